Context: an optimization exercise on an open-source flow, tuned for small area and a short achievable clock period. The choices shown serve that exercise and are no tape-out recipe. Where RTL was checked, it was by simulation tests only, not by an equivalence proof against the original. Order is by start time. A run may have started before the one above it ended, and the first run may already hold edits. Not every run is shown, and edits may drop behaviour that the tests do not exercise. For runs 2 to 7, only the layout was checked, not whether the RTL still works. Power is estimated from default activity; no workload was simulated.

==> design.v <==
`timescale 1ns/10ps
module median_window_buffer (
	input  logic         clk,
	input  logic         rst,
	input  logic         i_clken,
	input  logic [39:0]  i_column,
	input  logic         i_mode,
	output logic         o_valid,
	output logic         o_mode,
	output logic [199:0] o_pixels,
	output logic [24:0]  o_alive,
	output logic [4:0]   o_below
);
	logic [199:0] cols;
	logic mode_q;
	logic [4:0] fill;
	logic [199:0] win_d;
	logic [199:0] win_pixels;
	logic win_mode;
	logic win_valid;
	always_comb begin
		for (int r = 0; r < 5; r++) begin
			for (int c = 0; c < 5; c++) begin
				win_d[(r * 5 + c) * 8 +: 8] = cols[(4 - c) * 40 + r * 8 +: 8];
			end
		end
	end
	always_ff @(posedge clk) begin
		if (i_clken) begin
			cols <= {cols[159:0], i_column};
			win_pixels <= win_d;
		end
	end
	always_ff @(posedge clk or negedge rst) begin
		if (!rst) begin
			fill <= 5'd0;
			mode_q <= 1'b1;
			win_mode <= 1'b1;
			win_valid <= 1'b0;
		end else if (i_clken) begin
			if (fill != 5'd5) begin
				fill <= fill + 5'd1;
			end
			mode_q <= i_mode;
			win_mode <= mode_q;
			win_valid <= (fill == 5'd5);
		end
	end
	assign o_valid = win_valid;
	assign o_mode = win_mode;
	assign o_pixels = win_pixels;
	assign o_alive = win_mode ? 25'h1FFFFFF : 25'b0000001110011100111000000;
	assign o_below = 5'd0;
endmodule
module median_bitplane_stage #(
	parameter int BIT = 7
) (
	input  logic         clk,
	input  logic         rst,
	input  logic         i_clken,
	input  logic         i_valid,
	input  logic         i_mode,
	input  logic [199:0] i_pixels,
	input  logic [24:0]  i_alive,
	input  logic [4:0]   i_below,
	output logic         o_valid,
	output logic         o_mode,
	output logic [199:0] o_pixels,
	output logic [24:0]  o_alive,
	output logic [4:0]   o_below
);
	logic [4:0] zeros;
	logic [4:0] total;
	logic [4:0] rank;
	logic median_zero;
	logic [24:0] alive_d;
	logic [4:0] below_d;
	logic valid_q;
	logic mode_q;
	logic [199:0] pixels_q;
	logic [24:0] alive_q;
	logic [4:0] below_q;
	always_comb begin
		zeros = 5'd0;
		for (int i = 0; i < 25; i++) begin
			if (i_alive[i] && !i_pixels[i * 8 + BIT]) begin
				zeros = zeros + 5'd1;
			end
		end
		total = i_below + zeros;
		rank = i_mode ? 5'd13 : 5'd5;
		median_zero = (total >= rank);
		for (int i = 0; i < 25; i++) begin
			if (median_zero) begin
				alive_d[i] = i_alive[i] & ~i_pixels[i * 8 + BIT];
			end else begin
				alive_d[i] = i_alive[i] & i_pixels[i * 8 + BIT];
			end
		end
		below_d = median_zero ? i_below : total;
	end
	always_ff @(posedge clk) begin
		if (i_clken) begin
			pixels_q <= i_pixels;
			alive_q <= alive_d;
			below_q <= below_d;
		end
	end
	always_ff @(posedge clk or negedge rst) begin
		if (!rst) begin
			valid_q <= 1'b0;
			mode_q <= 1'b1;
		end else if (i_clken) begin
			valid_q <= i_valid;
			mode_q <= i_mode;
		end
	end
	assign o_valid = valid_q;
	assign o_mode = mode_q;
	assign o_pixels = pixels_q;
	assign o_alive = alive_q;
	assign o_below = below_q;
endmodule
module median_output_stage (
	input  logic         clk,
	input  logic         rst,
	input  logic         i_clken,
	input  logic         i_valid,
	input  logic [199:0] i_pixels,
	input  logic [24:0]  i_alive,
	output logic [7:0]   o_median,
	output logic         o_valid
);
	logic [7:0] med_d;
	always_comb begin
		med_d = 8'd0;
		for (int i = 0; i < 25; i++) begin
			if (i_alive[i]) begin
				med_d = med_d | i_pixels[i * 8 +: 8];
			end
		end
	end
	always_ff @(posedge clk or negedge rst) begin
		if (!rst) begin
			o_median <= 8'd0;
			o_valid <= 1'b0;
		end else if (i_clken) begin
			o_valid <= i_valid;
			if (i_valid) begin
				o_median <= med_d;
			end
		end
	end
endmodule
module median_filter (
	input  logic        clk,
	input  logic        rst,
	input  logic        i_clken,
	input  logic        i_mode,
	input  logic [39:0] i_column,
	output logic [7:0]  o_median,
	output logic        o_valid
);
	logic [8:0]        l_valid;
	logic [8:0]        l_mode;
	logic [8:0][199:0] l_pixels;
	logic [8:0][24:0]  l_alive;
	logic [8:0][4:0]   l_below;
	median_window_buffer u_window_buffer (
		.clk      (clk),
		.rst      (rst),
		.i_clken  (i_clken),
		.i_column (i_column),
		.i_mode   (i_mode),
		.o_valid  (l_valid[0]),
		.o_mode   (l_mode[0]),
		.o_pixels (l_pixels[0]),
		.o_alive  (l_alive[0]),
		.o_below  (l_below[0])
	);
	genvar s;
	generate
		for (s = 0; s < 8; s++) begin : g_stage
			median_bitplane_stage #(
				.BIT (7 - s)
			) u_stage (
				.clk      (clk),
				.rst      (rst),
				.i_clken  (i_clken),
				.i_valid  (l_valid[s]),
				.i_mode   (l_mode[s]),
				.i_pixels (l_pixels[s]),
				.i_alive  (l_alive[s]),
				.i_below  (l_below[s]),
				.o_valid  (l_valid[s+1]),
				.o_mode   (l_mode[s+1]),
				.o_pixels (l_pixels[s+1]),
				.o_alive  (l_alive[s+1]),
				.o_below  (l_below[s+1])
			);
		end
	endgenerate
	median_output_stage u_median_output (
		.clk      (clk),
		.rst      (rst),
		.i_clken  (i_clken),
		.i_valid  (l_valid[8]),
		.i_pixels (l_pixels[8]),
		.i_alive  (l_alive[8]),
		.o_median (o_median),
		.o_valid  (o_valid)
	);
endmodule
==> run.sh <==
#!/bin/bash
# synth_recipe.tcl (not shown) runs the flow's synth.tcl, then flattens the netlist and writes it again
# the make line also repeats each setting of config.mk as NAME=value (left out here)
make -C /OpenROAD-flow-scripts/flow DESIGN_CONFIG=/design/flow/config.mk WORK_HOME=/design/flow/orfs CLKGATE_MAP_FILE= SYNTH_SCRIPT=/design/flow/synth_recipe.tcl finish
==> config.mk <==
export PLATFORM = sky130hd
export DESIGN_NAME = median_filter
export DESIGN_NICKNAME = median_filter
export VERILOG_FILES = /design/flow/design.v
export SDC_FILE = /design/flow/constraint.sdc
export NUM_CORES = 4
export LEC_CHECK = 0
export CAP_MARGIN = 20
export CORE_MARGIN = 2
export CORE_UTILIZATION = 40
export SLEW_MARGIN = 20
==> constraint.sdc <==
create_clock -name core_clock -period 22.0 [get_ports {clk}]
set_input_delay 4.4000 -clock core_clock [delete_from_list [all_inputs] [get_ports {clk}]]
set_output_delay 4.4000 -clock core_clock [all_outputs]
set_load 0.01 [all_outputs]
==> summary.txt, run 1 <==
- The placed instances occupy a cell area of 57,900 um2.
* Total met2 wirelength after detailed routing: 60,200 um
- Final Max Tran Viols: 0
- Total non-filler cell area in the finished layout: 61,200 um2
- Total overflow reported by the global router: 0
* Width of the die: 377 um
* Endpoint required time on the critical path: 22.49 ns
- I/O pin total: 53
- The number of placed instances, taps included, is 6,921.
- CTS HTree Levels: 3
* CP max stage delay: 0.46 ns
- The hold violation total from the final report is 0.
* Min-Delay Startpoint: u_window_buffer.cols[179]
- The most used flip-flop cell after synthesis is edfxtp_1.
- After filler insertion, the fill cell instance count of the layout stands at 12.8k.
- Clk sink count: 827
- Relative to the synthesized area, the layout overhead comes to 9.75%.
* Antenna viol nets, final: 0
* Synthesized flop and latch total: 827
- Total DRC errors in the routed layout: 0
* Yosys warning count: 10
* Buffers on Ports: 52
- Sort of element at the start of the critical path: register
* Final HPWL DP: 93,600 um
* Maximum count of clock buffers along a single path: 3
- The setup path with the least slack is of type reg -> reg.
- The root buffer cell chosen for the clock tree is clkbuf_16.
- GRT Total Usage: 17.7%
- Classification of the worst-slack hold path: reg -> reg
- The worst path needs 18.32 ns of the cycle, external delays included.
- Measured along the y axis, the die boundary spans 377 um.
- Launching instance or port of the critical path: g_stage[7].u_stage.pixels_q[8]
- The largest individual stage delay along the critical path comes from the cell ha_1.
- Dividing the synthesized area by the synthesized cell count gives 10.6 um2.
* Count of distinct cell types in the synthesized netlist: 105
* Average vias per placed instance: 5.42
- Counting every net in the synthesized netlist gives 5,518.
- Run status: complete, no violations
- Buffers inserted during clock tree synthesis total 94.
- Number of flops mapped to enable cells by yosys: 795
- Setup violations remaining at the end of the flow were counted as 0.
- STA classifies the critical path endpoint as a register.
- In this design, the critical path's most frequently occurring cell is xnor2_1.
- The synthesized netlist occupies a cell area of 55,800 um2.
- Number of rows created at floorplan: 136
- Met3 routed WL: 5400 um
* Clock tree skew after final layout: 0.0650 ns
- Number of cells in the finished layout apart from fillers: 7,098
- Post-CTS timing repair inserted 0 buffers for setup.
- The floorplan step defined a die boundary enclosing 142,000 um2.
- Max-capacitance violation count: 0
- For the pin with the worst max-slew slack, the measured transition is 1.07 ns.
- The detailed router finished its first iteration with 2,875 violations.
* Period Utilization, post-route: 83.3%
- Antenna violations before repair: 1
* Maximum number of pins on one net before global-route repair: 87
- Share of final-layout standard cells stronger than drive strength 1: 6.22%
* Maximum fanout count along the critical path: 25
* Wire length of the first global-routing pass: 202,000 um
* Antenna cell count: 0
- DRT Pass-1 Iters: 5
* R2R Path Start: g_stage[7].u_stage.pixels_q[8]
* Clock tree from TritonCTS: done
- In this run the tightest slew margin relative to its limit is 28.9%.
- Clock-pin slew was measured on the worst setup and hold paths at 0.07 ns.
- Max Clk Rate: 54.6 MHz
- Setup repair after global routing missed its margin: no
- Routability Congestion: 0.913
* Area inside the core boundary: 138,000 um2
- Fraction of synthesis flops using an asynchronous set or reset pin: 3.87%
- The number of global-route vias before repair is 36.5k.
- Critical Path AT: 18.82 ns
* Mapped Cells: 5,246
* Count of instances resized after the clock tree is built: 0
* Starting density of the core: 40.4%
- Average wire per cell in the routed design: 18.0 um
- For this block, the via count after detailed routing is 38.5k.
- Post-Route M1 WL: 58,400 um
- The highest metal layer carrying signal wires in the routed design is met4.
* Worst-skew pair later-pin latency: 0.73 ns
- For this block, the routed nets add up to 128,000 um of wire.
* Sequential area share after synthesis: 44.3%
- Net count, final: 5,495
- Hold bufs inserted after CTS: 0
- Summed over all failing endpoints, the final setup total negative slack is 0 ns.
==> area by class of cell <==
type	instances	area, um2	share of cell area, %
clock buffer	108	2410	3.95
tap	1794	2240	3.67
sequential	827	24700	40.3
clock inverter	69	828	1.35
timing repair buffer	77	708	1.16
multi-input combinational	4064	29700	48.6
inverter	159	597	0.975
==> metal layers <==
| layer | GRT usage [%] | up-vias |
|---|---|---|
| met5 | 0 | - |
| met3 | 2.33 | 172 |
| met4 | 6.13 | 0 |
| met1 | 23.9 | 18400 |
| li1 | - | 19100 |
| met2 | 29.4 | 749 |
==> cell usage after synthesis (14+ instances only) <==
library cell,n,area (um2)
a211oi_1,27,203
a21boi_0,15,113
a21o_1,32,240
a21oi_1,177,886
a221oi_1,23,201
a22o_1,22,193
a22oi_1,81,608
a31oi_1,64,400
and2_1,41,257
and3_1,28,175
buf_2,17,85.1
clkbuf_1,157,589
dfrtp_1,23,576
edfxtp_1,795,23900
ha_1,221,2770
inv_1,152,571
mux2_1,17,191
mux2_2,39,439
mux2i_1,185,1850
nand2_1,623,2340
nand2b_1,188,1180
nand3_1,124,621
nand3b_1,58,435
nand4_1,56,350
nor2_1,278,1040
nor2b_1,176,1100
nor3_1,81,405
nor3b_1,25,188
nor4_1,19,119
o211ai_1,34,255
o21a_1,21,158
o21ai_0,194,971
o21ai_1,19,95.1
o22ai_1,35,219
o31a_1,16,140
o31ai_1,31,233
or3_1,24,150
or4_1,14,105
xnor2_1,520,4550
xnor2_2,24,390
xnor3_1,58,1310
xor2_1,174,1520
==> critical path, delay by kind of cell, from the launching register on <==
kind            cells  cell delay [ns]
simple gates       11             1.51
buf+inv             3             0.61
compound gates     23             4.64
mux                 6             1.54
fa+ha+maj          13             3.97
flops               1             0.42
xor+xnor           26             5.36
==> flip-flops by register name, indices dropped and copies added, names as in the netlist <==
register,flops
u_window_buffer.cols,199
u_window_buffer.mode_q,1
u_window_buffer.fill,5
u_window_buffer.win_valid,1
g_stage.u_stage.pixels_q,320
g_stage.u_stage.mode_q,7
u_median_output.o_median,8
g_stage.u_stage.valid_q,8
g_stage.u_stage.below_q,35
u_window_buffer.win_pixels,41
u_window_buffer.win_mode,1
u_median_output.o_valid,1
g_stage.u_stage.alive_q,200
==> per-stage QoR <==
| stage | setup WS, ns | hold WS [ns] | utilization, % |
|---|---|---|---|
| final | 3.68 | 0.394 | 44.4 |
| after global routing | 2.18 | 0.385 | 44.4 |
| after CTS | 3.66 | 0.388 | 44.4 |
| after detailed placement | 3.74 | 0.405 | 42.0 |
| after global placement | 3.70 | 0.401 | 42.0 |
| after floorplan | 6.04 | 0.400 | - |
==> placed cells by master, fill, tap and decap left out, drive strengths merged, types with 65 or more instances in the layout <==
master  Yosys  routed
xnor3      65      65
xnor2     552     552
nor2b     176     176
nor2      279     279
inv       159     164
ha        221     221
edfxtp    795     795
a21oi     178     178
nand2     624     624
a22oi      81      81
mux2i     186     186
nor3       81      81
o21ai     213     213
clkbuf    158     108
nand2b    188     188
xor2      186     186
nand3     124     124
==> final timing paths <==
kind                                             endpoint  slack [ns]  depth (start not counted)
setup / recovery           g_stage[7].u_stage.alive_q[15]        3.68                         82
hold / removal             u_window_buffer.win_pixels[83]        0.39                          0
setup reg to reg           g_stage[7].u_stage.alive_q[15]        3.68                         82
hold reg to reg            u_window_buffer.win_pixels[83]        0.39                          0
max in group asynchronous      g_stage[3].u_stage.valid_q       17.65                          2
min in group asynchronous     u_median_output.o_median[6]        3.84                          2
==> cells by family after synthesis <==
logic type	Yosys count	synth area share, %
AO/OA/AOI/OAI	953	11.5
XOR/XNOR	810	15.3
adder cells (fa/ha/maj)	239	5.41
buffers and inverters	355	2.51
flip-flops	827	44.3
multiplexers	245	4.56
other	1	0.00673
AND/OR/NAND/NOR	1816	16.4
Power of run 1 is not shown: default switching activity piles up to over one toggle a cycle in this logic, so the estimate is an artifact.
==> run 2: too many edits to list; what changed since run 1 <==
design.v: 213 -> 1562 lines; modules unchanged: 0
  median_filter: edited, 59 -> 1542 lines, shown in part
  median_fa: new, 10 lines
  median_ha: new, 9 lines
  removed: median_window_buffer, median_bitplane_stage, median_output_stage
==> module median_filter, changes in run 2, first 72 of 1586 lines <==
@@ -7,53 +7,1536 @@
 	output logic [7:0]  o_median,
 	output logic        o_valid
 );
-	logic [8:0]        l_valid;
-	logic [8:0]        l_mode;
-	logic [8:0][199:0] l_pixels;
-	logic [8:0][24:0]  l_alive;
-	logic [8:0][4:0]   l_below;
-	median_window_buffer u_window_buffer (
-		.clk      (clk),
-		.rst      (rst),
-		.i_clken  (i_clken),
-		.i_column (i_column),
-		.i_mode   (i_mode),
-		.o_valid  (l_valid[0]),
-		.o_mode   (l_mode[0]),
-		.o_pixels (l_pixels[0]),
-		.o_alive  (l_alive[0]),
-		.o_below  (l_below[0])
-	);
-	genvar s;
-	generate
-		for (s = 0; s < 8; s++) begin : g_stage
-			median_bitplane_stage #(
-				.BIT (7 - s)
-			) u_stage (
-				.clk      (clk),
-				.rst      (rst),
-				.i_clken  (i_clken),
-				.i_valid  (l_valid[s]),
-				.i_mode   (l_mode[s]),
-				.i_pixels (l_pixels[s]),
-				.i_alive  (l_alive[s]),
-				.i_below  (l_below[s]),
-				.o_valid  (l_valid[s+1]),
-				.o_mode   (l_mode[s+1]),
-				.o_pixels (l_pixels[s+1]),
-				.o_alive  (l_alive[s+1]),
-				.o_below  (l_below[s+1])
-			);
-		end
-	endgenerate
-	median_output_stage u_median_output (
-		.clk      (clk),
-		.rst      (rst),
-		.i_clken  (i_clken),
-		.i_valid  (l_valid[8]),
-		.i_pixels (l_pixels[8]),
-		.i_alive  (l_alive[8]),
-		.o_median (o_median),
-		.o_valid  (o_valid)
-	);
+	logic [7:0][39:0] h;
+	logic [1:0] mode_q;
+	always_ff @(posedge clk) begin
+		if (i_clken) begin
+			h <= {h[6:0], i_column};
+			mode_q <= {mode_q[0], i_mode};
+		end
+	end
+	logic [24:0] s1_alive;
+	logic [4:0] s1_q;
+	assign s1_alive[0] = mode_q[0];
+	assign s1_alive[1] = mode_q[0];
+	assign s1_alive[2] = mode_q[0];
+	assign s1_alive[3] = mode_q[0];
+	assign s1_alive[4] = mode_q[0];
+	assign s1_alive[5] = mode_q[0];
+	assign s1_alive[6] = 1;
+	assign s1_alive[7] = 1;
+	assign s1_alive[8] = 1;
==> module median_fa as of run 2 <==
module median_fa (
	input  logic a,
	input  logic b,
	input  logic c,
	output logic s,
	output logic co
);
	assign s = a ^ b ^ c;
	assign co = (a & b) | (a & c) | (b & c);
endmodule
==> module median_ha as of run 2 <==
module median_ha (
	input  logic a,
	input  logic b,
	output logic s,
	output logic co
);
	assign s = a ^ b;
	assign co = a & b;
endmodule
removed: run.sh
==> flow/run.sh (new file) <==
#!/bin/bash
# standard layout, with setup repair aiming well below the clock period
set -euo pipefail
bash standard.sh SETUP_SLACK_MARGIN=18 finish > standard_make.log 2>&1
==> standard.sh (new file) <==
#!/bin/bash
# synth_recipe.tcl (not shown) runs the flow's synth.tcl, then flattens the netlist and writes it again
# the make line also repeats each setting of config.mk as NAME=value (left out here)
make -C /OpenROAD-flow-scripts/flow DESIGN_CONFIG=/design/flow/config.mk WORK_HOME=/design/flow/orfs CLKGATE_MAP_FILE= SYNTH_SCRIPT=/design/flow/synth_recipe.tcl "${@:-finish}"
--- a/config.mk
+++ b/config.mk
@@ -9,3 +9,5 @@
 export CORE_MARGIN = 2
 export CORE_UTILIZATION = 40
 export SLEW_MARGIN = 20
+export SYNTH_HIERARCHICAL = 1
+export SYNTH_MINIMUM_KEEP_SIZE = 0
==> run 2 against run 1 <==
  * Non-clock buffer count grew 227
  * Area after synthesis fell by 59%
  * Synthesized cell count fell by 72%
  * First-iteration DRC count decreased by 75%
==> summary.txt, run 2 <==
* Starting density of the core: 40.2%
- In this run, CTS created clock tree buffers numbering 49.
- Antenna violations before repair: 0
* Antenna viol nets, final: 0
- Cell breakdown of the critical path: buf_2
- CTS HTree Levels: 2
- The detailed router placed 13.2k vias in this run.
* Number of global-route vias before repair: 14.3k
- The floorplan has 88 rows.
- In this run the standard cell core region covers 57,400 um2.
- P per Cell Area: 129 nW/um2
- In the final layout, the share of cells above drive strength 1 is 51.0%.
* Antenna cell count: 0
- During placement, the flow inserted port buffers numbering 52.
- Top cell types by occurrence after synthesis: 417 x edfxtp_1, 276 x fa_1, 151 x xnor2_1
* Most common flop cell mapped by yosys: edfxtp_1
* Worst-case hold slack: 0.409 ns
- Clock latency on the worst-skew pair, taken at its later pin, is 0.59 ns.
- Average wire per cell in the routed design: 21.9 um
- Most flop-heavy register: h
* Area share of the largest cell type after synthesis: 54.3%
- CP max stage delay: 0.40 ns
* Total overflow reported by the global router: 0
- In this run the clock root is driven by a clkbuf_16.
- From left edge to right edge, the die measures 244 um.
- Maximum fanout count along the critical path: 2
* Most common cell after layout, fill and taps aside: edfxtp_1
- IR analysis of the VDD net gives a maximum drop of 0.000164 V.
* Classification of the worst-slack hold path: reg -> reg
* Net count, final: 2,167
* Number of fillers in the final layout: 4,147
* Setup repair after global routing missed its margin: yes
- edfxtp_1 is the most common cell in the netlist.
- Summed over all instances, the cell type with the most area after synthesis is edfxtp_1.
- After clock tree synthesis, the clock-pin slew on the worst setup and hold paths is 0.06 ns.
* Number of cells in the finished layout apart from fillers: 2,607
* Clock tree from TritonCTS: done
* Fraction of synthesis flops using an asynchronous set or reset pin: 3.02%
- GRT Total Usage: 19.3%
* Critical Path AT: 1.13 ns
* Number of design-rule violations left by the first detailed-router iteration: 720
* Largest delay share family, worst path: flip-flops
- Final total power: 4.35 mW
- The routed design has 57,000 um of wire.
- Yosys printed 7 warnings.
* Net count of the mapped netlist: 1,833
- Layout overhead on the synthesized area: 45.8%
- Placed standard-cell area: 25,300 um2
- The worst pin sits at a relative slew slack of 67.3%.
* Routability Congestion: 0.839
* Setup CP Type: reg -> out
* Clock tree skew after final layout: 0.0162 ns
- Number of flops mapped to enable cells by yosys: 417
- The worst setup path is launched from a register.
- After synthesis, flip-flops and latches occupy 55.7% of the total area.
- Setup total negative slack on the finished layout was measured at 0 ns.
* DRT Pass-1 Iters: 5
- Measured along the y axis, the die boundary spans 244 um.
* Period Utilization, post-route: 25.1%
- Leading registers by flop count: h (290), res (48)
* Leakage component of the power: 13.0 nW
- The slowest stage of the critical path is the dfrtp_1 cell.
* Final hold violation count: 0
* Largest cells by area after synthesis: edfxtp_1 54%, fa_1 24%, xnor2_1 5.7%
- The top cell types in the final layout, fill and taps aside, are 417 x edfxtp_1, 140 x fa_2, 136 x fa_1.
- Summing all non-filler instances in the final layout gives an area of 33,600 um2.
- Endpoint required time on the critical path: 17.60 ns
* Minimum clock period: 5.53 ns
- In this run, placement finished with an instance count of 2,265.
* Max FFs per register: 290
- Entering global routing, the biggest net connects 27 pins.
- Derived from the worst setup path, the maximum achievable clock frequency is 181 MHz.
- Average vias per placed instance: 5.04
- Hold bufs inserted after CTS: 0
* Total DRC errors in the routed layout: 0
* I/O pin total: 53
* Max-capacitance violation count: 0
* Avg Synthesized Cell Area: 15.7 um2
- Final Max Tran Viols: 0
* Maximum count of clock buffers along a single path: 3
* Count of distinct cell types in the synthesized netlist: 38
- Run status: complete, no violations
- The die covers 59,600 um2.
* Kind of end point of the critical path: primary output
- Clock tree synthesis found a total of 430 sinks.
* Synthesized flop and latch total: 430
- Setup violations remaining at the end of the flow were counted as 0.
- Area of the mapped netlist: 23,100 um2
* Wire length of the first global-routing pass: 85,900 um
- The number of buffers and inverters on the critical path is 1.
- In the synthesized netlist, the number of instances is 1,468.
- Summed over all nets, the half-perimeter wirelength after detailed placement is 33,700 um.
- Measured slew at the worst slew-check pin: 0.486 ns
-- run 2: cell types whose count changed in the layout (fill, tap and decap cells not counted), moves of 117 or more --
cell and change:
o21ai_0 -194, fa_2 +140, edfxtp_1 -378, xnor2_1 -438, nor2b_1 -167, a21oi_1 -135
fa_1 +129, mux2i_1 -175, xor2_1 -174, nand2_1 -603, ha_1 -191, nor2_1 -244
nand3_1 -117, nand2b_1 -186
-- run 2: per-module statistics from Yosys (local to each module, per instance) --
module | times used | cells
median_filter | 1 | 1156
median_ha | 36 | 1
median_fa | 276 | 1
-- run 2: routing by layer --
metal / GRT usage (%) / part of all wire, % / vias up
met1: 24.9 / 40 / 6913
met5: 0 / 0 / -
met2: 33.7 / 53 / 273
met4: 6.69 / 3.3 / 0
li1: - / - / 5870
met3: 2.27 / 3.4 / 94
-- run 2: path summary, 6_finish.rpt --
check / startpoint / to / slack (ns) / depth (start not counted)
max: o_median[2] / o_median[2] / 16.47 / 1
min: h[59] / h[99] / 0.41 / 0
max reg2reg: s2_med_q[5] / s3_q_q[0] / 16.74 / 16
min reg2reg: h[59] / h[99] / 0.41 / 0
max in group asynchronous: rst / fill[3] / 18.08 / 1
min in group asynchronous: rst / o_median[2] / 3.70 / 1
-- run 2: where the power goes --
part           switching [mW]  internal (mW)  leakage [nW]  total (mW)
sequential              0.109           1.07          4.22        1.17
clock                   0.343          0.494         0.791       0.836
combinational            1.15           1.19          7.98        2.34
total                    1.60           2.75          13.0        4.35
-- run 2: final cells by class --
class | instances | area, um2 | share of cell area, %
timing repair inverter | 6 | 134 | 0.398
clock inverter | 29 | 283 | 0.840
timing repair buffer | 304 | 4940 | 14.7
multi-input combinational | 930 | 12800 | 38.0
inverter | 81 | 324 | 0.963
clock buffer | 62 | 1380 | 4.10
sequential | 430 | 12800 | 38.2
tap | 765 | 957 | 2.84
-- run 2: timing repair --
| action | in CTS | in global routing |
|---|---|---|
| pin swaps | 158 | 137 |
| setup buffers | 123 | 39 |
| cloned | 84 | 5 |
| gates resized for setup | 681 | 193 |
| endpoints found under the setup margin | 516 | 503 |
-- run 2: logic make-up after synthesis --
group,Yosys count,share of synthesized area [%]
DFF,430,55.7
muxes,18,0.824
xor gates and xnor gates,151,5.73
and+or+nand+nor,310,6.14
buffers and inverters,110,2.17
adders and majority gates,321,26.4
AOI/OAI and AO/OA,128,3.10
-- run 2: metrics by stage --
stage / util (%) / setup WS (ns)
floorplan: - / 16.94
global placement: 44.2 / 15.51
detailed placement: 44.2 / 15.43
CTS: 56.1 / 16.43
global route: 58.7 / 16.44
finish: 58.7 / 16.47
==> run 3: changes to the inputs <==
==> flow/run.sh (replaced) <==
#!/bin/bash
# standard layout, with setup repair aiming well below the clock period
set -euo pipefail
bash standard.sh SETUP_SLACK_MARGIN=17 finish > standard_make.log 2>&1
==> run 3 against run 2 <==
  * Area after synthesis stayed put
  * Final cell count is 7.1% lower
  * Clock skew is 0.011 ns higher
  * Power is 7.6% lower
  * Register-to-register slack worse by 0.03 ns
  * Via count is 8.5% lower
  * Sequential share of layout area is 5.3 points higher
  * Routed wire length is 13% lower
  * Synthesized cell count stayed put
  * Count of clock-buffer cells in the layout is 6 lower
  * Combinational power is 12% lower
  * Highest routed layer unchanged
==> summary.txt, run 3 <==
* Register area: 12,800 um2
* Minimum clock period: 5.50 ns
- CP max stage delay: 0.39 ns
- Max FFs per register: 290
- 0 antenna diodes ended up in the layout.
* Worst hold path stage count: 0
* Share of final-layout standard cells stronger than drive strength 1: 36.3%
- Broken down by cell family, the worst path's largest delay share belongs to flip-flops.
- During I/O placement, the number of pins put on the boundary was 53.
- Slowest stage cell on the critical path: dfrtp_1
- The clock reaches the later pin of the worst-skew pair after 0.60 ns.
- The number of antenna violations at the first check in global routing came to 0.
- The final layout contains 1,985 nets.
* R2R Path Start: s2_med_q[5]
* Top cell types by occurrence after synthesis: 417 x edfxtp_1, 276 x fa_1, 151 x xnor2_1
* Int Power: 2.53 mW
- Global-route met2 utilization: 28.6%
* Most common cell after layout, fill and taps aside: edfxtp_1
* Hold bufs inserted after CTS: 0
- Number of global-route vias before repair: 12.8k
- Worst Reg-to-Reg Cells: 17
- Kind of end point of the critical path: primary output
* Routability Congestion: 0.891
* Final setup violation count: 0
- Number of vias after detailed routing: 12.0k
- Measured against its own limit, the worst slew margin works out to 61.2%.
- The worst-case IR drop observed on VDD is 0.000162 V.
* Maximum count of clock buffers along a single path: 3
- Dividing the detail-routed wire length by the instance count gives 20.4 um.
- In this run the horizontal extent of the chip is 244 um.
* Average vias per placed instance: 4.97
* GRT Total Usage: 16.5%
- For the final database, setup skew stands at 0.0272 ns.
* Comb pwr share: 51.1%
- For the final routed database, the setup TNS stands at 0 ns.
- Cell with the most instances after synthesis: edfxtp_1
* Clk sink count: 430
- The critical path is of the reg -> out type.
- Count of distinct cell types in the synthesized netlist: 38
- For this run, the leading register cell type out of synthesis is edfxtp_1.
- From bottom edge to top edge, the die measures 244 um.
- Launching instance or port of the critical path: o_median[1]
- Yosys warning count: 7
- The tool flagged a number of max-cap violations equal to 0.
- Clock network fraction of design power: 19.8%
- Run status: complete, no violations
* Final Max Tran Viols: 0
- The number of buffers and inverters on the critical path is 1.
* Layout overhead on the synthesized area: 28.0%
* Critical Path AT: 1.10 ns
- Total overflow reported by the global router: 0
* Fraction of synthesis flops using an asynchronous set or reset pin: 3.02%
- Buffers on Ports: 52
* Sequential area share after synthesis: 55.7%
- Hold worst-path end: res[37]
* Net count of the mapped netlist: 1,833
* Proportion of total power due to net switching: 37.1%
- The synthesized design contains 430 register bits.
* Number of flops mapped to enable cells by yosys: 417
* Clock input transition at the sequential cells of the worst setup and hold paths: 0.06 ns
- The hold violation total from the final report is 0.
- The root buffer cell chosen for the clock tree is clkbuf_16.
* Endpoint required time on the critical path: 17.60 ns
- h holds more flip-flops than any other register.
* Met3 demand-to-capacity share in global routing: 2.93%
- Summed over all cells, the static leakage comes to 11.3 nW.
* Capture point of the worst reg-to-reg path: s3_q_q[0]
* CTS HTree Levels: 2
- For this block, the routed nets add up to 49,300 um of wire.
* Die area: 59,600 um2
- For this configuration, the core starts out at a cell density of 40.2%.
- In this run the cell area of the synthesized design comes to 23,100 um2.
* Antenna viol nets, final: 0
* Min-Delay Startpoint: res[29]
- Leading registers by flop count: h (290), res (48)
- Maximum fanout count along the critical path: 2
- Internal reg-to-reg setup slack: 16.71 ns
- Cell type with the highest aggregate area in the netlist: edfxtp_1
- For this run, global-route usage on met1 was measured as 21.5%.
* Total DRC errors in the routed layout: 0
- Clock tree from TritonCTS: done
- Number of rows created at floorplan: 88
- Net switching component of the power: 1.49 mW
- Final HPWL DP: 33,900 um
* Final core occ: 51.5%
- Measured slew at the worst slew-check pin: 0.580 ns
* Avg Synthesized Cell Area: 15.7 um2
* Area inside the core boundary: 57,400 um2
* Sequential share of power: 29.1%
- The worst path uses 25.0% of the clock period.
- Mapped Cells: 1,468
- Number of fillers in the final layout: 4,632
- Clock buffer count from CTS: 49
- The detailed router finished its first iteration with 749 violations.
- Top Usage Layer GRT: met2
- Wire length of the first global-routing pass: 74,800 um
- Ranked by total cell area, the synthesized netlist is headed by edfxtp_1 54%, fa_1 24%, xnor2_1 5.7%.
- The signal on the critical path passes through buf_6.
- Sort of element at the start of the critical path: register
* P per Cell Area: 136 nW/um2
* Classification of the worst-slack hold path: reg -> reg
- Final total power: 4.02 mW
- Setup repair after global routing missed its margin: yes
- Entering global routing, the biggest net connects 74 pins.
* Top library cells by usage in the layout, fill and taps aside: 417 x edfxtp_1, 198 x fa_1, 78 x fa_2
- DRT Pass-1 Iters: 5
- Combined area of the multi-input logic cells: 12,300 um2
* Area share of the largest cell type after synthesis: 54.3%
* Max Clk Rate: 182 MHz
## run 3: cell counts after synthesis
No cell type changed its count.
## run 3: cells by family (layout without fill, tap and decap cells)
logic type                 count (synthesis)  after routing  share of synthesized area, %
AOI/OAI and AO/OA                        128            128                          3.10
xor gates and xnor gates                 151            151                          5.73
adders and majority gates                321            321                          26.4
buffers and inverters                    110            299                          2.17
DFF                                      430            430                          55.7
muxes                                     18             18                         0.824
and+or+nand+nor                          310            310                          6.14
## run 3: worst max-delay path by stage
stage / endpoint / slack (ns) / cells past startpoint
final: o_median[1] / 16.50 / 1
after global routing: o_median[4] / 16.44 / 1
after CTS: o_median[1] / 16.44 / 1
after detailed placement: h[161] / 14.95 / 3
after global placement: h[160] / 15.04 / 3
after floorplan: s3_q_q[0] / 16.94 / 16
## run 3: Yosys stat by module (local to each module, per instance)
module	times used	area [um2]	flops+latches
median_filter	1	17100	430
median_ha	36	12.5	0
median_fa	276	20.0	0
## run 3: metrics by stage
| stage | std cells | cell area [um2] | hold slack [ns] | setup WS (ns) |
|---|---|---|---|---|
| global route | 2422 | 29500 | 0.422 | 16.44 |
| finish | 2422 | 29500 | 0.416 | 16.50 |
| detailed placement | 2268 | 24800 | 0.405 | 14.95 |
| floorplan | 1468 | 23400 | 0.400 | 16.94 |
| global placement | 2268 | 24800 | 0.402 | 15.04 |
| CTS | 2386 | 27400 | 0.418 | 16.44 |
## run 3: routing by layer
layer  wire length (um)  part of all wire [%]
met5                  0                     0
met4               1130                   2.3
met3               1610                   3.3
met2              26600                    54
met1              20000                    40
## run 3: layout make-up
type / count / share of cell area (%)
flip-flops and latches: 430 / 43.5
multi-input cells: 928 / 41.7
repair buffers: 130 / 5.31
clock buffers: 56 / 4.24
well taps: 765 / 3.24
inverters: 81 / 1.03
clock inverters: 32 / 1.03
## run 3: power by group through the flow
stage | Clock (mW) | Sequential [mW] | Combinational (mW)
after floorplan | 0 | 1.14 | 1.23
after global placement | 0 | 1.18 | 1.58
after detailed placement | 0 | 1.19 | 1.61
after CTS | 0.824 | 1.16 | 1.80
after global routing | 0.857 | 1.18 | 2.28
final | 0.796 | 1.17 | 2.06
## run 3: worst register-to-register path: cells and delay by family (launching register included)
family                     cells  cell delay [ns]
adders and majority gates      8             3.13
buffers and inverters          3             0.54
DFF                            1             0.40
AOI/OAI and AO/OA              3             0.36
muxes                          1             0.27
xor gates and xnor gates       1             0.17
and+or+nand+nor                1             0.17
## run 3: repair_timing
item,in CTS,in global routing
setup buffers,24,30
cloned,6,6
endpoints found under the setup margin,386,151
gates resized for setup,205,335
pin swaps,29,139
==> run 4: changes to the inputs <==
==> flow/run.sh (replaced) <==
#!/bin/bash
# standard layout, with setup repair aiming well below the clock period
set -euo pipefail
bash standard.sh SETUP_SLACK_MARGIN=16.5 finish > standard_make.log 2>&1
==> run 4 against run 3 <==
  * Worst hold slack got worse by 0.0012 ns
  * Combinational power decreased by 9%
  * First-iteration DRC count decreased by 12%
  * Final area decreased by 6.0%
  * Critical path type unchanged
  * Critical endpoint is now o_median[0]
  * Largest power group unchanged
==> summary.txt, run 4 <==
- Number of flops mapped to enable cells by yosys: 417
* Max FFs per register: 290
* Min-Delay Startpoint: res[22]
- Placed standard-cell area: 24,400 um2
* Share of final-layout standard cells stronger than drive strength 1: 22.7%
* Cell type with the highest aggregate area in the netlist: edfxtp_1
* Buffers on Ports: 52
- Worst Reg-to-Reg Cells: 16
* Wire length reported by the detailed router: 46,300 um
- Die height: 244 um
- Cell with the most instances after synthesis: edfxtp_1
- Total overflow reported by the global router: 0
- Area share of the largest cell type after synthesis: 54.3%
* Critical Path AT: 1.09 ns
- Per report_power, the sequential group accounts for 29.7% of the total.
- The first global-routing pass estimated 70,800 um of wire.
* Average vias per placed instance: 4.87
- The critical path is of the reg -> out type.
- Final setup violation count: 0
- The commonest cells after synthesis are 417 x edfxtp_1, 276 x fa_1, 151 x xnor2_1.
- Slowest stage cell on the critical path: dfrtp_1
* Max Clk Rate: 182 MHz
- Clock tree from TritonCTS: done
- Count of distinct cell types in the synthesized netlist: 38
- Internal reg-to-reg setup slack: 16.59 ns
- From left edge to right edge, the die measures 244 um.
* Number of global-route vias before repair: 12.4k
- The top cell types in the final layout, fill and taps aside, are 417 x edfxtp_1, 239 x fa_1, 130 x xnor2_1.
- I/O pin total: 53
* Antenna cell count: 0
- Comb pwr share: 48.1%
* Final total power: 3.89 mW
- Clock input transition at the sequential cells of the worst setup and hold paths: 0.06 ns
- Worst-case hold slack: 0.415 ns
- Final Max Tran Viols: 0
- Classification of the worst-slack hold path: reg -> reg
- Minimum clock period: 5.49 ns
* Clock tree skew after final layout: 0.0220 ns
- Most common cell after layout, fill and taps aside: edfxtp_1
* Measured slew at the worst slew-check pin: 0.606 ns
- Period Utilization, post-route: 25.0%
- In the final timing run, aggregate negative setup slack is 0 ns.
- Number of design-rule violations left by the first detailed-router iteration: 659
* P per Cell Area: 140 nW/um2
- Of the synthesized area, sequential elements account for 55.7%.
- After floorplanning, the core was divided into 88 placement rows.
- Together, buffers and inverters on the worst path number 1.
- Most flop-heavy register: h
- Entering global routing, the biggest net connects 125 pins.
- Clock network fraction of design power: 22.2%
- Starting density of the core: 40.2%
- Maximum count of clock buffers along a single path: 3
- The worst hold path terminates at res[30].
* Net switching component of the power: 1.40 mW
- Antenna violations before repair: 0
- Cell breakdown of the critical path: buf_6
* Fraction of synthesis flops using an asynchronous set or reset pin: 3.02%
* Worst hold path stage count: 0
- After technology mapping, the gate count stands at 1,468.
- R2R Path Start: s1_med_q[6]
- At the worst endpoint, the required time is 17.60 ns.
* CTS HTree Levels: 2
- For this run, the total global-route usage over all layers was measured as 15.6%.
- Maximum fanout count along the critical path: 2
* Sort of element at the start of the critical path: register
* Peak ir drop on the vdd network: 0.000133 V
- After legalization and detailed placement, the total HPWL measured 33,300 um.
- Leading registers by flop count: h (290), res (48)
- Routability Congestion: 0.883
- The worst pin sits at a relative slew slack of 59.5%.
* Net count, final: 1,960
- In the post-synthesis netlist, the biggest area contributors are edfxtp_1 54%, fa_1 24%, xnor2_1 5.7%.
- Synthesized flop and latch total: 430
* Leakage component of the power: 10.7 nW
- Avg Synthesized Cell Area: 15.7 um2
- Layout overhead on the synthesized area: 20.3%
- Int Power: 2.49 mW
- Yosys warning count: 7
- Kind of end point of the critical path: primary output
* Area of the mapped netlist: 23,100 um2
* Max-capacitance violation count: 0
* Proportion of total power due to net switching: 36.0%
- In this run the clock root is driven by a clkbuf_16.
- Clk sink count: 430
- For this run, the share of the core covered by cells in the final layout is 48.4%.
- Among all flip-flop cells after synthesis, the most frequent one is edfxtp_1.
- Clock buffer count from CTS: 49
- Antenna viol nets, final: 0
* Total DRC errors in the routed layout: 0
* Setup repair after global routing missed its margin: yes
- The flow ran to the end and the layout has no timing, DRC or antenna violations.
- The endpoint identified for the worst register-to-register timing path is s2_q_q[2].
- The pre-antenna-repair detailed-routing pass consisted of 5 iterations.
* Total non-filler cell area in the finished layout: 27,800 um2
- On the worst path, the slowest cell contributes a delay of 0.39 ns.
- Die area: 59,600 um2
- For the worst-skew pair, the clock arrives at the later sink with an insertion delay of 0.59 ns.
- In this design, the largest share of critical-path delay is due to flip-flops.
- The hold violation total from the final report was 0.
* Area inside the core boundary: 57,400 um2
- Net count of the mapped netlist: 1,833
- The routed layout has 11.7k vias.
- After detailed routing, the average wire length per cell comes to 19.3 um.
[run 4: cell types whose count changed in the layout (fill, tap and decap cells not counted), moves of 14 or more]
cell,before,now
xnor2_2,71,21
fa_2,78,37
nor3_4,31,16
a21oi_1,56,71
nand3_1,6,29
fa_1,198,239
nor3_1,15,44
xnor2_1,67,130
nor2_4,19,1
nand3_4,27,3
nor2_2,35,20
nor3_2,44,30
nor2_1,47,80
[run 4: how the worst max path moves through the flow]
stage	slack (ns)	cells past startpoint	end	start
finish	16.51	1	o_median[0]	o_median[0]
global placement	14.60	3	s3_alive_q[14]	i_clken
floorplan	16.74	16	s2_q_q[1]	s1_med_q[6]
global route	16.41	16	s2_q_q[2]	s1_med_q[6]
CTS	16.45	1	o_median[0]	o_median[0]
detailed placement	14.49	3	h[27]	i_clken
[run 4: cells by family (layout without fill, tap and decap cells)]
kind of cell             after synthesis  count (layout)  synth area share (%)
XOR/XNOR                             151             151                  5.73
multiplexers                          18              18                 0.824
AO/OA/AOI/OAI                        128             128                  3.10
flip-flops                           430             430                  55.7
adder cells (fa/ha/maj)              321             321                  26.4
AND/OR/NAND/NOR                      310             310                  6.14
buffers and inverters                110             277                  2.17
[run 4: area by class of cell]
type                       instances  area, um2
timing repair buffer             105       1150
sequential                       430      12800
fill                            4821      29600
clock inverter                    35        435
clock buffer                      56       1310
multi-input combinational        928      10800
inverter                          81        309
tap                              765        957
[run 4: modules after synthesis, one instance, submodules excluded]
module         area, um2  flip-flops and latches
median_ha           12.5                       0
median_fa           20.0                       0
median_filter      17100                     430
[run 4: stage by stage]
stage / setup slack, ns / cells
detailed placement: 14.49 / 2267
global route: 16.41 / 2400
global placement: 14.60 / 2267
floorplan: 16.74 / 1468
CTS: 16.45 / 2373
finish: 16.51 / 2400
[run 4: power groups by stage]
stage               clock network, mW  logic [mW]  registers, mW
floorplan                           0        1.17           1.14
global placement                    0        1.55           1.17
detailed placement                  0        1.59           1.17
CTS                             0.888        1.65           1.15
global route                    0.921        2.11           1.17
finish                          0.862        1.87           1.16
[run 4: timing repair]
action                     4_1_cts  5_1_grt
setup endpoints to repair      324      133
hold endpoints to repair         0        0
cloned                           1        5
gates resized for setup        107      204
pin swaps                        9       47
hold buffers                     0        0
setup buffers                   14       22
[run 4: metal layers]
metal	vias to the layer above	routed length, um	track usage [%]
li1	5405	-	-
met1	5967	19300	20.0
met2	219	23900	26.6
met3	89	1480	2.73
met4	0	1610	5.74
met5	-	0	0
==> run 5: changes to the inputs <==
--- a/config.mk
+++ b/config.mk
@@ -7,7 +7,7 @@
 export LEC_CHECK = 0
 export CAP_MARGIN = 20
 export CORE_MARGIN = 2
-export CORE_UTILIZATION = 40
+export CORE_UTILIZATION = 65
 export SLEW_MARGIN = 20
 export SYNTH_HIERARCHICAL = 1
 export SYNTH_MINIMUM_KEEP_SIZE = 0
==> run 5 against run 4 <==
  * Still clean
  * Largest cell class unchanged
  * Sequential power is essentially flat
  * Die area down 38%
  * Combinational power barely moved
==> summary.txt, run 5 <==
* Max FFs per register: 290
- Entering global routing, the biggest net connects 88 pins.
- Buffers plus inverters on the worst setup path: 1
- Area inside the core boundary: 35,200 um2
* Wire length of the first global-routing pass: 71,400 um
- In this run switching power makes up 36.2% of total power.
* Measured slew at the worst slew-check pin: 0.602 ns
- The synthesized design contains 430 register bits.
- Setup repair after global routing could not meet its margin everywhere.
* Total overflow reported by the global router: 0
- Die area: 37,000 um2
* I/O pin total: 53
- 0 antenna diodes ended up in the layout.
- Number of global-route vias before repair: 12.5k
* Worst-case hold slack: 0.415 ns
- In the routed design, unresolved DRC markers number 0.
- Cell breakdown of the critical path: buf_2
- Detailed placement finished with a half-perimeter wire length of 32,900 um.
- Min-Delay Startpoint: res[9]
- The count of pins over their slew limit is 0.
* Net switching component of the power: 1.38 mW
* Slowest stage cell on the critical path: dfrtp_1
* Setup CP Type: reg -> out
* Leading registers by flop count: h (290), res (48)
- At the worst endpoint, the required time is 17.60 ns.
- Clk sink count: 430
- Using the TritonRoute via totals, the vias-per-cell ratio works out to 5.83.
- During placement, the flow inserted port buffers numbering 52.
- GRT Total Usage: 26.5%
- Maximum count of clock buffers along a single path: 3
- Int Power: 2.44 mW
* Layout overhead on the synthesized area: 18.6%
* Average wire per cell in the routed design: 22.7 um
- Yosys warning count: 7
* Clock buffer count from CTS: 46
- The net count of the finished layout is 1,964.
* Aggregate negative setup slack: 0 ns
- The top cell type by area accounts for 54.3% of the synthesized area.
* Width of the die: 192 um
* Largest cells by area after synthesis: edfxtp_1 54%, fa_1 24%, xnor2_1 5.7%
- The hold violation total from the final report was 0.
* Sequential area share after synthesis: 55.7%
* Leakage component of the power: 10.7 nW
- Cell with the most instances after synthesis: edfxtp_1
- Classification of the worst-slack hold path: reg -> reg
- Counting every net in the synthesized netlist gives 1,833.
- Count of distinct cell types in the synthesized netlist: 38
- Clock tree from TritonCTS: done
* Worst-skew pair later-pin latency: 0.59 ns
- The worst setup path is captured at a primary output.
- Mapped Cells: 1,468
- Setup violations remaining at the end of the flow were counted as 0.
- Once the floorplan was initialized, standard cells occupied 65.5% of the core.
- CTS HTree Levels: 2
- The routed layout has 12.2k vias.
- CP max stage delay: 0.38 ns
- STA classifies the critical path startpoint as a register.
- The most critical setup path has its startpoint at o_median[5].
- Comb pwr share: 48.2%
* Share of final-layout standard cells stronger than drive strength 1: 22.7%
* Clk root buf: clkbuf_16
- Max Clk Rate: 182 MHz
* Maximum fanout count along the critical path: 2
- Antenna viol nets, final: 0
* Most common cell after layout, fill and taps aside: edfxtp_1
- Cells fill 77.7% of the core in the end.
- The biggest area contributor in the post-synthesis netlist is edfxtp_1.
- The clock network accounts for 21.4% of the total power.
* Most flop-heavy register: h
* Antenna violations before repair: 0
- Top library cells by usage in the layout, fill and taps aside: 417 x edfxtp_1, 231 x fa_1, 124 x xnor2_1
- Final total power: 3.82 mW
- After synthesis the cells add up to 23,100 um2.
* Max-slew headroom: 59.7%
- Run status: complete, no violations
- VDD sags by at most 0.000131 V.
- Number of rows created at floorplan: 69
- The routed design could run at a clock period as short as 5.50 ns.
- By count the netlist is led by 417 x edfxtp_1, 276 x fa_1, 151 x xnor2_1.
* Clock tree skew after final layout: 0.0151 ns
* DRT Pass-1 Iters: 5
- The congestion estimate from routability-driven global placement came to 0.891.
- Clock input transition at the sequential cells of the worst setup and hold paths: 0.06 ns
- Die height: 192 um
- The share of total power dissipated in sequential elements is 30.4%.
- Period Utilization, post-route: 25.0%
* Number of design-rule violations left by the first detailed-router iteration: 879
- Critical Path AT: 1.10 ns
* Most common flop cell mapped by yosys: edfxtp_1
* Hold bufs inserted after CTS: 0
- Fraction of synthesis flops using an asynchronous set or reset pin: 3.02%
- Wire length reported by the detailed router: 47,600 um
- Among cell families on the critical path, the largest total delay comes from flip-flops.
- Max-capacitance violation count: 0
- The worst register-to-register path begins at s2_med_q[5].
- P per Cell Area: 139 nW/um2
- Avg Synthesized Cell Area: 15.7 um2
* Number of flops mapped to enable cells by yosys: 417
-- run 5: final cells by class --
cell class	count	area, um2
Inverter	81	308
Clock inverter	30	347
Tap cell	461	577
Timing Repair Buffer	112	1210
Multi-Input combinational cell	928	10800
Fill cell	2025	7850
Clock buffer	55	1270
Sequential cell	430	12800
-- run 5: power groups by stage --
stage | clock network [mW] | logic, mW | registers (mW)
after floorplan | 0 | 1.17 | 1.14
after global placement | 0 | 1.53 | 1.17
after detailed placement | 0 | 1.58 | 1.18
after CTS | 0.834 | 1.64 | 1.15
after global routing | 0.863 | 2.06 | 1.17
final | 0.818 | 1.84 | 1.16
-- run 5: Yosys stat by module, one instance, submodules excluded --
module	copies in the design	cell area, um2
median_filter	1	17100
median_fa	276	20.0
median_ha	36	12.5
-- run 5: cell families after synthesis --
logic type	Yosys count	synth area share (%)
xor gates and xnor gates	151	5.73
adders and majority gates	321	26.4
and+or+nand+nor	310	6.14
muxes	18	0.824
AOI/OAI and AO/OA	128	3.10
DFF	430	55.7
buffers and inverters	110	2.17
-- run 5: worst paths after layout --
check                      cells after the start     endpoint  slack, ns
min in group asynchronous                      1  o_median[2]       4.20
setup reg to reg                              17    s3_q_q[4]      16.53
max in group asynchronous                      1  o_median[3]      17.41
hold reg to reg                                0      res[17]       0.41
hold / removal                                 0      res[17]       0.41
setup / recovery                               1  o_median[5]      16.50
-- run 5: layer usage --
metal | track usage [%] | share of wire [%] | vias to the layer above
met3 | 5.95 | 6.6 | 66
met4 | 6.55 | 2.0 | 0
met2 | 39.9 | 47 | 378
met1 | 40.2 | 44 | 6380
met5 | 0 | 0 | -
li1 | - | - | 5405
-- run 5: metrics by stage --
| stage | std cells | setup slack (ns) | cell area (um2) |
|---|---|---|---|
| 6_report | 2097 | 16.50 | 27400 |
| 5_1_grt | 2097 | 16.39 | 27400 |
| 4_1_cts | 2057 | 16.46 | 26100 |
| 3_5_place_dp | 1962 | 14.83 | 24100 |
| 3_3_place_gp | 1962 | 14.89 | 24100 |
| 2_1_floorplan | 1468 | 16.74 | 23100 |
-- run 5: worst reg2reg max path: cells and delay by family, from the launching register on --
family | cells | cell delay [ns]
adder cells (fa/ha/maj) | 8 | 3.36
multiplexers | 1 | 0.23
AO/OA/AOI/OAI | 2 | 0.38
XOR/XNOR | 1 | 0.15
AND/OR/NAND/NOR | 2 | 0.15
buffers and inverters | 3 | 0.47
flip-flops | 1 | 0.46
-- run 5: timing repair --
action,in CTS,in global routing
gates resized for setup,106,197
gates cloned,2,5
pin swaps,4,42
setup buffers,8,35
endpoints found under the setup margin,349,22
==> run 6: changes to the inputs <==
--- a/design.v
+++ b/design.v
@@ -10,10 +10,30 @@
 );
 	logic [7:0][39:0] h;
 	logic [1:0] mode_q;
+	logic step;
+	always_ff @(posedge clk or negedge rst) begin
+		if (!rst) begin
+			step <= 1'b0;
+		end else begin
+			step <= i_clken;
+		end
+	end
+	logic [39:0] h_new;
+	logic [7:1][39:0] h_old;
+	logic mode_new;
+	logic mode_old;
+	assign h = {h_old, h_new};
+	assign mode_q = {mode_old, mode_new};
 	always_ff @(posedge clk) begin
 		if (i_clken) begin
-			h <= {h[6:0], i_column};
-			mode_q <= {mode_q[0], i_mode};
+			h_new <= i_column;
+			mode_new <= i_mode;
+		end
+	end
+	always_ff @(posedge clk) begin
+		if (step) begin
+			h_old <= h[6:0];
+			mode_old <= mode_new;
 		end
 	end
 	logic [24:0] s1_alive;
@@ -390,7 +410,7 @@
 	logic [4:0] s1_q_q;
 	logic [7:6] s1_med_q;
 	always_ff @(posedge clk) begin
-		if (i_clken) begin
+		if (step) begin
 			s1_q_q <= s1_q_d;
 			s1_med_q <= s1_v;
 		end
@@ -770,7 +790,7 @@
 	logic [7:4] s2_med_q;
 	logic [24:0] s2_alive_q;
 	always_ff @(posedge clk) begin
-		if (i_clken) begin
+		if (step) begin
 			s2_q_q <= s2_q_d;
 			s2_med_q <= {s1_med_q, s2_v};
 			s2_alive_q <= s2_alive;
@@ -1151,7 +1171,7 @@
 	logic [7:2] s3_med_q;
 	logic [24:0] s3_alive_q;
 	always_ff @(posedge clk) begin
-		if (i_clken) begin
+		if (step) begin
 			s3_q_q <= s3_q_d;
 			s3_med_q <= {s2_med_q, s3_v};
 			s3_alive_q <= s3_alive;
@@ -1519,10 +1539,10 @@
 	logic [1:0] s4_v;
 	assign s4_v[0] = (s4_t[1] & !s4_t[2]) | s4_t[3];
 	assign s4_v[1] = s4_t[2];
-	logic [5:0][7:0] res;
+	logic [6:0][7:0] res;
 	always_ff @(posedge clk) begin
-		if (i_clken) begin
-			res <= {res[4:0], {s3_med_q, s4_v}};
+		if (step) begin
+			res <= {res[5:0], {s3_med_q, s4_v}};
 		end
 	end
 	logic [3:0] fill;
@@ -1536,7 +1556,7 @@
 				fill <= fill + 4'd1;
 			end else begin
 				o_valid <= 1'b1;
-				o_median <= res[5];
+				o_median <= step ? res[5] : res[6];
 			end
 		end
 	end
--- a/config.mk
+++ b/config.mk
@@ -7,7 +7,7 @@
 export LEC_CHECK = 0
 export CAP_MARGIN = 20
 export CORE_MARGIN = 2
-export CORE_UTILIZATION = 65
+export CORE_UTILIZATION = 40
 export SLEW_MARGIN = 20
 export SYNTH_HIERARCHICAL = 1
 export SYNTH_MINIMUM_KEEP_SIZE = 0
==> run 6 against run 5 <==
  * Non-clock buffer count is 2 lower
  * Clock power down 2.7%
  * Flip-flop and latch count rose by 9
  * First-iteration DRC count is 13% lower
  * Critical path depth is the same
  * Synthesized cell count up 1.9%
  * Power is 3.2% higher
  * Worst hold slack worse by 0.0047 ns
  * Register-to-register slack better by 0.05 ns
  * Sequential share of layout area is 0.20 points lower
==> summary.txt, run 6 <==
- Maximum fanout count along the critical path: 2
- Hold bufs inserted after CTS: 0
* Average vias per placed instance: 5.00
- Number of fillers in the final layout: 4,926
- The largest registers in the layout are h_old (250), res (56), h_new (40).
* Placed Cells: 2,293
- Mapped Cells: 1,496
- Measured slew at the worst slew-check pin: 1.04 ns
- The routed design has 48,500 um of wire.
- The first global-routing pass estimated 74,500 um of wire.
* Count of distinct cell types in the synthesized netlist: 35
- Net count of the mapped netlist: 1,861
* Endpoint required time on the critical path: 17.60 ns
- Run status: complete, no violations
* Worst slack at placement: 15.77 ns
* Routability Congestion: 0.885
- Across the run, the number of max-cap violations was 0.
- Net count, final: 1,992
* Number of rows created at floorplan: 88
- Sort of element at the start of the critical path: register
- Dividing the detail-routed wire length by the instance count gives 19.9 um.
- In the final layout, the share of cells above drive strength 1 is 21.0%.
* Final Max Tran Viols: 0
* Maximum number of pins on one net before global-route repair: 175
* Synthesized flop and latch total: 439
- Worst-skew pair later-pin latency: 0.59 ns
- Area share of the largest cell type after synthesis: 54.4%
- Leaving out fill and tap cells, the most frequent cell in the layout is edfxtp_1.
- Maximum count of clock buffers along a single path: 3
- Area inside the core boundary: 57,800 um2
* Die height: 246 um
- The detail route stage leaves a number of antenna-violating nets equal to 0.
- Summing all non-filler instances in the final layout gives an area of 28,100 um2.
* Most common flop cell mapped by yosys: edfxtp_1
* Buffers on Ports: 52
* Clock tree skew after final layout: 0.0205 ns
- Classification of the worst-slack hold path: reg -> reg
* Sequential area share after synthesis: 55.9%
- Leakage component of the power: 10.9 nW
* P per Cell Area: 140 nW/um2
- Antenna cell count: 0
- In this run the cell area measured after placement is 24,800 um2.
* I/O pin total: 53
- Setup CP Type: reg -> out
* Max Clk Rate: 181 MHz
- Top cell types by occurrence after synthesis: 425 x edfxtp_1, 276 x fa_1, 151 x xnor2_1
* CTS HTree Levels: 2
- After the flow finishes, the layout carries non-filler instances totaling 2,430.
- By area the synthesized netlist is led by edfxtp_1 54%, fa_1 24%, xnor2_1 5.6%.
- The critical path goes through buf_2.
* Layout overhead on the synthesized area: 19.7%
- Setup repair after global routing could not meet its margin everywhere.
- Post-route worst setup slack: 16.48 ns
- DRT Pass-1 Iters: 5
* Die area: 60,600 um2
- The worst-case IR drop observed on VDD is 0.000156 V.
- Final hold violation count: 0
- Yosys warning count: 7
- Cell type with the highest aggregate area in the netlist: edfxtp_1
- Global routing consumed, over all layers together, 16.1% of the routing resources.
* Starting density of the core: 40.6%
- Critical Path AT: 1.12 ns
* Clock input transition at the sequential cells of the worst setup and hold paths: 0.06 ns
- STA classifies the critical path endpoint as a primary output.
- Summing every instance area after synthesis gives 23,400 um2.
- In the routed design, unresolved DRC markers number 0.
- The synthesized design contains 425 enable-type register cells.
* Period Utilization, post-route: 25.1%
- TritonCTS created 50 clock buffers.
- For the finished layout, the period the worst path requires is 5.52 ns.
- Most flop-heavy register: h_old
- In the synthesized netlist the async set-or-reset flop fraction comes to 3.19%.
* Clk root buf: clkbuf_16
- Buffers plus inverters on the worst setup path: 1
- Max-slew headroom: 30.7%
- Clock tree from TritonCTS: done
- Final HPWL DP: 34,500 um
* Top library cells by usage in the layout, fill and taps aside: 425 x edfxtp_1, 240 x fa_1, 122 x xnor2_1
* Width of the die: 246 um
* Largest delay share family, worst path: flip-flops
* Max FFs per register: 250
* Avg Synthesized Cell Area: 15.7 um2
- Among all stages on the critical path, the largest delay is contributed by dfrtp_1.
* Number of design-rule violations left by the first detailed-router iteration: 761
* Number of vias after detailed routing: 12.2k
- Antenna violations before repair: 0
- Total overflow reported by the global router: 0
- Summed over all failing endpoints, the final setup total negative slack is 0 ns.
- Clk sink count: 439
* Final total power: 3.94 mW
- Number of global-route vias before repair: 13.0k
- Final setup violation count: 0
* CP max stage delay: 0.39 ns
- Cell with the most instances after synthesis: edfxtp_1
[run 6: cell types whose count changed after synthesis, sizes merged, moves of 2 or more]
cell,delta
nand2,+8
o21ai,+8
mux2i,+8
mux2,-8
edfxtp,+8
clkbuf,+2
[run 6: cell families (layout without fill, tap and decap cells)]
family                     count (synthesis)  after routing  synth area share [%]
DFF                                      439            439                  55.9
adders and majority gates                321            321                  26.0
and+or+nand+nor                          319            319                  6.16
xor gates and xnor gates                 151            151                  5.64
AOI/OAI and AO/OA                        136            136                  3.29
buffers and inverters                    112            281                  2.24
muxes                                     18             18                 0.768
[run 6: final timing paths]
path                                  start     endpoint  slack [ns]  cells past startpoint
min in group asynchronous               rst  o_median[2]        4.22                      1
worst min-delay path              h_old[34]    h_old[74]        0.41                      0
worst max register to register  s1_med_q[6]    s2_q_q[0]       16.58                     17
worst min register to register    h_old[34]    h_old[74]        0.41                      0
max in group asynchronous               rst         step       17.28                      1
worst max-delay path            o_median[0]  o_median[0]       16.48                      1
[run 6: what timing repair did]
item / CTS / global route
gates resized for setup: 64 / 249
pin swaps: 3 / 64
endpoints found under the setup margin: 31 / 21
hold endpoints to repair: 0 / 0
setup buffers: 13 / 30
cloned: 0 / 4
[run 6: layout make-up]
class | count | area (um2) | area share (%)
clock buffers | 65 | 1330 | 4.73
clock inverters | 25 | 216 | 0.771
inverters | 81 | 309 | 1.10
multi-input cells | 945 | 11000 | 39.2
flip-flops and latches | 439 | 13100 | 46.7
well taps | 765 | 957 | 3.41
repair buffers | 110 | 1130 | 4.04
[run 6: layer usage]
metal	global-route usage (%)	share of wire [%]	vias up
li1	-	-	5511
met1	21.8	42	6329
met2	27.1	52	237
met3	2.77	3.6	83
met4	4.26	2.6	0
met5	0	0	-
[run 6: per-module statistics from Yosys (local to each module, per instance)]
module,cells,flip-flops and latches
median_filter,1184,439
median_ha,1,0
median_fa,1,0
[run 6: stage by stage]
step / utilization, % / hold WS (ns)
2_1_floorplan: - / 0.400
3_3_place_gp: 42.9 / 0.402
5_1_grt: 48.6 / 0.414
4_1_cts: 45.9 / 0.416
3_5_place_dp: 42.9 / 0.405
6_report: 48.6 / 0.410
[run 6: report_power, final]
group | total (mW) | switching, mW | leakage (nW) | internal [mW]
combinational | 1.95 | 1.00 | 5.83 | 0.941
sequential | 1.20 | 0.104 | 4.31 | 1.09
clock | 0.796 | 0.327 | 0.744 | 0.469
==> run 7: changes to the inputs <==
--- a/design.v
+++ b/design.v
@@ -10,30 +10,10 @@
 );
 	logic [7:0][39:0] h;
 	logic [1:0] mode_q;
-	logic step;
-	always_ff @(posedge clk or negedge rst) begin
-		if (!rst) begin
-			step <= 1'b0;
-		end else begin
-			step <= i_clken;
-		end
-	end
-	logic [39:0] h_new;
-	logic [7:1][39:0] h_old;
-	logic mode_new;
-	logic mode_old;
-	assign h = {h_old, h_new};
-	assign mode_q = {mode_old, mode_new};
 	always_ff @(posedge clk) begin
 		if (i_clken) begin
-			h_new <= i_column;
-			mode_new <= i_mode;
-		end
-	end
-	always_ff @(posedge clk) begin
-		if (step) begin
-			h_old <= h[6:0];
-			mode_old <= mode_new;
+			h <= {h[6:0], i_column};
+			mode_q <= {mode_q[0], i_mode};
 		end
 	end
 	logic [24:0] s1_alive;
@@ -410,7 +390,7 @@
 	logic [4:0] s1_q_q;
 	logic [7:6] s1_med_q;
 	always_ff @(posedge clk) begin
-		if (step) begin
+		if (i_clken) begin
 			s1_q_q <= s1_q_d;
 			s1_med_q <= s1_v;
 		end
@@ -790,7 +770,7 @@
 	logic [7:4] s2_med_q;
 	logic [24:0] s2_alive_q;
 	always_ff @(posedge clk) begin
-		if (step) begin
+		if (i_clken) begin
 			s2_q_q <= s2_q_d;
 			s2_med_q <= {s1_med_q, s2_v};
 			s2_alive_q <= s2_alive;
@@ -1171,7 +1151,7 @@
 	logic [7:2] s3_med_q;
 	logic [24:0] s3_alive_q;
 	always_ff @(posedge clk) begin
-		if (step) begin
+		if (i_clken) begin
 			s3_q_q <= s3_q_d;
 			s3_med_q <= {s2_med_q, s3_v};
 			s3_alive_q <= s3_alive;
@@ -1539,10 +1519,10 @@
 	logic [1:0] s4_v;
 	assign s4_v[0] = (s4_t[1] & !s4_t[2]) | s4_t[3];
 	assign s4_v[1] = s4_t[2];
-	logic [6:0][7:0] res;
+	logic [5:0][7:0] res;
 	always_ff @(posedge clk) begin
-		if (step) begin
-			res <= {res[5:0], {s3_med_q, s4_v}};
+		if (i_clken) begin
+			res <= {res[4:0], {s3_med_q, s4_v}};
 		end
 	end
 	logic [3:0] fill;
@@ -1556,7 +1536,7 @@
 				fill <= fill + 4'd1;
 			end else begin
 				o_valid <= 1'b1;
-				o_median <= step ? res[5] : res[6];
+				o_median <= res[5];
 			end
 		end
 	end
--- a/config.mk
+++ b/config.mk
@@ -8,6 +8,8 @@
 export CAP_MARGIN = 20
 export CORE_MARGIN = 2
 export CORE_UTILIZATION = 40
+export CTS_CLUSTER_DIAMETER = 100
+export CTS_CLUSTER_SIZE = 30
 export SLEW_MARGIN = 20
 export SYNTH_HIERARCHICAL = 1
 export SYNTH_MINIMUM_KEEP_SIZE = 0
==> run 7 against run 6 <==
  * Still clean on timing, DRC and antenna
  * Maximum frequency increased by 0.35%
  * Worst hold slack worse by 0.0075 ns
  * Critical path depth did not move
  * Count of clock-buffer cells in the layout fell by 40
  * Power decreased by 12%
  * First-iteration DRC count is 15% lower
==> summary.txt, run 7 <==
- The flow ran to the end and the layout has no timing, DRC or antenna violations.
- Data arrives at the worst endpoint at 1.10 ns.
- The die covers 59,600 um2.
- From left edge to right edge, the die measures 244 um.
* Net count, final: 1,932
* Buffers plus inverters on the worst setup path: 1
- After detailed routing, the average wire length per cell comes to 19.4 um.
- Buffers inserted during clock tree synthesis total 21.
- IR analysis of the VDD net gives a maximum drop of 0.000143 V.
* Max-capacitance violation count: 0
* Net count of the mapped netlist: 1,833
- Largest delay share family, worst path: flip-flops
- Averaged over all synthesized cells, the footprint is 15.7 um2.
- Measured along the y axis, the die boundary spans 244 um.
- The first global-routing pass estimated 69,800 um of wire.
- Starting density of the core: 40.2%
- In the routed layout, each cell is associated on average with a via count of 4.90.
- In this run the tool buffered the top-level ports with 52 buffer cells.
- Of all nets on the critical path, the largest fanout is 2.
- Most common cell after layout, fill and taps aside: edfxtp_1
* Worst-skew pair later-pin latency: 0.58 ns
- Number of rows created at floorplan: 88
- By count the netlist is led by 417 x edfxtp_1, 276 x fa_1, 151 x xnor2_1.
- Hold is met by 0.403 ns.
- Number of vias after detailed routing: 11.5k
* Number of flops mapped to enable cells by yosys: 417
* Final Max Tran Viols: 0
* Final HPWL DP: 33,300 um
- Number of design-rule violations left by the first detailed-router iteration: 648
* Area inside the core boundary: 57,400 um2
* Endpoint required time on the critical path: 17.60 ns
- Ranked by total cell area, the synthesized netlist is headed by edfxtp_1 54%, fa_1 24%, xnor2_1 5.7%.
- The signal on the critical path passes through buf_6.
- GRT Total Usage: 15.2%
* Top library cells by usage in the layout, fill and taps aside: 417 x edfxtp_1, 242 x fa_1, 133 x xnor2_1
- Total DRC errors in the routed layout: 0
* Synthesized flop and latch total: 430
* Mapped Cells: 1,468
- The path class of the tightest hold or removal check is reg -> reg.
- For this design the static power due to leakage is 10.2 nW.
* P per Cell Area: 130 nW/um2
* Number of global-route vias before repair: 12.1k
- Placed Cells: 2,267
- No sink is reached through more buffers than the 3 on the longest clock path.
- The register with the most flip-flops in the layout has 290 of them.
- Setup CP Type: reg -> out
* Clock network fraction of design power: 13.7%
- Share of final-layout standard cells stronger than drive strength 1: 20.9%
- Entering global routing, the biggest net connects 125 pins.
* Leading registers by flop count: h (290), res (48)
* Clk sink count: 430
* Area of the mapped netlist: 23,100 um2
- The worst path needs 5.50 ns of the cycle, external delays included.
- Layout overhead on the synthesized area: 15.7%
- Max-slew headroom: 59.6%
* Most common flop cell mapped by yosys: edfxtp_1
* Comb pwr share: 53.1%
- Kind of end point of the critical path: primary output
* Final core occ: 46.6%
- Aggregate negative setup slack: 0 ns
* Routability Congestion: 0.883
* Clock tree skew after final layout: 0.0309 ns
- Total overflow reported by the global router: 0
* Final hold violation count: 0
- In this run the clock root is driven by a clkbuf_16.
* Cell with the most instances after synthesis: edfxtp_1
* Sort of element at the start of the critical path: register
* CP max stage delay: 0.41 ns
- Proportion of total power due to net switching: 38.4%
- Measured slew at the worst slew-check pin: 0.604 ns
- I/O pin total: 53
- The Yosys step of the flow raised 7 warnings.
* Antenna viol nets, final: 0
* Number of cells in the finished layout apart from fillers: 2,345
- The number of antenna violations at the first check in global routing is 0.
- Setup repair after global routing missed its margin: yes
- Sequential share of power: 33.3%
- Sequential area share after synthesis: 55.7%
- Synthesis instantiated 38 different standard cells from the library.
- Summed over all instances, the cell type with the most area after synthesis is edfxtp_1.
* Slowest stage cell on the critical path: dfrtp_1
- Area share of the largest cell type after synthesis: 54.3%
- Clock tree from TritonCTS: done
* Net switching component of the power: 1.33 mW
- Placed standard-cell area: 24,400 um2
- Clock input transition at the sequential cells of the worst setup and hold paths: 0.12 ns
- The internal portion of the total power is 2.13 mW.
- Max Clk Rate: 182 MHz
* Fraction of synthesis flops using an asynchronous set or reset pin: 3.02%
* DRT Pass-1 Iters: 5
- The filler cells instantiated in the layout total 4,958.
- Antenna cell count: 0
- Counting flops per register, the top entry is h.
* Wire length reported by the detailed router: 45,600 um
- In the finished design, the share of the clock period the worst path needs comes to 25.0%.
- Setup violations remaining at the end of the flow were counted as 0.
- Total non-filler cell area in the finished layout: 26,700 um2
- CTS HTree Levels: 1
[run 7: area by class of cell]
cell class	instances	area (um2)	share of cell area, %
clock buffer	25	572	2.14
clock inverter	11	140	0.525
inverter	81	309	1.16
multi-input combinational	928	10800	40.3
sequential	430	12800	48.1
tap	765	957	3.58
timing repair buffer	105	1130	4.22
[run 7: metrics by stage]
stage / power [mW] / setup slack [ns]
after global routing: 3.76 / 16.39
after detailed placement: 2.76 / 14.49
after global placement: 2.72 / 14.60
after floorplan: 2.31 / 16.74
after CTS: 3.29 / 16.45
final: 3.47 / 16.50
[run 7: cells by family after synthesis]
| family | synth area share [%] |
|---|---|
| buffers and inverters | 2.17 |
| muxes | 0.824 |
| adders and majority gates | 26.4 |
| and+or+nand+nor | 6.14 |
| DFF | 55.7 |
| AOI/OAI and AO/OA | 3.10 |
| xor gates and xnor gates | 5.73 |
[run 7: modules after synthesis (local to each module, per instance)]
| module | flops+latches | cells inside |
|---|---|---|
| median_fa | 0 | 1 |
| median_filter | 430 | 1156 |
| median_ha | 0 | 1 |
[run 7: final timing paths]
check | startpoint | end | slack, ns | depth (start not counted)
max reg2reg | s1_med_q[7] | s2_q_q[3] | 16.59 | 16
min | h[66] | h[106] | 0.40 | 0
min in group asynchronous | rst | o_median[2] | 4.21 | 1
min reg2reg | h[66] | h[106] | 0.40 | 0
max | o_median[0] | o_median[0] | 16.50 | 1
max in group asynchronous | rst | o_valid | 17.40 | 1
[run 7: power by group through the flow]
| stage | clock network, mW | logic [mW] | registers (mW) |
|---|---|---|---|
| after floorplan | 0 | 1.17 | 1.14 |
| after global placement | 0 | 1.55 | 1.17 |
| after detailed placement | 0 | 1.59 | 1.17 |
| after CTS | 0.492 | 1.65 | 1.15 |
| after global routing | 0.518 | 2.07 | 1.17 |
| final | 0.474 | 1.84 | 1.15 |
[run 7: per-layer routing]
layer | part of all wire [%] | routed length [um] | vias up | GRT usage, %
met4 | 2.9 | 1340 | 0 | 5.15
li1 | - | - | 5311 | -
met5 | 0 | 0 | - | 0
met1 | 42 | 19300 | 5943 | 19.9
met3 | 2.6 | 1170 | 61 | 1.54
met2 | 52 | 23800 | 164 | 26.6
[run 7: repair_timing]
action	CTS	global route
pin swaps	4	33
cloned	1	3
setup buffers	11	27
hold buffers	0	0
gates resized for setup	117	194
setup endpoints to repair	324	146
## Run 8: large edit since run 7, in outline
design.v: 1562 -> 2315 lines; modules unchanged: 2
  median_filter: edited, 1542 -> 2295 lines, shown in part
==> module median_filter, changes in run 8, first 47 of 1311 lines <==
@@ -122,6 +122,35 @@
 	logic s1_c1_w50;
 	logic s1_c1_w51;
 	logic s1_c1_w52;
+	logic s1_c1_w53;
+	logic s1_c1_w54;
+	logic s1_c1_w55;
+	logic s1_c1_w56;
+	logic s1_c1_w57;
+	logic s1_c1_w58;
+	logic s1_c1_w59;
+	logic s1_c1_w60;
+	logic s1_c1_w61;
+	logic s1_c1_w62;
+	logic s1_c1_w63;
+	logic s1_c1_w64;
+	logic s1_c1_w65;
+	logic s1_c1_w66;
+	logic s1_c1_w67;
+	logic s1_c1_w68;
+	logic s1_c1_w69;
+	logic s1_c1_w70;
+	logic s1_c1_w71;
+	logic s1_c1_w72;
+	logic s1_c1_w73;
+	logic s1_c1_w74;
+	logic s1_c1_w75;
+	logic s1_c1_w76;
+	logic s1_c1_w77;
+	logic s1_c1_w78;
+	logic s1_c1_w79;
+	logic s1_c1_w80;
+	logic s1_c1_w81;
 	assign s1_c1_w1 = ~(s1_b1[0] ^ s1_b1[10]);
 	assign s1_c1_w2 = s1_b1[0] | s1_b1[10];
 	median_fa u_s1_c1_w3 (.a(s1_b1[11]), .b(s1_b1[12]), .c(s1_b1[13]), .s(s1_c1_w3), .co(s1_c1_w4));
@@ -135,23 +164,56 @@
 	median_fa u_s1_c1_w19 (.a(s1_c1_w11), .b(s1_c1_w13), .c(s1_c1_w15), .s(s1_c1_w19), .co(s1_c1_w20));
 	median_fa u_s1_c1_w21 (.a(s1_c1_w3), .b(s1_c1_w5), .c(s1_c1_w7), .s(s1_c1_w21), .co(s1_c1_w22));
 	median_fa u_s1_c1_w23 (.a(s1_c1_w9), .b(s1_c1_w17), .c(s1_c1_w19), .s(s1_c1_w23), .co(s1_c1_w24));
-	median_ha u_s1_c1_w25 (.a(s1_c1_w21), .b(s1_c1_w23), .s(s1_c1_w25), .co(s1_c1_w26));
-	assign s1_c1_w27 = ~(s1_c1_w2 ^ s1_c1_w10);
-	assign s1_c1_w28 = s1_c1_w2 | s1_c1_w10;
-	median_fa u_s1_c1_w29 (.a(s1_c1_w12), .b(s1_c1_w14), .c(s1_c1_w16), .s(s1_c1_w29), .co(s1_c1_w30));
-	median_fa u_s1_c1_w31 (.a(s1_c1_w4), .b(s1_c1_w6), .c(s1_c1_w8), .s(s1_c1_w31), .co(s1_c1_w32));
-	median_fa u_s1_c1_w33 (.a(s1_c1_w18), .b(s1_c1_w27), .c(s1_c1_w20), .s(s1_c1_w33), .co(s1_c1_w34));
-	median_fa u_s1_c1_w35 (.a(s1_c1_w22), .b(s1_c1_w29), .c(s1_c1_w31), .s(s1_c1_w35), .co(s1_c1_w36));
==> run 8 against run 7 <==
  * Global-route usage is 0.34 points higher
  * Critical path type unchanged
  * Area after synthesis is 0.40% higher
  * Flip-flop and latch count stayed put
  * Critical path depth stayed put
  * Largest power group unchanged
  * Highest routed layer unchanged
  * First-iteration DRC count is 13% higher
==> summary.txt, run 8 <==
* Period Utilization, post-route: 25.2%
- Total met2 wirelength after detailed routing: 22,900 um
- Top library cells by usage in the layout, fill and taps aside: 417 x edfxtp_1, 255 x fa_1, 162 x xnor2_1
* Layout overhead on the synthesized area: 10.0%
- The number of cells on the worst reg-to-reg path is 15.
* Clock buffer count from CTS: 22
- Aggregate negative setup slack: 0 ns
- Number of design-rule violations left by the first detailed-router iteration: 729
- Maximum count of clock buffers along a single path: 3
- Dividing the detail-routed via count by the number of cells gives 4.95.
* Number of rows created at floorplan: 88
* Slowest stage cell on the critical path: dfrtp_1
- The worst hold path begins at res[4].
* Buffers plus inverters on the worst setup path: 1
- Detailed placement finished with a half-perimeter wire length of 34,200 um.
* Final Max Tran Viols: 0
* P per Cell Area: 131 nW/um2
* Yosys warning count: 7
* CP max stage delay: 0.42 ns
- Synthesis produced a netlist whose cell count is 1,512.
- Placed standard-cell area: 24,600 um2
* Width of the die: 245 um
- Based on the critical path, the design can be clocked at up to 180 MHz.
- Yosys mapped a number of flops with a built-in enable equal to 417.
* Number of vias after detailed routing: 11.7k
- For this run the aggregate overflow at the end of global routing stands at 0.
* Final hold violation count: 0
- A synthesized cell averages 15.3 um2.
- h holds more flip-flops than any other register.
- Minimum clock period: 5.55 ns
- In the synthesized netlist, the cells that appear most often are 417 x edfxtp_1, 255 x fa_1, 162 x xnor2_1.
* Max FFs per register: 290
- The cell family contributing the most delay on the critical path is flip-flops.
- Sequential cells were found to cover 55.4% of the synthesized design area.
* R2R Path Start: s2_med_q[4]
- Synthesized flop and latch total: 430
* CTS HTree Levels: 1
- The net count of the finished layout is 1,923.
- Share of final-layout standard cells stronger than drive strength 1: 5.84%
- STA classifies the critical path startpoint as a register.
* Antenna viol nets, final: 0
* Die area: 59,900 um2
- The worst pin sits at a relative slew slack of 47.5%.
- In this run the number of cells on the critical path is 1.
- The flow ran to the end and the layout has no timing, DRC or antenna violations.
- Between clock sinks in the finished design, the worst skew comes to 0.0306 ns.
- Fraction of synthesis flops using an asynchronous set or reset pin: 3.02%
- Measured slew at the worst slew-check pin: 0.788 ns
* Placed Cells: 2,314
* Number of fillers in the final layout: 5,131
* Most common cell after layout, fill and taps aside: edfxtp_1
* Peak ir drop on the vdd network: 0.000111 V
- Entering global routing, the biggest net connects 92 pins.
- Clock input transition at the sequential cells of the worst setup and hold paths: 0.11 ns
- For hold timing, the worst endpoint is res[12].
- The count of buffers added on input and output ports is 52.
- For this run, the leading register cell type out of synthesis is edfxtp_1.
- Once layout is complete, the cells apart from fillers number 2,357.
- Antenna violations before repair: 0
- GRT Total Usage: 15.6%
- Along the worst path, the maximum fanout reaches 2.
- Starting density of the core: 40.3%
- The first detailed-routing pass ran for 5 iterations.
* Number of global-route vias before repair: 12.4k
- Hold bufs inserted after CTS: 0
- Final setup violation count: 0
- Total non-filler cell area in the finished layout: 25,500 um2
- Highest metal layer used by the detailed router: met4
* Average wire per cell in the routed design: 19.1 um
* Area of the mapped netlist: 23,200 um2
- Capture point of the worst reg-to-reg path: s3_q_q[3]
* Routability Congestion: 0.883
- Classification of the worst-slack hold path: reg -> reg
* I/O pin total: 53
* Max-capacitance violation count: 0
* Net count of the mapped netlist: 1,858
- Endpoint required time on the critical path: 17.60 ns
* Count of distinct cell types in the synthesized netlist: 49
* Setup repair after global routing missed its margin: yes
* Critical Path AT: 1.15 ns
* Worst hold path stage count: 0
- The region available for standard cell placement spans 57,500 um2.
- Clock tree from TritonCTS: done
- The routed design has 45,100 um of wire.
* Worst-skew pair later-pin latency: 0.58 ns
* Total DRC errors in the routed layout: 0
* Cell type with the highest aggregate area in the netlist: edfxtp_1
- Final core occ: 44.4%
* Internal reg-to-reg setup slack: 16.76 ns
- CTS placed an instance of clkbuf_16 at the clock tree root.
* Clk sink count: 430
- Leading registers by flop count: h (290), res (48)
- Met3 routed WL: 1670 um
* Die height: 245 um
- Antenna cell count: 0
- Post-Route M1 WL: 19,300 um
- Setup CP Type: reg -> out
- The analysis attributes to cell leakage a power of 9.91 nW.
* Wire length of the first global-routing pass: 71,500 um
- STA classifies the critical path endpoint as a primary output.
* Cell breakdown of the critical path: buf_2
* Final total power: 3.35 mW
- The share of synthesized area in the top cell type comes to 54.0%.
* Largest cells by area after synthesis: edfxtp_1 54%, fa_1 22%, xnor2_1 6.1%
- Cell with the most instances after synthesis: edfxtp_1
==> run 8: area by class of cell <==
class	count	area, um2	area share, %
tap	765	957	3.75
inverter	77	293	1.15
clock buffer	25	562	2.20
sequential	430	12800	50.4
multi-input combinational	978	9940	39.0
timing repair buffer	68	704	2.76
clock inverter	14	188	0.736
==> run 8: worst max path at each step <==
stage,to,startpoint
2_1_floorplan,o_median[0],i_clken
3_3_place_gp,h[209],i_clken
3_5_place_dp,h[312],i_clken
4_1_cts,o_median[3],o_median[3]
5_1_grt,o_median[3],o_median[3]
6_report,o_median[3],o_median[3]
==> run 8: timing repair <==
item,4_1_cts,5_1_grt
setup buffers,2,2
pin swaps,1,0
resized for setup,46,26
setup endpoints to repair,257,101
==> run 8: Yosys stat by module, one instance, submodules excluded <==
| module | copies in the design | cells |
|---|---|---|
| median_fa | 255 | 1 |
| median_filter | 1 | 1257 |
==> run 8: cell families (layout without fill, tap and decap cells) <==
logic type / Yosys count / count (layout) / share of synthesized area [%]
and+or+nand+nor: 323 / 323 / 6.46
xor gates and xnor gates: 174 / 174 / 6.58
adders and majority gates: 302 / 302 / 24.6
buffers and inverters: 104 / 184 / 1.85
AOI/OAI and AO/OA: 147 / 147 / 3.67
muxes: 32 / 32 / 1.43
DFF: 430 / 430 / 55.4
==> run 8: power by group <==
group / total [mW] / leakage [nW] / switching, mW / internal (mW)
logic: 1.71 / 5.33 / 0.940 / 0.771
clock network: 0.490 / 0.362 / 0.288 / 0.203
registers: 1.14 / 4.22 / 0.0817 / 1.06
==> run 8: routing by layer <==
| layer | global-route usage (%) | vias to the layer above |
|---|---|---|
| met5 | 0 | - |
| met4 | 4.12 | 0 |
| met3 | 2.29 | 57 |
| met2 | 26.7 | 209 |
| met1 | 20.8 | 5946 |
| li1 | - | 5466 |
==> run 8: per-stage QoR <==
step	hold slack [ns]	setup slack (ns)
final	0.406	16.45
after global routing	0.412	16.39
after CTS	0.406	16.41
after detailed placement	0.405	15.11
after global placement	0.402	15.23
after floorplan	0.400	16.83
==> run 9: changes to the inputs <==
==> flow/run.sh (replaced) <==
#!/bin/bash
# standard layout, with setup repair aiming well below the clock period
set -euo pipefail
bash standard.sh SETUP_SLACK_MARGIN=16.0 finish > standard_make.log 2>&1
==> run 9 against run 8 <==
  * Die area unchanged
  * Flip-flop and latch count unchanged
  * Sequential share of layout area increased by 0.23 points
  * Critical path depth unchanged
  * Still clean
  * Core utilization down 0.20 points
  * Highest routed layer unchanged
  * Setup slack lost 0.39 ns
  * Final cell count down 0.17%
  * Global-route usage hardly changed
  * Area after synthesis did not move
  * Power shrank 0.30%
  * Non-clock buffer count is 4 lower
==> summary.txt, run 9 <==
- Critical Path AT: 1.54 ns
- In this run the number of cells on the critical path is 1.
* Sequential area share after synthesis: 55.4%
- For the worst-skew pair, the clock arrives at the later sink with an insertion delay of 0.58 ns.
- Buffers on Ports: 52
- Antenna viol nets, final: 0
- Row generation in the floorplan step produced 88 rows.
- The hold violation total from the final report was 0.
- The number of buffers and inverters on the critical path is 1.
- The library cells used most frequently in the layout, excluding fill and tap cells, are 417 x edfxtp_1, 255 x fa_1, 162 x xnor2_1.
- Once the floorplan was initialized, standard cells occupied 40.3% of the core.
- Area inside the core boundary: 57,500 um2
- Aggregate negative setup slack: 0 ns
- The register with the most flip-flops in the layout has 290 of them.
* Sequential share of power: 34.3%
- Setup repair after global routing left no endpoint under its margin.
* Wire length reported by the detailed router: 44,800 um
- Proportion of total power due to net switching: 39.1%
- The sequential cells in the finished layout cover a total of 12,800 um2.
* CP max stage delay: 0.57 ns
- Yosys mapped a number of flops with a built-in enable equal to 417.
* Sort of element at the start of the critical path: register
* Total DRC errors in the routed layout: 0
* Largest delay share family, worst path: buffers and inverters
- The average instance in the mapped netlist occupies 15.3 um2.
- Global routing consumed, over all layers together, 15.6% of the routing resources.
- Worst-case hold slack: 0.405 ns
* Count of distinct cell types in the synthesized netlist: 49
- The worst hold path belongs to the class reg -> reg.
- In this run the worst setup path terminates at o_median[1].
- Endpoint required time on the critical path: 17.60 ns
* Period Utilization, post-route: 27.0%
- P per Cell Area: 131 nW/um2
* Clock tree skew after final layout: 0.0287 ns
- Summed over its instances, the top area cell type makes up 54.0% of the synthesized netlist area.
- Final Max Tran Viols: 0
- 53 I/O pins were placed.
- Counting flops and latches in the post-synthesis netlist gives 430.
- Summing all multi-input logic gate instances after layout gives 9890 um2.
- Number of fillers in the final layout: 5,147
* Fraction of synthesis flops using an asynchronous set or reset pin: 3.02%
- Clock input transition at the sequential cells of the worst setup and hold paths: 0.11 ns
- Cell breakdown of the critical path: clkdlybuf4s50_1
* Top cell types by occurrence after synthesis: 417 x edfxtp_1, 255 x fa_1, 162 x xnor2_1
* Number of design-rule violations left by the first detailed-router iteration: 766
- Dividing the detail-routed wire length by the instance count gives 19.1 um.
- Clk root buf: clkbuf_16
* Int Power: 2.03 mW
- Net count of the mapped netlist: 1,858
- Average vias per placed instance: 4.94
- In this run the worst setup path begins at o_median[1].
* Maximum fanout count along the critical path: 2
- Mapped Cells: 1,512
- Clock tree synthesis found a total of 430 sinks.
- For the pin with the worst max-slew slack, the measured transition is 0.957 ns.
- From synthesis to final layout, the design area changed by 9.50%.
* Peak ir drop on the vdd network: 0.000109 V
- In the final layout, the share of cells above drive strength 1 is 4.28%.
* Cell with the most instances after synthesis: edfxtp_1
* Routability Congestion: 0.883
* Max Clk Rate: 168 MHz
- Hold bufs inserted after CTS: 0
- In this run the static leakage power is 9.86 nW.
- Comb pwr share: 51.0%
- In this run the number of H-tree levels came out at 1.
- Entering global routing, the biggest net connects 92 pins.
* Maximum count of clock buffers along a single path: 3
* Total overflow reported by the global router: 0
- Most flop-heavy register: h
- The largest total area in the synthesized netlist belongs to edfxtp_1.
* Number of vias after detailed routing: 11.6k
- The library cell used most frequently in the layout, excluding fill and tap cells, is edfxtp_1.
* Max-slew headroom: 36.2%
* Number of global-route vias before repair: 12.3k
- The run finished with no timing, DRC or antenna violations.
- Clock buffer count from CTS: 22
- In the post-synthesis netlist, the biggest area contributors are edfxtp_1 54%, fa_1 22%, xnor2_1 6.1%.
* Area of the mapped netlist: 23,200 um2
- Die height: 245 um
* Final setup violation count: 0
- R2R Path Start: s2_med_q[4]
- TritonCTS built the clock tree.
* DRT Pass-1 Iters: 5
* Most common flop cell mapped by yosys: edfxtp_1
- For this run, the number of Yosys warnings is 7.
- Kind of end point of the critical path: primary output
- Slowest stage cell on the critical path: clkdlybuf4s50_1
- Antenna cell count: 0
* Wire length of the first global-routing pass: 71,400 um
* Net count, final: 1,919
- Leading registers by flop count: h (290), res (48)
* Max-capacitance violation count: 0
- Final HPWL DP: 34,200 um
- Width of the die: 245 um
* Clock network fraction of design power: 14.7%
* Net switching component of the power: 1.30 mW
- Internal reg-to-reg setup slack: 16.52 ns
- Antenna violations before repair: 0
- The worst setup path is of the reg -> out kind.
- Worst Reg-to-Reg Cells: 15
- Die area: 59,900 um2
* Minimum clock period: 5.94 ns
- Capture point of the worst reg-to-reg path: s3_q_q[3]
[run 9: cell counts after synthesis]
No cell type changed its count.
[run 9: routing by layer]
layer,share of wire [%],up-vias,GRT usage (%),routed length [um]
met5,0,-,0,0
met4,2.8,0,4.12,1270
met3,3.7,57,2.29,1650
met2,51,206,26.7,22800
met1,43,5906,20.8,19100
li1,-,5462,-,-
[run 9: repair_timing]
item                                    CTS  global route
setup buffers                             0             0
endpoints found under the setup margin   78             8
gates cloned                              0             0
hold endpoints to repair                  0             0
gates resized for setup                   3             1
[run 9: final cells by class]
cell class,instances,area share (%)
multi-input cells,978,39.0
well taps,765,3.77
clock buffers,25,2.21
clock inverters,14,0.740
repair buffers,64,2.51
flip-flops and latches,430,50.6
inverters,77,1.14
[run 9: worst min-delay path by stage]
| stage | start | endpoint | depth (start not counted) |
|---|---|---|---|
| 4_1_cts | res[4] | res[12] | 0 |
| 5_1_grt | res[13] | res[21] | 0 |
| 3_3_place_gp | res[38] | res[46] | 0 |
| 6_report | res[4] | res[12] | 0 |
| 3_5_place_dp | h[64] | h[104] | 0 |
| 2_1_floorplan | h[64] | h[104] | 0 |
[run 9: through the flow]
stage	std cells	util [%]	worst slack, ns	cell area [um2]	power (mW)
floorplan	1512	-	16.83	23200	2.41
global placement	2314	42.8	15.23	24600	2.83
detailed placement	2314	42.8	15.11	24600	2.88
CTS	2353	44.1	16.01	25400	3.38
global route	2353	44.1	16.00	25400	3.63
finish	2353	44.1	16.06	25400	3.34
[run 9: power groups by stage]
stage               Clock [mW]  Combinational, mW  Sequential, mW
floorplan                    0               1.27            1.14
global placement             0               1.66            1.16
detailed placement           0               1.71            1.16
CTS                      0.510               1.72            1.15
global route             0.537               1.93            1.16
finish                   0.490               1.70            1.14
[run 9: cells by family after synthesis]
family	share of synthesized area (%)
AOI/OAI and AO/OA	3.67
xor gates and xnor gates	6.58
adders and majority gates	24.6
buffers and inverters	1.85
DFF	55.4
muxes	1.43
and+or+nand+nor	6.46
[run 9: worst register-to-register path: stages, from the launching register on]
cell and delay (ns):
edfxtp_1 0.35, buf_4 0.45, xnor2_1 0.19, nand3_1 0.23, a21oi_1 0.26, fa_1 0.50
fa_1 0.51, fa_1 0.42, fa_1 0.42, fa_1 0.38, ha_1 0.35, a21o_1 0.23
a31oi_4 0.27, nand2b_1 0.32, mux2i_1 0.28, o21ai_1 0.09
[run 9: per-module statistics from Yosys, one instance, submodules excluded]
| module | copies in the design | cells inside | cell area, um2 | flops+latches |
|---|---|---|---|---|
| median_filter | 1 | 1257 | 18100 | 430 |
| median_fa | 255 | 1 | 20.0 | 0 |
==> run 10: changes to the inputs <==
==> flow/run.sh (replaced) <==
#!/bin/bash
# standard layout, with setup repair aiming well below the clock period
set -euo pipefail
bash standard.sh SETUP_SLACK_MARGIN=16.8 finish > standard_make.log 2>&1
==> run 10 against run 9 <==
  * Still clean
  * Core utilization rose by 1.1 points
  * Area after synthesis did not move
  * Sequential share of layout area fell by 1.3 points
  * Critical path depth did not move
  * First-iteration DRC count fell by 6.9%
  * Routed wire length rose by 2.6%
  * Register-to-register slack improved by 0.45 ns
  * Non-clock buffer count rose by 14
  * Final cell count rose by 0.64%
==> summary.txt, run 10 <==
- The region available for standard cell placement spans 57,500 um2.
- Placed Cells: 2,314
* Slowest stage cell on the critical path: dfrtp_1
- Measured against its own limit, the worst slew margin works out to 47.6%.
- Data arrives at the worst endpoint at 1.15 ns.
* Cell with the most instances after synthesis: edfxtp_1
- CTS built an H-tree with a depth of 1.
- During I/O placement, the number of pins put on the boundary was 53.
* Internal reg-to-reg setup slack: 16.97 ns
- The clock passes through at most 3 buffers.
- Fraction of synthesis flops using an asynchronous set or reset pin: 3.02%
- GRT Total Usage: 15.7%
- The worst path in the final design needs a cycle of 5.55 ns, including I/O delays and setup.
* Width of the die: 245 um
- Once detailed placement completed, the half-perimeter wirelength came to 34,200 um.
- Max-capacitance violation count: 0
- Synthesized flop and latch total: 430
- Sort of element at the start of the critical path: register
* Clk root buf: clkbuf_16
- Average wire per cell in the routed design: 19.4 um
- Cells fill 45.3% of the core in the end.
- Number of rows created at floorplan: 88
* Classification of the worst-slack hold path: reg -> reg
- Top library cells by usage in the layout, fill and taps aside: 417 x edfxtp_1, 255 x fa_1, 159 x xnor2_1
- Together, buffers and inverters on the worst path number 1.
- Kind of end point of the critical path: primary output
* Top cell types by occurrence after synthesis: 417 x edfxtp_1, 255 x fa_1, 162 x xnor2_1
- Area share of the largest cell type after synthesis: 54.0%
* R2R Path Start: s2_med_q[4]
- The run finished with no timing, DRC or antenna violations.
- Broken down by cell family, the worst path's largest delay share belongs to flip-flops.
* Aggregate negative setup slack: 0 ns
- The count of pins over their slew limit came to 0.
- Summing all placed instances gives a cell area of 24,600 um2.
- Counting flops per register, the top entry is h.
- Period Utilization, post-route: 25.2%
- Largest cells by area after synthesis: edfxtp_1 54%, fa_1 22%, xnor2_1 6.1%
- Starting density of the core: 40.3%
- For this run, design rule violations remaining after detail routing come to 0.
- Cell type with the highest aggregate area in the netlist: edfxtp_1
* Net count, final: 1,934
- Most common cell after layout, fill and taps aside: edfxtp_1
- The worst hold path terminates at res[12].
- Number of global-route vias before repair: 12.4k
- Setup violations remaining at the end of the flow were counted as 0.
- The post-route netlist has 10.2% of its cells at a drive strength greater than 1.
- The startpoint identified for the worst hold timing path is res[4].
- Sequential area share after synthesis: 55.4%
- Max FFs per register: 290
* Leakage component of the power: 10.1 nW
- Die height: 245 um
- Number of design-rule violations left by the first detailed-router iteration: 713
* Average vias per placed instance: 4.96
* Routability Congestion: 0.883
- Leading registers by flop count: h (290), res (48)
- Endpoint required time on the critical path: 17.60 ns
* Measured slew at the worst slew-check pin: 0.786 ns
- Before antenna repair, the detailed router went through 4 iterations.
- Clk sink count: 430
* Max Clk Rate: 180 MHz
* Most common flop cell mapped by yosys: edfxtp_1
- After routing the design area is 26,000 um2.
- Clock tree from TritonCTS: done
* Wire length of the first global-routing pass: 72,100 um
* Maximum fanout count along the critical path: 2
- On the worst path, the slowest cell contributes a delay of 0.42 ns.
- P per Cell Area: 131 nW/um2
- Total overflow reported by the global router: 0
- Number of flops mapped to enable cells by yosys: 417
- Wire length reported by the detailed router: 46,000 um
- Clock tree skew after final layout: 0.0276 ns
- Clock-pin slew was measured on the worst setup and hold paths at 0.11 ns.
* Antenna violations before repair: 0
* Combined area of the multi-input logic cells: 10,300 um2
* Buffers on Ports: 52
- In this run, CTS created clock tree buffers numbering 22.
* Capture point of the worst reg-to-reg path: s3_q_q[3]
- Die area: 59,900 um2
- Antenna cell count: 0
* Final hold violation count: 0
- Yosys warning count: 7
- Worst-skew pair later-pin latency: 0.58 ns
* Worst hold path stage count: 0
* Antenna viol nets, final: 0
* Peak ir drop on the vdd network: 0.000111 V
- Area of the mapped netlist: 23,200 um2
- Count of distinct cell types in the synthesized netlist: 49
- Number of fillers in the final layout: 5,067
* Number of cells in the finished layout apart from fillers: 2,368
* Avg Synthesized Cell Area: 15.3 um2
- Measured in cells, the most critical reg-to-reg path has a length of 15.
* Setup CP Type: reg -> out
* Number of vias after detailed routing: 11.7k
- Net count of the mapped netlist: 1,858
* Maximum number of pins on one net before global-route repair: 92
* Mapped Cells: 1,512
* Cell breakdown of the critical path: buf_2
- Register area: 12,800 um2
* Setup repair after global routing missed its margin: yes
- Layout overhead on the synthesized area: 12.4%
[run 10: cell count changes in the layout (fill, tap and decap cells not counted), moves of 4 or more]
cell / delta
a21oi_1: -21
a21oi_2: +19
buf_12: +6
buf_16: +4
buf_2: +6
clkdlybuf4s50_1: -9
nand3_1: -25
nand3_2: +25
nor3_1: -18
nor3_2: +17
[run 10: cell families (layout without fill, tap and decap cells)]
logic type | count (synthesis) | after routing | synth area share [%]
compound gates | 147 | 147 | 3.67
xor+xnor | 174 | 174 | 6.58
fa+ha+maj | 302 | 302 | 24.6
buf+inv | 104 | 195 | 1.85
flops | 430 | 430 | 55.4
mux | 32 | 32 | 1.43
simple gates | 323 | 323 | 6.46
[run 10: stage by stage]
step	setup slack (ns)	total power [mW]	hold slack, ns
after detailed placement	15.11	2.88	0.405
after CTS	16.41	3.39	0.406
after global placement	15.23	2.83	0.402
after floorplan	16.83	2.41	0.400
final	16.45	3.41	0.406
after global routing	16.39	3.70	0.412
[run 10: how the worst max path moves through the flow]
| stage | to | cells past startpoint | slack (ns) | from |
|---|---|---|---|---|
| detailed placement | h[312] | 3 | 15.11 | i_clken |
| global placement | h[209] | 3 | 15.23 | i_clken |
| finish | o_median[3] | 1 | 16.45 | o_median[3] |
| CTS | o_median[3] | 1 | 16.41 | o_median[3] |
| floorplan | o_median[0] | 2 | 16.83 | i_clken |
| global route | o_median[3] | 1 | 16.39 | o_median[3] |
[run 10: what timing repair did]
| item | 4_1_cts | 5_1_grt |
|---|---|---|
| resized for setup | 73 | 79 |
| setup buffers | 5 | 6 |
| hold endpoints to repair | 0 | 0 |
| hold buffers | 0 | 0 |
| setup endpoints to repair | 367 | 59 |
| gates cloned | 2 | 2 |
| pin swaps | 1 | 6 |
[run 10: per-module statistics from Yosys, one instance, submodules excluded]
module / copies in the design / cells inside / flip-flops and latches
median_filter: 1 / 1257 / 430
median_fa: 255 / 1 / 0
[run 10: final cells by class]
type | instances | area share [%]
sequential | 430 | 49.3
multi-input combinational | 978 | 39.4
tap | 765 | 3.68
timing repair buffer | 78 | 3.57
clock buffer | 25 | 2.16
inverter | 77 | 1.12
clock inverter | 14 | 0.721
timing repair inverter | 1 | 0.0192
[run 10: report_power, final]
group | total, mW | switching [mW] | internal (mW)
registers | 1.15 | 0.0855 | 1.06
clock network | 0.490 | 0.287 | 0.203
logic | 1.77 | 0.961 | 0.808
[run 10: layer usage]
metal  up-vias  GRT usage, %  share of wire, %
met5         -             0                 0
met4         0          4.12               3.0
met3        63          2.24               3.4
met2       200          27.0                51
met1      5985          21.0                43
li1       5491             -                 -
==> run 11: changes to the inputs <==
==> flow/run.sh (replaced) <==
#!/bin/bash
# standard layout, with setup repair aiming well below the clock period
# and the smallest buffer on the ports
set -euo pipefail
bash standard.sh SETUP_SLACK_MARGIN=16.5 "BUFFER_PORTS_ARGS=-buffer_cell sky130_fd_sc_hd__buf_1" finish > standard_make.log 2>&1
--- a/config.mk
+++ b/config.mk
@@ -8,8 +8,8 @@
 export CAP_MARGIN = 20
 export CORE_MARGIN = 2
 export CORE_UTILIZATION = 40
-export CTS_CLUSTER_DIAMETER = 100
-export CTS_CLUSTER_SIZE = 30
+export CTS_CLUSTER_DIAMETER = 200
+export CTS_CLUSTER_SIZE = 31
 export SLEW_MARGIN = 20
 export SYNTH_HIERARCHICAL = 1
 export SYNTH_MINIMUM_KEEP_SIZE = 0
==> run 11 against run 10 <==
  * Routed wire length shrank 1.1%
  * Final area fell by 3.5%
  * Via count fell by 1.1%
  * Sequential power hardly changed
  * Non-clock buffer count grew 1
  * Flip-flop and latch count did not move
  * Largest cell class unchanged
  * Clock skew shrank 0.013 ns
  * Critical path depth unchanged
  * Critical endpoint is now o_median[2]
==> summary.txt, run 11 <==
* Clk sink count: 430
* Number of flops mapped to enable cells by yosys: 417
* Average wire per cell in the routed design: 19.3 um
- Total DRC errors in the routed layout: 0
- Net count of the mapped netlist: 1,858
- The die covers 59,900 um2.
- STA puts the critical path data arrival time at 1.11 ns.
* Largest delay share family, worst path: flip-flops
- Wire length of the first global-routing pass: 72,000 um
- TritonCTS built the clock tree.
- For this block, the routed nets add up to 45,500 um of wire.
- Max-slew headroom: 39.5%
- Most flop-heavy register: h
- DRT Pass-1 Iters: 5
* Leading registers by flop count: h (290), res (48)
* Max Clk Rate: 182 MHz
* Setup repair after global routing missed its margin: yes
- Top Usage Layer GRT: met2
- Port buffering added 52 buffers.
- In the layout the commonest cells are 417 x edfxtp_1, 255 x fa_1, 162 x xnor2_1.
- The detail route stage leaves a number of antenna-violating nets equal to 0.
* Register area: 12,800 um2
- For this run, the register share of the synthesized area comes to 55.4%.
* Minimum clock period: 5.51 ns
- The detailed router placed 11.6k vias in this run.
- CP max stage delay: 0.41 ns
- Setup violations remaining at the end of the flow were counted as 0.
- The worst setup path is launched from a register.
- Global routing used 21.2% of the available met1 tracks.
* Antenna cell count: 0
* Final hold violation count: 0
- The register with the most flip-flops in the layout has 290 of them.
- Average vias per placed instance: 4.93
- CTS built an H-tree with a depth of 1.
- Fraction of synthesis flops using an asynchronous set or reset pin: 3.02%
- Yosys warning count: 7
- Max-capacitance violation count: 0
* Worst-skew pair later-pin latency: 0.56 ns
- After filler insertion, the fill cell instance count of the layout stands at 5,185.
* Kind of end point of the critical path: primary output
* Slowest stage cell on the critical path: dfrtp_1
- In the final layout, the multi-input gates occupy 9920 um2.
- Hold bufs inserted after CTS: 0
- Run status: complete, no violations
- The cell sitting at the root of the clock tree is a clkbuf_16.
* Net count, final: 1,929
* Peak ir drop on the vdd network: 0.000104 V
- Area share of the largest cell type after synthesis: 54.0%
* GRT Total Usage: 15.7%
* Maximum fanout count along the critical path: 2
* Layout overhead on the synthesized area: 8.46%
- Classification of the worst-slack hold path: reg -> reg
- Leakage component of the power: 9.77 nW
* Largest cells by area after synthesis: edfxtp_1 54%, fa_1 22%, xnor2_1 6.1%
- The library cell used most frequently in the layout, excluding fill and tap cells, is edfxtp_1.
* Area of the mapped netlist: 23,200 um2
- Synthesis inferred 430 register bits.
- Traced cell by cell, the critical path runs through buf_2.
- edfxtp_1 takes more of the synthesized area than any other cell.
* Starting density of the core: 40.3%
* Number of rows created at floorplan: 88
* Endpoint required time on the critical path: 17.60 ns
* I/O pin total: 53
- Worst slack at placement: 14.09 ns
* Die height: 245 um
- Post-route worst setup slack: 16.49 ns
* Setup CP Type: reg -> out
- Global-route met2 utilization: 27.5%
- Clock tree skew after final layout: 0.0142 ns
- The clock passes through at most 3 buffers.
* Avg Synthesized Cell Area: 15.3 um2
- After global routing the overflow that remains totals 0.
- In the final timing run, aggregate negative setup slack is 0 ns.
* Count of distinct cell types in the synthesized netlist: 49
* Share of final-layout standard cells stronger than drive strength 1: 5.41%
* Mapped Cells: 1,512
- In this run the horizontal extent of the chip is 245 um.
- Routability Congestion: 0.875
* Top cell types by occurrence after synthesis: 417 x edfxtp_1, 255 x fa_1, 162 x xnor2_1
- Buffers plus inverters on the worst setup path: 1
- In this run, the number of DRC markers left after iteration 0 of detailed routing was 778.
- After clock tree synthesis, the clock-pin slew on the worst setup and hold paths is 0.12 ns.
- P per Cell Area: 129 nW/um2
- Yosys instantiated no cell more often than edfxtp_1.
- Maximum number of pins on one net before global-route repair: 74
* Period Utilization, post-route: 25.0%
- The number of global-route vias before repair was 12.4k.
* Met3 demand-to-capacity share in global routing: 1.62%
* Final Max Tran Viols: 0
- Once detailed placement completed, the half-perimeter wirelength came to 34,900 um.
- Most common flop cell mapped by yosys: edfxtp_1
- In this run the standard cell core region covers 57,500 um2.
- Antenna violations before repair: 0
- Measured slew at the worst slew-check pin: 0.907 ns
- Clock tree synthesis inserted a total of 17 buffers.
-- run 11: cell types whose count changed in the layout (fill, tap and decap cells not counted), sizes merged, moves of 5 or more --
| cell | previous run | this run |
|---|---|---|
| inv | 82 | 77 |
| clkdlybuf4s50 | 42 | 0 |
| clkinv | 8 | 0 |
| buf | 33 | 73 |
-- run 11: where the power goes --
part,internal (mW),leakage [nW],switching (mW),total [mW]
Clock,0.159,0.236,0.246,0.405
Combinational,0.771,5.32,0.932,1.70
Sequential,1.06,4.22,0.0827,1.15
-- run 11: kinds of logic (layout without fill, tap and decap cells) --
| kind of cell | after synthesis | in the layout | synth area share, % |
|---|---|---|---|
| muxes | 32 | 32 | 1.43 |
| DFF | 430 | 430 | 55.4 |
| and+or+nand+nor | 323 | 323 | 6.46 |
| AOI/OAI and AO/OA | 147 | 147 | 3.67 |
| xor gates and xnor gates | 174 | 174 | 6.58 |
| buffers and inverters | 104 | 182 | 1.85 |
| adders and majority gates | 302 | 302 | 24.6 |
-- run 11: area by class of cell --
class,count,area share (%)
Clock buffer,24,1.80
Clock inverter,2,0.154
Inverter,77,1.16
Multi-Input combinational cell,978,39.5
Sequential cell,430,51.1
Tap cell,765,3.81
Timing Repair Buffer,79,2.47
-- run 11: timing repair --
| action | 4_1_cts | 5_1_grt |
|---|---|---|
| endpoints found under the setup margin | 362 | 29 |
| setup buffers | 8 | 3 |
| gates resized for setup | 32 | 15 |
| pin swaps | 1 | 0 |
| gates cloned | 3 | 0 |
-- run 11: layer usage --
| layer | share of wire [%] | up-vias |
|---|---|---|
| met2 | 52 | 151 |
| met4 | 2.3 | 0 |
| met1 | 44 | 5945 |
| met3 | 2.3 | 44 |
| li1 | - | 5465 |
| met5 | 0 | - |
-- run 11: metrics by stage --
step	total power [mW]	util [%]	hold WS [ns]	instances	cell area, um2
after floorplan	2.41	-	0.400	1512	23200
after global placement	2.81	42.3	0.403	2315	24300
after detailed placement	2.85	42.3	0.405	2315	24300
after CTS	3.28	43.6	0.428	2352	25100
after global routing	3.52	43.7	0.431	2355	25100
final	3.25	43.7	0.425	2355	25100
-- run 11: path summary, 6_finish.rpt --
kind	start	endpoint	slack, ns	cells after the start
setup reg to reg	s1_med_q[6]	s2_q_q[1]	16.76	15
min in group asynchronous	rst	fill[0]	3.86	1
hold reg to reg	res[8]	res[16]	0.43	0
max in group asynchronous	rst	o_median[1]	17.67	1
setup / recovery	o_median[2]	o_median[2]	16.49	1
hold / removal	res[8]	res[16]	0.43	0
-- run 11: modules after synthesis, one instance, submodules excluded --
module         flip-flops and latches  copies in the design
median_filter                     430                     1
median_fa                           0                   255
==> run 12: changes to the inputs <==
--- a/config.mk
+++ b/config.mk
@@ -8,8 +8,8 @@
 export CAP_MARGIN = 20
 export CORE_MARGIN = 2
 export CORE_UTILIZATION = 40
-export CTS_CLUSTER_DIAMETER = 200
-export CTS_CLUSTER_SIZE = 31
+export CTS_CLUSTER_DIAMETER = 100
+export CTS_CLUSTER_SIZE = 30
 export SLEW_MARGIN = 20
 export SYNTH_HIERARCHICAL = 1
 export SYNTH_MINIMUM_KEEP_SIZE = 0
==> run 12 against run 11 <==
  * Highest routed layer unchanged
  * Critical path type unchanged
  * Power grew 0.61%
  * Count of clock-buffer cells in the layout is the same
  * Maximum frequency fell by 0.20%
  * Register-to-register slack barely moved
  * Combinational power about the same
==> summary.txt, run 12 <==
- Run status: complete, no violations
* Leading registers by flop count: h (290), res (48)
* Clock tree from TritonCTS: done
* Most flop-heavy register: h
* Peak ir drop on the vdd network: 0.0000972 V
* Clk root buf: clkbuf_16
- Max Clk Rate: 181 MHz
- Starting density of the core: 40.3%
- Worst slack at placement: 14.09 ns
* Synthesized flop and latch total: 430
- Buffers on Ports: 52
- Net count of the mapped netlist: 1,858
- Max-cap violations in this run came to 0.
* Worst Reg-to-Reg Cells: 15
* Final setup violation count: 0
* Setup repair after global routing missed its margin: yes
- At the end of the flow, the number of nets in the layout was 1,931.
- CP max stage delay: 0.41 ns
- Setup slack on the critical path of the routed design comes to 16.48 ns.
- The kind of cell with the highest combined delay along the critical path is flip-flops.
- The largest individual stage delay along the critical path comes from the cell dfrtp_1.
- Instance count on the critical path: 1
- Kind of end point of the critical path: primary output
* Min-Delay Startpoint: res[31]
- In this run the mean area of a mapped cell was 15.3 um2.
- Yosys warning count: 7
- Final HPWL DP: 34,900 um
* Maximum count of clock buffers along a single path: 3
- Routability Congestion: 0.875
* Number of global-route vias before repair: 12.4k
* Launching instance or port of the critical path: o_median[2]
* Worst-case hold slack: 0.408 ns
- Cell breakdown of the critical path: buf_2
* Fraction of synthesis flops using an asynchronous set or reset pin: 3.02%
- Critical Path AT: 1.12 ns
* Area inside the core boundary: 57,500 um2
- For the pin with the worst max-slew slack, the measured transition is 0.921 ns.
- The synthesized design contains 417 enable-type register cells.
* Largest cells by area after synthesis: edfxtp_1 54%, fa_1 22%, xnor2_1 6.1%
- The number of antenna violations at the first check in global routing was 0.
* Wire length reported by the detailed router: 45,700 um
* Average wire per cell in the routed design: 19.3 um
- The number of antenna diodes in the final layout is 0.
- Number of fillers in the final layout: 5,170
* Die height: 245 um
- Total overflow reported by the global router: 0
- Classification of the worst-slack hold path: reg -> reg
- Counting every sink on the clock net gives 430.
- The most common cell in the synthesized netlist is edfxtp_1.
- Capture point of the worst reg-to-reg path: s3_q_q[2]
- In the final timing run, aggregate negative setup slack is 0 ns.
- Width of the die: 245 um
- In this run the biggest area consumer among cell types represents 54.0% of the synthesized area.
- CTS HTree Levels: 1
- P per Cell Area: 130 nW/um2
* Final hold violation count: 0
- Layout overhead on the synthesized area: 8.77%
* Register area: 12,800 um2
* Final Max Tran Viols: 0
* Number of vias after detailed routing: 11.7k
- Buffers plus inverters on the worst setup path: 1
- In the routed layout, each cell is associated on average with a via count of 4.94.
- The die covers 59,900 um2.
- The most critical setup path has its endpoint at o_median[2].
- Period Utilization, post-route: 25.1%
- In the synthesized netlist the dominant register cell turns out to be edfxtp_1.
- Total DRC errors in the routed layout: 0
- Top cell types by occurrence after synthesis: 417 x edfxtp_1, 255 x fa_1, 162 x xnor2_1
- The register with the most flip-flops in the layout has 290 of them.
* GRT Total Usage: 15.7%
* Setup CP Type: reg -> out
- Antenna viol nets, final: 0
- For flop-to-flop paths, the worst setup slack is 16.77 ns.
- DRT Pass-1 Iters: 5
- Cell type with the highest aggregate area in the netlist: edfxtp_1
* Most common cell after layout, fill and taps aside: edfxtp_1
- Clock tree skew after final layout: 0.0291 ns
- Number of rows created at floorplan: 88
- Of the cells placed in the final design, the portion with a size suffix greater than 1 is 5.76%.
- Mapped Cells: 1,512
- Area of the mapped netlist: 23,200 um2
- In this run, CTS created clock tree buffers numbering 19.
- The worst path in the final design needs a cycle of 5.52 ns, including I/O delays and setup.
- For this design, the CTS-stage hold fixing added 0 buffers.
* Combined area of the multi-input logic cells: 9920 um2
- Maximum number of pins on one net before global-route repair: 74
- Leakage component of the power: 9.81 nW
* Final core occ: 43.9%
- Top library cells by usage in the layout, fill and taps aside: 417 x edfxtp_1, 255 x fa_1, 162 x xnor2_1
* Endpoint required time on the critical path: 17.60 ns
- After clock tree synthesis, the clock-pin slew on the worst setup and hold paths is 0.11 ns.
* Worst-skew pair later-pin latency: 0.56 ns
- Yosys mapped the design onto 49 distinct sky130hd cell types.
- Sort of element at the start of the critical path: register
- Sequential area share after synthesis: 55.4%
- The first global-routing pass estimated 72,100 um of wire.
- I/O pin total: 53
- Max-slew headroom: 38.6%
- Number of design-rule violations left by the first detailed-router iteration: 809
- R2R Path Start: s2_med_q[5]
* Maximum fanout count along the critical path: 2
run 12: cell counts after synthesis:
No cell type changed its count.
run 12: logic make-up after synthesis:
| logic type | Yosys count | share of synthesized area [%] |
|---|---|---|
| buf+inv | 104 | 1.85 |
| flops | 430 | 55.4 |
| xor+xnor | 174 | 6.58 |
| mux | 32 | 1.43 |
| fa+ha+maj | 302 | 24.6 |
| simple gates | 323 | 6.46 |
| compound gates | 147 | 3.67 |
run 12: layer usage:
layer / part of all wire [%] / GRT usage (%) / vias to the layer above
li1: - / - / 5483
met1: 43 / 21.2 / 5949
met2: 51 / 27.4 / 196
met3: 2.7 / 1.67 / 45
met4: 2.5 / 3.69 / 0
met5: 0 / 0 / -
run 12: timing repair:
action,in CTS,in global routing
pin swaps,1,0
setup buffers,8,3
endpoints found under the setup margin,370,29
gates resized for setup,32,14
gates cloned,3,0
run 12: how the worst min path moves through the flow:
| stage | end | cells past startpoint | slack (ns) |
|---|---|---|---|
| after floorplan | h[104] | 0 | 0.40 |
| after global placement | h[115] | 0 | 0.40 |
| after detailed placement | h[50] | 0 | 0.40 |
| after CTS | h[115] | 0 | 0.41 |
| after global routing | h[115] | 0 | 0.42 |
| final | res[39] | 0 | 0.41 |
run 12: final cells by class:
cell class,count,area share [%]
clock inverter,9,0.288
sequential,430,51.0
tap,765,3.80
clock buffer,24,1.96
inverter,77,1.16
timing repair buffer,79,2.46
multi-input combinational,978,39.4
run 12: power breakdown:
part           switching [mW]  leakage [nW]  internal, mW
registers              0.0829          4.22          1.06
clock network           0.256         0.272         0.168
logic                   0.932          5.33         0.771
total                    1.27          9.81          2.00
run 12: through the flow:
step,cells,area [um2],power (mW)
2_1_floorplan,1512,23200,2.41
3_3_place_gp,2315,24300,2.81
3_5_place_dp,2315,24300,2.85
4_1_cts,2359,25100,3.31
5_1_grt,2362,25200,3.54
6_report,2362,25200,3.27
run 12: Yosys stat by module (local to each module, per instance):
module         times used  cells  flip-flops and latches  area, um2
median_filter           1   1257                     430      18100
median_fa             255      1                       0       20.0
==> run 13: changes to the inputs <==
--- a/config.mk
+++ b/config.mk
@@ -7,7 +7,7 @@
 export LEC_CHECK = 0
 export CAP_MARGIN = 20
 export CORE_MARGIN = 2
-export CORE_UTILIZATION = 40
+export CORE_UTILIZATION = 65
 export CTS_CLUSTER_DIAMETER = 100
 export CTS_CLUSTER_SIZE = 30
 export SLEW_MARGIN = 20
==> run 13 against run 12 <==
  * Synthesized cell count is the same
  * Critical endpoint is now h[76]
  * Worst hold slack improved by 0.0088 ns
  * Routed wire length decreased by 1.6%
  * Count of clock-buffer cells in the layout fell by 1
  * Still clean
  * Power is 1.7% higher
  * Sequential share of layout area rose by 1.0 points
  * Largest power group unchanged
  * Final area down 2.0%
  * Setup slack gained 0.035 ns
==> summary.txt, run 13 <==
* Clock tree from TritonCTS: done
* Die area: 37,200 um2
- Total DRC errors in the routed layout: 0
- Aggregate negative setup slack: 0 ns
* Sequential area share after synthesis: 55.4%
* CTS HTree Levels: 1
* Top library cells by usage in the layout, fill and taps aside: 417 x edfxtp_1, 255 x fa_1, 161 x xnor2_1
* Measured slew at the worst slew-check pin: 0.758 ns
- Launching instance or port of the critical path: i_clken
* Final HPWL DP: 34,800 um
* Total overflow reported by the global router: 0
* Number of fillers in the final layout: 2,402
* Comb pwr share: 53.1%
- Sort of element at the start of the critical path: input port
- R2R Path Start: s3_med_q[2]
* Fraction of synthesis flops using an asynchronous set or reset pin: 3.02%
- VDD sags by at most 0.000105 V.
- At the end of routability-driven placement, the weighted congestion stood at 0.935.
* Register area: 12,800 um2
* Classification of the worst-slack hold path: reg -> reg
- Clk root buf: clkbuf_16
- The hold violation total from the final report was 0.
- More flip-flops sit in one register than any other, and that register is h.
- From synthesis to final layout, the design area changed by 6.65%.
- CTS saw 430 sinks.
* Kind of end point of the critical path: register
- The count of buffers added on input and output ports is 52.
* Min-Delay Startpoint: h[59]
* Number of vias after detailed routing: 11.9k
* Run status: complete, no violations
* Setup repair after global routing missed its margin: yes
- STA puts the critical path data arrival time at 5.70 ns.
- The die is 193 um tall.
* Worst slack at placement: 15.08 ns
- Clock tree skew after final layout: 0.0176 ns
- Synthesized flop and latch total: 430
- Period Utilization, post-route: 24.9%
- The synthesized netlist occupies a cell area of 23,200 um2.
* Minimum clock period: 5.48 ns
* Final Max Tran Viols: 0
* Final setup violation count: 0
* Maximum number of pins on one net before global-route repair: 85
- The worst setup path is of the in -> reg kind.
- Wire length of the first global-routing pass: 70,400 um
- In the final layout, the multi-input gates occupy 9990 um2.
* Clock buffer count from CTS: 19
- Area share of the largest cell type after synthesis: 54.0%
- Most common cell after layout, fill and taps aside: edfxtp_1
- Counting tap cells, the placed design contains a total of 2,011 instances.
- Net count, final: 1,923
* Final total power: 3.33 mW
- Net switching is 39.8% of the power.
- In this run, the number of DRC markers left after iteration 0 of detailed routing was 987.
* Number of cells in the finished layout apart from fillers: 2,046
* Max Clk Rate: 182 MHz
- Number of global-route vias before repair: 12.4k
- The largest registers in the layout are h (290), res (48).
* Max-capacitance violation count: 0
- GRT Total Usage: 25.8%
- The core region is 35,300 um2.
- The initial utilization of the core area, before any placement, comes to 65.6%.
- Summed over all nets, the switching power comes to 1.32 mW.
- Number of rows created at floorplan: 69
- Yosys warning count: 7
- Sequential share of power: 34.4%
- Antenna violations before repair: 0
- The die is 193 um wide.
* Endpoint required time on the critical path: 22.21 ns
- Maximum fanout count along the critical path: 84
- Maximum count of clock buffers along a single path: 3
- Cell with the most instances after synthesis: edfxtp_1
- Clock network fraction of design power: 12.5%
- Post-route worst setup slack: 16.52 ns
- The analysis attributes to cell leakage a power of 9.73 nW.
* Largest cells by area after synthesis: edfxtp_1 54%, fa_1 22%, xnor2_1 6.1%
* Avg Synthesized Cell Area: 15.3 um2
* Share of final-layout standard cells stronger than drive strength 1: 5.99%
* Final core occ: 70.0%
- Max-slew headroom: 49.5%
* Wire length reported by the detailed router: 44,900 um
- I/O pin total: 53
- Hold bufs inserted after CTS: 0
- Int Power: 2.00 mW
- The register with the most flip-flops in the layout has 290 of them.
* Clock input transition at the sequential cells of the worst setup and hold paths: 0.11 ns
- Once detail routing completed, the nets flagged for antenna violations numbered 0.
* Mapped Cells: 1,512
- At the later pin of the worst-skew pair, clock insertion delay measures 0.54 ns.
- Synthesis produced a netlist with a net count of 1,858.
* Most common flop cell mapped by yosys: edfxtp_1
* Average wire per cell in the routed design: 22.0 um
- Top cell types by occurrence after synthesis: 417 x edfxtp_1, 255 x fa_1, 162 x xnor2_1
- Yosys mapped a number of flops with a built-in enable equal to 417.
- In this run the power density over the cells is 135 nW/um2.
- Count of distinct cell types in the synthesized netlist: 49
* DRT Pass-1 Iters: 5
* Average vias per placed instance: 5.84
- Antenna cell count: 0
- Cell type with the highest aggregate area in the netlist: edfxtp_1
run 13: layout make-up:
type / count / area share [%]
clock buffers: 23 / 1.98
well taps: 461 / 2.33
repair buffers: 71 / 1.86
multi-input cells: 978 / 40.4
inverters: 77 / 1.17
flip-flops and latches: 430 / 52.0
clock inverters: 6 / 0.238
run 13: per-layer routing:
metal	vias to the layer above	share of wire, %	wire (um)	GRT usage, %
li1	5454	-	-	-
met1	6095	47	20900	40.7
met2	347	45	20300	38.9
met3	44	6.1	2760	4.09
met4	0	2.1	942	5.11
met5	-	0	0	0
run 13: cells by family (layout without fill, tap and decap cells):
logic type	count (synthesis)	in the layout	share of synthesized area (%)
AOI/OAI and AO/OA	147	147	3.67
xor gates and xnor gates	174	174	6.58
adders and majority gates	302	302	24.6
buffers and inverters	104	177	1.85
DFF	430	430	55.4
muxes	32	32	1.43
and+or+nand+nor	323	323	6.46
run 13: path summary, 6_finish.rpt:
kind                                to  slack, ns  cells past startpoint
max                              h[76]      16.52                      3
min                              h[99]       0.42                      0
max reg2reg                     res[0]      16.73                     14
min reg2reg                      h[99]       0.42                      0
max in group asynchronous  o_median[2]      17.63                      1
min in group asynchronous  o_median[1]       3.90                      1
run 13: critical path, cell delays in order:
cell and delay [ns]:
clkbuf_4 0.39, buf_12 0.44, buf_12 0.36
run 13: power by group through the flow:
stage	Combinational, mW	Sequential, mW	Clock [mW]
after floorplan	1.27	1.14	0
after global placement	1.70	1.17	0
after detailed placement	1.73	1.17	0
after CTS	1.76	1.15	0.428
after global routing	1.99	1.16	0.453
final	1.77	1.14	0.415
run 13: per-stage QoR:
stage,hold slack (ns),cell area (um2)
final,0.416,24700
after global routing,0.433,24700
after CTS,0.420,24600
after detailed placement,0.405,23900
after global placement,0.401,23900
after floorplan,0.400,23200
run 13: timing repair:
item                       4_1_cts  5_1_grt
setup endpoints to repair      224      237
setup buffers                    6        0
gates resized for setup         12       46
run 13: Yosys stat by module, one instance, submodules excluded:
| module | flip-flops and latches | times used |
|---|---|---|
| median_filter | 430 | 1 |
| median_fa | 0 | 255 |
==> run 14: changes to the inputs <==
--- a/config.mk
+++ b/config.mk
@@ -7,7 +7,7 @@
 export LEC_CHECK = 0
 export CAP_MARGIN = 20
 export CORE_MARGIN = 2
-export CORE_UTILIZATION = 65
+export CORE_UTILIZATION = 75
 export CTS_CLUSTER_DIAMETER = 100
 export CTS_CLUSTER_SIZE = 30
 export SLEW_MARGIN = 20
==> run 14 against run 13 <==
  * Via count rose by 2.7%
  * Still clean
  * Combinational power barely moved
  * Count of clock-buffer cells in the layout rose by 2
  * Clock power fell by 4%
  * Clock skew rose by 0.016 ns
  * Critical path type is now reg -> out
  * Worst hold slack got worse by 0.0049 ns
  * Largest cell class unchanged
  * Global-route usage rose by 3.9 points
==> summary.txt, run 14 <==
- DRT Pass-1 Iters: 6
* Die height: 180 um
- Of all cell types, the one taking the most synthesized area is edfxtp_1.
* Number of design-rule violations left by the first detailed-router iteration: 1,103
- In this design, the stage delay of the slowest critical-path cell is 0.39 ns.
* Total overflow reported by the global router: 0
- P per Cell Area: 135 nW/um2
* Measured slew at the worst slew-check pin: 0.676 ns
- Clock-pin slew was measured on the worst setup and hold paths at 0.11 ns.
* Net count, final: 1,923
* Final core occ: 80.5%
* Top library cells by usage in the layout, fill and taps aside: 417 x edfxtp_1, 255 x fa_1, 162 x xnor2_1
- In this run the critical register-to-register path is captured at s3_q_q[3].
- The number of global-route vias before repair is 12.8k.
- Max-slew headroom: 54.9%
- STA classifies the critical path endpoint as a primary output.
- Largest cells by area after synthesis: edfxtp_1 54%, fa_1 22%, xnor2_1 6.1%
- Endpoint required time on the critical path: 17.60 ns
- For this run, the number of Yosys warnings is 7.
* Sequential area share after synthesis: 55.4%
* Critical Path AT: 1.08 ns
* Slowest stage cell on the critical path: dfrtp_1
* Synthesized flop and latch total: 430
- For this block, the via count after detailed routing is 12.3k.
* Final Max Tran Viols: 0
* Clock tree skew after final layout: 0.0334 ns
- The routed design could run at a clock period as short as 5.48 ns.
- 53 I/O pins were placed.
- The run finished with no timing, DRC or antenna violations.
- Synthesis produced 1,512 cells.
- Across every metal layer, demand over resource in global routing totals 29.7%.
- Together, buffers and inverters on the worst path number 1.
* Number of rows created at floorplan: 64
* Max Clk Rate: 183 MHz
- Net count of the mapped netlist: 1,858
- The initial utilization of the core area, before any placement, comes to 75.9%.
- TritonCTS created 18 clock buffers.
- The critical path is of the reg -> out type.
- Most common flop cell mapped by yosys: edfxtp_1
* Aggregate negative setup slack: 0 ns
- The tree built by TritonCTS fans out to 430 sinks.
- Routability Congestion: 0.960
* Count of distinct cell types in the synthesized netlist: 49
* Cell breakdown of the critical path: buf_2
- Max FFs per register: 290
- Width of the die: 180 um
* CTS HTree Levels: 1
- Largest delay share family, worst path: flip-flops
- Ranked by flip-flop count, first place goes to h.
- In this run the standard cell core region covers 30,500 um2.
- Number of flops mapped to enable cells by yosys: 417
- The path with the worst hold slack has its endpoint at h[61].
* Maximum fanout count along the critical path: 2
- Max-capacitance violation count: 0
* Period Utilization, post-route: 24.9%
- Ranked by instance count, the synthesized netlist is headed by 417 x edfxtp_1, 255 x fa_1, 162 x xnor2_1.
- Leading registers by flop count: h (290), res (48)
- Total DRC errors in the routed layout: 0
- The number of antenna violations at the first check in global routing is 0.
- Share of final-layout standard cells stronger than drive strength 1: 4.86%
- Worst Reg-to-Reg Cells: 15
- The floorplan step defined a die boundary enclosing 32,300 um2.
* Min-Delay Startpoint: h[21]
- Antenna cell count: 0
* Sort of element at the start of the critical path: register
- Average wire per cell in the routed design: 23.1 um
- Dividing the detail-routed via count by the number of cells gives 6.19.
- Setup repair after global routing missed its margin: yes
- Internal reg-to-reg setup slack: 16.70 ns
* Maximum number of pins on one net before global-route repair: 85
- Layout overhead on the synthesized area: 6.01%
* Most common cell after layout, fill and taps aside: edfxtp_1
* R2R Path Start: s2_med_q[5]
* Final setup violation count: 0
- The first global-routing pass estimated 71,900 um of wire.
- Avg Synthesized Cell Area: 15.3 um2
- Wire length reported by the detailed router: 45,800 um
* Final HPWL DP: 35,500 um
- Along the worst hold path, the cell count comes to 0.
- Leakage component of the power: 9.70 nW
- Worst-skew pair later-pin latency: 0.56 ns
- Among all cell types in the netlist, the one instantiated most often is edfxtp_1.
- Final hold violation count: 0
- The tightest min-delay check is of the reg -> reg type.
- Buffers on Ports: 52
- The worst-case IR drop observed on VDD is 0.000170 V.
- Number of fillers in the final layout: 1,647
* Clock tree from TritonCTS: done
* Clk root buf: clkbuf_16
* Fraction of synthesis flops using an asynchronous set or reset pin: 3.02%
- The mapped netlist covers 23,200 um2.
* Antenna viol nets, final: 0
- Area share of the largest cell type after synthesis: 54.0%
- Maximum count of clock buffers along a single path: 3
-- run 14: final cells by class --
cell class                      instances  area [um2]  share of cell area, %
Clock buffer                           25         498                   2.03
Clock inverter                          2        25.0                  0.102
Inverter                               77         289                   1.18
Multi-Input combinational cell        978        9940                   40.5
Sequential cell                       430       12800                   52.3
Tap cell                              396         495                   2.02
Timing Repair Buffer                   72         467                   1.90
-- run 14: worst max-delay path by stage --
stage / to / cells after the start / from / slack (ns)
3_3_place_gp: h[154] / 3 / i_clken / 15.01
2_1_floorplan: o_median[0] / 2 / i_clken / 16.83
6_report: o_median[6] / 1 / o_median[6] / 16.52
5_1_grt: o_median[6] / 1 / o_median[6] / 16.49
4_1_cts: h[150] / 3 / i_clken / 16.50
3_5_place_dp: h[154] / 3 / i_clken / 14.97
-- run 14: stage by stage --
step	hold slack, ns	setup WS (ns)	cells	power [mW]	cell area, um2
finish	0.411	16.52	1980	3.32	24600
floorplan	0.400	16.83	1512	2.41	23200
global route	0.429	16.49	1980	3.56	24600
CTS	0.414	16.50	1977	3.31	24400
global placement	0.400	15.01	1946	2.83	23800
detailed placement	0.405	14.97	1946	2.90	23800
-- run 14: routing by layer --
metal	wire length, um	global-route usage (%)	vias up
met5	0	0	-
met4	921	5.98	0
met3	4400	8.00	55
met2	21400	45.2	496
met1	19100	44.8	6261
li1	-	-	5449
-- run 14: kinds of logic after synthesis --
kind of cell / count (synthesis) / share of synthesized area (%)
flip-flops: 430 / 55.4
AND/OR/NAND/NOR: 323 / 6.46
adder cells (fa/ha/maj): 302 / 24.6
XOR/XNOR: 174 / 6.58
AO/OA/AOI/OAI: 147 / 3.67
buffers and inverters: 104 / 1.85
multiplexers: 32 / 1.43
-- run 14: what timing repair did --
action | in CTS | in global routing
hold buffers | 0 | 0
endpoints found under the setup margin | 302 | 158
setup buffers | 4 | 3
pin swaps | 1 | 0
gates resized for setup | 17 | 24
-- run 14: power breakdown --
| group | internal, mW | switching, mW | total (mW) | leakage (nW) |
|---|---|---|---|---|
| Clock | 0.163 | 0.237 | 0.399 | 0.253 |
| Combinational | 0.778 | 0.997 | 1.78 | 5.23 |
| Sequential | 1.06 | 0.0838 | 1.15 | 4.22 |
-- run 14: modules after synthesis, one instance, submodules excluded --
| module | copies in the design | cell area [um2] |
|---|---|---|
| median_fa | 255 | 20.0 |
| median_filter | 1 | 18100 |
==> run 15: changes to the inputs <==
--- a/config.mk
+++ b/config.mk
@@ -7,7 +7,7 @@
 export LEC_CHECK = 0
 export CAP_MARGIN = 20
 export CORE_MARGIN = 2
-export CORE_UTILIZATION = 75
+export CORE_UTILIZATION = 55
 export CTS_CLUSTER_DIAMETER = 100
 export CTS_CLUSTER_SIZE = 30
 export SLEW_MARGIN = 20
==> run 15 against run 14 <==
  * Setup slack got worse by 0.00090 ns
  * Clock skew down 0.0086 ns
  * First-iteration DRC count down 17%
  * Still clean on timing, DRC and antenna
  * Critical endpoint is now o_median[7]
  * Worst hold slack better by 0.0085 ns
  * Sequential power hardly changed
  * Largest cell class unchanged
  * Clock power increased by 5.5%
  * Power about the same
  * Count of clock-buffer cells in the layout is 1 lower
  * Final cell count increased by 7.1%
  * Maximum frequency barely moved
==> summary.txt, run 15 <==
- Clk root buf: clkbuf_16
- Number of rows created at floorplan: 75
* Clock tree skew after final layout: 0.0247 ns
* Die height: 209 um
- Antenna viol nets, final: 0
* Clock buffer count from CTS: 19
* Leading registers by flop count: h (290), res (48)
- Yosys warning count: 7
- Measured on the finished design, the core utilization comes to 59.2%.
* Cell with the most instances after synthesis: edfxtp_1
- Power spread over the standard cell area amounts to 135 nW/um2.
- The tool flagged a number of max-cap violations equal to 0.
* Most flop-heavy register: h
- Each instance of the synthesized netlist takes up on average 15.3 um2.
* CTS HTree Levels: 1
- Clock tree synthesis found a total of 430 sinks.
- Fraction of synthesis flops using an asynchronous set or reset pin: 3.02%
- Setup repair after global routing could not meet its margin everywhere.
* Final setup violation count: 0
- Input and output buffers added on the ports amount to 52.
- Setup CP Type: reg -> out
- The library cells used most frequently in the layout, excluding fill and tap cells, are 417 x edfxtp_1, 255 x fa_1, 162 x xnor2_1.
* Sort of element at the start of the critical path: register
- Summed over all instances, the cell type with the most area after synthesis is edfxtp_1.
* Largest cells by area after synthesis: edfxtp_1 54%, fa_1 22%, xnor2_1 6.1%
- Sequential area share after synthesis: 55.4%
- The placed instances occupy a cell area of 24,000 um2.
- Average wire per cell in the routed design: 21.8 um
- The finished cells cover 24,700 um2.
- At the worst endpoint, the required time is 17.60 ns.
- Number of fillers in the final layout: 3,213
- Combinational cells account for 52.9% of the total power.
* Final HPWL DP: 35,600 um
- In this run the cell area of the synthesized design comes to 23,200 um2.
- Cells with a size suffix above 1 make up 5.06% of the layout.
* Maximum number of pins on one net before global-route repair: 182
- Sequential share of power: 34.5%
* Mapped Cells: 1,512
- Layout overhead on the synthesized area: 6.64%
- The synthesized netlist contains 49 unique library cells.
- Aggregate negative setup slack: 0 ns
- In the synthesized netlist the dominant register cell turns out to be edfxtp_1.
- For this run the aggregate overflow at the end of global routing stands at 0.
* Leakage component of the power: 9.70 nW
- Synthesis produced a netlist with a net count of 1,858.
- Wire length of the first global-routing pass: 73,200 um
- Broken down by cell family, the worst path's largest delay share belongs to flip-flops.
- Max Clk Rate: 183 MHz
* I/O pin total: 53
* Hold bufs inserted after CTS: 0
- Before antenna repair, the detailed router went through 5 iterations.
- TritonCTS built the clock tree.
* Synthesized flop and latch total: 430
- At the pin with the least slew margin, the transition time is 0.981 ns.
- Period Utilization, post-route: 24.9%
- CP max stage delay: 0.41 ns
* Antenna cell count: 0
* Buffers plus inverters on the worst setup path: 1
* Worst-skew pair later-pin latency: 0.56 ns
- Wire length reported by the detailed router: 46,300 um
- For this run, design rule violations remaining after detail routing come to 0.
* Clock network fraction of design power: 12.7%
- Slowest stage cell on the critical path: dfrtp_1
* Area inside the core boundary: 41,800 um2
* Peak ir drop on the vdd network: 0.000132 V
- Net switching component of the power: 1.32 mW
- The number of global-route vias before repair was 12.5k.
- Average vias per placed instance: 5.56
- At the worst endpoint, the arrival time is 1.08 ns.
- Maximum fanout count along the critical path: 2
- Starting density of the core: 55.5%
* Width of the die: 209 um
- Counting flops with a built-in enable in the synthesized netlist gives 417.
* Int Power: 2.00 mW
- Across every metal layer, demand over resource in global routing totals 22.5%.
* Max FFs per register: 290
- The flow ran to the end and the layout has no timing, DRC or antenna violations.
- The signal on the critical path passes through clkbuf_2.
- The floorplan step defined a die boundary enclosing 43,800 um2.
* Proportion of total power due to net switching: 39.8%
- The tightest min-delay check is of the reg -> reg type.
* Top cell types by occurrence after synthesis: 417 x edfxtp_1, 255 x fa_1, 162 x xnor2_1
- Number of design-rule violations left by the first detailed-router iteration: 913
* Final hold violation count: 0
- Net count, final: 1,919
* Final Max Tran Viols: 0
* Area share of the largest cell type after synthesis: 54.0%
- Clock input transition at the sequential cells of the worst setup and hold paths: 0.12 ns
- Antenna violations before repair: 1
- Headroom to the max-slew limit came out at 34.6%.
- Minimum clock period: 5.48 ns
- At the end of routability-driven placement, the weighted congestion stood at 0.874.
- Most common cell after layout, fill and taps aside: edfxtp_1
* Maximum count of clock buffers along a single path: 3
- Across all layers, the routed design uses 11.8k vias.
- The worst setup path is captured at a primary output.
## run 15: per-layer routing
| layer | wire, um | vias up | part of all wire (%) | GRT usage [%] |
|---|---|---|---|---|
| li1 | - | 5446 | - | - |
| met1 | 22500 | 6077 | 49 | 35.6 |
| met2 | 20600 | 241 | 45 | 33.6 |
| met3 | 2540 | 28 | 5.5 | 4.07 |
| met4 | 629 | 0 | 1.4 | 3.40 |
| met5 | 0 | - | 0 | 0 |
## run 15: modules after synthesis (local to each module, per instance)
module | cell area (um2) | times used | cells | flops+latches
median_fa | 20.0 | 255 | 1 | 0
median_filter | 18100 | 1 | 1257 | 430
## run 15: stage by stage
step | cells | hold slack (ns) | setup slack, ns | power, mW
2_1_floorplan | 1512 | 0.400 | 16.83 | 2.41
3_3_place_gp | 2087 | 0.402 | 14.96 | 2.87
3_5_place_dp | 2087 | 0.405 | 14.92 | 2.91
4_1_cts | 2120 | 0.424 | 16.47 | 3.35
5_1_grt | 2120 | 0.436 | 16.47 | 3.59
6_report | 2120 | 0.420 | 16.52 | 3.32
## run 15: repair_timing
item                                   4_1_cts  5_1_grt
setup endpoints to repair                  349      103
gates resized for setup                      9       25
setup buffers                                4        0
endpoints found under the hold margin        0        0
## run 15: final timing paths
check | startpoint | to | slack, ns | cells past startpoint
setup / recovery | o_median[7] | o_median[7] | 16.52 | 1
hold / removal | h[4] | h[44] | 0.42 | 0
setup reg to reg | s1_med_q[7] | s2_q_q[4] | 16.76 | 15
hold reg to reg | h[4] | h[44] | 0.42 | 0
max in group asynchronous | rst | fill[0] | 17.65 | 1
min in group asynchronous | rst | o_median[6] | 3.87 | 1
## run 15: logic make-up (layout without fill, tap and decap cells)
family	count (synthesis)	count (layout)	synth area share [%]
flip-flops	430	430	55.4
AND/OR/NAND/NOR	323	323	6.46
AO/OA/AOI/OAI	147	147	3.67
adder cells (fa/ha/maj)	302	302	24.6
buffers and inverters	104	173	1.85
multiplexers	32	32	1.43
XOR/XNOR	174	174	6.58
## run 15: worst register-to-register path, stage by stage, from the launching register on
cell	delay, ns
edfxtp_1	0.36
buf_6	0.32
xnor2_1	0.17
nand3_1	0.27
a21oi_1	0.28
fa_1	0.47
fa_1	0.46
fa_1	0.43
fa_1	0.42
fa_1	0.37
ha_1	0.34
and2_1	0.18
a311o_2	0.47
nand2_8	0.12
mux2i_1	0.23
mux2i_1	0.11
## run 15: cell type report
cell class,count,area (um2),area share (%)
inverters,77,289,1.17
well taps,539,674,2.73
clock buffers,24,494,2.00
multi-input cells,978,9940,40.2
flip-flops and latches,430,12800,52.0
repair buffers,67,403,1.63
clock inverters,5,63.8,0.258
## run 15: power by group through the flow
stage                     Clock, mW  Combinational, mW  Sequential, mW
after floorplan                   0               1.27            1.14
after global placement            0               1.70            1.17
after detailed placement          0               1.73            1.17
after CTS                     0.440               1.76            1.15
after global routing          0.462               1.97            1.16
final                         0.421               1.76            1.15
==> run 16: changes to the inputs <==
==> run.sh (new file) <==
#!/bin/bash
# synth_recipe.tcl (not shown) runs the flow's synth.tcl, then flattens the netlist and writes it again
# the make line also repeats each setting of config.mk as NAME=value (left out here)
make -C /OpenROAD-flow-scripts/flow DESIGN_CONFIG=/design/flow/config.mk WORK_HOME=/design/flow/orfs CLKGATE_MAP_FILE= SYNTH_SCRIPT=/design/flow/synth_recipe.tcl finish
--- a/config.mk
+++ b/config.mk
@@ -10,6 +10,7 @@
 export CORE_UTILIZATION = 55
 export CTS_CLUSTER_DIAMETER = 100
 export CTS_CLUSTER_SIZE = 30
+export SETUP_SLACK_MARGIN = 5
 export SLEW_MARGIN = 20
 export SYNTH_HIERARCHICAL = 1
 export SYNTH_MINIMUM_KEEP_SIZE = 0
removed: flow/run.sh
removed: standard.sh
==> run 16 against run 15 <==
  * Global-route usage up 0.21 points
  * Count of clock-buffer cells in the layout up 4
  * Core utilization up 0.48 points
  * Routed wire length up 0.36%
  * Final cell count about the same
  * Die area unchanged
  * Via count about the same
  * Synthesized cell count unchanged
  * Critical path type is now in -> reg
  * Largest cell class unchanged
==> summary.txt, run 16 <==
- Run status: complete, no violations
* Count of distinct cell types in the synthesized netlist: 49
- Leading registers by flop count: h (290), res (48)
- The critical path is of the in -> reg type.
- Entering global routing, the biggest net connects 86 pins.
- Final hold violation count: 0
* I/O pin total: 53
- Counting flops and latches in the post-synthesis netlist gives 430.
- Hold bufs inserted after CTS: 0
- During synthesis, Yosys emitted a total of 7 warnings.
- After layout, the worst setup slack is 14.84 ns.
* Net count of the mapped netlist: 1,858
- Width of the die: 209 um
* Xor and xnor fraction of the mapped netlist area: 6.58%
- Top cell types by occurrence after synthesis: 417 x edfxtp_1, 255 x fa_1, 162 x xnor2_1
- The startpoint identified for the worst register-to-register timing path is s3_med_q[2].
- Die area: 43,800 um2
* Peak ir drop on the vdd network: 0.000109 V
- The number of global-route vias before repair was 12.6k.
- Max-capacitance violation count: 0
- Largest delay share family, worst path: buffers and inverters
* Net count, final: 1,916
- In this design, the critical path's most frequently occurring cell is buf_4.
* DRT Pass-1 Iters: 6
- For this design the static power due to leakage is 9.77 nW.
* Capture point of the worst reg-to-reg path: res[0]
- Setup repair after global routing left no endpoint under its margin.
- Hold is met by 0.425 ns.
- At the later pin of the worst-skew pair, clock insertion delay measures 0.56 ns.
- Sequential elements use 55.4% of the synthesized area.
- Number of rows created at floorplan: 75
- In this run the standard cell core region covers 41,800 um2.
- Clock tree from TritonCTS: done
* Sort of element at the start of the critical path: input port
* Starting density of the core: 55.5%
- On the final layout, the worst clock skew is 0.0217 ns.
- Max FFs per register: 290
* Final Max Tran Viols: 0
* Number of flops mapped to enable cells by yosys: 417
- Measured against the total synthesized area, the mux share comes to 1.43%.
- Largest family of logic cells by synthesized area: adder cells
- Maximum fanout count along the critical path: 85
- Each instance of the synthesized netlist takes up on average 15.3 um2.
- Across all register-to-register paths, the minimum setup slack is 16.29 ns.
- After clock tree synthesis, the clock-pin slew on the worst setup and hold paths is 0.11 ns.
- Layout overhead on the synthesized area: 7.51%
* GRT Total Usage: 22.7%
- In the routed design, unresolved DRC markers number 0.
- Most flop-heavy register: h
- Detailed routing inserted a total of 11.8k vias.
- Clock buffer count from CTS: 19
* Antenna viol nets, final: 0
- Critical Path AT: 7.33 ns
- CTS HTree Levels: 1
- Worst slack at placement: 14.16 ns
- Of all cell types, the one taking the most synthesized area is edfxtp_1.
- STA classifies the critical path endpoint as a register.
* Top library cells by usage in the layout, fill and taps aside: 417 x edfxtp_1, 255 x fa_1, 162 x xnor2_1
- Period Utilization, post-route: 32.5%
* Wire length reported by the detailed router: 46,400 um
* Buffers on Ports: 52
- Setup violations remaining at the end of the flow were counted as 0.
- Synthesis handed over a netlist of 1,512 instances.
- Most common cell after layout, fill and taps aside: edfxtp_1
- Max Clk Rate: 140 MHz
- Number of design-rule violations left by the first detailed-router iteration: 821
* Share of synthesized cell area in and, or, nand and nor gates: 6.46%
- Cell with the most instances after synthesis: edfxtp_1
* Die height: 209 um
- In this run the deepest clock path goes through 3 buffers.
- Summing the areas of all compound-gate instances in the mapped netlist gives 3.67% of the synthesized area.
- Data on the critical path is required at its endpoint by 22.17 ns.
- The worst hold path belongs to the class reg -> reg.
* CP max stage delay: 0.93 ns
- Largest cells by area after synthesis: edfxtp_1 54%, fa_1 22%, xnor2_1 6.1%
* P per Cell Area: 134 nW/um2
- Slowest stage cell on the critical path: buf_4
- Final HPWL DP: 35,900 um
- Clk sink count: 430
* Antenna violations before repair: 0
- Overall power consumption after layout is estimated at 3.33 mW.
- Area share of the largest cell type after synthesis: 54.0%
- Average wire per cell in the routed design: 21.9 um
* Wire length of the first global-routing pass: 74,000 um
- Counting flops with an async set or reset pin after synthesis yields a share of 3.02%.
- Count of instances resized after the clock tree is built: 0
- In the final layout, the share of cells above drive strength 1 is 3.73%.
* Number of setup buffers added after CTS: 0
- Buffers plus inverters on the worst setup path: 4
- Summing the areas of all fa, ha and maj instances in the mapped netlist gives 24.6% of the synthesized area.
- After detailed routing, the number of vias per cell comes to 5.56.
- The finished cells cover 24,900 um2.
- Aggregate negative setup slack: 0 ns
- Total overflow reported by the global router: 0
- The smallest clock period supported by the final layout is computed as 7.16 ns.
- Most common flop cell mapped by yosys: edfxtp_1
- For the pin with the worst max-slew slack, the measured transition is 1.03 ns.
- After filler insertion, the fill cell instance count of the layout stands at 3,241.
- The path with the worst hold slack has its endpoint at h[91].
- The critical path goes through buf_8 -> buf_4 -> buf_4 -> buf_4.
* Worst hold path stage count: 0
- Routability Congestion: 0.900
- Min-Delay Startpoint: h[51]
* Max-slew headroom: 31.2%
- Clk root buf: clkbuf_16
- Measured in cells, the most critical reg-to-reg path has a length of 14.
* Area of the mapped netlist: 23,200 um2
- Placed standard-cell area: 24,300 um2
-- run 16: cell counts after synthesis --
Identical to the previous run, type by type.
-- run 16: metal layers --
metal,track usage [%],routed length (um),vias up
met1,35.0,22300,6104
met5,0,0,-
met4,4.36,761,0
met3,5.10,2930,37
met2,33.7,20400,219
li1,-,-,5440
-- run 16: cells by family (layout without fill, tap and decap cells) --
family                     Yosys count  after routing
DFF                                430            430
xor gates and xnor gates           174            174
adders and majority gates          302            302
other                                0              1
and+or+nand+nor                    323            323
muxes                               32             32
buffers and inverters              104            174
AOI/OAI and AO/OA                  147            147
-- run 16: power by group --
part	switching [mW]	internal, mW	leakage [nW]	total (mW)
sequential	0.0910	1.06	4.22	1.15
clock	0.257	0.176	0.286	0.434
combinational	0.974	0.773	5.27	1.75
-- run 16: per-module statistics from Yosys (local to each module, per instance) --
module,cells inside,flip-flops and latches,cell area (um2),copies in the design
median_fa,1,0,20.0,255
median_filter,1257,430,18100,1
-- run 16: worst max path at each step --
stage / end / from / depth (start not counted) / slack [ns]
2_1_floorplan: o_median[0] / i_clken / 2 / 16.83
3_3_place_gp: h[54] / i_clken / 4 / 14.23
3_5_place_dp: h[7] / i_clken / 4 / 14.16
4_1_cts: h[7] / i_clken / 4 / 14.75
5_1_grt: h[7] / i_clken / 4 / 14.53
6_report: h[7] / i_clken / 4 / 14.84
-- run 16: stage by stage --
step | instances | util (%)
final | 2122 | 59.7
after global routing | 2121 | 59.6
after CTS | 2121 | 59.6
after detailed placement | 2088 | 58.2
after global placement | 2088 | 58.2
after floorplan | 1512 | -
-- run 16: layout make-up --
type | instances | area (um2) | area share, %
flip-flops and latches | 430 | 12800 | 51.6
diodes | 1 | 2.50 | 0.0100
repair buffers | 64 | 616 | 2.47
clock inverters | 5 | 56.3 | 0.226
well taps | 539 | 674 | 2.71
multi-input cells | 978 | 9890 | 39.7
clock buffers | 28 | 531 | 2.13
inverters | 77 | 289 | 1.16
-- run 16: worst register-to-register path: cells and delay by family (launching register included) --
kind / cells / cell delay, ns
AO/OA/AOI/OAI: 3 / 0.97
XOR/XNOR: 1 / 0.16
flip-flops: 1 / 0.86
buffers and inverters: 1 / 0.40
AND/OR/NAND/NOR: 3 / 0.55
adder cells (fa/ha/maj): 6 / 2.49
==> run 17: changes to the inputs <==
==> flow/run.sh (new file) <==
#!/bin/bash
# standard layout, with setup repair aiming well below the clock period
# and the smallest buffer on the ports
set -euo pipefail
bash standard.sh SETUP_SLACK_MARGIN=16.65 "BUFFER_PORTS_ARGS=-buffer_cell sky130_fd_sc_hd__buf_1" finish > standard_make.log 2>&1
==> standard.sh (new file) <==
#!/bin/bash
# synth_recipe.tcl (not shown) runs the flow's synth.tcl, then flattens the netlist and writes it again
# the make line also repeats each setting of config.mk as NAME=value (left out here)
make -C /OpenROAD-flow-scripts/flow DESIGN_CONFIG=/design/flow/config.mk WORK_HOME=/design/flow/orfs CLKGATE_MAP_FILE= SYNTH_SCRIPT=/design/flow/synth_recipe.tcl "${@:-finish}"
--- a/config.mk
+++ b/config.mk
@@ -10,7 +10,6 @@
 export CORE_UTILIZATION = 55
 export CTS_CLUSTER_DIAMETER = 100
 export CTS_CLUSTER_SIZE = 30
-export SETUP_SLACK_MARGIN = 5
 export SLEW_MARGIN = 20
 export SYNTH_HIERARCHICAL = 1
 export SYNTH_MINIMUM_KEEP_SIZE = 0
removed: run.sh
==> run 17 against run 16 <==
  * Still clean on timing, DRC and antenna
  * Final cell count about the same
  * Clock power down 3%
  * Global-route usage down 0.21 points
  * Area after synthesis stayed put
  * Flip-flop and latch count is the same
  * Synthesized cell count unchanged
  * Sequential share of layout area is essentially flat
  * Routed wire length is 0.37% higher
  * Final area is essentially flat
  * Worst hold slack worse by 0.0052 ns
  * Critical path depth fell by 3
  * Via count rose by 0.69%
==> summary.txt, run 17 <==
- The cell count after synthesis came out at 1,512.
- Net count, final: 1,923
- The share of the Yosys chip area taken by registers is 55.4%.
* Net count of the mapped netlist: 1,858
* Buffers on Ports: 52
- In the synthesized netlist the dominant register cell turns out to be edfxtp_1.
- At the end of the flow the core is filled with cells to 59.6%.
- Period Utilization, post-route: 24.9%
* GRT Total Usage: 22.5%
- CP max stage delay: 0.40 ns
* Total non-filler cell area in the finished layout: 24,900 um2
* Clock tree skew after final layout: 0.0234 ns
- Antenna violations before repair: 1
* P per Cell Area: 134 nW/um2
- After detailed routing, the number of remaining DRC violations is 0.
* Max-capacitance violation count: 0
* Combined area of the multi-input logic cells: 10,000 um2
- Setup CP Type: reg -> out
- Avg Synthesized Cell Area: 15.3 um2
- Capture point of the worst reg-to-reg path: s2_q_q[4]
- Setup repair after global routing missed its margin: yes
* Number of design-rule violations left by the first detailed-router iteration: 875
- Maximum count of clock buffers along a single path: 3
- Layout overhead on the synthesized area: 7.47%
- Maximum number of pins on one net before global-route repair: 182
- Final setup violation count: 0
* CTS HTree Levels: 1
- The setup check on the worst reg-to-reg path leaves a slack of 16.85 ns.
- Worst Reg-to-Reg Cells: 15
- Measured slew at the worst slew-check pin: 0.741 ns
* Slowest stage cell on the critical path: dfrtp_1
- Clock-pin slew was measured on the worst setup and hold paths at 0.12 ns.
* Placed standard-cell area: 24,000 um2
* Wire length of the first global-routing pass: 73,200 um
- STA classifies the critical path startpoint as a register.
* Top cell types by occurrence after synthesis: 417 x edfxtp_1, 255 x fa_1, 162 x xnor2_1
- The cell family contributing the most delay on the critical path is flip-flops.
- Critical Path AT: 1.08 ns
- The detail route stage leaves a number of antenna-violating nets equal to 0.
- Cell type with the highest aggregate area in the netlist: edfxtp_1
- Kind of end point of the critical path: primary output
- The count of pins over their slew limit came to 0.
- Leaving out fill and tap cells, the most frequent cell in the layout is edfxtp_1.
- The initial utilization of the core area, before any placement, comes to 55.5%.
* Max-slew headroom: 50.6%
- Yosys warning count: 7
- In this run the number of cells on the critical path is 1.
- For the final routed database, the setup TNS stands at 0 ns.
* Max FFs per register: 290
* Top library cells by usage in the layout, fill and taps aside: 417 x edfxtp_1, 254 x fa_1, 159 x xnor2_1
- In this run, CTS created clock tree buffers numbering 19.
- Summed over all nets, the half-perimeter wirelength after detailed placement is 35,600 um.
* DRT Pass-1 Iters: 5
- After synthesis, the netlist uses 49 different library cells.
- Cell with the most instances after synthesis: edfxtp_1
- The routed layout has 11.9k vias.
- TritonCTS built the clock tree.
* Average wire per cell in the routed design: 21.9 um
- Clk root buf: clkbuf_16
- Ranked by total cell area, the synthesized netlist is headed by edfxtp_1 54%, fa_1 22%, xnor2_1 6.1%.
* Area inside the core boundary: 41,800 um2
- Number of rows created at floorplan: 75
- Worst-skew pair later-pin latency: 0.56 ns
* Number of fillers in the final layout: 3,190
- Endpoint required time on the critical path: 17.60 ns
* Total overflow reported by the global router: 0
* Width of the die: 209 um
- For this design the static power due to leakage is 9.76 nW.
- Cell breakdown of the critical path: clkbuf_2
- For this run, the top clock speed supported by timing is 183 MHz.
- The die is 209 um tall.
* Minimum clock period: 5.48 ns
- Average vias per placed instance: 5.59
- Capturing element of the worst setup path: o_median[7]
- Most flop-heavy register: h
* Hold bufs inserted after CTS: 0
- Synthesized flop and latch total: 430
* Final hold violation count: 0
- The routed design has 46,600 um of wire.
- Buffers plus inverters on the worst setup path: 1
- Run status: complete, no violations
- CTS saw 430 sinks.
- Placed Cells: 2,087
- Tracing the worst setup path back leads to its startpoint at o_median[7].
- The share of synthesized area in the top cell type comes to 54.0%.
* Routability Congestion: 0.874
- The number of global-route vias before repair was 12.5k.
- Number of flops mapped to enable cells by yosys: 417
* Fraction of synthesis flops using an asynchronous set or reset pin: 3.02%
* Leading registers by flop count: h (290), res (48)
- The sequential cells in the finished layout cover a total of 12,800 um2.
* R2R Path Start: s1_med_q[6]
- Worst-case hold slack: 0.420 ns
* Area of the mapped netlist: 23,200 um2
- Maximum fanout count along the critical path: 2
- I/O pin total: 53
* Share of final-layout standard cells stronger than drive strength 1: 6.50%
- Die area: 43,800 um2
- Across the VDD grid, the largest voltage drop is 0.000132 V.
- The repair_antennas step left the layout with diodes totalling 0.
- Number of cells in the finished layout apart from fillers: 2,124
- Classification of the worst-slack hold path: reg -> reg
run 17: Yosys stat by module, one instance, submodules excluded:
| module | flip-flops and latches | cells inside |
|---|---|---|
| median_filter | 430 | 1257 |
| median_fa | 0 | 1 |
run 17: layout make-up:
type	count	share of cell area (%)
timing repair buffer	71	2.01
clock buffer	24	1.98
inverter	77	1.16
clock inverter	5	0.256
multi-input combinational	978	40.3
sequential	430	51.6
tap	539	2.71
run 17: report_power, final:
part	total [mW]	internal, mW	switching (mW)
clock network	0.422	0.167	0.256
registers	1.15	1.06	0.0847
logic	1.77	0.780	0.992
run 17: stage by stage:
stage / power, mW / setup WS [ns]
2_1_floorplan: 2.41 / 16.83
3_3_place_gp: 2.87 / 14.96
3_5_place_dp: 2.91 / 14.92
4_1_cts: 3.35 / 16.47
5_1_grt: 3.60 / 16.47
6_report: 3.34 / 16.52
run 17: worst min-delay path by stage:
stage	startpoint	to	slack, ns	cells past startpoint
final	h[4]	h[44]	0.42	0
after global routing	res[2]	res[10]	0.44	0
after CTS	res[31]	res[39]	0.42	0
after detailed placement	h[97]	h[137]	0.40	0
after global placement	h[8]	h[48]	0.40	0
after floorplan	h[64]	h[104]	0.40	0
run 17: logic make-up after synthesis:
| family | share of synthesized area [%] |
|---|---|
| compound gates | 3.67 |
| xor+xnor | 6.58 |
| fa+ha+maj | 24.6 |
| buf+inv | 1.85 |
| flops | 55.4 |
| mux | 1.43 |
| simple gates | 6.46 |
run 17: per-layer routing:
layer	GRT usage, %	up-vias	routed length, um
met1	35.5	6184	22800
met5	0	-	0
met3	4.10	28	2370
met4	3.40	0	629
li1	-	5451	-
met2	33.6	218	20800
run 17: what timing repair did:
action                                  4_1_cts  5_1_grt
hold endpoints to repair                      0        0
gates cloned                                  0        2
setup buffers                                 4        2
pin swaps                                     0        1
gates resized for setup                      17       45
endpoints found under the setup margin      415      253
==> run 18: changes to the inputs <==
==> flow/run.sh (replaced) <==
#!/bin/bash
# standard layout, with setup repair aiming well below the clock period
# and the smallest buffer on the ports
set -euo pipefail
bash standard.sh SETUP_SLACK_MARGIN=16.5 "BUFFER_PORTS_ARGS=-buffer_cell sky130_fd_sc_hd__buf_1" finish > standard_make.log 2>&1
--- a/config.mk
+++ b/config.mk
@@ -10,6 +10,7 @@
 export CORE_UTILIZATION = 55
 export CTS_CLUSTER_DIAMETER = 100
 export CTS_CLUSTER_SIZE = 30
+export PLACE_DENSITY = 0.8
 export SLEW_MARGIN = 20
 export SYNTH_HIERARCHICAL = 1
 export SYNTH_MINIMUM_KEEP_SIZE = 0
==> run 18 against run 17 <==
  * Count of clock-buffer cells in the layout increased by 1
  * Largest power group unchanged
  * Global-route usage is 1.4 points lower
  * Critical path type unchanged
  * Maximum frequency is 0.13% lower
  * Final cell count increased by 0.19%
  * Non-clock buffer count grew 2
  * Sequential power about the same
  * Via count increased by 0.29%
  * Power decreased by 0.93%
  * Highest routed layer unchanged
  * Final area shrank 0.33%
  * Flip-flop and latch count unchanged
==> summary.txt, run 18 <==
- Registers take 12,800 um2.
- Placed Cells: 2,087
* Combined area of the multi-input logic cells: 9970 um2
- Final hold violation count: 0
- Maximum fanout count along the critical path: 2
* Area inside the core boundary: 41,800 um2
- The worst hold path begins at h[36].
- I/O pin total: 53
* Worst-skew pair later-pin latency: 0.55 ns
- The layout has 3,099 filler cells.
* Avg Synthesized Cell Area: 15.3 um2
- After synthesis, the share of flip-flops with an asynchronous set or reset is 3.02%.
- The completed layout was analyzed and its total power is 3.31 mW.
* Launching instance or port of the critical path: o_median[0]
- Final Max Tran Viols: 0
* Max-slew headroom: 50.5%
* Area share of the largest cell type after synthesis: 54.0%
- Leading registers by flop count: h (290), res (48)
* Share of final-layout standard cells stronger than drive strength 1: 5.92%
- P per Cell Area: 133 nW/um2
- Of all cell types, the one taking the most synthesized area is edfxtp_1.
- Yosys mapped a number of flops with a built-in enable equal to 417.
- Antenna viol nets, final: 0
* Endpoint required time on the critical path: 17.60 ns
- By startpoint and endpoint, the worst setup path is classified as reg -> out.
- Cell breakdown of the critical path: buf_2
- The initialized floorplan defines 75 standard-cell rows.
* Antenna cell count: 0
- Final HPWL DP: 34,000 um
- Yosys warning count: 7
- In this run the register-to-register setup slack is 16.66 ns.
- Clock-pin slew was measured on the worst setup and hold paths at 0.11 ns.
- Summing over every cut layer, the via total after detailed routing is 11.9k.
- Total overflow reported by the global router: 0
- Number of cells in the finished layout apart from fillers: 2,128
- On the final layout, the worst clock skew is 0.0193 ns.
- TritonCTS created 19 clock buffers.
* Minimum clock period: 5.48 ns
* Max FFs per register: 290
* Most flop-heavy register: h
- Run status: complete, no violations
- The synthesized netlist occupies a cell area of 23,200 um2.
- Layout overhead on the synthesized area: 7.11%
- In this run the critical register-to-register path is captured at s3_q_q[2].
* Aggregate negative setup slack: 0 ns
- Hold worst-path end: h[76]
- CTS HTree Levels: 1
- Leakage component of the power: 9.74 nW
* Final setup violation count: 0
* Most common cell after layout, fill and taps aside: edfxtp_1
- Setup repair after global routing could not meet its margin everywhere.
* Max-capacitance violation count: 0
- The first global-routing pass estimated 70,600 um of wire.
- Buffers plus inverters on the worst setup path: 1
- The worst-case IR drop observed on VDD is 0.000156 V.
- The routed design has 44,100 um of wire.
- Net count, final: 1,925
* GRT Total Usage: 21.1%
* Max Clk Rate: 182 MHz
- Maximum count of clock buffers along a single path: 3
* R2R Path Start: s2_med_q[5]
- Routability Congestion: 0.976
- Clock tree from TritonCTS: done
- Slowest stage cell on the critical path: dfrtp_1
- Synthesis inferred 430 register bits.
- After detailed routing, the number of remaining DRC violations is 0.
- Among all flip-flop cells after synthesis, the most frequent one is edfxtp_1.
* Largest delay share family, worst path: flip-flops
- Yosys instantiated no cell more often than edfxtp_1.
- Net count of the mapped netlist: 1,858
- Clk sink count: 430
- Starting density of the core: 55.5%
- Leaving out fill and tap cells, the most frequent cells in the layout are 417 x edfxtp_1, 255 x fa_1, 162 x xnor2_1.
* Number of design-rule violations left by the first detailed-router iteration: 903
- Clk root buf: clkbuf_16
- Synthesis produced a netlist whose cell count is 1,512.
- By count the netlist is led by 417 x edfxtp_1, 255 x fa_1, 162 x xnor2_1.
- In this run the vertical extent of the chip is 209 um.
- The worst register-to-register path has a depth of 15.
* Buffers on Ports: 52
- Measured slew at the worst slew-check pin: 0.743 ns
- Hold bufs inserted after CTS: 0
- Count of distinct cell types in the synthesized netlist: 49
- Worst hold path stage count: 0
- Width of the die: 209 um
- DRT Pass-1 Iters: 5
* CP max stage delay: 0.40 ns
- Period Utilization, post-route: 24.9%
- Kind of end point of the critical path: primary output
- Largest cells by area after synthesis: edfxtp_1 54%, fa_1 22%, xnor2_1 6.1%
- Die area: 43,800 um2
* Number of global-route vias before repair: 12.8k
- Classification of the worst-slack hold path: reg -> reg
* Maximum number of pins on one net before global-route repair: 86
* Average wire per cell in the routed design: 20.7 um
- Sort of element at the start of the critical path: register
- Sequential cells were found to cover 55.4% of the synthesized design area.
- Average vias per placed instance: 5.60
- Critical Path AT: 1.08 ns
- Antenna violations before repair: 0
run 18: layout make-up:
type	instances	area share, %
clock buffer	25	2.01
tap	539	2.72
sequential	430	51.8
multi-input combinational	978	40.2
inverter	77	1.16
clock inverter	6	0.267
timing repair buffer	73	1.92
run 18: per-stage QoR:
stage	instance area [um2]	setup slack, ns	hold slack, ns	util [%]
floorplan	23200	16.83	0.400	-
global placement	24000	15.19	0.402	57.5
detailed placement	24000	15.07	0.405	57.5
CTS	24700	16.48	0.410	59.1
global route	24800	16.46	0.411	59.4
finish	24800	16.52	0.417	59.4
run 18: per-module statistics from Yosys (local to each module, per instance):
module         flip-flops and latches  cell area (um2)  cells  times used
median_filter                     430            18100   1257           1
median_fa                           0             20.0      1         255
run 18: kinds of logic after synthesis:
kind of cell	synth area share (%)
simple gates	6.46
mux	1.43
compound gates	3.67
buf+inv	1.85
xor+xnor	6.58
flops	55.4
fa+ha+maj	24.6
run 18: what timing repair did:
action                     4_1_cts  5_1_grt
setup endpoints to repair      270       96
pin swaps                        1        0
gates cloned                     1        0
hold endpoints to repair         0        0
resized for setup                8       33
setup buffers                    7        2
run 18: metal layers:
layer	share of wire [%]	up-vias	routed length, um	track usage [%]
met3	3.6	89	1570	1.95
met4	4.7	0	2080	8.37
met1	40	6062	17600	27.6
met2	52	302	22900	36.7
li1	-	5463	-	-
met5	0	-	0	0
run 18: worst max-delay path by stage:
| stage | end | slack, ns | cells after the start |
|---|---|---|---|
| 5_1_grt | o_median[0] | 16.46 | 1 |
| 2_1_floorplan | o_median[0] | 16.83 | 2 |
| 4_1_cts | o_median[0] | 16.48 | 1 |
| 3_3_place_gp | h[248] | 15.19 | 3 |
| 6_report | o_median[0] | 16.52 | 1 |
| 3_5_place_dp | h[200] | 15.07 | 3 |
run 18: where the power goes:
part	leakage (nW)	total (mW)	switching, mW	internal [mW]
clock	0.273	0.421	0.252	0.168
sequential	4.22	1.15	0.0864	1.06
combinational	5.25	1.74	0.974	0.768
total	9.74	3.31	1.31	2.00

## port drivers added, routing unchanged
In the flow no input, the clock included, has a driving cell. The finished layouts below were timed again as built, in two steps. Step 1 sets driving cells, clkbuf_16 on the clock port and buf_2 on the other inputs (assumed; they add their load-dependent delay and slew). Step 2 also shifts input and output timing later by t, the mid clock arrival at the registers, as if the neighbouring blocks saw the same clock. a / b / c = ideal ports / drivers / drivers and shift; a / b = the first two.
| run | shift t [ns] | slack for setup (ns) | worst hold slack (ns) | worst slew at a driven data input, ns |
|---|---|---|---|---|
| run 1 | 0.776 | 3.676 / 3.676 / 3.676 | 0.394 / 0.394 / 0.394 | 0.09 |
| run 2 | 0.641 | 16.468 / 16.160 / 15.519 | 0.409 / 0.409 / 0.409 | 1.29 |
| run 3 | 0.646 | 16.496 / 16.440 / 16.197 | 0.416 / 0.416 / 0.416 | 0.24 |
| run 4 | 0.629 | 16.507 / 16.454 / 16.006 | 0.415 / 0.415 / 0.415 | 0.21 |
| run 5 | 0.633 | 16.502 / 16.446 / 15.903 | 0.415 / 0.415 / 0.415 | 0.13 |
| run 6 | 0.636 | 16.481 / 16.425 / 16.237 | 0.410 / 0.410 / 0.410 | 0.03 |
| run 7 | 0.625 | 16.501 / 16.444 / 15.972 | 0.403 / 0.403 / 0.403 | 0.21 |
| run 8 | 0.623 | 16.449 / 16.393 / 15.978 | 0.406 / 0.406 / 0.406 | 0.06 |
| run 9 | 0.624 | 16.061 / 16.004 / 15.663 | 0.405 / 0.405 / 0.405 | 0.06 |
| run 10 | 0.623 | 16.450 / 16.394 / 16.143 | 0.406 / 0.406 / 0.406 | 0.15 |
| run 11 | 0.609 | 16.491 / 16.437 / 15.985 | 0.425 / 0.425 / 0.425 | 0.04 |
| run 12 | 0.605 | 16.480 / 16.425 / 15.966 | 0.408 / 0.408 / 0.408 | 0.04 |
| run 13 | 0.586 | 16.515 / 16.477 / 15.956 | 0.416 / 0.416 / 0.416 | 0.04 |
| run 14 | 0.590 | 16.524 / 16.473 / 16.007 | 0.411 / 0.411 / 0.411 | 0.06 |
| run 15 | 0.603 | 16.523 / 16.470 / 15.998 | 0.420 / 0.420 / 0.420 | 0.04 |
| run 16 | 0.601 | 14.842 / 14.844 / 14.244 | 0.425 / 0.425 / 0.425 | 0.05 |
| run 17 | 0.603 | 16.523 / 16.469 / 16.134 | 0.420 / 0.420 / 0.420 | 0.04 |
| run 18 | 0.597 | 16.515 / 16.465 / 16.009 | 0.417 / 0.417 / 0.417 | 0.04 |
After both steps every run listed still meets setup and hold. The setup slack of run 2, which loses most, moves by -0.308 ns with the drivers and by -0.949 ns with both steps.
